Source: an optimization exercise on an open RTL-to-GDS flow (aim: small area, a short achievable clock period and few clock cycles per item). Production flows keep margins and buffers that such runs may drop. Only simulation tests tie the RTL to the original design; equivalence was not proved. Runs are listed by start time; runs that overlapped did not see each other's results, and the first one shown may already differ from the original design. Not every run is shown, and edits may drop behaviour that the tests do not exercise. No activity file was given, so power comes from the tool's default toggle rates.

### design.v
`timescale 1ns/1ps
module int_reg_file (
  input  logic             clk_i,
  input  logic             rst_ni,
  input  logic [4:0]       raddr_a_i,
  input  logic [4:0]       raddr_b_i,
  output logic [32-1:0] rdata_a_o,
  output logic [32-1:0] rdata_b_o,
  input  logic             wr_valid_i,
  input  logic [4:0]       wr_rd_i,
  input  logic [32-1:0] wr_data_i
);
  logic [32*32-1:0] regs_q;
  assign regs_q[32-1:0] = '0;
  genvar g;
  generate
    for (g = 1; g < 32; g = g + 1) begin : gen_reg
      always_ff @(posedge clk_i or negedge rst_ni) begin
        if (!rst_ni) begin
          regs_q[g*32 +: 32] <= '0;
        end else if (wr_valid_i && wr_rd_i == g) begin
          regs_q[g*32 +: 32] <= wr_data_i;
        end
      end
    end
  endgenerate
  assign rdata_a_o = regs_q[raddr_a_i*32 +: 32];
  assign rdata_b_o = regs_q[raddr_b_i*32 +: 32];
endmodule
`timescale 1ns/1ps
module operand_bypass (
  input  logic [4:0]       de_rs1_i,
  input  logic [4:0]       de_rs2_i,
  input  logic [32-1:0] rf_rs1_i,
  input  logic [32-1:0] rf_rs2_i,
  input  logic             ex1_pending_i,
  input  logic [4:0]       ex1_rd_i,
  input  logic             ex1_data_valid_i,
  input  logic [32-1:0] ex1_data_i,
  input  logic             ex2_pending_i,
  input  logic [4:0]       ex2_rd_i,
  input  logic             ex2_data_valid_i,
  input  logic [32-1:0] ex2_data_i,
  output logic [32-1:0] rs1_o,
  output logic [32-1:0] rs2_o,
  output logic             data_hazard_o
);
  logic ex1_hit_rs1;
  logic ex2_hit_rs1;
  logic ex1_hit_rs2;
  logic ex2_hit_rs2;
  assign ex1_hit_rs1 = ex1_pending_i && ex1_rd_i == de_rs1_i && de_rs1_i != 5'd0;
  assign ex2_hit_rs1 = ex2_pending_i && ex2_rd_i == de_rs1_i && de_rs1_i != 5'd0;
  assign ex1_hit_rs2 = ex1_pending_i && ex1_rd_i == de_rs2_i && de_rs2_i != 5'd0;
  assign ex2_hit_rs2 = ex2_pending_i && ex2_rd_i == de_rs2_i && de_rs2_i != 5'd0;
  always_comb begin
    rs1_o = rf_rs1_i;
    rs2_o = rf_rs2_i;
    data_hazard_o = 1'b0;
    if (ex2_hit_rs1) begin
      if (ex2_data_valid_i) begin
        rs1_o = ex2_data_i;
      end else begin
        data_hazard_o = 1'b1;
      end
    end
    if (ex1_hit_rs1) begin
      if (ex1_data_valid_i) begin
        rs1_o = ex1_data_i;
      end else begin
        data_hazard_o = 1'b1;
      end
    end
    if (ex2_hit_rs2) begin
      if (ex2_data_valid_i) begin
        rs2_o = ex2_data_i;
      end else begin
        data_hazard_o = 1'b1;
      end
    end
    if (ex1_hit_rs2) begin
      if (ex1_data_valid_i) begin
        rs2_o = ex1_data_i;
      end else begin
        data_hazard_o = 1'b1;
      end
    end
  end
endmodule
`timescale 1ns/1ps
module iter_multiplier (
  input  logic             clk_i,
  input  logic             rst_ni,
  input  logic             req_valid_i,
  output logic             req_ready_o,
  input  logic [32-1:0] operand_a_i,
  input  logic [32-1:0] operand_b_i,
  output logic             resp_valid_o,
  output logic [32-1:0] resp_data_o
);
  localparam int unsigned num_steps = 32 / 8;
  localparam int unsigned cnt_w = $clog2(num_steps);
  localparam int unsigned last_cnt = num_steps - 1;
  logic             busy_q;
  logic [cnt_w-1:0] cnt_q;
  logic             resp_valid_q;
  logic             accept;
  logic [32-1:0] acc_q, acc_d;
  logic [32-1:0] mcand_q;
  logic [32-1:0] mplier_q;
  assign req_ready_o = !busy_q;
  assign accept = req_valid_i && req_ready_o;
  always_comb begin
    acc_d = acc_q;
    for (int i = 0; i < 8; i++) begin
      if (mplier_q[i]) begin
        acc_d = acc_d + (mcand_q << i);
      end
    end
  end
  always_ff @(posedge clk_i or negedge rst_ni) begin
    if (!rst_ni) begin
      busy_q <= 1'b0;
      cnt_q <= '0;
      resp_valid_q <= 1'b0;
    end else begin
      resp_valid_q <= 1'b0;
      if (accept) begin
        busy_q <= 1'b1;
        cnt_q <= '0;
      end else if (busy_q) begin
        cnt_q <= cnt_q + 1'b1;
        if (cnt_q == last_cnt[cnt_w-1:0]) begin
          busy_q <= 1'b0;
          resp_valid_q <= 1'b1;
        end
      end
    end
  end
  always_ff @(posedge clk_i) begin
    if (accept) begin
      acc_q <= '0;
      mcand_q <= operand_a_i;
      mplier_q <= operand_b_i;
    end else if (busy_q) begin
      acc_q <= acc_d;
      mcand_q <= mcand_q << 8;
      mplier_q <= mplier_q >> 8;
    end
  end
  assign resp_valid_o = resp_valid_q;
  assign resp_data_o = acc_q;
endmodule
`timescale 1ns/1ps
module exec_pipe (
  input  logic             clk_i,
  input  logic             rst_ni,
  input  logic             issue_i,
  input  logic [32-1:0] de_pc_i,
  input  logic [2:0]       de_op_i,
  input  logic [4:0]       de_rd_i,
  input  logic [32-1:0] de_imm_i,
  input  logic [32-1:0] rs1_i,
  input  logic [32-1:0] rs2_i,
  input  logic             mul_valid_i,
  input  logic [32-1:0] mul_data_i,
  output logic             mul_req_o,
  output logic             ex1_pending_o,
  output logic [4:0]       ex1_rd_o,
  output logic             ex1_data_valid_o,
  output logic [32-1:0] ex1_data_o,
  output logic             ex2_pending_o,
  output logic [4:0]       ex2_rd_o,
  output logic             ex2_data_valid_o,
  output logic [32-1:0] ex2_data_o,
  output logic             ex1_ready_o,
  output logic [32-1:0] expected_pc_o,
  output logic             commit_valid_o,
  output logic [32-1:0] commit_pc_o,
  output logic [4:0]       commit_rd_o,
  output logic [32-1:0] commit_data_o
);
  logic             ex1_pending_q, ex1_pending_d;
  logic             ex1_select_q,  ex1_select_d;
  logic [4:0]       ex1_rd_q,      ex1_rd_d;
  logic [32-1:0] ex1_pc_q,      ex1_pc_d;
  logic [32-1:0] ex1_data_q,    ex1_data_d;
  logic             ex2_pending_q, ex2_pending_d;
  logic             ex2_select_q,  ex2_select_d;
  logic [4:0]       ex2_rd_q,      ex2_rd_d;
  logic [32-1:0] ex2_pc_q,      ex2_pc_d;
  logic [32-1:0] ex2_data_q,    ex2_data_d;
  logic [32-1:0] expected_pc_q, expected_pc_d;
  logic [32-1:0] operand_b;
  logic [32-1:0] link_pc;
  logic [32-1:0] target_pc;
  logic [32-1:0] alu_result;
  logic             branch_taken;
  logic             ex1_data_valid;
  logic [32-1:0] ex1_data;
  logic             ex2_data_valid;
  logic [32-1:0] ex2_data;
  logic             ex2_ready;
  assign operand_b    = rs2_i + de_imm_i;
  assign link_pc      = de_pc_i + 32'd4;
  assign target_pc    = de_pc_i + de_imm_i;
  assign branch_taken = rs1_i == rs2_i;
  always_comb begin
    case (de_op_i)
      3'd0: alu_result = rs1_i + operand_b;
      3'd1: alu_result = rs1_i - operand_b;
      3'd2: alu_result = rs1_i & operand_b;
      3'd3:  alu_result = rs1_i | operand_b;
      3'd4: alu_result = rs1_i ^ operand_b;
      default: alu_result = link_pc;
    endcase
  end
  assign mul_req_o = issue_i && de_op_i == 3'd5;
  assign ex2_ready   = !ex2_pending_q || ex2_data_valid;
  assign ex1_ready_o = ex2_ready || !ex1_pending_q;
  always_comb begin
    if (ex1_select_q == 1'b1) begin
      ex1_data_valid = mul_valid_i && ex2_select_q != 1'b1;
      ex1_data = mul_data_i;
    end else begin
      ex1_data_valid = 1'b1;
      ex1_data = ex1_data_q;
    end
  end
  always_comb begin
    ex1_pending_d = ex1_pending_q;
    ex1_select_d  = ex1_select_q;
    ex1_rd_d      = ex1_rd_q;
    ex1_pc_d      = ex1_pc_q;
    ex1_data_d    = ex1_data_q;
    expected_pc_d = expected_pc_q;
    if (ex1_data_valid) begin
      ex1_select_d = 1'b0;
      ex1_data_d = ex1_data;
    end
    if (ex2_ready) begin
      ex1_pending_d = 1'b0;
      ex1_select_d = 1'b0;
      ex1_rd_d = 5'd0;
    end
    if (issue_i) begin
      ex1_pending_d = 1'b1;
      ex1_select_d = (de_op_i == 3'd5) ? 1'b1 : 1'b0;
      ex1_rd_d = (de_op_i == 3'd6) ? 5'd0 : de_rd_i;
      ex1_pc_d = de_pc_i;
      ex1_data_d = alu_result;
      expected_pc_d = link_pc;
      if (de_op_i == 3'd7 || (de_op_i == 3'd6 && branch_taken)) begin
        expected_pc_d = target_pc;
      end
    end
  end
  always_comb begin
    if (ex2_select_q == 1'b1) begin
      ex2_data_valid = mul_valid_i;
      ex2_data = mul_data_i;
    end else begin
      ex2_data_valid = 1'b1;
      ex2_data = ex2_data_q;
    end
  end
  always_comb begin
    ex2_pending_d = ex2_pending_q;
    ex2_select_d  = ex2_select_q;
    ex2_rd_d      = ex2_rd_q;
    ex2_pc_d      = ex2_pc_q;
    ex2_data_d    = ex2_data_q;
    if (ex2_data_valid) begin
      ex2_pending_d = 1'b0;
      ex2_select_d = 1'b0;
      ex2_rd_d = 5'd0;
    end
    if (ex1_pending_q && ex2_ready) begin
      ex2_pending_d = ex1_pending_q;
      ex2_select_d  = ex1_select_q;
      ex2_rd_d      = ex1_rd_q;
      ex2_pc_d      = ex1_pc_q;
      ex2_data_d    = ex1_data_q;
      if (ex1_data_valid) begin
        ex2_select_d = 1'b0;
        ex2_data_d = ex1_data;
      end
    end
  end
  always_ff @(posedge clk_i or negedge rst_ni) begin
    if (!rst_ni) begin
      ex1_pending_q <= 1'b0;
      ex1_select_q  <= 1'b0;
      ex1_rd_q      <= 5'd0;
      ex1_pc_q      <= '0;
      ex1_data_q    <= '0;
      ex2_pending_q <= 1'b0;
      ex2_select_q  <= 1'b0;
      ex2_rd_q      <= 5'd0;
      ex2_pc_q      <= '0;
      ex2_data_q    <= '0;
      expected_pc_q <= 32'h0000_0000;
    end else begin
      ex1_pending_q <= ex1_pending_d;
      ex1_select_q  <= ex1_select_d;
      ex1_rd_q      <= ex1_rd_d;
      ex1_pc_q      <= ex1_pc_d;
      ex1_data_q    <= ex1_data_d;
      ex2_pending_q <= ex2_pending_d;
      ex2_select_q  <= ex2_select_d;
      ex2_rd_q      <= ex2_rd_d;
      ex2_pc_q      <= ex2_pc_d;
      ex2_data_q    <= ex2_data_d;
      expected_pc_q <= expected_pc_d;
    end
  end
  assign expected_pc_o = expected_pc_q;
  assign ex1_pending_o    = ex1_pending_q;
  assign ex1_rd_o         = ex1_rd_q;
  assign ex1_data_valid_o = ex1_data_valid;
  assign ex1_data_o       = ex1_data;
  assign ex2_pending_o    = ex2_pending_q;
  assign ex2_rd_o         = ex2_rd_q;
  assign ex2_data_valid_o = ex2_data_valid;
  assign ex2_data_o       = ex2_data;
  assign commit_valid_o = ex2_pending_q && ex2_data_valid;
  assign commit_pc_o    = ex2_pc_q;
  assign commit_rd_o    = ex2_rd_q;
  assign commit_data_o  = ex2_data;
endmodule
`timescale 1ns/1ps
module issue_ctrl (
  input  logic             clk_i,
  input  logic             rst_ni,
  input  logic             fetch_valid_i,
  output logic             fetch_ready_o,
  input  logic [32-1:0] fetch_pc_i,
  input  logic [2:0]       fetch_op_i,
  input  logic [4:0]       fetch_rd_i,
  input  logic [4:0]       fetch_rs1_i,
  input  logic [4:0]       fetch_rs2_i,
  input  logic [32-1:0] fetch_imm_i,
  input  logic             fetch_redirected_i,
  input  logic             data_hazard_i,
  input  logic             ex1_ready_i,
  input  logic             mul_ready_i,
  input  logic [32-1:0] expected_pc_i,
  output logic [32-1:0] de_pc_o,
  output logic [2:0]       de_op_o,
  output logic [4:0]       de_rd_o,
  output logic [4:0]       de_rs1_o,
  output logic [4:0]       de_rs2_o,
  output logic [32-1:0] de_imm_o,
  output logic             issue_o,
  output logic             redirect_valid_o,
  output logic [32-1:0] redirect_pc_o
);
  logic             de_valid_q;
  logic [32-1:0] de_pc_q;
  logic [2:0]       de_op_q;
  logic [4:0]       de_rd_q;
  logic [4:0]       de_rs1_q;
  logic [4:0]       de_rs2_q;
  logic [32-1:0] de_imm_q;
  logic             de_redirected_q;
  logic             de_ready;
  logic [1:0] state_q;
  logic [1:0] state_d;
  logic pc_mismatch;
  logic struct_hazard;
  logic control_hazard;
  assign fetch_ready_o = !de_valid_q || de_ready;
  always_ff @(posedge clk_i or negedge rst_ni) begin
    if (!rst_ni) begin
      de_valid_q <= 1'b0;
    end else if (fetch_valid_i && fetch_ready_o) begin
      de_valid_q <= 1'b1;
    end else if (de_valid_q && de_ready) begin
      de_valid_q <= 1'b0;
    end
  end
  always_ff @(posedge clk_i) begin
    if (fetch_valid_i && fetch_ready_o) begin
      de_pc_q         <= fetch_pc_i;
      de_op_q         <= fetch_op_i;
      de_rd_q         <= fetch_rd_i;
      de_rs1_q        <= fetch_rs1_i;
      de_rs2_q        <= fetch_rs2_i;
      de_imm_q        <= fetch_imm_i;
      de_redirected_q <= fetch_redirected_i;
    end
  end
  assign de_pc_o  = de_pc_q;
  assign de_op_o  = de_op_q;
  assign de_rd_o  = de_rd_q;
  assign de_rs1_o = de_rs1_q;
  assign de_rs2_o = de_rs2_q;
  assign de_imm_o = de_imm_q;
  assign struct_hazard = !ex1_ready_i || (de_op_q == 3'd5 && !mul_ready_i);
  assign pc_mismatch   = expected_pc_i != de_pc_q;
  always_comb begin
    case (state_q)
      2'd0: control_hazard = pc_mismatch;
      default:    control_hazard = !de_redirected_q;
    endcase
  end
  assign issue_o  = de_valid_q && !data_hazard_i && !struct_hazard && !control_hazard;
  assign de_ready = (!data_hazard_i && !struct_hazard) || control_hazard;
  assign redirect_valid_o = state_q == 2'd0 && de_valid_q && pc_mismatch;
  assign redirect_pc_o    = expected_pc_i;
  always_comb begin
    state_d = state_q;
    case (state_q)
      2'd0: begin
        if (redirect_valid_o) begin
          state_d = 2'd1;
        end
      end
      2'd1, 2'd2: begin
        if (issue_o) begin
          state_d = 2'd0;
        end
      end
      default: state_d = 2'd2;
    endcase
  end
  always_ff @(posedge clk_i or negedge rst_ni) begin
    if (!rst_ni) begin
      state_q <= 2'd2;
    end else begin
      state_q <= state_d;
    end
  end
endmodule
`timescale 1ns/1ps
module int_backend (
  input  logic             clk_i,
  input  logic             rst_ni,
  input  logic             fetch_valid_i,
  output logic             fetch_ready_o,
  input  logic [32-1:0] fetch_pc_i,
  input  logic [2:0]       fetch_op_i,
  input  logic [4:0]       fetch_rd_i,
  input  logic [4:0]       fetch_rs1_i,
  input  logic [4:0]       fetch_rs2_i,
  input  logic [32-1:0] fetch_imm_i,
  input  logic             fetch_redirected_i,
  output logic             redirect_valid_o,
  output logic [32-1:0] redirect_pc_o,
  output logic             commit_valid_o,
  output logic [32-1:0] commit_pc_o,
  output logic [4:0]       commit_rd_o,
  output logic [32-1:0] commit_data_o
);
  logic [32-1:0] de_pc;
  logic [2:0]       de_op;
  logic [4:0]       de_rd;
  logic [4:0]       de_rs1;
  logic [4:0]       de_rs2;
  logic [32-1:0] de_imm;
  logic [32-1:0] rf_rs1;
  logic [32-1:0] rf_rs2;
  logic [32-1:0] ex_rs1;
  logic [32-1:0] ex_rs2;
  logic             ex1_pending;
  logic [4:0]       ex1_rd;
  logic             ex1_data_valid;
  logic [32-1:0] ex1_data;
  logic             ex2_pending;
  logic [4:0]       ex2_rd;
  logic             ex2_data_valid;
  logic [32-1:0] ex2_data;
  logic             data_hazard;
  logic             ex1_ready;
  logic             issue;
  logic [32-1:0] expected_pc;
  logic             mul_req;
  logic             mul_ready;
  logic             mul_valid;
  logic [32-1:0] mul_data;
  issue_ctrl issue_ctrl_inst (
    .clk_i              (clk_i),
    .rst_ni             (rst_ni),
    .fetch_valid_i      (fetch_valid_i),
    .fetch_ready_o      (fetch_ready_o),
    .fetch_pc_i         (fetch_pc_i),
    .fetch_op_i         (fetch_op_i),
    .fetch_rd_i         (fetch_rd_i),
    .fetch_rs1_i        (fetch_rs1_i),
    .fetch_rs2_i        (fetch_rs2_i),
    .fetch_imm_i        (fetch_imm_i),
    .fetch_redirected_i (fetch_redirected_i),
    .data_hazard_i      (data_hazard),
    .ex1_ready_i        (ex1_ready),
    .mul_ready_i        (mul_ready),
    .expected_pc_i      (expected_pc),
    .de_pc_o            (de_pc),
    .de_op_o            (de_op),
    .de_rd_o            (de_rd),
    .de_rs1_o           (de_rs1),
    .de_rs2_o           (de_rs2),
    .de_imm_o           (de_imm),
    .issue_o            (issue),
    .redirect_valid_o   (redirect_valid_o),
    .redirect_pc_o      (redirect_pc_o)
  );
  int_reg_file int_reg_file_inst (
    .clk_i      (clk_i),
    .rst_ni     (rst_ni),
    .raddr_a_i  (de_rs1),
    .raddr_b_i  (de_rs2),
    .rdata_a_o  (rf_rs1),
    .rdata_b_o  (rf_rs2),
    .wr_valid_i (commit_valid_o),
    .wr_rd_i    (commit_rd_o),
    .wr_data_i  (commit_data_o)
  );
  operand_bypass operand_bypass_inst (
    .de_rs1_i         (de_rs1),
    .de_rs2_i         (de_rs2),
    .rf_rs1_i         (rf_rs1),
    .rf_rs2_i         (rf_rs2),
    .ex1_pending_i    (ex1_pending),
    .ex1_rd_i         (ex1_rd),
    .ex1_data_valid_i (ex1_data_valid),
    .ex1_data_i       (ex1_data),
    .ex2_pending_i    (ex2_pending),
    .ex2_rd_i         (ex2_rd),
    .ex2_data_valid_i (ex2_data_valid),
    .ex2_data_i       (ex2_data),
    .rs1_o            (ex_rs1),
    .rs2_o            (ex_rs2),
    .data_hazard_o    (data_hazard)
  );
  exec_pipe exec_pipe_inst (
    .clk_i            (clk_i),
    .rst_ni           (rst_ni),
    .issue_i          (issue),
    .de_pc_i          (de_pc),
    .de_op_i          (de_op),
    .de_rd_i          (de_rd),
    .de_imm_i         (de_imm),
    .rs1_i            (ex_rs1),
    .rs2_i            (ex_rs2),
    .mul_valid_i      (mul_valid),
    .mul_data_i       (mul_data),
    .mul_req_o        (mul_req),
    .ex1_pending_o    (ex1_pending),
    .ex1_rd_o         (ex1_rd),
    .ex1_data_valid_o (ex1_data_valid),
    .ex1_data_o       (ex1_data),
    .ex2_pending_o    (ex2_pending),
    .ex2_rd_o         (ex2_rd),
    .ex2_data_valid_o (ex2_data_valid),
    .ex2_data_o       (ex2_data),
    .ex1_ready_o      (ex1_ready),
    .expected_pc_o    (expected_pc),
    .commit_valid_o   (commit_valid_o),
    .commit_pc_o      (commit_pc_o),
    .commit_rd_o      (commit_rd_o),
    .commit_data_o    (commit_data_o)
  );
  iter_multiplier iter_multiplier_inst (
    .clk_i        (clk_i),
    .rst_ni       (rst_ni),
    .req_valid_i  (mul_req),
    .req_ready_o  (mul_ready),
    .operand_a_i  (ex_rs1),
    .operand_b_i  (ex_rs2),
    .resp_valid_o (mul_valid),
    .resp_data_o  (mul_data)
  );
endmodule
### run.sh
#!/bin/bash
# synth_recipe.tcl (not shown) runs the flow's synth.tcl, then flattens the netlist and writes it again
# the make line also repeats each setting of config.mk as NAME=value (left out here)
make -C /OpenROAD-flow-scripts/flow DESIGN_CONFIG=/design/flow/config.mk WORK_HOME=/design/flow/orfs CLKGATE_MAP_FILE= SYNTH_SCRIPT=/design/flow/synth_recipe.tcl finish
### config.mk
export PLATFORM = sky130hd
export DESIGN_NAME = int_backend
export DESIGN_NICKNAME = int_backend
export VERILOG_FILES = /design/flow/design.v
export SDC_FILE = /design/flow/constraint.sdc
export NUM_CORES = 4
export LEC_CHECK = 0
export CAP_MARGIN = 20
export CORE_MARGIN = 2
export CORE_UTILIZATION = 40
export SLEW_MARGIN = 20
### constraint.sdc
create_clock -name core_clock -period 15.5 [get_ports {clk_i}]
set_input_delay 3.1000 -clock core_clock [delete_from_list [all_inputs] [get_ports {clk_i}]]
set_output_delay 3.1000 -clock core_clock [all_outputs]
set_load 0.01 [all_outputs]
==> impl_metrics.env, run 1 <==
export IMPL_status="no timing/DRC/antenna violations"
export IMPL_cts_sinks=1352
export IMPL_synth_area_leaders="dfrtp_1 (33%), mux4_2 (14%), a21oi_1 (6.5%), ha_1 (5.7%), edfxtp_1 (5.0%)"
export IMPL_vias=72900
export IMPL_synth_edf_count=147
export IMPL_final_area_um2=98900
export IMPL_syn_nets=9488
export IMPL_grt_max_degree=187
export IMPL_maxCapViolCount=0
export IMPL_synth_seq_cells=1352
export IMPL_crit_top_cell="ha_1"
export IMPL_cts_max_path_buffers=3
export IMPL_hold_path_end="exec_pipe_inst.ex2_pc_q[0]$_DFFE_PN0P_"
export IMPL_antenna_found_initial=16
export IMPL_crit_family="compound AO/OA/AOI/OAI gates"
export IMPL_multi_input_area_um2=51100
export IMPL_area_growth_pct=11.8
export IMPL_critPathBufInv=0
export IMPL_cts_made_buffers=144
export IMPL_synth_warnings=5
export IMPL_grt_ovfl_total=0
export IMPL_final_setup_viol_count=0
export IMPL_dp_hpwl_mm=209
export IMPL_avgRoutedWirePerCell_um=26.5
export IMPL_cp_arrival_ns=15.36
export IMPL_die_w_um=474
export IMPL_drive_gt1_share_pct=14.6
export IMPL_die_y_um=474
export IMPL_worst_slew_pin_slew_ns=1.25
export IMPL_clkLatencyLatePin_ns=0.84
export IMPL_r2r_slack_ns=0.86
export IMPL_whs_path_depth=2
export IMPL_vias_per_cell=6.09
export IMPL_yosysTopAreaCell="dfrtp_1"
export IMPL_fin_nets=9384
export IMPL_hp_start="exec_pipe_inst.ex1_pc_q[0]$_DFFE_PN0P_"
export IMPL_synth_top_area_share_pct=33.2
export IMPL_fin_ws_ns=0.861
export IMPL_ant_nets=0
export IMPL_r2r_start="iter_multiplier_inst.mcand_q[0]$_SDFFCE_PN0P_"
export IMPL_cp_start_kind="register"
export IMPL_ys_seq_area_share_pct=38.9
export IMPL_core_area_um2=220000
export IMPL_rsz0062_at_grt="no"
export IMPL_start_util_pct=40.2
export IMPL_firstDrtPassIters=9
export IMPL_dpl_cell_area_um2=93600
export IMPL_worstReg2RegEnd="iter_multiplier_inst.acc_q[31]$_SDFFE_PP0P_"
export IMPL_die_area_um2=225000
export IMPL_area_sequential_um2=34400
export IMPL_hold_viol=0
export IMPL_port_buffers=189
export IMPL_r2r_cells=68
export IMPL_slew_viol_final=0
export IMPL_cts_root_buf="clkbuf_16"
export IMPL_hold_path_class="reg2reg"
export IMPL_cts_tree="built"
export IMPL_route_detailed_drc=0
export IMPL_crit_type="reg2reg"
export IMPL_clk_pin_slew_worst_paths_ns=0.07
export IMPL_period_needed_ns=14.64
export IMPL_fill_cells=20600
export IMPL_first_global_vias=71100
export IMPL_drtIter0Drc=7931
export IMPL_worstPathMaxFanout=5
export IMPL_synth_most_common_cell="dfrtp_1"
export IMPL_grt_pass1_wl_mm=470
export IMPL_syn_area_um2=88400
export IMPL_cp_slowest_stage_delay_ns=0.63
export IMPL_syn_area_per_cell_um2=9.84
export IMPL_h_tree_depth=4
export IMPL_slowest_stage="or4b_2"
export IMPL_ys_flop_type="dfrtp_1"
export IMPL_worst_setup_path_end_kind="register"
export IMPL_synthDistinctLibCells=100
export IMPL_place_congestion=0.997
export IMPL_worstPathRequired_ns=16.22
export IMPL_setup_tns_final_ns=0
export IMPL_routed_wl_mm=317
export IMPL_finClkSkew_ns=0.0595
export IMPL_synth_cells=8988
export IMPL_slew_headroom_pct=16.0
export IMPL_dp_slack_ns=0.506
export IMPL_post_route_period_util_pct=94.4
export IMPL_clock_fmax_mhz=68.3
export IMPL_io_pin_count=190
export IMPL_synthArstFlopShare_pct=86.8
export IMPL_yosys_top_cells_count="dfrtp_1 (1172), a21oi_1 (1156), nor2_1 (1110), nand2_1 (894), o21ai_0 (634)"
export IMPL_grt_usage_pct=27.8
export IMPL_rows=172
==> layout make-up <==
type	count	share of cell area (%)
multi-input combinational	6750	51.6
sequential	1352	34.8
clock buffer	206	4.37
tap	2958	3.74
timing repair buffer	392	3.71
inverter	244	0.931
clock inverter	58	0.807
antenna	4	0.0101
==> cell usage in the layout (no fill, tap or decap), types with 147 or more instances in the layout <==
| cell type | netlist | routed |
|---|---|---|
| dfrtp_1 | 1172 | 1170 |
| a21oi_1 | 1156 | 1155 |
| nor2_1 | 1110 | 1089 |
| nand2_1 | 894 | 887 |
| o21ai_0 | 634 | 628 |
| mux4_2 | 550 | 550 |
| ha_1 | 403 | 403 |
| inv_1 | 239 | 238 |
| xnor2_1 | 237 | 237 |
| clkdlybuf4s50_1 | 0 | 188 |
| buf_4 | 25 | 185 |
| mux2_2 | 175 | 175 |
| mux2i_1 | 206 | 173 |
| xor2_1 | 152 | 152 |
| clkbuf_16 | 0 | 147 |
| edfxtp_1 | 147 | 147 |
==> cell families (layout without fill, tap and decap cells) <==
kind of cell	Yosys count	after routing	synth area share [%]
other	0	4	0
multiplexers	932	932	18.6
AND/OR/NAND/NOR	2533	2533	12.1
AO/OA/AOI/OAI	2477	2477	16.3
adder cells (fa/ha/maj)	414	414	5.95
flip-flops	1352	1352	38.9
buffers and inverters	886	900	4.16
XOR/XNOR	394	394	3.97
==> timing repair <==
| item | in CTS | in global routing |
|---|---|---|
| hold endpoints to repair | 0 | 0 |
| endpoints found under the setup margin | 0 | 4 |
| gates resized for setup | 0 | 15 |
| hold buffers | 0 | 0 |
| setup buffers | 0 | 2 |
==> worst register-to-register path, delay by kind of cell (launching register included) <==
kind,cells,cell delay [ns]
fa+ha+maj,9,3.09
simple gates,13,1.97
xor+xnor,9,1.26
compound gates,32,6.44
flops,1,0.41
mux,5,1.38
==> per-stage QoR <==
stage | cells | hold slack (ns) | utilization (%)
floorplan | 8988 | 0.439 | -
global placement | 11700 | 0.449 | 42.6
detailed placement | 11700 | 0.452 | 42.6
CTS | 12000 | 0.466 | 44.9
global route | 12000 | 0.494 | 45.0
finish | 12000 | 0.465 | 45.0
==> worst max-delay path by stage <==
stage / depth (start not counted) / slack (ns) / start / endpoint
after floorplan: 65 / 2.33 / iter_multiplier_inst.mcand_q[0]$_SDFFCE_PN0P_ / iter_multiplier_inst.acc_q[31]$_SDFFE_PP0P_
after global placement: 65 / 0.66 / iter_multiplier_inst.acc_q[0]$_SDFFE_PP0P_ / iter_multiplier_inst.acc_q[31]$_SDFFE_PP0P_
after detailed placement: 65 / 0.51 / iter_multiplier_inst.mcand_q[0]$_SDFFCE_PN0P_ / iter_multiplier_inst.acc_q[31]$_SDFFE_PP0P_
after CTS: 65 / 0.39 / iter_multiplier_inst.mcand_q[0]$_SDFFCE_PN0P_ / iter_multiplier_inst.acc_q[31]$_SDFFE_PP0P_
after global routing: 68 / 0.01 / iter_multiplier_inst.acc_q[0]$_SDFFE_PP0P_ / iter_multiplier_inst.acc_q[31]$_SDFFE_PP0P_
final: 68 / 0.86 / iter_multiplier_inst.mcand_q[0]$_SDFFCE_PN0P_ / iter_multiplier_inst.acc_q[31]$_SDFFE_PP0P_
==> metal layers <==
metal | track usage, % | vias up | part of all wire (%)
met3 | 6.05 | 770 | 8.6
li1 | - | 32400 | -
met1 | 36.6 | 36600 | 41
met4 | 12.5 | 20 | 4.9
met2 | 44.0 | 3160 | 46
met5 | 0 | - | 0.041
==> sequential cells by signal, indices dropped and copies added, names as in the netlist, 5 cells and up <==
register,flops
iter_multiplier_inst.mplier_q,32
issue_ctrl_inst.de_rs1_q,5
exec_pipe_inst.ex2_pc_q,32
issue_ctrl_inst.de_rd_q,5
exec_pipe_inst.ex2_data_q,32
issue_ctrl_inst.de_imm_q,32
exec_pipe_inst.ex1_rd_q,5
exec_pipe_inst.expected_pc_q,32
issue_ctrl_inst.de_rs2_q,5
exec_pipe_inst.ex2_rd_q,5
iter_multiplier_inst.mcand_q,32
exec_pipe_inst.ex1_pc_q,32
int_reg_file_inst.regs_q,992
issue_ctrl_inst.de_pc_q,32
iter_multiplier_inst.acc_q,32
exec_pipe_inst.ex1_data_q,32
Testbench counts, summed over its fixed seeds: cycles 17,926, instrs 12,000.
Power of run 1 is left out: the tool's default activity adds up to more than one toggle a clock period on the data nets, which glitch-free logic cannot reach.
==> run 2: changes to the inputs <==
==> design.v (replaced) <==
`timescale 1ns/1ps
module int_reg_file (
  input  logic             clk_i,
  input  logic             rst_ni,
  input  logic [4:0]       raddr_a_i,
  input  logic [4:0]       raddr_b_i,
  output logic [32-1:0] rdata_a_o,
  output logic [32-1:0] rdata_b_o,
  input  logic             wr_valid_i,
  input  logic [4:0]       wr_rd_i,
  input  logic [32-1:0] wr_data_i
);
  logic [32*32-1:0] regs_q;
  logic [32-1:0]       written_q;
  assign regs_q[32-1:0] = '0;
  assign written_q[0] = 1'b0;
  genvar g;
  generate
    for (g = 1; g < 32; g = g + 1) begin : gen_reg
      always_ff @(posedge clk_i or negedge rst_ni) begin
        if (!rst_ni) begin
          written_q[g] <= 1'b0;
        end else if (wr_valid_i && wr_rd_i == g) begin
          written_q[g] <= 1'b1;
        end
      end
      always_ff @(posedge clk_i) begin
        if (wr_valid_i && wr_rd_i == g) begin
          regs_q[g*32 +: 32] <= wr_data_i;
        end
      end
    end
  endgenerate
  assign rdata_a_o = written_q[raddr_a_i] ? regs_q[raddr_a_i*32 +: 32] : '0;
  assign rdata_b_o = written_q[raddr_b_i] ? regs_q[raddr_b_i*32 +: 32] : '0;
endmodule
`timescale 1ns/1ps
module iter_multiplier (
  input  logic             clk_i,
  input  logic             load_i,
  input  logic [32-1:0] operand_a_i,
  input  logic [32-1:0] operand_b_i,
  output logic [32-1:0] product_o
);
  logic [32-1:0] a_q;
  logic [32-1:0] b_q;
  always_ff @(posedge clk_i) begin
    if (load_i) begin
      a_q <= operand_a_i;
      b_q <= operand_b_i;
    end
  end
  assign product_o = a_q * b_q;
endmodule
`timescale 1ns/1ps
module exec_pipe (
  input  logic [32-1:0] pc_i,
  input  logic [2:0]       op_i,
  input  logic [32-1:0] imm_i,
  input  logic [32-1:0] rs1_i,
  input  logic [32-1:0] rs2_i,
  input  logic [32-1:0] mul_i,
  output logic [32-1:0] result_o,
  output logic [32-1:0] next_pc_o
);
  logic [32-1:0] operand_b;
  logic [32-1:0] link_pc;
  logic [32-1:0] target_pc;
  logic             taken;
  assign operand_b = rs2_i + imm_i;
  assign link_pc   = pc_i + 32'd4;
  assign target_pc = pc_i + imm_i;
  assign taken     = op_i == 3'd7 || (op_i == 3'd6 && rs1_i == rs2_i);
  assign next_pc_o = taken ? target_pc : link_pc;
  always_comb begin
    case (op_i)
      3'd0: result_o = rs1_i + operand_b;
      3'd1: result_o = rs1_i - operand_b;
      3'd2: result_o = rs1_i & operand_b;
      3'd3:  result_o = rs1_i | operand_b;
      3'd4: result_o = rs1_i ^ operand_b;
      3'd5: result_o = mul_i;
      default: result_o = link_pc;
    endcase
  end
endmodule
`timescale 1ns/1ps
module issue_ctrl (
  input  logic             clk_i,
  input  logic             rst_ni,
  input  logic             fetch_valid_i,
  output logic             fetch_ready_o,
  input  logic [32-1:0] fetch_pc_i,
  input  logic [2:0]       fetch_op_i,
  input  logic [4:0]       fetch_rd_i,
  input  logic [4:0]       fetch_rs1_i,
  input  logic [4:0]       fetch_rs2_i,
  input  logic [32-1:0] fetch_imm_i,
  input  logic             fetch_redirected_i,
  input  logic [32-1:0] next_pc_i,
  output logic [32-1:0] de_pc_o,
  output logic [2:0]       de_op_o,
  output logic [4:0]       de_rd_o,
  output logic [4:0]       de_rs1_o,
  output logic [4:0]       de_rs2_o,
  output logic [32-1:0] de_imm_o,
  output logic             mul_load_o,
  output logic             done_o,
  output logic             redirect_valid_o,
  output logic [32-1:0] redirect_pc_o
);
  logic             de_valid_q;
  logic [32-1:0] de_pc_q;
  logic [2:0]       de_op_q;
  logic [4:0]       de_rd_q;
  logic [4:0]       de_rs1_q;
  logic [4:0]       de_rs2_q;
  logic [32-1:0] de_imm_q;
  logic             de_redirected_q;
  logic             normal_q;
  logic [32-1:0] expected_pc_q;
  logic             mul_busy_q;
  logic             redirect_q;
  logic             accept;
  logic             pc_match;
  logic             run;
  logic             redirect;
  logic             is_mul;
  assign is_mul        = de_op_q == 3'd5;
  assign fetch_ready_o = !(de_valid_q && is_mul && !mul_busy_q);
  assign accept        = fetch_valid_i && fetch_ready_o;
  assign pc_match   = de_pc_q == expected_pc_q;
  assign run        = de_valid_q && (normal_q ? pc_match : de_redirected_q);
  assign redirect   = de_valid_q && normal_q && !pc_match;
  assign mul_load_o = run && is_mul && !mul_busy_q;
  assign done_o     = run && (!is_mul || mul_busy_q);
  always_ff @(posedge clk_i or negedge rst_ni) begin
    if (!rst_ni) begin
      de_valid_q    <= 1'b0;
      normal_q      <= 1'b0;
      expected_pc_q <= 32'h0000_0000;
      mul_busy_q    <= 1'b0;
      redirect_q    <= 1'b0;
    end else begin
      if (accept) begin
        de_valid_q <= 1'b1;
      end else if (!mul_load_o) begin
        de_valid_q <= 1'b0;
      end
      if (done_o) begin
        normal_q      <= 1'b1;
        expected_pc_q <= next_pc_i;
      end else if (redirect) begin
        normal_q <= 1'b0;
      end
      mul_busy_q <= mul_load_o;
      redirect_q <= redirect;
    end
  end
  always_ff @(posedge clk_i) begin
    if (accept) begin
      de_pc_q         <= fetch_pc_i;
      de_op_q         <= fetch_op_i;
      de_rd_q         <= fetch_rd_i;
      de_rs1_q        <= fetch_rs1_i;
      de_rs2_q        <= fetch_rs2_i;
      de_imm_q        <= fetch_imm_i;
      de_redirected_q <= fetch_redirected_i;
    end
  end
  assign de_pc_o  = de_pc_q;
  assign de_op_o  = de_op_q;
  assign de_rd_o  = de_rd_q;
  assign de_rs1_o = de_rs1_q;
  assign de_rs2_o = de_rs2_q;
  assign de_imm_o = de_imm_q;
  assign redirect_valid_o = redirect_q;
  assign redirect_pc_o    = expected_pc_q;
endmodule
`timescale 1ns/1ps
module int_backend (
  input  logic             clk_i,
  input  logic             rst_ni,
  input  logic             fetch_valid_i,
  output logic             fetch_ready_o,
  input  logic [32-1:0] fetch_pc_i,
  input  logic [2:0]       fetch_op_i,
  input  logic [4:0]       fetch_rd_i,
  input  logic [4:0]       fetch_rs1_i,
  input  logic [4:0]       fetch_rs2_i,
  input  logic [32-1:0] fetch_imm_i,
  input  logic             fetch_redirected_i,
  output logic             redirect_valid_o,
  output logic [32-1:0] redirect_pc_o,
  output logic             commit_valid_o,
  output logic [32-1:0] commit_pc_o,
  output logic [4:0]       commit_rd_o,
  output logic [32-1:0] commit_data_o
);
  logic [32-1:0] de_pc;
  logic [2:0]       de_op;
  logic [4:0]       de_rd;
  logic [4:0]       de_rs1;
  logic [4:0]       de_rs2;
  logic [32-1:0] de_imm;
  logic [32-1:0] rs1;
  logic [32-1:0] rs2;
  logic [32-1:0] mul_data;
  logic [32-1:0] result;
  logic [32-1:0] next_pc;
  logic [4:0]       wr_rd;
  logic             mul_load;
  logic             done;
  logic             commit_valid_q;
  logic [32-1:0] commit_pc_q;
  logic [4:0]       commit_rd_q;
  logic [32-1:0] commit_data_q;
  issue_ctrl issue_ctrl_inst (
    .clk_i              (clk_i),
    .rst_ni             (rst_ni),
    .fetch_valid_i      (fetch_valid_i),
    .fetch_ready_o      (fetch_ready_o),
    .fetch_pc_i         (fetch_pc_i),
    .fetch_op_i         (fetch_op_i),
    .fetch_rd_i         (fetch_rd_i),
    .fetch_rs1_i        (fetch_rs1_i),
    .fetch_rs2_i        (fetch_rs2_i),
    .fetch_imm_i        (fetch_imm_i),
    .fetch_redirected_i (fetch_redirected_i),
    .next_pc_i          (next_pc),
    .de_pc_o            (de_pc),
    .de_op_o            (de_op),
    .de_rd_o            (de_rd),
    .de_rs1_o           (de_rs1),
    .de_rs2_o           (de_rs2),
    .de_imm_o           (de_imm),
    .mul_load_o         (mul_load),
    .done_o             (done),
    .redirect_valid_o   (redirect_valid_o),
    .redirect_pc_o      (redirect_pc_o)
  );
  assign wr_rd = (de_op == 3'd6) ? 5'd0 : de_rd;
  int_reg_file int_reg_file_inst (
    .clk_i      (clk_i),
    .rst_ni     (rst_ni),
    .raddr_a_i  (de_rs1),
    .raddr_b_i  (de_rs2),
    .rdata_a_o  (rs1),
    .rdata_b_o  (rs2),
    .wr_valid_i (done),
    .wr_rd_i    (wr_rd),
    .wr_data_i  (result)
  );
  iter_multiplier iter_multiplier_inst (
    .clk_i       (clk_i),
    .load_i      (mul_load),
    .operand_a_i (rs1),
    .operand_b_i (rs2),
    .product_o   (mul_data)
  );
  exec_pipe exec_pipe_inst (
    .pc_i      (de_pc),
    .op_i      (de_op),
    .imm_i     (de_imm),
    .rs1_i     (rs1),
    .rs2_i     (rs2),
    .mul_i     (mul_data),
    .result_o  (result),
    .next_pc_o (next_pc)
  );
  always_ff @(posedge clk_i or negedge rst_ni) begin
    if (!rst_ni) begin
      commit_valid_q <= 1'b0;
    end else begin
      commit_valid_q <= done;
    end
  end
  always_ff @(posedge clk_i) begin
    commit_pc_q   <= de_pc;
    commit_rd_q   <= wr_rd;
    commit_data_q <= result;
  end
  assign commit_valid_o = commit_valid_q;
  assign commit_pc_o    = commit_pc_q;
  assign commit_rd_o    = commit_rd_q;
  assign commit_data_o  = commit_data_q;
endmodule
==> impl_metrics.env, run 2 <==
export IMPL_p_per_area_nw_per_um2=180
export IMPL_yosys_top_cells_count="edfxtp_1 (1139), inv_1 (483), nand2_1 (439), fa_1 (411), mux4_2 (395)"
export IMPL_synth_warnings=5
export IMPL_synth_edf_count=1139
export IMPL_fin_ws_ns=4.31
export IMPL_vias_per_cell=6.05
export IMPL_dp_slack_ns=4.52
export IMPL_cts_tree="built"
export IMPL_maxUsedRoutingLayer="met5"
export IMPL_dr_wl_met3_mm=24.3
export IMPL_port_buffers=189
export IMPL_route_detailed_drc=0
export IMPL_synth_xor_area_share_pct=2.97
export IMPL_grt_max_degree=117
export IMPL_fin_nets=6949
export IMPL_antenna_found_initial=14
export IMPL_layout_cells_most_common_list="edfxtp_1 (1139), inv_1 (483), nand2_1 (439)"
export IMPL_vdd_drop_max_uv=291
export IMPL_whs_path_depth=1
export IMPL_worst_setup_path_end_kind="register"
export IMPL_dp_hpwl_mm=184
export IMPL_start_util_pct=40.1
export IMPL_synthSimpleGateAreaFrac_pct=8.59
export IMPL_avgRoutedWirePerCell_um=30.7
export IMPL_r2r_start="issue_ctrl_inst.de_rs2_q[0]$_DFFE_PP_"
export IMPL_clk_pin_slew_worst_paths_ns=0.06
export IMPL_clkLatencyLatePin_ns=0.81
export IMPL_worstPathRequired_ns=15.88
export IMPL_cts_max_path_buffers=3
export IMPL_critical_path_startpoint="issue_ctrl_inst.de_rs2_q[0]$_DFFE_PP_"
export IMPL_syn_nets=6799
export IMPL_synth_comb_area_leader="multiplexers"
export IMPL_synth_area_leaders="edfxtp_1 (42%), mux4_2 (11%), fa_1 (10%), ha_1 (4.4%), and2_1 (2.6%)"
export IMPL_slew_headroom_pct=10.7
export IMPL_slowest_stage="edfxtp_1"
export IMPL_die_area_um2=206000
export IMPL_route_met2_wl_mm=131
export IMPL_area_growth_pct=12.0
export IMPL_cp_arrival_ns=11.57
export IMPL_worstPathMaxFanout=84
export IMPL_hold_path_class="reg2reg"
export IMPL_worst_slew_pin_slew_ns=1.32
export IMPL_r2r_cells=30
export IMPL_final_setup_viol_count=0
export IMPL_cts_root_buf="clkbuf_16"
export IMPL_synth_fa_ha_area_share_pct=14.5
export IMPL_synth_most_common_cell="edfxtp_1"
export IMPL_ys_seq_area_share_pct=46.1
export IMPL_hold_buffers=0
export IMPL_synth_seq_cells=1276
export IMPL_place_congestion=0.979
export IMPL_muxShareOfSynthArea_pct=15.6
export IMPL_hold_viol=0
export IMPL_hold_path_end="int_reg_file_inst.written_q[29]$_DFFE_PN0P_"
export IMPL_ant_nets=0
export IMPL_met1_length_mm=107
export IMPL_rows=165
export IMPL_vias=54200
export IMPL_die_w_um=454
export IMPL_status="no timing/DRC/antenna violations"
export IMPL_final_common_cell="edfxtp_1"
export IMPL_hp_start="int_reg_file_inst.written_q[29]$_DFFE_PN0P_"
export IMPL_r2r_slack_ns=4.31
export IMPL_die_y_um=454
export IMPL_setup_tns_final_ns=0
export IMPL_rsz0062_at_grt="no"
export IMPL_cts_resized=0
export IMPL_yosysTopAreaCell="edfxtp_1"
export IMPL_cp_slowest_stage_delay_ns=0.84
export IMPL_syn_area_per_cell_um2=13.4
export IMPL_firstDrtPassIters=6
export IMPL_slew_viol_final=0
export IMPL_first_global_vias=54400
export IMPL_ys_flop_type="edfxtp_1"
export IMPL_cts_setup_buffers=0
export IMPL_power_uw=16300
export IMPL_period_needed_ns=11.19
export IMPL_cts_made_buffers=138
export IMPL_clock_fmax_mhz=89.4
export IMPL_fill_cells=17800
export IMPL_grt_usage_pct=26.4
export IMPL_synthDistinctLibCells=106
export IMPL_post_route_period_util_pct=72.2
export IMPL_finClkSkew_ns=0.0750
export IMPL_synth_top_area_share_pct=42.3
export IMPL_cp_start_kind="register"
export IMPL_largest_reg_flops=992
export IMPL_core_area_um2=202000
export IMPL_grt_ovfl_total=0
export IMPL_final_util_pct=44.9
export IMPL_grt_pass1_wl_mm=390
export IMPL_synth_compound_area_share_pct=7.48
export IMPL_worstReg2RegEnd="int_reg_file_inst.regs_q[639]$_DFFE_PP_"
export IMPL_io_pin_count=190
export IMPL_synth_cells=6020
export IMPL_cts_sinks=1276
export IMPL_final_area_um2=90600
export IMPL_routed_wl_mm=275
export IMPL_drive_gt1_share_pct=16.5
export IMPL_p_leak_uw=0.0337
export IMPL_h_tree_depth=4
export IMPL_crit_type="reg2reg"
export IMPL_maxCapViolCount=0
export IMPL_synthArstFlopShare_pct=5.33
export IMPL_drtIter0Drc=6568
export IMPL_syn_area_um2=80900
export IMPL_dpl_cell_area_um2=85800
export IMPL_regMostFlops="int_reg_file_inst.regs_q"
==> run 2: cell types whose count changed after synthesis, moves of 400 or more <==
cell / change
o21ai_0: -532
fa_1: +400
a21oi_1: -938
dfrtp_1: -1104
nand2_1: -455
nor2_1: -867
edfxtp_1: +992
==> run 2: critical path: cells and delay by family (launching register included) <==
family / cells / cell delay (ns)
multiplexers: 2 / 1.38
AND/OR/NAND/NOR: 8 / 1.99
adder cells (fa/ha/maj): 2 / 0.76
AO/OA/AOI/OAI: 12 / 3.95
XOR/XNOR: 3 / 0.65
buffers and inverters: 3 / 1.11
flip-flops: 1 / 0.84
==> run 2: worst max-delay path by stage <==
stage / to / depth (start not counted)
detailed placement: int_reg_file_inst.regs_q[319]$_DFFE_PP_ / 30
finish: int_reg_file_inst.regs_q[639]$_DFFE_PP_ / 30
global route: int_reg_file_inst.regs_q[639]$_DFFE_PP_ / 30
floorplan: int_reg_file_inst.regs_q[1018]$_DFFE_PP_ / 25
global placement: int_reg_file_inst.regs_q[991]$_DFFE_PP_ / 30
CTS: int_reg_file_inst.regs_q[639]$_DFFE_PP_ / 30
==> run 2: metal layers <==
layer,global-route usage [%],up-vias
met3,4.88,611
met2,43.0,2845
met1,34.8,28200
met5,0,-
met4,11.0,4
li1,-,22600
==> run 2: per-stage QoR <==
stage          hold WS (ns)  instances
4_1_cts               0.488       8955
3_3_place_gp          0.470       8700
6_report              0.490       8964
5_1_grt               0.504       8957
2_1_floorplan         0.431       6020
3_5_place_dp          0.470       8701
==> run 2: logic make-up (layout without fill, tap and decap cells) <==
group / count (synthesis) / in the layout
AO/OA/AOI/OAI: 874 / 874
multiplexers: 691 / 691
adder cells (fa/ha/maj): 693 / 693
XOR/XNOR: 274 / 274
other: 0 / 8
buffers and inverters: 827 / 1091
AND/OR/NAND/NOR: 1385 / 1385
flip-flops: 1276 / 1276
==> run 2: layout make-up <==
cell class / count / area, um2 / share of cell area [%]
inverter: 488 / 1830 / 2.02
sequential: 1276 / 37300 / 41.1
clock buffer: 178 / 3850 / 4.25
timing repair buffer: 349 / 3160 / 3.49
antenna: 8 / 20.0 / 0.0221
clock inverter: 76 / 968 / 1.07
multi-input combinational: 3917 / 40200 / 44.3
tap: 2672 / 3340 / 3.69
==> run 2: power breakdown <==
group          leakage, uW  switching, uW  total [uW]  internal, uW
sequential          0.0117            184        5020          4830
clock              0.00234           1470        3470          2000
combinational       0.0197           4980        7850          2870
total               0.0337           6640       16300          9710
Testbench counts for the RTL of run 2, summed over its fixed seeds: cycles 14,100, instrs 12,000.
==> run 3: changes to the inputs <==
--- a/design.v
+++ b/design.v
@@ -36,20 +36,783 @@
 endmodule
 `timescale 1ns/1ps
+module operand_bypass (
+  input  logic             clk_i,
+  input  logic             hold_i,
+  input  logic [4:0]       de_rs1_i,
+  input  logic [4:0]       de_rs2_i,
+  input  logic [32-1:0] rf_rs1_i,
+  input  logic [32-1:0] rf_rs2_i,
+  input  logic             wr_valid_i,
+  input  logic [4:0]       wr_rd_i,
+  input  logic [32-1:0] wr_data_i,
+  output logic [32-1:0] rs1_o,
+  output logic [32-1:0] rs2_o
+);
+  logic             fwd_rs1;
+  logic             fwd_rs2;
+  logic [32-1:0] rs1_q;
+  logic [32-1:0] rs2_q;
+  assign fwd_rs1 = wr_valid_i && wr_rd_i == de_rs1_i && de_rs1_i != 5'd0;
+  assign fwd_rs2 = wr_valid_i && wr_rd_i == de_rs2_i && de_rs2_i != 5'd0;
+  always_ff @(posedge clk_i) begin
+    if (!hold_i) begin
+      rs1_q <= fwd_rs1 ? wr_data_i : rf_rs1_i;
+      rs2_q <= fwd_rs2 ? wr_data_i : rf_rs2_i;
+    end
+  end
+  assign rs1_o = rs1_q;
+  assign rs2_o = rs2_q;
+endmodule
+`timescale 1ns/1ps
 module iter_multiplier (
   input  logic             clk_i,
-  input  logic             load_i,
   input  logic [32-1:0] operand_a_i,
   input  logic [32-1:0] operand_b_i,
   output logic [32-1:0] product_o
 );
-  logic [32-1:0] a_q;
-  logic [32-1:0] b_q;
+  logic [15:0]      one;
+  logic [15:0]      two;
+  logic [15:0]      neg;
+  logic [32-1:0] row0, row1, row2;
+  logic [32-1:0] row0_q, row1_q, row2_q;
+  logic [32-1:0] csa_s;
+  logic [32-1:0] csa_c;
+  assign one[0] = operand_b_i[0] ^ 1'b0;
+  assign two[0] = (operand_b_i[1] & ~operand_b_i[0] & ~1'b0) | (~operand_b_i[1] & operand_b_i[0] & 1'b0);
+  assign neg[0] = operand_b_i[1];
+  assign one[1] = operand_b_i[2] ^ operand_b_i[1];
+  assign two[1] = (operand_b_i[3] & ~operand_b_i[2] & ~operand_b_i[1]) | (~operand_b_i[3] & operand_b_i[2] & operand_b_i[1]);
+  assign neg[1] = operand_b_i[3];
+  assign one[2] = operand_b_i[4] ^ operand_b_i[3];
+  assign two[2] = (operand_b_i[5] & ~operand_b_i[4] & ~operand_b_i[3]) | (~operand_b_i[5] & operand_b_i[4] & operand_b_i[3]);
+  assign neg[2] = operand_b_i[5];
+  assign one[3] = operand_b_i[6] ^ operand_b_i[5];
+  assign two[3] = (operand_b_i[7] & ~operand_b_i[6] & ~operand_b_i[5]) | (~operand_b_i[7] & operand_b_i[6] & operand_b_i[5]);
+  assign neg[3] = operand_b_i[7];
+  assign one[4] = operand_b_i[8] ^ operand_b_i[7];
+  assign two[4] = (operand_b_i[9] & ~operand_b_i[8] & ~operand_b_i[7]) | (~operand_b_i[9] & operand_b_i[8] & operand_b_i[7]);
+  assign neg[4] = operand_b_i[9];
+  assign one[5] = operand_b_i[10] ^ operand_b_i[9];
+  assign two[5] = (operand_b_i[11] & ~operand_b_i[10] & ~operand_b_i[9]) | (~operand_b_i[11] & operand_b_i[10] & operand_b_i[9]);
+  assign neg[5] = operand_b_i[11];
+  assign one[6] = operand_b_i[12] ^ operand_b_i[11];
+  assign two[6] = (operand_b_i[13] & ~operand_b_i[12] & ~operand_b_i[11]) | (~operand_b_i[13] & operand_b_i[12] & operand_b_i[11]);
+  assign neg[6] = operand_b_i[13];
+  assign one[7] = operand_b_i[14] ^ operand_b_i[13];
+  assign two[7] = (operand_b_i[15] & ~operand_b_i[14] & ~operand_b_i[13]) | (~operand_b_i[15] & operand_b_i[14] & operand_b_i[13]);
+  assign neg[7] = operand_b_i[15];
+  assign one[8] = operand_b_i[16] ^ operand_b_i[15];
+  assign two[8] = (operand_b_i[17] & ~operand_b_i[16] & ~operand_b_i[15]) | (~operand_b_i[17] & operand_b_i[16] & operand_b_i[15]);
+  assign neg[8] = operand_b_i[17];
+  assign one[9] = operand_b_i[18] ^ operand_b_i[17];
+  assign two[9] = (operand_b_i[19] & ~operand_b_i[18] & ~operand_b_i[17]) | (~operand_b_i[19] & operand_b_i[18] & operand_b_i[17]);
+  assign neg[9] = operand_b_i[19];
+  assign one[10] = operand_b_i[20] ^ operand_b_i[19];
+  assign two[10] = (operand_b_i[21] & ~operand_b_i[20] & ~operand_b_i[19]) | (~operand_b_i[21] & operand_b_i[20] & operand_b_i[19]);
+  assign neg[10] = operand_b_i[21];
+  assign one[11] = operand_b_i[22] ^ operand_b_i[21];
+  assign two[11] = (operand_b_i[23] & ~operand_b_i[22] & ~operand_b_i[21]) | (~operand_b_i[23] & operand_b_i[22] & operand_b_i[21]);
+  assign neg[11] = operand_b_i[23];
+  assign one[12] = operand_b_i[24] ^ operand_b_i[23];
+  assign two[12] = (operand_b_i[25] & ~operand_b_i[24] & ~operand_b_i[23]) | (~operand_b_i[25] & operand_b_i[24] & operand_b_i[23]);
+  assign neg[12] = operand_b_i[25];
+  assign one[13] = operand_b_i[26] ^ operand_b_i[25];
+  assign two[13] = (operand_b_i[27] & ~operand_b_i[26] & ~operand_b_i[25]) | (~operand_b_i[27] & operand_b_i[26] & operand_b_i[25]);
+  assign neg[13] = operand_b_i[27];
+  assign one[14] = operand_b_i[28] ^ operand_b_i[27];
+  assign two[14] = (operand_b_i[29] & ~operand_b_i[28] & ~operand_b_i[27]) | (~operand_b_i[29] & operand_b_i[28] & operand_b_i[27]);
+  assign neg[14] = operand_b_i[29];
+  assign one[15] = operand_b_i[30] ^ operand_b_i[29];
+  assign two[15] = (operand_b_i[31] & ~operand_b_i[30] & ~operand_b_i[29]) | (~operand_b_i[31] & operand_b_i[30] & operand_b_i[29]);
+  assign neg[15] = operand_b_i[31];
+  wire pp_0_0 = ((one[0] & operand_a_i[0]) | (two[0] & 1'b0)) ^ neg[0];
+  wire pp_0_1 = ((one[0] & operand_a_i[1]) | (two[0] & operand_a_i[0])) ^ neg[0];
+  wire pp_0_2 = ((one[0] & operand_a_i[2]) | (two[0] & operand_a_i[1])) ^ neg[0];
+  wire pp_0_3 = ((one[0] & operand_a_i[3]) | (two[0] & operand_a_i[2])) ^ neg[0];
+  wire pp_0_4 = ((one[0] & operand_a_i[4]) | (two[0] & operand_a_i[3])) ^ neg[0];
+  wire pp_0_5 = ((one[0] & operand_a_i[5]) | (two[0] & operand_a_i[4])) ^ neg[0];
+  wire pp_0_6 = ((one[0] & operand_a_i[6]) | (two[0] & operand_a_i[5])) ^ neg[0];
+  wire pp_0_7 = ((one[0] & operand_a_i[7]) | (two[0] & operand_a_i[6])) ^ neg[0];
+  wire pp_0_8 = ((one[0] & operand_a_i[8]) | (two[0] & operand_a_i[7])) ^ neg[0];
+  wire pp_0_9 = ((one[0] & operand_a_i[9]) | (two[0] & operand_a_i[8])) ^ neg[0];
+  wire pp_0_10 = ((one[0] & operand_a_i[10]) | (two[0] & operand_a_i[9])) ^ neg[0];
+  wire pp_0_11 = ((one[0] & operand_a_i[11]) | (two[0] & operand_a_i[10])) ^ neg[0];
+  wire pp_0_12 = ((one[0] & operand_a_i[12]) | (two[0] & operand_a_i[11])) ^ neg[0];
+  wire pp_0_13 = ((one[0] & operand_a_i[13]) | (two[0] & operand_a_i[12])) ^ neg[0];
+  wire pp_0_14 = ((one[0] & operand_a_i[14]) | (two[0] & operand_a_i[13])) ^ neg[0];
+  wire pp_0_15 = ((one[0] & operand_a_i[15]) | (two[0] & operand_a_i[14])) ^ neg[0];
+  wire pp_0_16 = ((one[0] & operand_a_i[16]) | (two[0] & operand_a_i[15])) ^ neg[0];
+  wire pp_0_17 = ((one[0] & operand_a_i[17]) | (two[0] & operand_a_i[16])) ^ neg[0];
+  wire pp_0_18 = ((one[0] & operand_a_i[18]) | (two[0] & operand_a_i[17])) ^ neg[0];
+  wire pp_0_19 = ((one[0] & operand_a_i[19]) | (two[0] & operand_a_i[18])) ^ neg[0];
+  wire pp_0_20 = ((one[0] & operand_a_i[20]) | (two[0] & operand_a_i[19])) ^ neg[0];
+  wire pp_0_21 = ((one[0] & operand_a_i[21]) | (two[0] & operand_a_i[20])) ^ neg[0];
+  wire pp_0_22 = ((one[0] & operand_a_i[22]) | (two[0] & operand_a_i[21])) ^ neg[0];
+  wire pp_0_23 = ((one[0] & operand_a_i[23]) | (two[0] & operand_a_i[22])) ^ neg[0];
+  wire pp_0_24 = ((one[0] & operand_a_i[24]) | (two[0] & operand_a_i[23])) ^ neg[0];
+  wire pp_0_25 = ((one[0] & operand_a_i[25]) | (two[0] & operand_a_i[24])) ^ neg[0];
+  wire pp_0_26 = ((one[0] & operand_a_i[26]) | (two[0] & operand_a_i[25])) ^ neg[0];
+  wire pp_0_27 = ((one[0] & operand_a_i[27]) | (two[0] & operand_a_i[26])) ^ neg[0];
+  wire pp_0_28 = ((one[0] & operand_a_i[28]) | (two[0] & operand_a_i[27])) ^ neg[0];
+  wire pp_0_29 = ((one[0] & operand_a_i[29]) | (two[0] & operand_a_i[28])) ^ neg[0];
+  wire pp_0_30 = ((one[0] & operand_a_i[30]) | (two[0] & operand_a_i[29])) ^ neg[0];
+  wire pp_0_31 = ((one[0] & operand_a_i[31]) | (two[0] & operand_a_i[30])) ^ neg[0];
+  wire pp_1_2 = ((one[1] & operand_a_i[0]) | (two[1] & 1'b0)) ^ neg[1];
+  wire pp_1_3 = ((one[1] & operand_a_i[1]) | (two[1] & operand_a_i[0])) ^ neg[1];
+  wire pp_1_4 = ((one[1] & operand_a_i[2]) | (two[1] & operand_a_i[1])) ^ neg[1];
+  wire pp_1_5 = ((one[1] & operand_a_i[3]) | (two[1] & operand_a_i[2])) ^ neg[1];
+  wire pp_1_6 = ((one[1] & operand_a_i[4]) | (two[1] & operand_a_i[3])) ^ neg[1];
+  wire pp_1_7 = ((one[1] & operand_a_i[5]) | (two[1] & operand_a_i[4])) ^ neg[1];
+  wire pp_1_8 = ((one[1] & operand_a_i[6]) | (two[1] & operand_a_i[5])) ^ neg[1];
+  wire pp_1_9 = ((one[1] & operand_a_i[7]) | (two[1] & operand_a_i[6])) ^ neg[1];
+  wire pp_1_10 = ((one[1] & operand_a_i[8]) | (two[1] & operand_a_i[7])) ^ neg[1];
+  wire pp_1_11 = ((one[1] & operand_a_i[9]) | (two[1] & operand_a_i[8])) ^ neg[1];
+  wire pp_1_12 = ((one[1] & operand_a_i[10]) | (two[1] & operand_a_i[9])) ^ neg[1];
+  wire pp_1_13 = ((one[1] & operand_a_i[11]) | (two[1] & operand_a_i[10])) ^ neg[1];
+  wire pp_1_14 = ((one[1] & operand_a_i[12]) | (two[1] & operand_a_i[11])) ^ neg[1];
+  wire pp_1_15 = ((one[1] & operand_a_i[13]) | (two[1] & operand_a_i[12])) ^ neg[1];
+  wire pp_1_16 = ((one[1] & operand_a_i[14]) | (two[1] & operand_a_i[13])) ^ neg[1];
+  wire pp_1_17 = ((one[1] & operand_a_i[15]) | (two[1] & operand_a_i[14])) ^ neg[1];
+  wire pp_1_18 = ((one[1] & operand_a_i[16]) | (two[1] & operand_a_i[15])) ^ neg[1];
+  wire pp_1_19 = ((one[1] & operand_a_i[17]) | (two[1] & operand_a_i[16])) ^ neg[1];
+  wire pp_1_20 = ((one[1] & operand_a_i[18]) | (two[1] & operand_a_i[17])) ^ neg[1];
+  wire pp_1_21 = ((one[1] & operand_a_i[19]) | (two[1] & operand_a_i[18])) ^ neg[1];
+  wire pp_1_22 = ((one[1] & operand_a_i[20]) | (two[1] & operand_a_i[19])) ^ neg[1];
+  wire pp_1_23 = ((one[1] & operand_a_i[21]) | (two[1] & operand_a_i[20])) ^ neg[1];
+  wire pp_1_24 = ((one[1] & operand_a_i[22]) | (two[1] & operand_a_i[21])) ^ neg[1];
+  wire pp_1_25 = ((one[1] & operand_a_i[23]) | (two[1] & operand_a_i[22])) ^ neg[1];
+  wire pp_1_26 = ((one[1] & operand_a_i[24]) | (two[1] & operand_a_i[23])) ^ neg[1];
+  wire pp_1_27 = ((one[1] & operand_a_i[25]) | (two[1] & operand_a_i[24])) ^ neg[1];
+  wire pp_1_28 = ((one[1] & operand_a_i[26]) | (two[1] & operand_a_i[25])) ^ neg[1];
+  wire pp_1_29 = ((one[1] & operand_a_i[27]) | (two[1] & operand_a_i[26])) ^ neg[1];
+  wire pp_1_30 = ((one[1] & operand_a_i[28]) | (two[1] & operand_a_i[27])) ^ neg[1];
+  wire pp_1_31 = ((one[1] & operand_a_i[29]) | (two[1] & operand_a_i[28])) ^ neg[1];
+  wire pp_2_4 = ((one[2] & operand_a_i[0]) | (two[2] & 1'b0)) ^ neg[2];
+  wire pp_2_5 = ((one[2] & operand_a_i[1]) | (two[2] & operand_a_i[0])) ^ neg[2];
+  wire pp_2_6 = ((one[2] & operand_a_i[2]) | (two[2] & operand_a_i[1])) ^ neg[2];
+  wire pp_2_7 = ((one[2] & operand_a_i[3]) | (two[2] & operand_a_i[2])) ^ neg[2];
+  wire pp_2_8 = ((one[2] & operand_a_i[4]) | (two[2] & operand_a_i[3])) ^ neg[2];
+  wire pp_2_9 = ((one[2] & operand_a_i[5]) | (two[2] & operand_a_i[4])) ^ neg[2];
+  wire pp_2_10 = ((one[2] & operand_a_i[6]) | (two[2] & operand_a_i[5])) ^ neg[2];
+  wire pp_2_11 = ((one[2] & operand_a_i[7]) | (two[2] & operand_a_i[6])) ^ neg[2];
+  wire pp_2_12 = ((one[2] & operand_a_i[8]) | (two[2] & operand_a_i[7])) ^ neg[2];
+  wire pp_2_13 = ((one[2] & operand_a_i[9]) | (two[2] & operand_a_i[8])) ^ neg[2];
+  wire pp_2_14 = ((one[2] & operand_a_i[10]) | (two[2] & operand_a_i[9])) ^ neg[2];
+  wire pp_2_15 = ((one[2] & operand_a_i[11]) | (two[2] & operand_a_i[10])) ^ neg[2];
+  wire pp_2_16 = ((one[2] & operand_a_i[12]) | (two[2] & operand_a_i[11])) ^ neg[2];
+  wire pp_2_17 = ((one[2] & operand_a_i[13]) | (two[2] & operand_a_i[12])) ^ neg[2];
+  wire pp_2_18 = ((one[2] & operand_a_i[14]) | (two[2] & operand_a_i[13])) ^ neg[2];
+  wire pp_2_19 = ((one[2] & operand_a_i[15]) | (two[2] & operand_a_i[14])) ^ neg[2];
+  wire pp_2_20 = ((one[2] & operand_a_i[16]) | (two[2] & operand_a_i[15])) ^ neg[2];
+  wire pp_2_21 = ((one[2] & operand_a_i[17]) | (two[2] & operand_a_i[16])) ^ neg[2];
+  wire pp_2_22 = ((one[2] & operand_a_i[18]) | (two[2] & operand_a_i[17])) ^ neg[2];
+  wire pp_2_23 = ((one[2] & operand_a_i[19]) | (two[2] & operand_a_i[18])) ^ neg[2];
+  wire pp_2_24 = ((one[2] & operand_a_i[20]) | (two[2] & operand_a_i[19])) ^ neg[2];
+  wire pp_2_25 = ((one[2] & operand_a_i[21]) | (two[2] & operand_a_i[20])) ^ neg[2];
+  wire pp_2_26 = ((one[2] & operand_a_i[22]) | (two[2] & operand_a_i[21])) ^ neg[2];
+  wire pp_2_27 = ((one[2] & operand_a_i[23]) | (two[2] & operand_a_i[22])) ^ neg[2];
+  wire pp_2_28 = ((one[2] & operand_a_i[24]) | (two[2] & operand_a_i[23])) ^ neg[2];
+  wire pp_2_29 = ((one[2] & operand_a_i[25]) | (two[2] & operand_a_i[24])) ^ neg[2];
+  wire pp_2_30 = ((one[2] & operand_a_i[26]) | (two[2] & operand_a_i[25])) ^ neg[2];
+  wire pp_2_31 = ((one[2] & operand_a_i[27]) | (two[2] & operand_a_i[26])) ^ neg[2];
+  wire pp_3_6 = ((one[3] & operand_a_i[0]) | (two[3] & 1'b0)) ^ neg[3];
+  wire pp_3_7 = ((one[3] & operand_a_i[1]) | (two[3] & operand_a_i[0])) ^ neg[3];
+  wire pp_3_8 = ((one[3] & operand_a_i[2]) | (two[3] & operand_a_i[1])) ^ neg[3];
+  wire pp_3_9 = ((one[3] & operand_a_i[3]) | (two[3] & operand_a_i[2])) ^ neg[3];
+  wire pp_3_10 = ((one[3] & operand_a_i[4]) | (two[3] & operand_a_i[3])) ^ neg[3];
+  wire pp_3_11 = ((one[3] & operand_a_i[5]) | (two[3] & operand_a_i[4])) ^ neg[3];
+  wire pp_3_12 = ((one[3] & operand_a_i[6]) | (two[3] & operand_a_i[5])) ^ neg[3];
+  wire pp_3_13 = ((one[3] & operand_a_i[7]) | (two[3] & operand_a_i[6])) ^ neg[3];
+  wire pp_3_14 = ((one[3] & operand_a_i[8]) | (two[3] & operand_a_i[7])) ^ neg[3];
+  wire pp_3_15 = ((one[3] & operand_a_i[9]) | (two[3] & operand_a_i[8])) ^ neg[3];
+  wire pp_3_16 = ((one[3] & operand_a_i[10]) | (two[3] & operand_a_i[9])) ^ neg[3];
+  wire pp_3_17 = ((one[3] & operand_a_i[11]) | (two[3] & operand_a_i[10])) ^ neg[3];
+  wire pp_3_18 = ((one[3] & operand_a_i[12]) | (two[3] & operand_a_i[11])) ^ neg[3];
+  wire pp_3_19 = ((one[3] & operand_a_i[13]) | (two[3] & operand_a_i[12])) ^ neg[3];
+  wire pp_3_20 = ((one[3] & operand_a_i[14]) | (two[3] & operand_a_i[13])) ^ neg[3];
+  wire pp_3_21 = ((one[3] & operand_a_i[15]) | (two[3] & operand_a_i[14])) ^ neg[3];
+  wire pp_3_22 = ((one[3] & operand_a_i[16]) | (two[3] & operand_a_i[15])) ^ neg[3];
+  wire pp_3_23 = ((one[3] & operand_a_i[17]) | (two[3] & operand_a_i[16])) ^ neg[3];
+  wire pp_3_24 = ((one[3] & operand_a_i[18]) | (two[3] & operand_a_i[17])) ^ neg[3];
+  wire pp_3_25 = ((one[3] & operand_a_i[19]) | (two[3] & operand_a_i[18])) ^ neg[3];
+  wire pp_3_26 = ((one[3] & operand_a_i[20]) | (two[3] & operand_a_i[19])) ^ neg[3];
+  wire pp_3_27 = ((one[3] & operand_a_i[21]) | (two[3] & operand_a_i[20])) ^ neg[3];
+  wire pp_3_28 = ((one[3] & operand_a_i[22]) | (two[3] & operand_a_i[21])) ^ neg[3];
+  wire pp_3_29 = ((one[3] & operand_a_i[23]) | (two[3] & operand_a_i[22])) ^ neg[3];
+  wire pp_3_30 = ((one[3] & operand_a_i[24]) | (two[3] & operand_a_i[23])) ^ neg[3];
+  wire pp_3_31 = ((one[3] & operand_a_i[25]) | (two[3] & operand_a_i[24])) ^ neg[3];
+  wire pp_4_8 = ((one[4] & operand_a_i[0]) | (two[4] & 1'b0)) ^ neg[4];
+  wire pp_4_9 = ((one[4] & operand_a_i[1]) | (two[4] & operand_a_i[0])) ^ neg[4];
+  wire pp_4_10 = ((one[4] & operand_a_i[2]) | (two[4] & operand_a_i[1])) ^ neg[4];
+  wire pp_4_11 = ((one[4] & operand_a_i[3]) | (two[4] & operand_a_i[2])) ^ neg[4];
+  wire pp_4_12 = ((one[4] & operand_a_i[4]) | (two[4] & operand_a_i[3])) ^ neg[4];
+  wire pp_4_13 = ((one[4] & operand_a_i[5]) | (two[4] & operand_a_i[4])) ^ neg[4];
+  wire pp_4_14 = ((one[4] & operand_a_i[6]) | (two[4] & operand_a_i[5])) ^ neg[4];
+  wire pp_4_15 = ((one[4] & operand_a_i[7]) | (two[4] & operand_a_i[6])) ^ neg[4];
+  wire pp_4_16 = ((one[4] & operand_a_i[8]) | (two[4] & operand_a_i[7])) ^ neg[4];
+  wire pp_4_17 = ((one[4] & operand_a_i[9]) | (two[4] & operand_a_i[8])) ^ neg[4];
+  wire pp_4_18 = ((one[4] & operand_a_i[10]) | (two[4] & operand_a_i[9])) ^ neg[4];
+  wire pp_4_19 = ((one[4] & operand_a_i[11]) | (two[4] & operand_a_i[10])) ^ neg[4];
+  wire pp_4_20 = ((one[4] & operand_a_i[12]) | (two[4] & operand_a_i[11])) ^ neg[4];
+  wire pp_4_21 = ((one[4] & operand_a_i[13]) | (two[4] & operand_a_i[12])) ^ neg[4];
+  wire pp_4_22 = ((one[4] & operand_a_i[14]) | (two[4] & operand_a_i[13])) ^ neg[4];
+  wire pp_4_23 = ((one[4] & operand_a_i[15]) | (two[4] & operand_a_i[14])) ^ neg[4];
+  wire pp_4_24 = ((one[4] & operand_a_i[16]) | (two[4] & operand_a_i[15])) ^ neg[4];
+  wire pp_4_25 = ((one[4] & operand_a_i[17]) | (two[4] & operand_a_i[16])) ^ neg[4];
+  wire pp_4_26 = ((one[4] & operand_a_i[18]) | (two[4] & operand_a_i[17])) ^ neg[4];
+  wire pp_4_27 = ((one[4] & operand_a_i[19]) | (two[4] & operand_a_i[18])) ^ neg[4];
+  wire pp_4_28 = ((one[4] & operand_a_i[20]) | (two[4] & operand_a_i[19])) ^ neg[4];
+  wire pp_4_29 = ((one[4] & operand_a_i[21]) | (two[4] & operand_a_i[20])) ^ neg[4];
+  wire pp_4_30 = ((one[4] & operand_a_i[22]) | (two[4] & operand_a_i[21])) ^ neg[4];
+  wire pp_4_31 = ((one[4] & operand_a_i[23]) | (two[4] & operand_a_i[22])) ^ neg[4];
+  wire pp_5_10 = ((one[5] & operand_a_i[0]) | (two[5] & 1'b0)) ^ neg[5];
+  wire pp_5_11 = ((one[5] & operand_a_i[1]) | (two[5] & operand_a_i[0])) ^ neg[5];
+  wire pp_5_12 = ((one[5] & operand_a_i[2]) | (two[5] & operand_a_i[1])) ^ neg[5];
+  wire pp_5_13 = ((one[5] & operand_a_i[3]) | (two[5] & operand_a_i[2])) ^ neg[5];
+  wire pp_5_14 = ((one[5] & operand_a_i[4]) | (two[5] & operand_a_i[3])) ^ neg[5];
+  wire pp_5_15 = ((one[5] & operand_a_i[5]) | (two[5] & operand_a_i[4])) ^ neg[5];
+  wire pp_5_16 = ((one[5] & operand_a_i[6]) | (two[5] & operand_a_i[5])) ^ neg[5];
+  wire pp_5_17 = ((one[5] & operand_a_i[7]) | (two[5] & operand_a_i[6])) ^ neg[5];
+  wire pp_5_18 = ((one[5] & operand_a_i[8]) | (two[5] & operand_a_i[7])) ^ neg[5];
+  wire pp_5_19 = ((one[5] & operand_a_i[9]) | (two[5] & operand_a_i[8])) ^ neg[5];
+  wire pp_5_20 = ((one[5] & operand_a_i[10]) | (two[5] & operand_a_i[9])) ^ neg[5];
+  wire pp_5_21 = ((one[5] & operand_a_i[11]) | (two[5] & operand_a_i[10])) ^ neg[5];
+  wire pp_5_22 = ((one[5] & operand_a_i[12]) | (two[5] & operand_a_i[11])) ^ neg[5];
+  wire pp_5_23 = ((one[5] & operand_a_i[13]) | (two[5] & operand_a_i[12])) ^ neg[5];
+  wire pp_5_24 = ((one[5] & operand_a_i[14]) | (two[5] & operand_a_i[13])) ^ neg[5];
+  wire pp_5_25 = ((one[5] & operand_a_i[15]) | (two[5] & operand_a_i[14])) ^ neg[5];
+  wire pp_5_26 = ((one[5] & operand_a_i[16]) | (two[5] & operand_a_i[15])) ^ neg[5];
+  wire pp_5_27 = ((one[5] & operand_a_i[17]) | (two[5] & operand_a_i[16])) ^ neg[5];
+  wire pp_5_28 = ((one[5] & operand_a_i[18]) | (two[5] & operand_a_i[17])) ^ neg[5];
+  wire pp_5_29 = ((one[5] & operand_a_i[19]) | (two[5] & operand_a_i[18])) ^ neg[5];
+  wire pp_5_30 = ((one[5] & operand_a_i[20]) | (two[5] & operand_a_i[19])) ^ neg[5];
+  wire pp_5_31 = ((one[5] & operand_a_i[21]) | (two[5] & operand_a_i[20])) ^ neg[5];
+  wire pp_6_12 = ((one[6] & operand_a_i[0]) | (two[6] & 1'b0)) ^ neg[6];
+  wire pp_6_13 = ((one[6] & operand_a_i[1]) | (two[6] & operand_a_i[0])) ^ neg[6];
+  wire pp_6_14 = ((one[6] & operand_a_i[2]) | (two[6] & operand_a_i[1])) ^ neg[6];
+  wire pp_6_15 = ((one[6] & operand_a_i[3]) | (two[6] & operand_a_i[2])) ^ neg[6];
+  wire pp_6_16 = ((one[6] & operand_a_i[4]) | (two[6] & operand_a_i[3])) ^ neg[6];
+  wire pp_6_17 = ((one[6] & operand_a_i[5]) | (two[6] & operand_a_i[4])) ^ neg[6];
+  wire pp_6_18 = ((one[6] & operand_a_i[6]) | (two[6] & operand_a_i[5])) ^ neg[6];
+  wire pp_6_19 = ((one[6] & operand_a_i[7]) | (two[6] & operand_a_i[6])) ^ neg[6];
+  wire pp_6_20 = ((one[6] & operand_a_i[8]) | (two[6] & operand_a_i[7])) ^ neg[6];
+  wire pp_6_21 = ((one[6] & operand_a_i[9]) | (two[6] & operand_a_i[8])) ^ neg[6];
+  wire pp_6_22 = ((one[6] & operand_a_i[10]) | (two[6] & operand_a_i[9])) ^ neg[6];
+  wire pp_6_23 = ((one[6] & operand_a_i[11]) | (two[6] & operand_a_i[10])) ^ neg[6];
+  wire pp_6_24 = ((one[6] & operand_a_i[12]) | (two[6] & operand_a_i[11])) ^ neg[6];
+  wire pp_6_25 = ((one[6] & operand_a_i[13]) | (two[6] & operand_a_i[12])) ^ neg[6];
+  wire pp_6_26 = ((one[6] & operand_a_i[14]) | (two[6] & operand_a_i[13])) ^ neg[6];
+  wire pp_6_27 = ((one[6] & operand_a_i[15]) | (two[6] & operand_a_i[14])) ^ neg[6];
+  wire pp_6_28 = ((one[6] & operand_a_i[16]) | (two[6] & operand_a_i[15])) ^ neg[6];
+  wire pp_6_29 = ((one[6] & operand_a_i[17]) | (two[6] & operand_a_i[16])) ^ neg[6];
+  wire pp_6_30 = ((one[6] & operand_a_i[18]) | (two[6] & operand_a_i[17])) ^ neg[6];
+  wire pp_6_31 = ((one[6] & operand_a_i[19]) | (two[6] & operand_a_i[18])) ^ neg[6];
+  wire pp_7_14 = ((one[7] & operand_a_i[0]) | (two[7] & 1'b0)) ^ neg[7];
+  wire pp_7_15 = ((one[7] & operand_a_i[1]) | (two[7] & operand_a_i[0])) ^ neg[7];
+  wire pp_7_16 = ((one[7] & operand_a_i[2]) | (two[7] & operand_a_i[1])) ^ neg[7];
+  wire pp_7_17 = ((one[7] & operand_a_i[3]) | (two[7] & operand_a_i[2])) ^ neg[7];
+  wire pp_7_18 = ((one[7] & operand_a_i[4]) | (two[7] & operand_a_i[3])) ^ neg[7];
+  wire pp_7_19 = ((one[7] & operand_a_i[5]) | (two[7] & operand_a_i[4])) ^ neg[7];
+  wire pp_7_20 = ((one[7] & operand_a_i[6]) | (two[7] & operand_a_i[5])) ^ neg[7];
+  wire pp_7_21 = ((one[7] & operand_a_i[7]) | (two[7] & operand_a_i[6])) ^ neg[7];
+  wire pp_7_22 = ((one[7] & operand_a_i[8]) | (two[7] & operand_a_i[7])) ^ neg[7];
+  wire pp_7_23 = ((one[7] & operand_a_i[9]) | (two[7] & operand_a_i[8])) ^ neg[7];
+  wire pp_7_24 = ((one[7] & operand_a_i[10]) | (two[7] & operand_a_i[9])) ^ neg[7];
+  wire pp_7_25 = ((one[7] & operand_a_i[11]) | (two[7] & operand_a_i[10])) ^ neg[7];
+  wire pp_7_26 = ((one[7] & operand_a_i[12]) | (two[7] & operand_a_i[11])) ^ neg[7];
+  wire pp_7_27 = ((one[7] & operand_a_i[13]) | (two[7] & operand_a_i[12])) ^ neg[7];
+  wire pp_7_28 = ((one[7] & operand_a_i[14]) | (two[7] & operand_a_i[13])) ^ neg[7];
+  wire pp_7_29 = ((one[7] & operand_a_i[15]) | (two[7] & operand_a_i[14])) ^ neg[7];
+  wire pp_7_30 = ((one[7] & operand_a_i[16]) | (two[7] & operand_a_i[15])) ^ neg[7];
+  wire pp_7_31 = ((one[7] & operand_a_i[17]) | (two[7] & operand_a_i[16])) ^ neg[7];
+  wire pp_8_16 = ((one[8] & operand_a_i[0]) | (two[8] & 1'b0)) ^ neg[8];
+  wire pp_8_17 = ((one[8] & operand_a_i[1]) | (two[8] & operand_a_i[0])) ^ neg[8];
+  wire pp_8_18 = ((one[8] & operand_a_i[2]) | (two[8] & operand_a_i[1])) ^ neg[8];
+  wire pp_8_19 = ((one[8] & operand_a_i[3]) | (two[8] & operand_a_i[2])) ^ neg[8];
+  wire pp_8_20 = ((one[8] & operand_a_i[4]) | (two[8] & operand_a_i[3])) ^ neg[8];
+  wire pp_8_21 = ((one[8] & operand_a_i[5]) | (two[8] & operand_a_i[4])) ^ neg[8];
+  wire pp_8_22 = ((one[8] & operand_a_i[6]) | (two[8] & operand_a_i[5])) ^ neg[8];
+  wire pp_8_23 = ((one[8] & operand_a_i[7]) | (two[8] & operand_a_i[6])) ^ neg[8];
+  wire pp_8_24 = ((one[8] & operand_a_i[8]) | (two[8] & operand_a_i[7])) ^ neg[8];
+  wire pp_8_25 = ((one[8] & operand_a_i[9]) | (two[8] & operand_a_i[8])) ^ neg[8];
+  wire pp_8_26 = ((one[8] & operand_a_i[10]) | (two[8] & operand_a_i[9])) ^ neg[8];
+  wire pp_8_27 = ((one[8] & operand_a_i[11]) | (two[8] & operand_a_i[10])) ^ neg[8];
+  wire pp_8_28 = ((one[8] & operand_a_i[12]) | (two[8] & operand_a_i[11])) ^ neg[8];
+  wire pp_8_29 = ((one[8] & operand_a_i[13]) | (two[8] & operand_a_i[12])) ^ neg[8];
+  wire pp_8_30 = ((one[8] & operand_a_i[14]) | (two[8] & operand_a_i[13])) ^ neg[8];
+  wire pp_8_31 = ((one[8] & operand_a_i[15]) | (two[8] & operand_a_i[14])) ^ neg[8];
+  wire pp_9_18 = ((one[9] & operand_a_i[0]) | (two[9] & 1'b0)) ^ neg[9];
+  wire pp_9_19 = ((one[9] & operand_a_i[1]) | (two[9] & operand_a_i[0])) ^ neg[9];
+  wire pp_9_20 = ((one[9] & operand_a_i[2]) | (two[9] & operand_a_i[1])) ^ neg[9];
+  wire pp_9_21 = ((one[9] & operand_a_i[3]) | (two[9] & operand_a_i[2])) ^ neg[9];
+  wire pp_9_22 = ((one[9] & operand_a_i[4]) | (two[9] & operand_a_i[3])) ^ neg[9];
+  wire pp_9_23 = ((one[9] & operand_a_i[5]) | (two[9] & operand_a_i[4])) ^ neg[9];
+  wire pp_9_24 = ((one[9] & operand_a_i[6]) | (two[9] & operand_a_i[5])) ^ neg[9];
+  wire pp_9_25 = ((one[9] & operand_a_i[7]) | (two[9] & operand_a_i[6])) ^ neg[9];
+  wire pp_9_26 = ((one[9] & operand_a_i[8]) | (two[9] & operand_a_i[7])) ^ neg[9];
+  wire pp_9_27 = ((one[9] & operand_a_i[9]) | (two[9] & operand_a_i[8])) ^ neg[9];
+  wire pp_9_28 = ((one[9] & operand_a_i[10]) | (two[9] & operand_a_i[9])) ^ neg[9];
+  wire pp_9_29 = ((one[9] & operand_a_i[11]) | (two[9] & operand_a_i[10])) ^ neg[9];
+  wire pp_9_30 = ((one[9] & operand_a_i[12]) | (two[9] & operand_a_i[11])) ^ neg[9];
+  wire pp_9_31 = ((one[9] & operand_a_i[13]) | (two[9] & operand_a_i[12])) ^ neg[9];
+  wire pp_10_20 = ((one[10] & operand_a_i[0]) | (two[10] & 1'b0)) ^ neg[10];
+  wire pp_10_21 = ((one[10] & operand_a_i[1]) | (two[10] & operand_a_i[0])) ^ neg[10];
+  wire pp_10_22 = ((one[10] & operand_a_i[2]) | (two[10] & operand_a_i[1])) ^ neg[10];
+  wire pp_10_23 = ((one[10] & operand_a_i[3]) | (two[10] & operand_a_i[2])) ^ neg[10];
+  wire pp_10_24 = ((one[10] & operand_a_i[4]) | (two[10] & operand_a_i[3])) ^ neg[10];
+  wire pp_10_25 = ((one[10] & operand_a_i[5]) | (two[10] & operand_a_i[4])) ^ neg[10];
+  wire pp_10_26 = ((one[10] & operand_a_i[6]) | (two[10] & operand_a_i[5])) ^ neg[10];
+  wire pp_10_27 = ((one[10] & operand_a_i[7]) | (two[10] & operand_a_i[6])) ^ neg[10];
+  wire pp_10_28 = ((one[10] & operand_a_i[8]) | (two[10] & operand_a_i[7])) ^ neg[10];
+  wire pp_10_29 = ((one[10] & operand_a_i[9]) | (two[10] & operand_a_i[8])) ^ neg[10];
+  wire pp_10_30 = ((one[10] & operand_a_i[10]) | (two[10] & operand_a_i[9])) ^ neg[10];
+  wire pp_10_31 = ((one[10] & operand_a_i[11]) | (two[10] & operand_a_i[10])) ^ neg[10];
+  wire pp_11_22 = ((one[11] & operand_a_i[0]) | (two[11] & 1'b0)) ^ neg[11];
+  wire pp_11_23 = ((one[11] & operand_a_i[1]) | (two[11] & operand_a_i[0])) ^ neg[11];
+  wire pp_11_24 = ((one[11] & operand_a_i[2]) | (two[11] & operand_a_i[1])) ^ neg[11];
+  wire pp_11_25 = ((one[11] & operand_a_i[3]) | (two[11] & operand_a_i[2])) ^ neg[11];
+  wire pp_11_26 = ((one[11] & operand_a_i[4]) | (two[11] & operand_a_i[3])) ^ neg[11];
+  wire pp_11_27 = ((one[11] & operand_a_i[5]) | (two[11] & operand_a_i[4])) ^ neg[11];
+  wire pp_11_28 = ((one[11] & operand_a_i[6]) | (two[11] & operand_a_i[5])) ^ neg[11];
+  wire pp_11_29 = ((one[11] & operand_a_i[7]) | (two[11] & operand_a_i[6])) ^ neg[11];
+  wire pp_11_30 = ((one[11] & operand_a_i[8]) | (two[11] & operand_a_i[7])) ^ neg[11];
+  wire pp_11_31 = ((one[11] & operand_a_i[9]) | (two[11] & operand_a_i[8])) ^ neg[11];
+  wire pp_12_24 = ((one[12] & operand_a_i[0]) | (two[12] & 1'b0)) ^ neg[12];
+  wire pp_12_25 = ((one[12] & operand_a_i[1]) | (two[12] & operand_a_i[0])) ^ neg[12];
+  wire pp_12_26 = ((one[12] & operand_a_i[2]) | (two[12] & operand_a_i[1])) ^ neg[12];
+  wire pp_12_27 = ((one[12] & operand_a_i[3]) | (two[12] & operand_a_i[2])) ^ neg[12];
+  wire pp_12_28 = ((one[12] & operand_a_i[4]) | (two[12] & operand_a_i[3])) ^ neg[12];
+  wire pp_12_29 = ((one[12] & operand_a_i[5]) | (two[12] & operand_a_i[4])) ^ neg[12];
+  wire pp_12_30 = ((one[12] & operand_a_i[6]) | (two[12] & operand_a_i[5])) ^ neg[12];
+  wire pp_12_31 = ((one[12] & operand_a_i[7]) | (two[12] & operand_a_i[6])) ^ neg[12];
+  wire pp_13_26 = ((one[13] & operand_a_i[0]) | (two[13] & 1'b0)) ^ neg[13];
+  wire pp_13_27 = ((one[13] & operand_a_i[1]) | (two[13] & operand_a_i[0])) ^ neg[13];
+  wire pp_13_28 = ((one[13] & operand_a_i[2]) | (two[13] & operand_a_i[1])) ^ neg[13];
+  wire pp_13_29 = ((one[13] & operand_a_i[3]) | (two[13] & operand_a_i[2])) ^ neg[13];
+  wire pp_13_30 = ((one[13] & operand_a_i[4]) | (two[13] & operand_a_i[3])) ^ neg[13];
+  wire pp_13_31 = ((one[13] & operand_a_i[5]) | (two[13] & operand_a_i[4])) ^ neg[13];
+  wire pp_14_28 = ((one[14] & operand_a_i[0]) | (two[14] & 1'b0)) ^ neg[14];
+  wire pp_14_29 = ((one[14] & operand_a_i[1]) | (two[14] & operand_a_i[0])) ^ neg[14];
+  wire pp_14_30 = ((one[14] & operand_a_i[2]) | (two[14] & operand_a_i[1])) ^ neg[14];
+  wire pp_14_31 = ((one[14] & operand_a_i[3]) | (two[14] & operand_a_i[2])) ^ neg[14];
+  wire pp_15_30 = ((one[15] & operand_a_i[0]) | (two[15] & 1'b0)) ^ neg[15];
+  wire pp_15_31 = ((one[15] & operand_a_i[1]) | (two[15] & operand_a_i[0])) ^ neg[15];
+  wire s1 = pp_0_24 ^ pp_1_24;
+  wire c2 = pp_0_24 & pp_1_24;
+  wire s3 = pp_0_25 ^ pp_1_25;
+  wire c4 = pp_0_25 & pp_1_25;
+  wire s5 = pp_0_26 ^ pp_1_26 ^ pp_2_26;
+  wire c6 = (pp_0_26 & pp_1_26) | (pp_0_26 & pp_2_26) | (pp_1_26 & pp_2_26);
+  wire s7 = pp_3_26 ^ pp_4_26;
+  wire c8 = pp_3_26 & pp_4_26;
+  wire s9 = pp_0_27 ^ pp_1_27 ^ pp_2_27;
+  wire c10 = (pp_0_27 & pp_1_27) | (pp_0_27 & pp_2_27) | (pp_1_27 & pp_2_27);
+  wire s11 = pp_3_27 ^ pp_4_27;
+  wire c12 = pp_3_27 & pp_4_27;
+  wire s13 = pp_0_28 ^ pp_1_28 ^ pp_2_28;
+  wire c14 = (pp_0_28 & pp_1_28) | (pp_0_28 & pp_2_28) | (pp_1_28 & pp_2_28);
+  wire s15 = pp_3_28 ^ pp_4_28 ^ pp_5_28;
+  wire c16 = (pp_3_28 & pp_4_28) | (pp_3_28 & pp_5_28) | (pp_4_28 & pp_5_28);
+  wire s17 = pp_6_28 ^ pp_7_28;
+  wire c18 = pp_6_28 & pp_7_28;
+  wire s19 = pp_0_29 ^ pp_1_29 ^ pp_2_29;
+  wire c20 = (pp_0_29 & pp_1_29) | (pp_0_29 & pp_2_29) | (pp_1_29 & pp_2_29);
+  wire s21 = pp_3_29 ^ pp_4_29 ^ pp_5_29;
+  wire c22 = (pp_3_29 & pp_4_29) | (pp_3_29 & pp_5_29) | (pp_4_29 & pp_5_29);
+  wire s23 = pp_6_29 ^ pp_7_29;
+  wire c24 = pp_6_29 & pp_7_29;
+  wire s25 = pp_0_30 ^ pp_1_30 ^ pp_2_30;
+  wire c26 = (pp_0_30 & pp_1_30) | (pp_0_30 & pp_2_30) | (pp_1_30 & pp_2_30);
+  wire s27 = pp_3_30 ^ pp_4_30 ^ pp_5_30;
+  wire c28 = (pp_3_30 & pp_4_30) | (pp_3_30 & pp_5_30) | (pp_4_30 & pp_5_30);
+  wire s29 = pp_6_30 ^ pp_7_30 ^ pp_8_30;
+  wire c30 = (pp_6_30 & pp_7_30) | (pp_6_30 & pp_8_30) | (pp_7_30 & pp_8_30);
+  wire s31 = pp_9_30 ^ pp_10_30;
+  wire c32 = pp_9_30 & pp_10_30;
+  wire s33 = pp_0_31 ^ pp_1_31 ^ pp_2_31;
+  wire s35 = pp_3_31 ^ pp_4_31 ^ pp_5_31;
+  wire s37 = pp_6_31 ^ pp_7_31 ^ pp_8_31;
+  wire s39 = pp_9_31 ^ pp_10_31;
+  wire s41 = pp_0_16 ^ pp_1_16;
+  wire c42 = pp_0_16 & pp_1_16;
+  wire s43 = pp_0_17 ^ pp_1_17;
+  wire c44 = pp_0_17 & pp_1_17;
+  wire s45 = pp_0_18 ^ pp_1_18 ^ pp_2_18;
+  wire c46 = (pp_0_18 & pp_1_18) | (pp_0_18 & pp_2_18) | (pp_1_18 & pp_2_18);
+  wire s47 = pp_3_18 ^ pp_4_18;
+  wire c48 = pp_3_18 & pp_4_18;
+  wire s49 = pp_0_19 ^ pp_1_19 ^ pp_2_19;
+  wire c50 = (pp_0_19 & pp_1_19) | (pp_0_19 & pp_2_19) | (pp_1_19 & pp_2_19);
+  wire s51 = pp_3_19 ^ pp_4_19;
+  wire c52 = pp_3_19 & pp_4_19;
+  wire s53 = pp_0_20 ^ pp_1_20 ^ pp_2_20;
+  wire c54 = (pp_0_20 & pp_1_20) | (pp_0_20 & pp_2_20) | (pp_1_20 & pp_2_20);
+  wire s55 = pp_3_20 ^ pp_4_20 ^ pp_5_20;
+  wire c56 = (pp_3_20 & pp_4_20) | (pp_3_20 & pp_5_20) | (pp_4_20 & pp_5_20);
+  wire s57 = pp_6_20 ^ pp_7_20;
+  wire c58 = pp_6_20 & pp_7_20;
+  wire s59 = pp_0_21 ^ pp_1_21 ^ pp_2_21;
+  wire c60 = (pp_0_21 & pp_1_21) | (pp_0_21 & pp_2_21) | (pp_1_21 & pp_2_21);
+  wire s61 = pp_3_21 ^ pp_4_21 ^ pp_5_21;
+  wire c62 = (pp_3_21 & pp_4_21) | (pp_3_21 & pp_5_21) | (pp_4_21 & pp_5_21);
+  wire s63 = pp_6_21 ^ pp_7_21;
+  wire c64 = pp_6_21 & pp_7_21;
+  wire s65 = pp_0_22 ^ pp_1_22 ^ pp_2_22;
+  wire c66 = (pp_0_22 & pp_1_22) | (pp_0_22 & pp_2_22) | (pp_1_22 & pp_2_22);
+  wire s67 = pp_3_22 ^ pp_4_22 ^ pp_5_22;
+  wire c68 = (pp_3_22 & pp_4_22) | (pp_3_22 & pp_5_22) | (pp_4_22 & pp_5_22);
+  wire s69 = pp_6_22 ^ pp_7_22 ^ pp_8_22;
+  wire c70 = (pp_6_22 & pp_7_22) | (pp_6_22 & pp_8_22) | (pp_7_22 & pp_8_22);
+  wire s71 = pp_9_22 ^ pp_10_22;
+  wire c72 = pp_9_22 & pp_10_22;
+  wire s73 = pp_0_23 ^ pp_1_23 ^ pp_2_23;
+  wire c74 = (pp_0_23 & pp_1_23) | (pp_0_23 & pp_2_23) | (pp_1_23 & pp_2_23);
+  wire s75 = pp_3_23 ^ pp_4_23 ^ pp_5_23;
+  wire c76 = (pp_3_23 & pp_4_23) | (pp_3_23 & pp_5_23) | (pp_4_23 & pp_5_23);
+  wire s77 = pp_6_23 ^ pp_7_23 ^ pp_8_23;
+  wire c78 = (pp_6_23 & pp_7_23) | (pp_6_23 & pp_8_23) | (pp_7_23 & pp_8_23);
+  wire s79 = pp_9_23 ^ pp_10_23;
+  wire c80 = pp_9_23 & pp_10_23;
+  wire s81 = s1 ^ pp_2_24 ^ pp_3_24;
+  wire c82 = (s1 & pp_2_24) | (s1 & pp_3_24) | (pp_2_24 & pp_3_24);
+  wire s83 = pp_4_24 ^ pp_5_24 ^ pp_6_24;
+  wire c84 = (pp_4_24 & pp_5_24) | (pp_4_24 & pp_6_24) | (pp_5_24 & pp_6_24);
+  wire s85 = pp_7_24 ^ pp_8_24 ^ pp_9_24;
+  wire c86 = (pp_7_24 & pp_8_24) | (pp_7_24 & pp_9_24) | (pp_8_24 & pp_9_24);
+  wire s87 = pp_10_24 ^ pp_11_24 ^ pp_12_24;
+  wire c88 = (pp_10_24 & pp_11_24) | (pp_10_24 & pp_12_24) | (pp_11_24 & pp_12_24);
+  wire s89 = c2 ^ s3 ^ pp_2_25;
+  wire c90 = (c2 & s3) | (c2 & pp_2_25) | (s3 & pp_2_25);
+  wire s91 = pp_3_25 ^ pp_4_25 ^ pp_5_25;
+  wire c92 = (pp_3_25 & pp_4_25) | (pp_3_25 & pp_5_25) | (pp_4_25 & pp_5_25);
+  wire s93 = pp_6_25 ^ pp_7_25 ^ pp_8_25;
+  wire c94 = (pp_6_25 & pp_7_25) | (pp_6_25 & pp_8_25) | (pp_7_25 & pp_8_25);
+  wire s95 = pp_9_25 ^ pp_10_25 ^ pp_11_25;
+  wire c96 = (pp_9_25 & pp_10_25) | (pp_9_25 & pp_11_25) | (pp_10_25 & pp_11_25);
+  wire s97 = c4 ^ s5 ^ s7;
+  wire c98 = (c4 & s5) | (c4 & s7) | (s5 & s7);
+  wire s99 = pp_5_26 ^ pp_6_26 ^ pp_7_26;
+  wire c100 = (pp_5_26 & pp_6_26) | (pp_5_26 & pp_7_26) | (pp_6_26 & pp_7_26);
+  wire s101 = pp_8_26 ^ pp_9_26 ^ pp_10_26;
+  wire c102 = (pp_8_26 & pp_9_26) | (pp_8_26 & pp_10_26) | (pp_9_26 & pp_10_26);
+  wire s103 = pp_11_26 ^ pp_12_26 ^ pp_13_26;
+  wire c104 = (pp_11_26 & pp_12_26) | (pp_11_26 & pp_13_26) | (pp_12_26 & pp_13_26);
+  wire s105 = c6 ^ c8 ^ s9;
+  wire c106 = (c6 & c8) | (c6 & s9) | (c8 & s9);
+  wire s107 = s11 ^ pp_5_27 ^ pp_6_27;
+  wire c108 = (s11 & pp_5_27) | (s11 & pp_6_27) | (pp_5_27 & pp_6_27);
+  wire s109 = pp_7_27 ^ pp_8_27 ^ pp_9_27;
+  wire c110 = (pp_7_27 & pp_8_27) | (pp_7_27 & pp_9_27) | (pp_8_27 & pp_9_27);
+  wire s111 = pp_10_27 ^ pp_11_27 ^ pp_12_27;
+  wire c112 = (pp_10_27 & pp_11_27) | (pp_10_27 & pp_12_27) | (pp_11_27 & pp_12_27);
+  wire s113 = c10 ^ c12 ^ s13;
+  wire c114 = (c10 & c12) | (c10 & s13) | (c12 & s13);
+  wire s115 = s15 ^ s17 ^ pp_8_28;
+  wire c116 = (s15 & s17) | (s15 & pp_8_28) | (s17 & pp_8_28);
+  wire s117 = pp_9_28 ^ pp_10_28 ^ pp_11_28;
+  wire c118 = (pp_9_28 & pp_10_28) | (pp_9_28 & pp_11_28) | (pp_10_28 & pp_11_28);
+  wire s119 = pp_12_28 ^ pp_13_28 ^ pp_14_28;
+  wire c120 = (pp_12_28 & pp_13_28) | (pp_12_28 & pp_14_28) | (pp_13_28 & pp_14_28);
+  wire s121 = c14 ^ c16 ^ c18;
+  wire c122 = (c14 & c16) | (c14 & c18) | (c16 & c18);
+  wire s123 = s19 ^ s21 ^ s23;
+  wire c124 = (s19 & s21) | (s19 & s23) | (s21 & s23);
+  wire s125 = pp_8_29 ^ pp_9_29 ^ pp_10_29;
+  wire c126 = (pp_8_29 & pp_9_29) | (pp_8_29 & pp_10_29) | (pp_9_29 & pp_10_29);
+  wire s127 = pp_11_29 ^ pp_12_29 ^ pp_13_29;
+  wire c128 = (pp_11_29 & pp_12_29) | (pp_11_29 & pp_13_29) | (pp_12_29 & pp_13_29);
+  wire s129 = c20 ^ c22 ^ c24;
+  wire c130 = (c20 & c22) | (c20 & c24) | (c22 & c24);
+  wire s131 = s25 ^ s27 ^ s29;
+  wire c132 = (s25 & s27) | (s25 & s29) | (s27 & s29);
+  wire s133 = s31 ^ pp_11_30 ^ pp_12_30;
+  wire c134 = (s31 & pp_11_30) | (s31 & pp_12_30) | (pp_11_30 & pp_12_30);
+  wire s135 = pp_13_30 ^ pp_14_30 ^ pp_15_30;
+  wire c136 = (pp_13_30 & pp_14_30) | (pp_13_30 & pp_15_30) | (pp_14_30 & pp_15_30);
+  wire s137 = c26 ^ c28 ^ c30;
+  wire s139 = c32 ^ s33 ^ s35;
+  wire s141 = s37 ^ s39 ^ pp_11_31;
+  wire s143 = pp_12_31 ^ pp_13_31 ^ pp_14_31;
+  wire s145 = pp_0_10 ^ pp_1_10;
+  wire c146 = pp_0_10 & pp_1_10;
+  wire s147 = pp_0_11 ^ pp_1_11;
+  wire c148 = pp_0_11 & pp_1_11;
+  wire s149 = pp_0_12 ^ pp_1_12 ^ pp_2_12;
+  wire c150 = (pp_0_12 & pp_1_12) | (pp_0_12 & pp_2_12) | (pp_1_12 & pp_2_12);
+  wire s151 = pp_3_12 ^ pp_4_12;
+  wire c152 = pp_3_12 & pp_4_12;
+  wire s153 = pp_0_13 ^ pp_1_13 ^ pp_2_13;
+  wire c154 = (pp_0_13 & pp_1_13) | (pp_0_13 & pp_2_13) | (pp_1_13 & pp_2_13);
+  wire s155 = pp_3_13 ^ pp_4_13;
+  wire c156 = pp_3_13 & pp_4_13;
+  wire s157 = pp_0_14 ^ pp_1_14 ^ pp_2_14;
+  wire c158 = (pp_0_14 & pp_1_14) | (pp_0_14 & pp_2_14) | (pp_1_14 & pp_2_14);
+  wire s159 = pp_3_14 ^ pp_4_14 ^ pp_5_14;
+  wire c160 = (pp_3_14 & pp_4_14) | (pp_3_14 & pp_5_14) | (pp_4_14 & pp_5_14);
+  wire s161 = pp_6_14 ^ pp_7_14;
+  wire c162 = pp_6_14 & pp_7_14;
+  wire s163 = pp_0_15 ^ pp_1_15 ^ pp_2_15;
+  wire c164 = (pp_0_15 & pp_1_15) | (pp_0_15 & pp_2_15) | (pp_1_15 & pp_2_15);
+  wire s165 = pp_3_15 ^ pp_4_15 ^ pp_5_15;
+  wire c166 = (pp_3_15 & pp_4_15) | (pp_3_15 & pp_5_15) | (pp_4_15 & pp_5_15);
+  wire s167 = pp_6_15 ^ pp_7_15;
+  wire c168 = pp_6_15 & pp_7_15;
+  wire s169 = s41 ^ pp_2_16 ^ pp_3_16;
+  wire c170 = (s41 & pp_2_16) | (s41 & pp_3_16) | (pp_2_16 & pp_3_16);
+  wire s171 = pp_4_16 ^ pp_5_16 ^ pp_6_16;
+  wire c172 = (pp_4_16 & pp_5_16) | (pp_4_16 & pp_6_16) | (pp_5_16 & pp_6_16);
+  wire s173 = pp_7_16 ^ pp_8_16 ^ neg[8];
+  wire c174 = (pp_7_16 & pp_8_16) | (pp_7_16 & neg[8]) | (pp_8_16 & neg[8]);
+  wire s175 = c42 ^ s43 ^ pp_2_17;
+  wire c176 = (c42 & s43) | (c42 & pp_2_17) | (s43 & pp_2_17);
+  wire s177 = pp_3_17 ^ pp_4_17 ^ pp_5_17;
+  wire c178 = (pp_3_17 & pp_4_17) | (pp_3_17 & pp_5_17) | (pp_4_17 & pp_5_17);
+  wire s179 = pp_6_17 ^ pp_7_17 ^ pp_8_17;
+  wire c180 = (pp_6_17 & pp_7_17) | (pp_6_17 & pp_8_17) | (pp_7_17 & pp_8_17);
+  wire s181 = c44 ^ s45 ^ s47;
+  wire c182 = (c44 & s45) | (c44 & s47) | (s45 & s47);
+  wire s183 = pp_5_18 ^ pp_6_18 ^ pp_7_18;
+  wire c184 = (pp_5_18 & pp_6_18) | (pp_5_18 & pp_7_18) | (pp_6_18 & pp_7_18);
+  wire s185 = pp_8_18 ^ pp_9_18 ^ neg[9];
+  wire c186 = (pp_8_18 & pp_9_18) | (pp_8_18 & neg[9]) | (pp_9_18 & neg[9]);
+  wire s187 = c46 ^ c48 ^ s49;
+  wire c188 = (c46 & c48) | (c46 & s49) | (c48 & s49);
+  wire s189 = s51 ^ pp_5_19 ^ pp_6_19;
+  wire c190 = (s51 & pp_5_19) | (s51 & pp_6_19) | (pp_5_19 & pp_6_19);
+  wire s191 = pp_7_19 ^ pp_8_19 ^ pp_9_19;
+  wire c192 = (pp_7_19 & pp_8_19) | (pp_7_19 & pp_9_19) | (pp_8_19 & pp_9_19);
+  wire s193 = c50 ^ c52 ^ s53;
+  wire c194 = (c50 & c52) | (c50 & s53) | (c52 & s53);
+  wire s195 = s55 ^ s57 ^ pp_8_20;
+  wire c196 = (s55 & s57) | (s55 & pp_8_20) | (s57 & pp_8_20);
+  wire s197 = pp_9_20 ^ pp_10_20 ^ neg[10];
+  wire c198 = (pp_9_20 & pp_10_20) | (pp_9_20 & neg[10]) | (pp_10_20 & neg[10]);
+  wire s199 = c54 ^ c56 ^ c58;
+  wire c200 = (c54 & c56) | (c54 & c58) | (c56 & c58);
+  wire s201 = s59 ^ s61 ^ s63;
+  wire c202 = (s59 & s61) | (s59 & s63) | (s61 & s63);
+  wire s203 = pp_8_21 ^ pp_9_21 ^ pp_10_21;
+  wire c204 = (pp_8_21 & pp_9_21) | (pp_8_21 & pp_10_21) | (pp_9_21 & pp_10_21);
+  wire s205 = c60 ^ c62 ^ c64;
+  wire c206 = (c60 & c62) | (c60 & c64) | (c62 & c64);
+  wire s207 = s65 ^ s67 ^ s69;
+  wire c208 = (s65 & s67) | (s65 & s69) | (s67 & s69);
+  wire s209 = s71 ^ pp_11_22 ^ neg[11];
+  wire c210 = (s71 & pp_11_22) | (s71 & neg[11]) | (pp_11_22 & neg[11]);
+  wire s211 = c66 ^ c68 ^ c70;
+  wire c212 = (c66 & c68) | (c66 & c70) | (c68 & c70);
+  wire s213 = c72 ^ s73 ^ s75;
+  wire c214 = (c72 & s73) | (c72 & s75) | (s73 & s75);
+  wire s215 = s77 ^ s79 ^ pp_11_23;
+  wire c216 = (s77 & s79) | (s77 & pp_11_23) | (s79 & pp_11_23);
+  wire s217 = c74 ^ c76 ^ c78;
+  wire c218 = (c74 & c76) | (c74 & c78) | (c76 & c78);
+  wire s219 = c80 ^ s81 ^ s83;
+  wire c220 = (c80 & s81) | (c80 & s83) | (s81 & s83);
+  wire s221 = s85 ^ s87 ^ neg[12];
+  wire c222 = (s85 & s87) | (s85 & neg[12]) | (s87 & neg[12]);
+  wire s223 = c82 ^ c84 ^ c86;
+  wire c224 = (c82 & c84) | (c82 & c86) | (c84 & c86);
+  wire s225 = c88 ^ s89 ^ s91;
+  wire c226 = (c88 & s89) | (c88 & s91) | (s89 & s91);
+  wire s227 = s93 ^ s95 ^ pp_12_25;
+  wire c228 = (s93 & s95) | (s93 & pp_12_25) | (s95 & pp_12_25);
+  wire s229 = c90 ^ c92 ^ c94;
+  wire c230 = (c90 & c92) | (c90 & c94) | (c92 & c94);
+  wire s231 = c96 ^ s97 ^ s99;
+  wire c232 = (c96 & s97) | (c96 & s99) | (s97 & s99);
+  wire s233 = s101 ^ s103 ^ neg[13];
+  wire c234 = (s101 & s103) | (s101 & neg[13]) | (s103 & neg[13]);
+  wire s235 = c98 ^ c100 ^ c102;
+  wire c236 = (c98 & c100) | (c98 & c102) | (c100 & c102);
+  wire s237 = c104 ^ s105 ^ s107;
+  wire c238 = (c104 & s105) | (c104 & s107) | (s105 & s107);
+  wire s239 = s109 ^ s111 ^ pp_13_27;
+  wire c240 = (s109 & s111) | (s109 & pp_13_27) | (s111 & pp_13_27);
+  wire s241 = c106 ^ c108 ^ c110;
+  wire c242 = (c106 & c108) | (c106 & c110) | (c108 & c110);
+  wire s243 = c112 ^ s113 ^ s115;
+  wire c244 = (c112 & s113) | (c112 & s115) | (s113 & s115);
+  wire s245 = s117 ^ s119 ^ neg[14];
+  wire c246 = (s117 & s119) | (s117 & neg[14]) | (s119 & neg[14]);
+  wire s247 = c114 ^ c116 ^ c118;
+  wire c248 = (c114 & c116) | (c114 & c118) | (c116 & c118);
+  wire s249 = c120 ^ s121 ^ s123;
+  wire c250 = (c120 & s121) | (c120 & s123) | (s121 & s123);
+  wire s251 = s125 ^ s127 ^ pp_14_29;
+  wire c252 = (s125 & s127) | (s125 & pp_14_29) | (s127 & pp_14_29);
+  wire s253 = c122 ^ c124 ^ c126;
+  wire c254 = (c122 & c124) | (c122 & c126) | (c124 & c126);
+  wire s255 = c128 ^ s129 ^ s131;
+  wire c256 = (c128 & s129) | (c128 & s131) | (s129 & s131);
+  wire s257 = s133 ^ s135 ^ neg[15];
+  wire c258 = (s133 & s135) | (s133 & neg[15]) | (s135 & neg[15]);
+  wire s259 = c130 ^ c132 ^ c134;
+  wire s261 = c136 ^ s137 ^ s139;
+  wire s263 = s141 ^ s143 ^ pp_15_31;
+  wire s265 = pp_0_6 ^ pp_1_6;
+  wire c266 = pp_0_6 & pp_1_6;
+  wire s267 = pp_0_7 ^ pp_1_7;
+  wire c268 = pp_0_7 & pp_1_7;
+  wire s269 = pp_0_8 ^ pp_1_8 ^ pp_2_8;
+  wire c270 = (pp_0_8 & pp_1_8) | (pp_0_8 & pp_2_8) | (pp_1_8 & pp_2_8);
+  wire s271 = pp_3_8 ^ pp_4_8;
+  wire c272 = pp_3_8 & pp_4_8;
+  wire s273 = pp_0_9 ^ pp_1_9 ^ pp_2_9;
+  wire c274 = (pp_0_9 & pp_1_9) | (pp_0_9 & pp_2_9) | (pp_1_9 & pp_2_9);
+  wire s275 = pp_3_9 ^ pp_4_9;
+  wire c276 = pp_3_9 & pp_4_9;
+  wire s277 = s145 ^ pp_2_10 ^ pp_3_10;
+  wire c278 = (s145 & pp_2_10) | (s145 & pp_3_10) | (pp_2_10 & pp_3_10);
+  wire s279 = pp_4_10 ^ pp_5_10 ^ neg[5];
+  wire c280 = (pp_4_10 & pp_5_10) | (pp_4_10 & neg[5]) | (pp_5_10 & neg[5]);
+  wire s281 = c146 ^ s147 ^ pp_2_11;
+  wire c282 = (c146 & s147) | (c146 & pp_2_11) | (s147 & pp_2_11);
+  wire s283 = pp_3_11 ^ pp_4_11 ^ pp_5_11;
+  wire c284 = (pp_3_11 & pp_4_11) | (pp_3_11 & pp_5_11) | (pp_4_11 & pp_5_11);
+  wire s285 = c148 ^ s149 ^ s151;
+  wire c286 = (c148 & s149) | (c148 & s151) | (s149 & s151);
+  wire s287 = pp_5_12 ^ pp_6_12 ^ neg[6];
+  wire c288 = (pp_5_12 & pp_6_12) | (pp_5_12 & neg[6]) | (pp_6_12 & neg[6]);
+  wire s289 = c150 ^ c152 ^ s153;
+  wire c290 = (c150 & c152) | (c150 & s153) | (c152 & s153);
+  wire s291 = s155 ^ pp_5_13 ^ pp_6_13;
+  wire c292 = (s155 & pp_5_13) | (s155 & pp_6_13) | (pp_5_13 & pp_6_13);
+  wire s293 = c154 ^ c156 ^ s157;
+  wire c294 = (c154 & c156) | (c154 & s157) | (c156 & s157);
+  wire s295 = s159 ^ s161 ^ neg[7];
+  wire c296 = (s159 & s161) | (s159 & neg[7]) | (s161 & neg[7]);
+  wire s297 = c158 ^ c160 ^ c162;
+  wire c298 = (c158 & c160) | (c158 & c162) | (c160 & c162);
+  wire s299 = s163 ^ s165 ^ s167;
+  wire c300 = (s163 & s165) | (s163 & s167) | (s165 & s167);
+  wire s301 = c164 ^ c166 ^ c168;
+  wire c302 = (c164 & c166) | (c164 & c168) | (c166 & c168);
+  wire s303 = s169 ^ s171 ^ s173;
+  wire c304 = (s169 & s171) | (s169 & s173) | (s171 & s173);
+  wire s305 = c170 ^ c172 ^ c174;
+  wire c306 = (c170 & c172) | (c170 & c174) | (c172 & c174);
+  wire s307 = s175 ^ s177 ^ s179;
+  wire c308 = (s175 & s177) | (s175 & s179) | (s177 & s179);
+  wire s309 = c176 ^ c178 ^ c180;
+  wire c310 = (c176 & c178) | (c176 & c180) | (c178 & c180);
+  wire s311 = s181 ^ s183 ^ s185;
+  wire c312 = (s181 & s183) | (s181 & s185) | (s183 & s185);
+  wire s313 = c182 ^ c184 ^ c186;
+  wire c314 = (c182 & c184) | (c182 & c186) | (c184 & c186);
+  wire s315 = s187 ^ s189 ^ s191;
+  wire c316 = (s187 & s189) | (s187 & s191) | (s189 & s191);
+  wire s317 = c188 ^ c190 ^ c192;
+  wire c318 = (c188 & c190) | (c188 & c192) | (c190 & c192);
+  wire s319 = s193 ^ s195 ^ s197;
+  wire c320 = (s193 & s195) | (s193 & s197) | (s195 & s197);
+  wire s321 = c194 ^ c196 ^ c198;
+  wire c322 = (c194 & c196) | (c194 & c198) | (c196 & c198);
+  wire s323 = s199 ^ s201 ^ s203;
+  wire c324 = (s199 & s201) | (s199 & s203) | (s201 & s203);
+  wire s325 = c200 ^ c202 ^ c204;
+  wire c326 = (c200 & c202) | (c200 & c204) | (c202 & c204);
+  wire s327 = s205 ^ s207 ^ s209;
+  wire c328 = (s205 & s207) | (s205 & s209) | (s207 & s209);
+  wire s329 = c206 ^ c208 ^ c210;
+  wire c330 = (c206 & c208) | (c206 & c210) | (c208 & c210);
+  wire s331 = s211 ^ s213 ^ s215;
+  wire c332 = (s211 & s213) | (s211 & s215) | (s213 & s215);
+  wire s333 = c212 ^ c214 ^ c216;
+  wire c334 = (c212 & c214) | (c212 & c216) | (c214 & c216);
+  wire s335 = s217 ^ s219 ^ s221;
+  wire c336 = (s217 & s219) | (s217 & s221) | (s219 & s221);
+  wire s337 = c218 ^ c220 ^ c222;
+  wire c338 = (c218 & c220) | (c218 & c222) | (c220 & c222);
+  wire s339 = s223 ^ s225 ^ s227;
+  wire c340 = (s223 & s225) | (s223 & s227) | (s225 & s227);
+  wire s341 = c224 ^ c226 ^ c228;
+  wire c342 = (c224 & c226) | (c224 & c228) | (c226 & c228);
+  wire s343 = s229 ^ s231 ^ s233;
+  wire c344 = (s229 & s231) | (s229 & s233) | (s231 & s233);
+  wire s345 = c230 ^ c232 ^ c234;
+  wire c346 = (c230 & c232) | (c230 & c234) | (c232 & c234);
+  wire s347 = s235 ^ s237 ^ s239;
+  wire c348 = (s235 & s237) | (s235 & s239) | (s237 & s239);
+  wire s349 = c236 ^ c238 ^ c240;
+  wire c350 = (c236 & c238) | (c236 & c240) | (c238 & c240);
+  wire s351 = s241 ^ s243 ^ s245;
+  wire c352 = (s241 & s243) | (s241 & s245) | (s243 & s245);
+  wire s353 = c242 ^ c244 ^ c246;
+  wire c354 = (c242 & c244) | (c242 & c246) | (c244 & c246);
+  wire s355 = s247 ^ s249 ^ s251;
+  wire c356 = (s247 & s249) | (s247 & s251) | (s249 & s251);
+  wire s357 = c248 ^ c250 ^ c252;
+  wire c358 = (c248 & c250) | (c248 & c252) | (c250 & c252);
+  wire s359 = s253 ^ s255 ^ s257;
+  wire c360 = (s253 & s255) | (s253 & s257) | (s255 & s257);
+  wire s361 = c254 ^ c256 ^ c258;
+  wire s363 = s259 ^ s261 ^ s263;
+  wire s365 = pp_0_4 ^ pp_1_4;
+  wire c366 = pp_0_4 & pp_1_4;
+  wire s367 = pp_0_5 ^ pp_1_5;
+  wire c368 = pp_0_5 & pp_1_5;
+  wire s369 = s265 ^ pp_2_6 ^ pp_3_6;
+  wire c370 = (s265 & pp_2_6) | (s265 & pp_3_6) | (pp_2_6 & pp_3_6);
+  wire s371 = c266 ^ s267 ^ pp_2_7;
+  wire c372 = (c266 & s267) | (c266 & pp_2_7) | (s267 & pp_2_7);
+  wire s373 = c268 ^ s269 ^ s271;
+  wire c374 = (c268 & s269) | (c268 & s271) | (s269 & s271);
+  wire s375 = c270 ^ c272 ^ s273;
+  wire c376 = (c270 & c272) | (c270 & s273) | (c272 & s273);
+  wire s377 = c274 ^ c276 ^ s277;
+  wire c378 = (c274 & c276) | (c274 & s277) | (c276 & s277);
+  wire s379 = c278 ^ c280 ^ s281;
+  wire c380 = (c278 & c280) | (c278 & s281) | (c280 & s281);
+  wire s381 = c282 ^ c284 ^ s285;
+  wire c382 = (c282 & c284) | (c282 & s285) | (c284 & s285);
+  wire s383 = c286 ^ c288 ^ s289;
+  wire c384 = (c286 & c288) | (c286 & s289) | (c288 & s289);
+  wire s385 = c290 ^ c292 ^ s293;
+  wire c386 = (c290 & c292) | (c290 & s293) | (c292 & s293);
+  wire s387 = c294 ^ c296 ^ s297;
+  wire c388 = (c294 & c296) | (c294 & s297) | (c296 & s297);
+  wire s389 = c298 ^ c300 ^ s301;
+  wire c390 = (c298 & c300) | (c298 & s301) | (c300 & s301);
+  wire s391 = c302 ^ c304 ^ s305;
+  wire c392 = (c302 & c304) | (c302 & s305) | (c304 & s305);
+  wire s393 = c306 ^ c308 ^ s309;
+  wire c394 = (c306 & c308) | (c306 & s309) | (c308 & s309);
+  wire s395 = c310 ^ c312 ^ s313;
+  wire c396 = (c310 & c312) | (c310 & s313) | (c312 & s313);
+  wire s397 = c314 ^ c316 ^ s317;
+  wire c398 = (c314 & c316) | (c314 & s317) | (c316 & s317);
+  wire s399 = c318 ^ c320 ^ s321;
+  wire c400 = (c318 & c320) | (c318 & s321) | (c320 & s321);
+  wire s401 = c322 ^ c324 ^ s325;
+  wire c402 = (c322 & c324) | (c322 & s325) | (c324 & s325);
+  wire s403 = c326 ^ c328 ^ s329;
+  wire c404 = (c326 & c328) | (c326 & s329) | (c328 & s329);
+  wire s405 = c330 ^ c332 ^ s333;
+  wire c406 = (c330 & c332) | (c330 & s333) | (c332 & s333);
+  wire s407 = c334 ^ c336 ^ s337;
+  wire c408 = (c334 & c336) | (c334 & s337) | (c336 & s337);
+  wire s409 = c338 ^ c340 ^ s341;
+  wire c410 = (c338 & c340) | (c338 & s341) | (c340 & s341);
+  wire s411 = c342 ^ c344 ^ s345;
+  wire c412 = (c342 & c344) | (c342 & s345) | (c344 & s345);
+  wire s413 = c346 ^ c348 ^ s349;
+  wire c414 = (c346 & c348) | (c346 & s349) | (c348 & s349);
+  wire s415 = c350 ^ c352 ^ s353;
+  wire c416 = (c350 & c352) | (c350 & s353) | (c352 & s353);
+  wire s417 = c354 ^ c356 ^ s357;
+  wire c418 = (c354 & c356) | (c354 & s357) | (c356 & s357);
+  wire s419 = c358 ^ c360 ^ s361;
+  assign row0 = {c418, c416, c414, c412, c410, c408, c406, c404, c402, c400, c398, c396, c394, c392, c390, c388, c386, c384, c382, c380, c378, c376, c374, c372, c370, c368, c366, s365, pp_0_3, pp_0_2, pp_0_1, pp_0_0};
+  assign row1 = {s419, s417, s415, s413, s411, s409, s407, s405, s403, s401, s399, s397, s395, s393, s391, s389, s387, s385, s383, s381, s379, s377, s375, s373, s371, s369, s367, pp_2_4, pp_1_3, pp_1_2, 1'b0, neg[0]};
+  assign row2 = {s363, s359, s355, s351, s347, s343, s339, s335, s331, s327, s323, s319, s315, s311, s307, s303, s299, s295, s291, s287, s283, s279, s275, neg[4], pp_3_7, neg[3], pp_2_5, neg[2], 1'b0, neg[1], 1'b0, 1'b0};
   always_ff @(posedge clk_i) begin
-    if (load_i) begin
-      a_q <= operand_a_i;
-      b_q <= operand_b_i;
-    end
+    row0_q <= row0;
+    row1_q <= row1;
+    row2_q <= row2;
   end
-  assign product_o = a_q * b_q;
+  assign csa_s = row0_q ^ row1_q ^ row2_q;
+  assign csa_c = (row0_q & row1_q) | (row0_q & row2_q) | (row1_q & row2_q);
+  assign product_o = csa_s + {csa_c[32-2:0], 1'b0};
 endmodule
 `timescale 1ns/1ps
@@ -68,4 +831,10 @@
   logic [32-1:0] target_pc;
   logic             taken;
+  logic             sub;
+  logic [32-1:0] csa_y;
+  logic [32-1:0] csa_z;
+  logic [32-1:0] csa_s;
+  logic [32-1:0] csa_c;
+  logic [32:0]   sum;
   assign operand_b = rs2_i + imm_i;
   assign link_pc   = pc_i + 32'd4;
@@ -73,8 +842,13 @@
   assign taken     = op_i == 3'd7 || (op_i == 3'd6 && rs1_i == rs2_i);
   assign next_pc_o = taken ? target_pc : link_pc;
+  assign sub   = op_i == 3'd1;
+  assign csa_y = sub ? ~rs2_i : rs2_i;
+  assign csa_z = sub ? ~imm_i : imm_i;
+  assign csa_s = rs1_i ^ csa_y ^ csa_z;
+  assign csa_c = (rs1_i & csa_y) | (rs1_i & csa_z) | (csa_y & csa_z);
+  assign sum   = {csa_s, sub} + {csa_c[32-2:0], sub, sub};
   always_comb begin
     case (op_i)
-      3'd0: result_o = rs1_i + operand_b;
-      3'd1: result_o = rs1_i - operand_b;
+      3'd0, 3'd1: result_o = sum[32:1];
       3'd2: result_o = rs1_i & operand_b;
       3'd3:  result_o = rs1_i | operand_b;
@@ -99,11 +873,11 @@
   input  logic             fetch_redirected_i,
   input  logic [32-1:0] next_pc_i,
-  output logic [32-1:0] de_pc_o,
-  output logic [2:0]       de_op_o,
-  output logic [4:0]       de_rd_o,
   output logic [4:0]       de_rs1_o,
   output logic [4:0]       de_rs2_o,
-  output logic [32-1:0] de_imm_o,
-  output logic             mul_load_o,
+  output logic             hold_o,
+  output logic [32-1:0] ex_pc_o,
+  output logic [2:0]       ex_op_o,
+  output logic [4:0]       ex_rd_o,
+  output logic [32-1:0] ex_imm_o,
   output logic             done_o,
   output logic             redirect_valid_o,
@@ -118,33 +892,44 @@
   logic [32-1:0] de_imm_q;
   logic             de_redirected_q;
+  logic             ex_valid_q;
+  logic [32-1:0] ex_pc_q;
+  logic [2:0]       ex_op_q;
+  logic [4:0]       ex_rd_q;
+  logic [32-1:0] ex_imm_q;
+  logic             ex_redirected_q;
   logic             normal_q;
   logic [32-1:0] expected_pc_q;
-  logic             mul_busy_q;
+  logic             hold_q;
+  logic             ready_q;
   logic             redirect_q;
   logic             accept;
+  logic             de_valid_d;
+  logic             hold_d;
+  logic             act;
   logic             pc_match;
   logic             run;
   logic             redirect;
-  logic             is_mul;
-  assign is_mul        = de_op_q == 3'd5;
-  assign fetch_ready_o = !(de_valid_q && is_mul && !mul_busy_q);
-  assign accept        = fetch_valid_i && fetch_ready_o;
-  assign pc_match   = de_pc_q == expected_pc_q;
-  assign run        = de_valid_q && (normal_q ? pc_match : de_redirected_q);
-  assign redirect   = de_valid_q && normal_q && !pc_match;
-  assign mul_load_o = run && is_mul && !mul_busy_q;
-  assign done_o     = run && (!is_mul || mul_busy_q);
+  assign accept = fetch_valid_i && ready_q;
+  assign hold_d = !hold_q && de_valid_q && de_op_q == 3'd5;
+  assign de_valid_d = accept || (hold_q && de_valid_q);
+  assign fetch_ready_o = ready_q;
+  assign act      = ex_valid_q && !hold_q;
+  assign pc_match = ex_pc_q == expected_pc_q;
+  assign run      = normal_q ? pc_match : ex_redirected_q;
+  assign redirect = act && normal_q && !pc_match;
+  assign done_o   = act && run;
   always_ff @(posedge clk_i or negedge rst_ni) begin
     if (!rst_ni) begin
       de_valid_q    <= 1'b0;
+      ex_valid_q    <= 1'b0;
       normal_q      <= 1'b0;
       expected_pc_q <= 32'h0000_0000;
-      mul_busy_q    <= 1'b0;
+      hold_q        <= 1'b0;
+      ready_q       <= 1'b1;
       redirect_q    <= 1'b0;
     end else begin
-      if (accept) begin
-        de_valid_q <= 1'b1;
-      end else if (!mul_load_o) begin
-        de_valid_q <= 1'b0;
+      de_valid_q <= de_valid_d;
+      if (!hold_q) begin
+        ex_valid_q <= de_valid_q;
       end
       if (done_o) begin
@@ -154,5 +939,6 @@
         normal_q <= 1'b0;
       end
-      mul_busy_q <= mul_load_o;
+      hold_q     <= hold_d;
+      ready_q    <= !(de_valid_d && hold_d);
       redirect_q <= redirect;
     end
@@ -168,11 +954,19 @@
       de_redirected_q <= fetch_redirected_i;
     end
+    if (!hold_q) begin
+      ex_pc_q         <= de_pc_q;
+      ex_op_q         <= de_op_q;
+      ex_rd_q         <= (de_op_q == 3'd6) ? 5'd0 : de_rd_q;
+      ex_imm_q        <= de_imm_q;
+      ex_redirected_q <= de_redirected_q;
+    end
   end
-  assign de_pc_o  = de_pc_q;
-  assign de_op_o  = de_op_q;
-  assign de_rd_o  = de_rd_q;
   assign de_rs1_o = de_rs1_q;
   assign de_rs2_o = de_rs2_q;
-  assign de_imm_o = de_imm_q;
+  assign hold_o   = hold_q;
+  assign ex_pc_o  = ex_pc_q;
+  assign ex_op_o  = ex_op_q;
+  assign ex_rd_o  = ex_rd_q;
+  assign ex_imm_o = ex_imm_q;
   assign redirect_valid_o = redirect_q;
   assign redirect_pc_o    = expected_pc_q;
@@ -198,10 +992,13 @@
   output logic [32-1:0] commit_data_o
 );
-  logic [32-1:0] de_pc;
-  logic [2:0]       de_op;
-  logic [4:0]       de_rd;
   logic [4:0]       de_rs1;
   logic [4:0]       de_rs2;
-  logic [32-1:0] de_imm;
+  logic             hold;
+  logic [32-1:0] ex_pc;
+  logic [2:0]       ex_op;
+  logic [4:0]       ex_rd;
+  logic [32-1:0] ex_imm;
+  logic [32-1:0] rf_rs1;
+  logic [32-1:0] rf_rs2;
   logic [32-1:0] rs1;
   logic [32-1:0] rs2;
@@ -209,6 +1006,4 @@
   logic [32-1:0] result;
   logic [32-1:0] next_pc;
-  logic [4:0]       wr_rd;
-  logic             mul_load;
   logic             done;
   logic             commit_valid_q;
@@ -229,16 +1024,15 @@
     .fetch_redirected_i (fetch_redirected_i),
     .next_pc_i          (next_pc),
-    .de_pc_o            (de_pc),
-    .de_op_o            (de_op),
-    .de_rd_o            (de_rd),
     .de_rs1_o           (de_rs1),
     .de_rs2_o           (de_rs2),
-    .de_imm_o           (de_imm),
-    .mul_load_o         (mul_load),
+    .hold_o             (hold),
+    .ex_pc_o            (ex_pc),
+    .ex_op_o            (ex_op),
+    .ex_rd_o            (ex_rd),
+    .ex_imm_o           (ex_imm),
     .done_o             (done),
     .redirect_valid_o   (redirect_valid_o),
     .redirect_pc_o      (redirect_pc_o)
   );
-  assign wr_rd = (de_op == 3'd6) ? 5'd0 : de_rd;
   int_reg_file int_reg_file_inst (
     .clk_i      (clk_i),
@@ -246,13 +1040,25 @@
     .raddr_a_i  (de_rs1),
     .raddr_b_i  (de_rs2),
-    .rdata_a_o  (rs1),
-    .rdata_b_o  (rs2),
+    .rdata_a_o  (rf_rs1),
+    .rdata_b_o  (rf_rs2),
     .wr_valid_i (done),
-    .wr_rd_i    (wr_rd),
+    .wr_rd_i    (ex_rd),
     .wr_data_i  (result)
   );
+  operand_bypass operand_bypass_inst (
+    .clk_i      (clk_i),
+    .hold_i     (hold),
+    .de_rs1_i   (de_rs1),
+    .de_rs2_i   (de_rs2),
+    .rf_rs1_i   (rf_rs1),
+    .rf_rs2_i   (rf_rs2),
+    .wr_valid_i (done),
+    .wr_rd_i    (ex_rd),
+    .wr_data_i  (result),
+    .rs1_o      (rs1),
+    .rs2_o      (rs2)
+  );
   iter_multiplier iter_multiplier_inst (
     .clk_i       (clk_i),
-    .load_i      (mul_load),
     .operand_a_i (rs1),
     .operand_b_i (rs2),
@@ -260,7 +1066,7 @@
   );
   exec_pipe exec_pipe_inst (
-    .pc_i      (de_pc),
-    .op_i      (de_op),
-    .imm_i     (de_imm),
+    .pc_i      (ex_pc),
+    .op_i      (ex_op),
+    .imm_i     (ex_imm),
     .rs1_i     (rs1),
     .rs2_i     (rs2),
@@ -277,6 +1083,6 @@
   end
   always_ff @(posedge clk_i) begin
-    commit_pc_q   <= de_pc;
-    commit_rd_q   <= wr_rd;
+    commit_pc_q   <= ex_pc;
+    commit_rd_q   <= ex_rd;
     commit_data_q <= result;
   end
==> impl_metrics.env, run 3 <==
export IMPL_status="no timing/DRC/antenna violations"
export IMPL_p_sw_uw=6840
export IMPL_port_buffers=189
export IMPL_synth_most_common_cell="edfxtp_1"
export IMPL_synth_area_leaders="edfxtp_1 (42%), mux4_2 (16%), fa_1 (5.2%), dfxtp_1 (3.7%), ha_1 (3.2%)"
export IMPL_worstPathRequired_ns=15.84
export IMPL_dp_slack_ns=8.44
export IMPL_p_seq_share_pct=32.6
export IMPL_cp_start_kind="register"
export IMPL_synth_warnings=6
export IMPL_synth_seq_cells=1443
export IMPL_io_pin_count=190
export IMPL_die_area_um2=219000
export IMPL_power_uw=16800
export IMPL_dp_hpwl_mm=179
export IMPL_hold_path_class="reg2reg"
export IMPL_cts_made_buffers=147
export IMPL_final_setup_viol_count=0
export IMPL_die_y_um=468
export IMPL_syn_area_um2=86100
export IMPL_fin_ws_ns=8.35
export IMPL_clock_fmax_mhz=140
export IMPL_setup_tns_final_ns=0
export IMPL_grt_pass1_wl_mm=415
export IMPL_r2r_start="issue_ctrl_inst.ex_op_q[0]$_DFFE_PN_"
export IMPL_syn_nets=7263
export IMPL_final_common_cell="edfxtp_1"
export IMPL_synthDistinctLibCells=80
export IMPL_cts_sinks=1443
export IMPL_final_area_um2=96000
export IMPL_rows=170
export IMPL_start_util_pct=40.2
export IMPL_holdWs_ns=0.409
export IMPL_crit_type="reg2reg"
export IMPL_syn_area_per_cell_um2=12.8
export IMPL_rsz0062_at_grt="no"
export IMPL_yosys_top_cells_count="edfxtp_1 (1212), mux4_2 (602), nor2_1 (466), nand2_1 (451), clkbuf_1 (438)"
export IMPL_grt_ovfl_total=0
export IMPL_cts_max_path_buffers=3
export IMPL_ys_seq_area_share_pct=48.0
export IMPL_p_clk_share_pct=21.5
export IMPL_avgRoutedWirePerCell_um=30.1
export IMPL_vias_per_cell=6.24
export IMPL_slew_headroom_pct=27.9
export IMPL_synth_edf_count=1212
export IMPL_slew_viol_final=0
export IMPL_ant_nets=0
export IMPL_grt_usage_pct=26.2
export IMPL_worst_slew_pin_slew_ns=1.08
export IMPL_dpl_cell_area_um2=91000
export IMPL_post_route_period_util_pct=46.2
export IMPL_clk_pin_slew_worst_paths_ns=0.07
export IMPL_first_global_vias=58000
export IMPL_r2r_cells=17
export IMPL_grt_max_degree=172
export IMPL_cts_resized=0
export IMPL_layout_cells_most_common_list="edfxtp_1 (1212), mux4_2 (602), nand2_1 (451)"
export IMPL_cts_tree="built"
export IMPL_whs_path_depth=0
export IMPL_drtIter0Drc=7415
export IMPL_synthArstFlopShare_pct=4.85
export IMPL_hold_viol=0
export IMPL_worst_setup_path_end_kind="register"
export IMPL_synth_top_area_share_pct=42.3
export IMPL_vias=60100
export IMPL_vdd_drop_max_uv=137
export IMPL_firstDrtPassIters=8
export IMPL_regMostFlops="int_reg_file_inst.regs_q"
export IMPL_place_congestion=0.962
export IMPL_hp_start="issue_ctrl_inst.de_imm_q[23]$_DFFE_PP_"
export IMPL_p_per_area_nw_per_um2=175
export IMPL_largest_reg_flops=992
export IMPL_antenna_found_initial=6
export IMPL_hold_buffers=0
export IMPL_p_leak_uw=0.0337
export IMPL_synth_cells=6735
export IMPL_fill_cells=19100
export IMPL_cts_setup_buffers=0
export IMPL_h_tree_depth=4
export IMPL_worstPathMaxFanout=67
export IMPL_cts_root_buf="clkbuf_16"
export IMPL_maxCapViolCount=0
export IMPL_clkLatencyLatePin_ns=0.82
export IMPL_p_int_uw=9940
export IMPL_critical_path_startpoint="issue_ctrl_inst.ex_op_q[0]$_DFFE_PN_"
export IMPL_core_area_um2=214000
export IMPL_period_needed_ns=7.15
export IMPL_fin_nets=7189
export IMPL_die_w_um=468
export IMPL_routed_wl_mm=290
export IMPL_yosysTopAreaCell="edfxtp_1"
export IMPL_ys_flop_type="edfxtp_1"
export IMPL_area_sequential_um2=41400
export IMPL_route_detailed_drc=0
export IMPL_cp_arrival_ns=7.50
export IMPL_finClkSkew_ns=0.0529
export IMPL_multi_input_area_um2=41600
export IMPL_pwr_share_comb_pct=45.9
export IMPL_drive_gt1_share_pct=17.3
export IMPL_swShare_pct=40.8
export IMPL_area_growth_pct=11.5
[run 3: final cells by class]
| cell class | count | area share [%] |
|---|---|---|
| clock buffers | 204 | 4.27 |
| repair buffers | 363 | 3.47 |
| multi-input cells | 4382 | 43.4 |
| flip-flops and latches | 1443 | 43.1 |
| clock inverters | 68 | 0.823 |
| diodes | 2 | 0.00521 |
| well taps | 2838 | 3.70 |
| inverters | 324 | 1.27 |
[run 3: logic make-up after synthesis]
family | Yosys count | synth area share, %
compound gates | 1536 | 11.3
flops | 1443 | 48.0
simple gates | 1201 | 5.99
buf+inv | 910 | 3.98
mux | 777 | 17.9
fa+ha+maj | 523 | 9.32
xor+xnor | 345 | 3.51
[run 3: critical path, stage by stage, from the launching register on]
cell and delay (ns):
edfxtp_1 0.32, buf_4 0.64, inv_1 0.20, nor2_4 0.14
buf_4 0.83, xnor2_1 0.20, fa_1 0.56, inv_1 0.05
ha_1 0.33, nor4bb_4 0.26, a32o_1 0.21, o2111ai_1 0.22
a21o_1 0.26, a211oi_1 0.58, o211ai_1 0.21, and2_1 0.20
a32oi_1 0.72, inv_1 0.68
[run 3: per-layer routing]
layer / up-vias / GRT usage (%) / routed length [um]
met5: - / 0 / 25
li1: 25500 / - / -
met3: 633 / 5.04 / 26800
met4: 4 / 10.7 / 13600
met2: 3205 / 41.4 / 135000
met1: 30800 / 35.5 / 115000
[run 3: final timing paths]
| path | end | slack [ns] |
|---|---|---|
| worst min-delay path | issue_ctrl_inst.ex_imm_q[23]$_DFFE_PN_ | 0.41 |
| worst min register to register | issue_ctrl_inst.ex_imm_q[23]$_DFFE_PN_ | 0.41 |
| worst max register to register | int_reg_file_inst.regs_q[284]$_DFFE_PP_ | 8.35 |
| min in group asynchronous | int_reg_file_inst.written_q[6]$_DFFE_PN0P_ | 2.43 |
| worst max-delay path | int_reg_file_inst.regs_q[284]$_DFFE_PP_ | 8.35 |
| max in group asynchronous | issue_ctrl_inst.expected_pc_q[2]$_DFFE_PN0P_ | 12.39 |
[run 3: power groups by stage]
| stage | Clock [uW] | Sequential, uW | Combinational (uW) |
|---|---|---|---|
| 2_1_floorplan | 0 | 5430 | 5010 |
| 3_3_place_gp | 0 | 5540 | 7420 |
| 4_1_cts | 3660 | 5470 | 7610 |
| 6_report | 3620 | 5470 | 7690 |
| 3_5_place_dp | 0 | 5550 | 7540 |
| 5_1_grt | 3810 | 5510 | 8430 |
[run 3: metrics by stage]
stage | utilization (%) | instances
global route | 44.8 | 9623
floorplan | - | 6735
detailed placement | 42.5 | 9348
finish | 44.8 | 9624
global placement | 42.5 | 9347
CTS | 44.7 | 9620
Testbench counts for the RTL of run 3, summed over its fixed seeds: cycles 14,108, instrs 12,000.
==> run 4: changes to the inputs <==
--- a/design.v
+++ b/design.v
@@ -38,26 +38,28 @@
 module operand_bypass (
   input  logic             clk_i,
-  input  logic             hold_i,
   input  logic [4:0]       de_rs1_i,
   input  logic [4:0]       de_rs2_i,
   input  logic [32-1:0] rf_rs1_i,
   input  logic [32-1:0] rf_rs2_i,
-  input  logic             wr_valid_i,
-  input  logic [4:0]       wr_rd_i,
-  input  logic [32-1:0] wr_data_i,
+  input  logic             ex1_done_i,
+  input  logic [4:0]       ex1_rd_i,
+  input  logic [32-1:0] ex1_data_i,
+  input  logic             ex2_done_i,
+  input  logic [4:0]       ex2_rd_i,
+  input  logic [32-1:0] ex2_data_i,
   output logic [32-1:0] rs1_o,
   output logic [32-1:0] rs2_o
 );
-  logic             fwd_rs1;
-  logic             fwd_rs2;
+  logic             ex1_rs1, ex1_rs2;
+  logic             ex2_rs1, ex2_rs2;
   logic [32-1:0] rs1_q;
   logic [32-1:0] rs2_q;
-  assign fwd_rs1 = wr_valid_i && wr_rd_i == de_rs1_i && de_rs1_i != 5'd0;
-  assign fwd_rs2 = wr_valid_i && wr_rd_i == de_rs2_i && de_rs2_i != 5'd0;
+  assign ex1_rs1 = ex1_done_i && ex1_rd_i == de_rs1_i && de_rs1_i != 5'd0;
+  assign ex1_rs2 = ex1_done_i && ex1_rd_i == de_rs2_i && de_rs2_i != 5'd0;
+  assign ex2_rs1 = ex2_done_i && ex2_rd_i == de_rs1_i && de_rs1_i != 5'd0;
+  assign ex2_rs2 = ex2_done_i && ex2_rd_i == de_rs2_i && de_rs2_i != 5'd0;
   always_ff @(posedge clk_i) begin
-    if (!hold_i) begin
-      rs1_q <= fwd_rs1 ? wr_data_i : rf_rs1_i;
-      rs2_q <= fwd_rs2 ? wr_data_i : rf_rs2_i;
-    end
+    rs1_q <= ex1_rs1 ? ex1_data_i : ex2_rs1 ? ex2_data_i : rf_rs1_i;
+    rs2_q <= ex1_rs2 ? ex1_data_i : ex2_rs2 ? ex2_data_i : rf_rs2_i;
   end
   assign rs1_o = rs1_q;
@@ -823,5 +825,4 @@
   input  logic [32-1:0] rs1_i,
   input  logic [32-1:0] rs2_i,
-  input  logic [32-1:0] mul_i,
   output logic [32-1:0] result_o,
   output logic [32-1:0] next_pc_o
@@ -854,5 +855,4 @@
       3'd3:  result_o = rs1_i | operand_b;
       3'd4: result_o = rs1_i ^ operand_b;
-      3'd5: result_o = mul_i;
       default: result_o = link_pc;
     endcase
@@ -875,10 +875,10 @@
   output logic [4:0]       de_rs1_o,
   output logic [4:0]       de_rs2_o,
-  output logic             hold_o,
-  output logic [32-1:0] ex_pc_o,
-  output logic [2:0]       ex_op_o,
-  output logic [4:0]       ex_rd_o,
-  output logic [32-1:0] ex_imm_o,
-  output logic             done_o,
+  output logic             stall_o,
+  output logic [32-1:0] ex1_pc_o,
+  output logic [2:0]       ex1_op_o,
+  output logic [4:0]       ex1_rd_o,
+  output logic [32-1:0] ex1_imm_o,
+  output logic             ex1_done_o,
   output logic             redirect_valid_o,
   output logic [32-1:0] redirect_pc_o
@@ -892,46 +892,41 @@
   logic [32-1:0] de_imm_q;
   logic             de_redirected_q;
-  logic             ex_valid_q;
-  logic [32-1:0] ex_pc_q;
-  logic [2:0]       ex_op_q;
-  logic [4:0]       ex_rd_q;
-  logic [32-1:0] ex_imm_q;
-  logic             ex_redirected_q;
+  logic             ex1_valid_q;
+  logic [32-1:0] ex1_pc_q;
+  logic [2:0]       ex1_op_q;
+  logic [4:0]       ex1_rd_q;
+  logic [32-1:0] ex1_imm_q;
+  logic             ex1_redirected_q;
   logic             normal_q;
   logic [32-1:0] expected_pc_q;
-  logic             hold_q;
-  logic             ready_q;
+  logic             stall_q;
   logic             redirect_q;
   logic             accept;
-  logic             de_valid_d;
-  logic             hold_d;
-  logic             act;
+  logic             de_mul_rd;
+  logic             stall_d;
   logic             pc_match;
   logic             run;
   logic             redirect;
-  assign accept = fetch_valid_i && ready_q;
-  assign hold_d = !hold_q && de_valid_q && de_op_q == 3'd5;
-  assign de_valid_d = accept || (hold_q && de_valid_q);
-  assign fetch_ready_o = ready_q;
-  assign act      = ex_valid_q && !hold_q;
-  assign pc_match = ex_pc_q == expected_pc_q;
-  assign run      = normal_q ? pc_match : ex_redirected_q;
-  assign redirect = act && normal_q && !pc_match;
-  assign done_o   = act && run;
+  assign accept        = fetch_valid_i && !stall_q;
+  assign fetch_ready_o = !stall_q;
+  assign de_mul_rd     = de_valid_q && de_op_q == 3'd5 && de_rd_q != 5'd0;
+  assign stall_d       = !stall_q && accept && de_mul_rd &&
+                         (de_rd_q == fetch_rs1_i || de_rd_q == fetch_rs2_i);
+  assign pc_match   = ex1_pc_q == expected_pc_q;
+  assign run        = normal_q ? pc_match : ex1_redirected_q;
+  assign redirect   = ex1_valid_q && normal_q && !pc_match;
+  assign ex1_done_o = ex1_valid_q && run;
   always_ff @(posedge clk_i or negedge rst_ni) begin
     if (!rst_ni) begin
       de_valid_q    <= 1'b0;
-      ex_valid_q    <= 1'b0;
+      ex1_valid_q   <= 1'b0;
       normal_q      <= 1'b0;
       expected_pc_q <= 32'h0000_0000;
-      hold_q        <= 1'b0;
-      ready_q       <= 1'b1;
+      stall_q       <= 1'b0;
       redirect_q    <= 1'b0;
     end else begin
-      de_valid_q <= de_valid_d;
-      if (!hold_q) begin
-        ex_valid_q <= de_valid_q;
-      end
-      if (done_o) begin
+      de_valid_q  <= accept || (stall_q && de_valid_q);
+      ex1_valid_q <= de_valid_q && !stall_q;
+      if (ex1_done_o) begin
         normal_q      <= 1'b1;
         expected_pc_q <= next_pc_i;
@@ -939,6 +934,5 @@
         normal_q <= 1'b0;
       end
-      hold_q     <= hold_d;
-      ready_q    <= !(de_valid_d && hold_d);
+      stall_q    <= stall_d;
       redirect_q <= redirect;
     end
@@ -954,19 +948,17 @@
       de_redirected_q <= fetch_redirected_i;
     end
-    if (!hold_q) begin
-      ex_pc_q         <= de_pc_q;
-      ex_op_q         <= de_op_q;
-      ex_rd_q         <= (de_op_q == 3'd6) ? 5'd0 : de_rd_q;
-      ex_imm_q        <= de_imm_q;
-      ex_redirected_q <= de_redirected_q;
-    end
+    ex1_pc_q         <= de_pc_q;
+    ex1_op_q         <= de_op_q;
+    ex1_rd_q         <= (de_op_q == 3'd6) ? 5'd0 : de_rd_q;
+    ex1_imm_q        <= de_imm_q;
+    ex1_redirected_q <= de_redirected_q;
   end
-  assign de_rs1_o = de_rs1_q;
-  assign de_rs2_o = de_rs2_q;
-  assign hold_o   = hold_q;
-  assign ex_pc_o  = ex_pc_q;
-  assign ex_op_o  = ex_op_q;
-  assign ex_rd_o  = ex_rd_q;
-  assign ex_imm_o = ex_imm_q;
+  assign de_rs1_o  = de_rs1_q;
+  assign de_rs2_o  = de_rs2_q;
+  assign stall_o   = stall_q;
+  assign ex1_pc_o  = ex1_pc_q;
+  assign ex1_op_o  = ex1_op_q;
+  assign ex1_rd_o  = ex1_rd_q;
+  assign ex1_imm_o = ex1_imm_q;
   assign redirect_valid_o = redirect_q;
   assign redirect_pc_o    = expected_pc_q;
@@ -994,17 +986,23 @@
   logic [4:0]       de_rs1;
   logic [4:0]       de_rs2;
-  logic             hold;
-  logic [32-1:0] ex_pc;
-  logic [2:0]       ex_op;
-  logic [4:0]       ex_rd;
-  logic [32-1:0] ex_imm;
+  logic             stall;
+  logic [32-1:0] ex1_pc;
+  logic [2:0]       ex1_op;
+  logic [4:0]       ex1_rd;
+  logic [32-1:0] ex1_imm;
+  logic             ex1_done;
   logic [32-1:0] rf_rs1;
   logic [32-1:0] rf_rs2;
   logic [32-1:0] rs1;
   logic [32-1:0] rs2;
-  logic [32-1:0] mul_data;
-  logic [32-1:0] result;
+  logic [32-1:0] alu_result;
   logic [32-1:0] next_pc;
-  logic             done;
+  logic [32-1:0] mul_data;
+  logic             ex2_done_q;
+  logic             ex2_mul_q;
+  logic [4:0]       ex2_rd_q;
+  logic [32-1:0] ex2_pc_q;
+  logic [32-1:0] ex2_data_q;
+  logic [32-1:0] ex2_result;
   logic             commit_valid_q;
   logic [32-1:0] commit_pc_q;
@@ -1026,10 +1024,10 @@
     .de_rs1_o           (de_rs1),
     .de_rs2_o           (de_rs2),
-    .hold_o             (hold),
-    .ex_pc_o            (ex_pc),
-    .ex_op_o            (ex_op),
-    .ex_rd_o            (ex_rd),
-    .ex_imm_o           (ex_imm),
-    .done_o             (done),
+    .stall_o            (stall),
+    .ex1_pc_o           (ex1_pc),
+    .ex1_op_o           (ex1_op),
+    .ex1_rd_o           (ex1_rd),
+    .ex1_imm_o          (ex1_imm),
+    .ex1_done_o         (ex1_done),
     .redirect_valid_o   (redirect_valid_o),
     .redirect_pc_o      (redirect_pc_o)
@@ -1042,18 +1040,20 @@
     .rdata_a_o  (rf_rs1),
     .rdata_b_o  (rf_rs2),
-    .wr_valid_i (done),
-    .wr_rd_i    (ex_rd),
-    .wr_data_i  (result)
+    .wr_valid_i (ex2_done_q),
+    .wr_rd_i    (ex2_rd_q),
+    .wr_data_i  (ex2_result)
   );
   operand_bypass operand_bypass_inst (
     .clk_i      (clk_i),
-    .hold_i     (hold),
     .de_rs1_i   (de_rs1),
     .de_rs2_i   (de_rs2),
     .rf_rs1_i   (rf_rs1),
     .rf_rs2_i   (rf_rs2),
-    .wr_valid_i (done),
-    .wr_rd_i    (ex_rd),
-    .wr_data_i  (result),
+    .ex1_done_i (ex1_done),
+    .ex1_rd_i   (ex1_rd),
+    .ex1_data_i (alu_result),
+    .ex2_done_i (ex2_done_q),
+    .ex2_rd_i   (ex2_rd_q),
+    .ex2_data_i (ex2_result),
     .rs1_o      (rs1),
     .rs2_o      (rs2)
@@ -1066,25 +1066,31 @@
   );
   exec_pipe exec_pipe_inst (
-    .pc_i      (ex_pc),
-    .op_i      (ex_op),
-    .imm_i     (ex_imm),
+    .pc_i      (ex1_pc),
+    .op_i      (ex1_op),
+    .imm_i     (ex1_imm),
     .rs1_i     (rs1),
     .rs2_i     (rs2),
-    .mul_i     (mul_data),
-    .result_o  (result),
+    .result_o  (alu_result),
     .next_pc_o (next_pc)
   );
   always_ff @(posedge clk_i or negedge rst_ni) begin
     if (!rst_ni) begin
+      ex2_done_q     <= 1'b0;
       commit_valid_q <= 1'b0;
     end else begin
-      commit_valid_q <= done;
+      ex2_done_q     <= ex1_done;
+      commit_valid_q <= ex2_done_q;
     end
   end
   always_ff @(posedge clk_i) begin
-    commit_pc_q   <= ex_pc;
-    commit_rd_q   <= ex_rd;
-    commit_data_q <= result;
+    ex2_mul_q     <= ex1_op == 3'd5;
+    ex2_rd_q      <= ex1_rd;
+    ex2_pc_q      <= ex1_pc;
+    ex2_data_q    <= alu_result;
+    commit_pc_q   <= ex2_pc_q;
+    commit_rd_q   <= ex2_rd_q;
+    commit_data_q <= ex2_result;
   end
+  assign ex2_result = ex2_mul_q ? mul_data : ex2_data_q;
   assign commit_valid_o = commit_valid_q;
   assign commit_pc_o    = commit_pc_q;
==> impl_metrics.env, run 4 <==
export IMPL_regMostFlops="int_reg_file_inst.regs_q"
export IMPL_ys_seq_area_share_pct=47.5
export IMPL_firstDrtPassIters=8
export IMPL_hp_start="ex2_pc_q[11]$_DFF_P_"
export IMPL_hold_viol=0
export IMPL_hold_buffers=0
export IMPL_cp_slowest_stage_delay_ns=0.85
export IMPL_worstPathMaxFanout=74
export IMPL_p_per_area_nw_per_um2=161
export IMPL_critical_path_startpoint="issue_ctrl_inst.ex1_op_q[2]$_DFF_P_"
export IMPL_slew_viol_final=0
export IMPL_synthArstFlopShare_pct=4.63
export IMPL_synth_top_area_share_pct=37.0
export IMPL_period_needed_ns=5.59
export IMPL_area_sequential_um2=41500
export IMPL_vias_per_cell=6.17
export IMPL_die_area_um2=222000
export IMPL_routed_wl_mm=290
export IMPL_yosysTopAreaCell="edfxtp_1"
export IMPL_syn_area_um2=87100
export IMPL_final_setup_viol_count=0
export IMPL_h_tree_depth=4
export IMPL_fin_cells=9866
export IMPL_ant_nets=0
export IMPL_cts_setup_buffers=0
export IMPL_place_congestion=0.941
export IMPL_antenna_found_initial=12
export IMPL_largest_reg_flops=992
export IMPL_grt_max_degree=126
export IMPL_status="no timing/DRC/antenna violations"
export IMPL_syn_nets=7493
export IMPL_die_w_um=471
export IMPL_grt_ovfl_total=0
export IMPL_crit_top_cell="xnor2_1"
export IMPL_io_pin_count=190
export IMPL_ys_flop_type="edfxtp_1"
export IMPL_cp_start_kind="register"
export IMPL_dpl_cell_count=9567
export IMPL_hold_path_class="reg2reg"
export IMPL_cts_tree="built"
export IMPL_cts_root_buf="clkbuf_16"
export IMPL_layout_cells_most_common_list="edfxtp_1 (1075), mux4_2 (592), nor2_1 (470)"
export IMPL_grt_usage_pct=25.8
export IMPL_finClkSkew_ns=0.0683
export IMPL_grt_pass1_wl_mm=418
export IMPL_slowest_stage="and2_4"
export IMPL_cts_resized=0
export IMPL_p_leak_uw=0.0345
export IMPL_rsz0062_at_grt="no"
export IMPL_r2r_start="issue_ctrl_inst.ex1_op_q[2]$_DFF_P_"
export IMPL_cts_made_buffers=159
export IMPL_core_area_um2=217000
export IMPL_setup_tns_final_ns=0
export IMPL_final_area_um2=97300
export IMPL_slew_headroom_pct=23.3
export IMPL_multi_input_area_um2=42400
export IMPL_dp_hpwl_mm=187
export IMPL_fin_nets=7403
export IMPL_die_y_um=471
export IMPL_final_common_cell="edfxtp_1"
export IMPL_crit_type="reg2reg"
export IMPL_dp_slack_ns=10.04
export IMPL_synth_cells=6965
export IMPL_synth_warnings=6
export IMPL_synthDistinctLibCells=90
export IMPL_vdd_drop_max_uv=101
export IMPL_path_cells="buf_4 -> nor2_1 -> and2_4 -> xnor2_1 -> fa_1 -> inv_1 -> ha_1 -> or3_1 -> o22a_1 -> a2111oi_4 -> o2111ai_1 -> and3_1 -> o31ai_1 -> nand2b_1 -> xnor2_1 -> o22ai_1 -> a2bb2oi_1"
export IMPL_post_route_period_util_pct=36.0
export IMPL_yosys_top_cells_count="edfxtp_1 (1075), mux4_2 (592), nor2_1 (503), clkbuf_1 (426), nand2_1 (420)"
export IMPL_rows=171
export IMPL_fill_cells=19300
export IMPL_port_buffers=189
export IMPL_drtIter0Drc=7859
export IMPL_drive_gt1_share_pct=17.4
export IMPL_synth_seq_cells=1513
export IMPL_synth_most_common_cell="edfxtp_1"
export IMPL_vias=60900
export IMPL_first_global_vias=58500
export IMPL_maxCapViolCount=0
export IMPL_start_util_pct=40.2
export IMPL_worst_slew_pin_slew_ns=1.15
export IMPL_clk_pin_slew_worst_paths_ns=0.06
export IMPL_syn_area_per_cell_um2=12.5
export IMPL_fin_ws_ns=9.91
export IMPL_synth_area_leaders="edfxtp_1 (37%), mux4_2 (15%), dfxtp_1 (8.5%), fa_1 (5.1%), ha_1 (3.1%)"
export IMPL_dpl_cell_area_um2=92000
export IMPL_worstPathRequired_ns=16.22
export IMPL_avgRoutedWirePerCell_um=29.4
export IMPL_area_growth_pct=11.7
export IMPL_worst_setup_path_end_kind="register"
export IMPL_cts_max_path_buffers=3
export IMPL_cts_sinks=1513
export IMPL_route_detailed_drc=0
export IMPL_synth_edf_count=1075
export IMPL_clock_fmax_mhz=179
export IMPL_clkLatencyLatePin_ns=0.82
export IMPL_cp_arrival_ns=6.30
## run 4: changes by cell type in the layout (fill, tap and decap cells not counted), sizes merged, moves of 35 or more
cell    delta
o22ai     -44
dfxtp    +207
nor2      +37
a211oi    +35
edfxtp   -137
o21ai     -35
a21oi     +44
## run 4: area by class of cell
| type | count | area share [%] |
|---|---|---|
| repair buffers | 354 | 3.35 |
| inverters | 352 | 1.36 |
| clock buffers | 207 | 4.47 |
| well taps | 2854 | 3.67 |
| diodes | 2 | 0.00514 |
| flip-flops and latches | 1513 | 42.6 |
| clock inverters | 89 | 0.993 |
| multi-input cells | 4495 | 43.6 |
## run 4: through the flow
stage | total power, uW | util, % | hold WS, ns
2_1_floorplan | 9360 | - | 0.310
3_3_place_gp | 11600 | 42.4 | 0.312
3_5_place_dp | 11700 | 42.4 | 0.312
4_1_cts | 15600 | 44.9 | 0.325
5_1_grt | 16400 | 44.9 | 0.328
6_report | 15600 | 44.9 | 0.324
## run 4: power breakdown
group          leakage [uW]  internal [uW]  switching [uW]  total, uW
Combinational        0.0182           2300            4000       6300
Sequential           0.0137           5090             369       5460
Clock               0.00258           2210            1670       3880
Total                0.0345           9600            6040      15600
## run 4: worst paths after layout
path                            slack [ns]  cells past startpoint                                      endpoint
worst max register to register        9.91                     17         operand_bypass_inst.rs1_q[27]$_DFF_P_
worst min-delay path                  0.32                      0                       commit_pc_q[11]$_DFF_P_
min in group asynchronous             2.15                      1  issue_ctrl_inst.expected_pc_q[5]$_DFFE_PN0P_
worst max-delay path                  9.91                     17         operand_bypass_inst.rs1_q[27]$_DFF_P_
max in group asynchronous            12.23                      2   int_reg_file_inst.written_q[16]$_DFFE_PN0P_
worst min register to register        0.32                      0                       commit_pc_q[11]$_DFF_P_
## run 4: worst max-delay path: cells and delay by family, from the launching register on
| kind | cells | cell delay (ns) |
|---|---|---|
| and+or+nand+nor | 5 | 1.87 |
| AOI/OAI and AO/OA | 6 | 1.75 |
| adders and majority gates | 2 | 0.76 |
| buffers and inverters | 2 | 0.38 |
| xor gates and xnor gates | 2 | 0.35 |
| DFF | 1 | 0.31 |
## run 4: cells by family after synthesis
kind of cell | Yosys count | share of synthesized area [%]
adder cells (fa/ha/maj) | 508 | 9.04
AO/OA/AOI/OAI | 1595 | 11.9
multiplexers | 773 | 17.5
buffers and inverters | 957 | 4.18
XOR/XNOR | 359 | 3.61
flip-flops | 1513 | 47.5
AND/OR/NAND/NOR | 1260 | 6.30
## run 4: per-layer routing
layer	vias up	part of all wire [%]	track usage (%)
met4	6	4.3	9.79
met2	3097	46	40.4
li1	26100	-	-
met1	31100	40	35.1
met5	-	0.0097	0
met3	575	9.5	5.49
Testbench counts for the RTL of run 4, summed over its fixed seeds: cycles 12,322, instrs 12,000.
==> run 5: changes to the inputs <==
--- a/design.v
+++ b/design.v
@@ -816,10 +816,47 @@
   assign csa_s = row0_q ^ row1_q ^ row2_q;
   assign csa_c = (row0_q & row1_q) | (row0_q & row2_q) | (row1_q & row2_q);
-  assign product_o = csa_s + {csa_c[32-2:0], 1'b0};
+  prefix_add #(.W(32)) add_product (
+    .a_i (csa_s), .b_i ({csa_c[32-2:0], 1'b0}), .ci_i (1'b0), .sum_o (product_o)
+  );
 endmodule
 `timescale 1ns/1ps
+module prefix_add #(
+  parameter int W = 32
+) (
+  input  logic [W-1:0] a_i,
+  input  logic [W-1:0] b_i,
+  input  logic         ci_i,
+  output logic [W-1:0] sum_o
+);
+  localparam int L = $clog2(W);
+  logic [W-1:0] g [0:L];
+  logic [W-1:0] p [0:L];
+  logic [W-1:0] x;
+  assign x = a_i ^ b_i;
+  assign p[0] = x;
+  assign g[0] = (a_i & b_i) | {{(W-1){1'b0}}, x[0] & ci_i};
+  genvar l, i;
+  generate
+    for (l = 0; l < L; l++) begin : gen_level
+      for (i = 0; i < W; i++) begin : gen_bit
+        if ((i >> l) & 1) begin : gen_op
+          localparam int J = ((i >> l) << l) - 1;
+          assign g[l+1][i] = g[l][i] | (p[l][i] & g[l][J]);
+          assign p[l+1][i] = p[l][i] & p[l][J];
+        end else begin : gen_pass
+          assign g[l+1][i] = g[l][i];
+          assign p[l+1][i] = p[l][i];
+        end
+      end
+    end
+  endgenerate
+  assign sum_o = x ^ {g[L][W-2:0], ci_i};
+endmodule
 module exec_pipe (
   input  logic [32-1:0] pc_i,
-  input  logic [2:0]       op_i,
+  input  logic [4:0]       sel_i,
+  input  logic             sub_i,
+  input  logic             jal_i,
+  input  logic             beq_i,
   input  logic [32-1:0] imm_i,
   input  logic [32-1:0] rs1_i,
@@ -832,30 +869,28 @@
   logic [32-1:0] target_pc;
   logic             taken;
-  logic             sub;
   logic [32-1:0] csa_y;
-  logic [32-1:0] csa_z;
   logic [32-1:0] csa_s;
   logic [32-1:0] csa_c;
-  logic [32:0]   sum;
-  assign operand_b = rs2_i + imm_i;
-  assign link_pc   = pc_i + 32'd4;
-  assign target_pc = pc_i + imm_i;
-  assign taken     = op_i == 3'd7 || (op_i == 3'd6 && rs1_i == rs2_i);
+  logic [32-1:0] sum;
+  prefix_add #(.W(32)) add_b (
+    .a_i (rs2_i), .b_i (imm_i), .ci_i (1'b0), .sum_o (operand_b)
+  );
+  prefix_add #(.W(32)) add_target (
+    .a_i (pc_i), .b_i (imm_i), .ci_i (1'b0), .sum_o (target_pc)
+  );
+  assign link_pc   = {pc_i[32-1:2] + 30'd1, pc_i[1:0]};
+  assign taken     = jal_i || (beq_i && rs1_i == rs2_i);
   assign next_pc_o = taken ? target_pc : link_pc;
-  assign sub   = op_i == 3'd1;
-  assign csa_y = sub ? ~rs2_i : rs2_i;
-  assign csa_z = sub ? ~imm_i : imm_i;
-  assign csa_s = rs1_i ^ csa_y ^ csa_z;
-  assign csa_c = (rs1_i & csa_y) | (rs1_i & csa_z) | (csa_y & csa_z);
-  assign sum   = {csa_s, sub} + {csa_c[32-2:0], sub, sub};
-  always_comb begin
-    case (op_i)
-      3'd0, 3'd1: result_o = sum[32:1];
-      3'd2: result_o = rs1_i & operand_b;
-      3'd3:  result_o = rs1_i | operand_b;
-      3'd4: result_o = rs1_i ^ operand_b;
-      default: result_o = link_pc;
-    endcase
-  end
+  assign csa_y = sub_i ? ~rs2_i : rs2_i;
+  assign csa_s = rs1_i ^ csa_y ^ imm_i;
+  assign csa_c = (rs1_i & csa_y) | (rs1_i & imm_i) | (csa_y & imm_i);
+  prefix_add #(.W(32)) add_sum (
+    .a_i (csa_s), .b_i ({csa_c[32-2:0], sub_i}), .ci_i (sub_i), .sum_o (sum)
+  );
+  assign result_o = ({32{sel_i[0]}} & sum)
+                  | ({32{sel_i[1]}} & (rs1_i & operand_b))
+                  | ({32{sel_i[2]}} & (rs1_i | operand_b))
+                  | ({32{sel_i[3]}} & (rs1_i ^ operand_b))
+                  | ({32{sel_i[4]}} & link_pc);
 endmodule
 `timescale 1ns/1ps
@@ -877,5 +912,9 @@
   output logic             stall_o,
   output logic [32-1:0] ex1_pc_o,
-  output logic [2:0]       ex1_op_o,
+  output logic [4:0]       ex1_sel_o,
+  output logic             ex1_sub_o,
+  output logic             ex1_jal_o,
+  output logic             ex1_beq_o,
+  output logic             ex1_mul_o,
   output logic [4:0]       ex1_rd_o,
   output logic [32-1:0] ex1_imm_o,
@@ -894,5 +933,9 @@
   logic             ex1_valid_q;
   logic [32-1:0] ex1_pc_q;
-  logic [2:0]       ex1_op_q;
+  logic [4:0]       ex1_sel_q;
+  logic             ex1_sub_q;
+  logic             ex1_jal_q;
+  logic             ex1_beq_q;
+  logic             ex1_mul_q;
   logic [4:0]       ex1_rd_q;
   logic [32-1:0] ex1_imm_q;
@@ -939,5 +982,5 @@
   end
   always_ff @(posedge clk_i) begin
-    if (accept) begin
+    if (!stall_q) begin
       de_pc_q         <= fetch_pc_i;
       de_op_q         <= fetch_op_i;
@@ -949,7 +992,15 @@
     end
     ex1_pc_q         <= de_pc_q;
-    ex1_op_q         <= de_op_q;
+    ex1_sel_q[0]     <= de_op_q == 3'd0 || de_op_q == 3'd1;
+    ex1_sel_q[1]     <= de_op_q == 3'd2;
+    ex1_sel_q[2]     <= de_op_q == 3'd3;
+    ex1_sel_q[3]     <= de_op_q == 3'd4;
+    ex1_sel_q[4]     <= de_op_q == 3'd6 || de_op_q == 3'd7;
+    ex1_sub_q        <= de_op_q == 3'd1;
+    ex1_jal_q        <= de_op_q == 3'd7;
+    ex1_beq_q        <= de_op_q == 3'd6;
+    ex1_mul_q        <= de_op_q == 3'd5;
     ex1_rd_q         <= (de_op_q == 3'd6) ? 5'd0 : de_rd_q;
-    ex1_imm_q        <= de_imm_q;
+    ex1_imm_q        <= (de_op_q == 3'd1) ? ~de_imm_q : de_imm_q;
     ex1_redirected_q <= de_redirected_q;
   end
@@ -958,5 +1009,9 @@
   assign stall_o   = stall_q;
   assign ex1_pc_o  = ex1_pc_q;
-  assign ex1_op_o  = ex1_op_q;
+  assign ex1_sel_o = ex1_sel_q;
+  assign ex1_sub_o = ex1_sub_q;
+  assign ex1_jal_o = ex1_jal_q;
+  assign ex1_beq_o = ex1_beq_q;
+  assign ex1_mul_o = ex1_mul_q;
   assign ex1_rd_o  = ex1_rd_q;
   assign ex1_imm_o = ex1_imm_q;
@@ -988,5 +1043,9 @@
   logic             stall;
   logic [32-1:0] ex1_pc;
-  logic [2:0]       ex1_op;
+  logic [4:0]       ex1_sel;
+  logic             ex1_sub;
+  logic             ex1_jal;
+  logic             ex1_beq;
+  logic             ex1_mul;
   logic [4:0]       ex1_rd;
   logic [32-1:0] ex1_imm;
@@ -1026,5 +1085,9 @@
     .stall_o            (stall),
     .ex1_pc_o           (ex1_pc),
-    .ex1_op_o           (ex1_op),
+    .ex1_sel_o          (ex1_sel),
+    .ex1_sub_o          (ex1_sub),
+    .ex1_jal_o          (ex1_jal),
+    .ex1_beq_o          (ex1_beq),
+    .ex1_mul_o          (ex1_mul),
     .ex1_rd_o           (ex1_rd),
     .ex1_imm_o          (ex1_imm),
@@ -1067,5 +1130,8 @@
   exec_pipe exec_pipe_inst (
     .pc_i      (ex1_pc),
-    .op_i      (ex1_op),
+    .sel_i     (ex1_sel),
+    .sub_i     (ex1_sub),
+    .jal_i     (ex1_jal),
+    .beq_i     (ex1_beq),
     .imm_i     (ex1_imm),
     .rs1_i     (rs1),
@@ -1084,5 +1150,5 @@
   end
   always_ff @(posedge clk_i) begin
-    ex2_mul_q     <= ex1_op == 3'd5;
+    ex2_mul_q     <= ex1_mul;
     ex2_rd_q      <= ex1_rd;
     ex2_pc_q      <= ex1_pc;
==> impl_metrics.env, run 5 <==
export IMPL_status="no timing/DRC/antenna violations"
export IMPL_hold_buffers=0
export IMPL_core_area_um2=215000
export IMPL_vias=59800
export IMPL_die_area_um2=220000
export IMPL_drive_gt1_share_pct=18.7
export IMPL_syn_area_um2=86400
export IMPL_p_clk_share_pct=24.7
export IMPL_cts_root_buf="clkbuf_16"
export IMPL_slew_headroom_pct=21.3
export IMPL_grt_pass1_wl_mm=421
export IMPL_worstPathRequired_ns=16.17
export IMPL_period_needed_ns=5.65
export IMPL_synth_most_common_cell="edfxtp_1"
export IMPL_layout_cells_most_common_list="edfxtp_1 (1075), mux4_2 (594), a21oi_1 (505)"
export IMPL_synthDistinctLibCells=91
export IMPL_routed_wl_mm=291
export IMPL_cts_made_buffers=159
export IMPL_r2r_cells=15
export IMPL_dpl_cell_count=9382
export IMPL_final_setup_viol_count=0
export IMPL_crit_type="reg2reg"
export IMPL_h_tree_depth=4
export IMPL_firstDrtPassIters=7
export IMPL_hold_viol=0
export IMPL_p_seq_share_pct=34.4
export IMPL_ys_flop_type="edfxtp_1"
export IMPL_p_leak_uw=0.0344
export IMPL_power_uw=16100
export IMPL_swShare_pct=38.7
export IMPL_synth_top_area_share_pct=37.4
export IMPL_synth_warnings=8
export IMPL_slew_viol_final=0
export IMPL_dp_hpwl_mm=180
export IMPL_cts_tree="built"
export IMPL_syn_nets=7300
export IMPL_hold_path_class="reg2reg"
export IMPL_route_detailed_drc=0
export IMPL_p_int_uw=9890
export IMPL_maxCapViolCount=0
export IMPL_largest_reg_flops=992
export IMPL_worst_setup_path_end_kind="register"
export IMPL_yosysTopAreaCell="edfxtp_1"
export IMPL_syn_area_per_cell_um2=12.8
export IMPL_die_w_um=469
export IMPL_pwr_share_comb_pct=40.9
export IMPL_clkLatencyLatePin_ns=0.85
export IMPL_vias_per_cell=6.18
export IMPL_rsz0062_at_grt="no"
export IMPL_final_common_cell="edfxtp_1"
export IMPL_ys_seq_area_share_pct=48.1
export IMPL_ant_nets=0
export IMPL_rows=170
export IMPL_cts_max_path_buffers=3
export IMPL_start_util_pct=40.2
export IMPL_p_sw_uw=6250
export IMPL_antenna_found_initial=5
export IMPL_clock_fmax_mhz=177
export IMPL_first_global_vias=58800
export IMPL_port_buffers=189
export IMPL_fin_cells=9683
export IMPL_cp_arrival_ns=6.32
export IMPL_critical_path_startpoint="operand_bypass_inst.rs2_q[3]$_DFF_P_"
export IMPL_final_util_pct=45.2
export IMPL_grt_usage_pct=26.4
export IMPL_cp_start_kind="register"
export IMPL_area_growth_pct=12.2
export IMPL_r2r_start="operand_bypass_inst.rs2_q[3]$_DFF_P_"
export IMPL_synthArstFlopShare_pct=4.61
export IMPL_avgRoutedWirePerCell_um=30.1
export IMPL_place_congestion=0.944
export IMPL_fill_cells=19000
export IMPL_synth_edf_count=1075
export IMPL_drtIter0Drc=7819
export IMPL_yosys_top_cells_count="edfxtp_1 (1075), mux4_2 (594), a21oi_1 (505), inv_1 (396), clkbuf_1 (392)"
export IMPL_regMostFlops="int_reg_file_inst.regs_q"
export IMPL_critPathCapture="iter_multiplier_inst.row1_q[30]$_DFF_P_"
export IMPL_fin_nets=7247
export IMPL_grt_ovfl_total=0
export IMPL_synth_cells=6760
export IMPL_worstPathMaxFanout=70
export IMPL_r2r_slack_ns=9.85
export IMPL_cts_sinks=1519
export IMPL_grt_max_degree=124
export IMPL_io_pin_count=190
export IMPL_finClkSkew_ns=0.0898
export IMPL_setup_tns_final_ns=0
export IMPL_die_y_um=469
export IMPL_vdd_drop_max_uv=146
export IMPL_worstReg2RegEnd="iter_multiplier_inst.row1_q[30]$_DFF_P_"
export IMPL_synth_seq_cells=1519
export IMPL_p_per_area_nw_per_um2=166
export IMPL_cts_setup_buffers=0
export IMPL_clk_pin_slew_worst_paths_ns=0.07
export IMPL_worst_slew_pin_slew_ns=1.17
export IMPL_synth_area_leaders="edfxtp_1 (37%), mux4_2 (15%), dfxtp_1 (8.7%), fa_1 (5.6%), ha_1 (3.1%)"
export IMPL_cts_resized=0
export IMPL_post_route_period_util_pct=36.5
==> run 5: cell count changes in the layout (fill, tap and decap cells not counted), moves of 41 or more <==
cell      change
nand2_1      -88
o22ai_1      +62
nor2_1      -122
o21a_1       -41
o21ai_0      -73
inv_1        +56
a21oi_1     +131
a211oi_1     -43
==> run 5: worst min-delay path by stage <==
stage | start | to | slack [ns] | depth (start not counted)
after detailed placement | issue_ctrl_inst.ex1_mul_q$_DFF_P_ | ex2_mul_q$_DFF_P_ | 0.31 | 0
after global routing | ex2_pc_q[26]$_DFF_P_ | commit_pc_q[26]$_DFF_P_ | 0.31 | 0
after floorplan | ex2_pc_q[0]$_DFF_P_ | commit_pc_q[0]$_DFF_P_ | 0.31 | 0
final | ex2_pc_q[26]$_DFF_P_ | commit_pc_q[26]$_DFF_P_ | 0.32 | 0
after global placement | ex2_pc_q[15]$_DFF_P_ | commit_pc_q[15]$_DFF_P_ | 0.31 | 0
after CTS | ex2_pc_q[26]$_DFF_P_ | commit_pc_q[26]$_DFF_P_ | 0.30 | 0
==> run 5: area by class of cell <==
class	instances	area (um2)	area share, %
timing repair buffer	390	3500	3.61
tap	2838	3550	3.66
sequential	1519	41600	42.9
antenna	2	5.00	0.00516
clock buffer	213	4410	4.55
multi-input combinational	4229	41300	42.6
clock inverter	84	1040	1.07
inverter	408	1530	1.58
==> run 5: logic make-up after synthesis <==
kind of cell	share of synthesized area [%]
xor+xnor	3.60
flops	48.1
compound gates	11.6
mux	17.9
fa+ha+maj	9.20
buf+inv	4.54
simple gates	5.06
==> run 5: metal layers <==
layer  global-route usage (%)  routed length (um)  vias up
li1                         -                   -    25400
met1                     36.0              116000    30700
met2                     41.1              134000     3126
met3                     5.38               27400      601
met4                     11.2               13700        2
met5                        0                  15        -
==> run 5: power by group through the flow <==
stage / Clock, uW / Combinational, uW / Sequential, uW
after floorplan: 0 / 4070 / 5480
after global routing: 4210 / 7190 / 5590
after global placement: 0 / 6350 / 5630
after CTS: 4050 / 6510 / 5550
final: 3990 / 6600 / 5550
after detailed placement: 0 / 6450 / 5630
==> run 5: critical path: stages, from the launching register on <==
cell and delay, ns:
dfxtp_4 0.84, inv_2 0.61, nor2_2 0.61, buf_4 0.35, a21oi_1 0.11, o22ai_1 0.17
a21oi_1 0.09, fa_1 0.56, inv_1 0.06, fa_1 0.53, inv_1 0.07, fa_1 0.48
inv_1 0.05, fa_1 0.39, inv_1 0.09, fa_1 0.41
==> run 5: per-stage QoR <==
stage | hold WS (ns) | instance area, um2 | setup WS, ns
global route | 0.313 | 96900 | 9.62
detailed placement | 0.312 | 91400 | 10.06
CTS | 0.298 | 96900 | 10.00
floorplan | 0.310 | 86400 | 10.33
finish | 0.316 | 96900 | 9.85
global placement | 0.311 | 91400 | 10.06
Testbench counts for the RTL of run 5, summed over its fixed seeds: cycles 12,322, instrs 12,000.
==> run 6: changes to the inputs <==
==> flow/run.sh (new file) <==
#!/bin/bash
# The standard layout, with the resizer's setup repair (after floorplan,
# CTS and global route) aiming for slack beyond the clock period's.
set -euo pipefail
bash standard.sh SETUP_SLACK_MARGIN=11 finish > make_finish.log 2>&1
==> standard.sh (new file) <==
#!/bin/bash
# synth_recipe.tcl (not shown) runs the flow's synth.tcl, then flattens the netlist and writes it again
# the make line also repeats each setting of config.mk as NAME=value (left out here)
make -C /OpenROAD-flow-scripts/flow DESIGN_CONFIG=/design/flow/config.mk WORK_HOME=/design/flow/orfs CLKGATE_MAP_FILE= SYNTH_SCRIPT=/design/flow/synth_recipe.tcl "${@:-finish}"
removed: run.sh
==> impl_metrics.env, run 6 <==
export IMPL_firstDrtPassIters=8
export IMPL_r2r_start="operand_bypass_inst.rs2_q[1]$_DFF_P_"
export IMPL_r2r_cells=18
export IMPL_h_tree_depth=4
export IMPL_grt_ovfl_total=0
export IMPL_worst_setup_path_end_kind="output pin"
export IMPL_swShare_pct=39.2
export IMPL_final_area_um2=98500
export IMPL_die_y_um=469
export IMPL_dp_hpwl_mm=183
export IMPL_final_setup_viol_count=0
export IMPL_status="no timing/DRC/antenna violations"
export IMPL_cts_root_buf="clkbuf_16"
export IMPL_ant_nets=0
export IMPL_hold_buffers=0
export IMPL_worstPathRequired_ns=12.40
export IMPL_p_int_uw=10100
export IMPL_place_congestion=0.950
export IMPL_cts_made_buffers=158
export IMPL_slew_viol_final=0
export IMPL_setup_tns_final_ns=0
export IMPL_clkLatencyLatePin_ns=0.82
export IMPL_first_global_vias=58900
export IMPL_vias=60700
export IMPL_drtIter0Drc=7982
export IMPL_post_route_period_util_pct=29.4
export IMPL_cts_max_path_buffers=3
export IMPL_dpl_cell_area_um2=91400
export IMPL_grtUsageMet1_pct=34.6
export IMPL_critical_path_startpoint="issue_ctrl_inst.stall_q$_DFF_PN0_"
export IMPL_yosysTopAreaCell="edfxtp_1"
export IMPL_critPathCapture="fetch_ready_o"
export IMPL_io_pin_count=190
export IMPL_syn_area_um2=86400
export IMPL_worstPathMaxFanout=2
export IMPL_p_sw_uw=6500
export IMPL_multi_input_area_um2=41600
export IMPL_slew_headroom_pct=14.3
export IMPL_final_common_cell="edfxtp_1"
export IMPL_worstReg2RegEnd="operand_bypass_inst.rs1_q[30]$_DFF_P_"
export IMPL_grt_max_degree=119
export IMPL_cts_sinks=1519
export IMPL_synth_top_area_share_pct=37.4
export IMPL_fin_ws_ns=10.94
export IMPL_pwr_share_comb_pct=43.0
export IMPL_ys_seq_area_share_pct=48.1
export IMPL_dp_slack_ns=10.18
export IMPL_synth_edf_count=1075
export IMPL_finClkSkew_ns=0.0616
export IMPL_core_area_um2=215000
export IMPL_die_area_um2=220000
export IMPL_routed_wl_mm=295
export IMPL_hold_viol=0
export IMPL_grt_pass1_wl_mm=421
export IMPL_maxCapViolCount=0
export IMPL_area_growth_pct=14.1
export IMPL_vdd_drop_max_uv=149
export IMPL_layout_cells_most_common_list="edfxtp_1 (1075), mux4_2 (594), a21oi_1 (500)"
export IMPL_largest_reg_flops=992
export IMPL_p_seq_share_pct=33.2
export IMPL_avgRoutedWirePerCell_um=30.2
export IMPL_yosys_top_cells_count="edfxtp_1 (1075), mux4_2 (594), a21oi_1 (505), inv_1 (396), clkbuf_1 (392)"
export IMPL_die_w_um=469
export IMPL_grt_busiest_layer="met2"
export IMPL_regMostFlops="int_reg_file_inst.regs_q"
export IMPL_final_util_pct=45.9
export IMPL_power_uw=16600
export IMPL_start_util_pct=40.2
export IMPL_synth_warnings=8
export IMPL_grt_usage_pct=26.3
export IMPL_synth_area_leaders="edfxtp_1 (37%), mux4_2 (15%), dfxtp_1 (8.7%), fa_1 (5.6%), ha_1 (3.1%)"
export IMPL_syn_area_per_cell_um2=12.8
export IMPL_r2r_slack_ns=11.03
export IMPL_rsz0062_at_grt="yes"
export IMPL_period_needed_ns=4.56
export IMPL_vias_per_cell=6.20
export IMPL_synth_cells=6760
export IMPL_cp_start_kind="register"
export IMPL_crit_type="reg2out"
export IMPL_hold_path_class="reg2reg"
export IMPL_synth_seq_cells=1519
export IMPL_p_per_area_nw_per_um2=168
export IMPL_syn_nets=7300
export IMPL_p_clk_share_pct=23.8
export IMPL_grt_use_met3_pct=5.90
export IMPL_fin_nets=7351
export IMPL_synth_most_common_cell="edfxtp_1"
export IMPL_cp_arrival_ns=1.46
export IMPL_clock_fmax_mhz=219
export IMPL_p_leak_uw=0.0353
export IMPL_synthDistinctLibCells=91
export IMPL_cts_tree="built"
export IMPL_route_detailed_drc=0
export IMPL_drive_gt1_share_pct=22.5
export IMPL_ys_flop_type="edfxtp_1"
export IMPL_synthArstFlopShare_pct=4.61
export IMPL_worst_slew_pin_slew_ns=1.28
export IMPL_rows=170
export IMPL_antenna_found_initial=8
export IMPL_fill_cells=18800
export IMPL_clk_pin_slew_worst_paths_ns=0.06
export IMPL_area_sequential_um2=41600
export IMPL_use_met2_pct=41.9
export IMPL_port_buffers=189
==> run 6: cell count changes in the layout (fill, tap and decap cells not counted), sizes merged <==
cell and change:
buf +157, bufbuf +3, bufinv +1, clkbuf +20
clkdlybuf4s15 +23, clkdlybuf4s50 -104, clkinv -14, clkinvlp +20
diode +2, inv -4, mux2i +1, o211ai +1
==> run 6: cell families (layout without fill, tap and decap cells) <==
group | after synthesis | after routing | share of synthesized area [%]
buffers and inverters | 1012 | 1197 | 4.54
AND/OR/NAND/NOR | 991 | 991 | 5.06
AO/OA/AOI/OAI | 1591 | 1592 | 11.6
other | 0 | 4 | 0
flip-flops | 1519 | 1519 | 48.1
adder cells (fa/ha/maj) | 500 | 500 | 9.20
multiplexers | 792 | 793 | 17.9
XOR/XNOR | 355 | 355 | 3.60
==> run 6: cell type report <==
type | count | share of cell area, %
sequential | 1519 | 42.3
antenna | 4 | 0.0102
multi-input combinational | 4231 | 42.3
clock inverter | 81 | 1.04
tap | 2838 | 3.60
timing repair inverter | 6 | 0.0406
inverter | 408 | 1.63
clock buffer | 215 | 4.38
timing repair buffer | 487 | 4.78
==> run 6: power groups by stage <==
stage | clock (uW) | combinational (uW) | sequential [uW]
after global placement | 0 | 6490 | 5580
after global routing | 4160 | 7670 | 5540
after CTS | 4000 | 6780 | 5510
after floorplan | 0 | 4070 | 5480
after detailed placement | 0 | 6560 | 5590
final | 3940 | 7120 | 5500
==> run 6: how the worst min path moves through the flow <==
stage	from	to	slack (ns)	cells after the start
floorplan	ex2_pc_q[0]$_DFF_P_	commit_pc_q[0]$_DFF_P_	0.31	0
global placement	ex2_pc_q[7]$_DFF_P_	commit_pc_q[7]$_DFF_P_	0.31	0
detailed placement	ex2_pc_q[22]$_DFF_P_	commit_pc_q[22]$_DFF_P_	0.31	0
CTS	ex2_pc_q[22]$_DFF_P_	commit_pc_q[22]$_DFF_P_	0.33	0
global route	ex2_pc_q[30]$_DFF_P_	commit_pc_q[30]$_DFF_P_	0.33	0
finish	ex2_pc_q[11]$_DFF_P_	commit_pc_q[11]$_DFF_P_	0.33	0
==> run 6: critical path, stage by stage (launching register included) <==
cell and delay, ns:
dfrtp_2 0.39, clkinvlp_4 0.13, buf_6 0.14
==> run 6: per-layer routing <==
metal  wire length (um)  share of wire [%]
met5                 38              0.013
met4              15000                5.1
met3              29400                9.9
met2             138000                 47
met1             114000                 38
==> run 6: through the flow <==
step	hold slack, ns	cells
final	0.326	9789
after global routing	0.330	9786
after CTS	0.326	9719
after detailed placement	0.313	9372
after global placement	0.312	9370
after floorplan	0.310	6760
==> run 6: repair_timing <==
item | in CTS | in global routing
gates cloned | 8 | 13
gates resized for setup | 531 | 116
pin swaps | 9 | 12
setup buffers | 43 | 52
setup endpoints to repair | 316 | 333
--- run 7: outline of the changes from run 6 ---
design.v: 1165 -> 1832 lines; modules unchanged: 2
  int_reg_file: edited, 35 -> 45 lines
  iter_multiplier: edited, 753 -> 1393 lines, shown in part
  exec_pipe: edited, 41 -> 41 lines
  issue_ctrl: edited, 124 -> 137 lines
  int_backend: edited, 144 -> 148 lines
==> module int_reg_file as of run 7 <==
module int_reg_file (
  input  logic                 clk_i,
  input  logic                 rst_ni,
  input  logic [32-1:0] rsel_a_i,
  input  logic [32-1:0] rsel_b_i,
  output logic [32-1:0]     rdata_a_o,
  output logic [32-1:0]     rdata_b_o,
  input  logic                 wr_valid_i,
  input  logic [4:0]           wr_rd_i,
  input  logic [32-1:0]     wr_data_i
);
  logic [32*32-1:0] regs_q;
  logic [32-1:0]       written_q;
  logic [32-1:0]       take_a;
  logic [32-1:0]       take_b;
  assign regs_q[32-1:0] = '0;
  assign written_q[0] = 1'b0;
  genvar g;
  generate
    for (g = 1; g < 32; g = g + 1) begin : gen_reg
      always_ff @(posedge clk_i or negedge rst_ni) begin
        if (!rst_ni) begin
          written_q[g] <= 1'b0;
        end else if (wr_valid_i && wr_rd_i == g) begin
          written_q[g] <= 1'b1;
        end
      end
      always_ff @(posedge clk_i) begin
        if (wr_valid_i && wr_rd_i == g) begin
          regs_q[g*32 +: 32] <= wr_data_i;
        end
      end
    end
  endgenerate
  assign take_a = rsel_a_i & written_q;
  assign take_b = rsel_b_i & written_q;
  always_comb begin
    rdata_a_o = '0;
    rdata_b_o = '0;
    for (int i = 1; i < 32; i++) begin
      rdata_a_o = rdata_a_o | ({32{take_a[i]}} & regs_q[i*32 +: 32]);
      rdata_b_o = rdata_b_o | ({32{take_b[i]}} & regs_q[i*32 +: 32]);
    end
  end
endmodule
==> module iter_multiplier as of run 7, first 39 of 1393 lines <==
module iter_multiplier (
  input  logic             clk_i,
  input  logic [32-1:0] operand_a_i,
  input  logic [32-1:0] operand_b_i,
  output logic [32-1:0] product_o
);
  logic [32-1:0] row0, row1, row2;
  logic [32-1:0] row0_q, row1_q, row2_q;
  logic [32-1:0] csa_s;
  logic [32-1:0] csa_c;
  wire pp_0_0 = operand_a_i[0] & operand_b_i[0];
  wire pp_0_1 = operand_a_i[1] & operand_b_i[0];
  wire pp_0_2 = operand_a_i[2] & operand_b_i[0];
  wire pp_0_3 = operand_a_i[3] & operand_b_i[0];
  wire pp_0_4 = operand_a_i[4] & operand_b_i[0];
  wire pp_0_5 = operand_a_i[5] & operand_b_i[0];
  wire pp_0_6 = operand_a_i[6] & operand_b_i[0];
  wire pp_0_7 = operand_a_i[7] & operand_b_i[0];
  wire pp_0_8 = operand_a_i[8] & operand_b_i[0];
  wire pp_0_9 = operand_a_i[9] & operand_b_i[0];
  wire pp_0_10 = operand_a_i[10] & operand_b_i[0];
  wire pp_0_11 = operand_a_i[11] & operand_b_i[0];
  wire pp_0_12 = operand_a_i[12] & operand_b_i[0];
  wire pp_0_13 = operand_a_i[13] & operand_b_i[0];
  wire pp_0_14 = operand_a_i[14] & operand_b_i[0];
  wire pp_0_15 = operand_a_i[15] & operand_b_i[0];
  wire pp_0_16 = operand_a_i[16] & operand_b_i[0];
  wire pp_0_17 = operand_a_i[17] & operand_b_i[0];
  wire pp_0_18 = operand_a_i[18] & operand_b_i[0];
  wire pp_0_19 = operand_a_i[19] & operand_b_i[0];
  wire pp_0_20 = operand_a_i[20] & operand_b_i[0];
  wire pp_0_21 = operand_a_i[21] & operand_b_i[0];
  wire pp_0_22 = operand_a_i[22] & operand_b_i[0];
  wire pp_0_23 = operand_a_i[23] & operand_b_i[0];
  wire pp_0_24 = operand_a_i[24] & operand_b_i[0];
  wire pp_0_25 = operand_a_i[25] & operand_b_i[0];
  wire pp_0_26 = operand_a_i[26] & operand_b_i[0];
  wire pp_0_27 = operand_a_i[27] & operand_b_i[0];
  wire pp_0_28 = operand_a_i[28] & operand_b_i[0];
==> module exec_pipe, changes in run 7 <==
@@ -11,4 +11,5 @@
   output logic [32-1:0] next_pc_o
 );
+  logic [32-1:0] add_x;
   logic [32-1:0] operand_b;
   logic [32-1:0] link_pc;
@@ -19,10 +20,9 @@
   logic [32-1:0] csa_c;
   logic [32-1:0] sum;
-  prefix_add #(.W(32)) add_b (
-    .a_i (rs2_i), .b_i (imm_i), .ci_i (1'b0), .sum_o (operand_b)
+  assign add_x = (jal_i || beq_i) ? pc_i : rs2_i;
+  prefix_add #(.W(32)) add_imm (
+    .a_i (add_x), .b_i (imm_i), .ci_i (1'b0), .sum_o (operand_b)
   );
-  prefix_add #(.W(32)) add_target (
-    .a_i (pc_i), .b_i (imm_i), .ci_i (1'b0), .sum_o (target_pc)
-  );
+  assign target_pc = operand_b;
   assign link_pc   = {pc_i[32-1:2] + 30'd1, pc_i[1:0]};
   assign taken     = jal_i || (beq_i && rs1_i == rs2_i);
==> module issue_ctrl, changes in run 7 <==
@@ -14,4 +14,6 @@
   output logic [4:0]       de_rs1_o,
   output logic [4:0]       de_rs2_o,
+  output logic [32-1:0] de_sel1_o,
+  output logic [32-1:0] de_sel2_o,
   output logic             stall_o,
   output logic [32-1:0] ex1_pc_o,
@@ -33,4 +35,6 @@
   logic [4:0]       de_rs1_q;
   logic [4:0]       de_rs2_q;
+  logic [32-1:0] de_sel1_q;
+  logic [32-1:0] de_sel2_q;
   logic [32-1:0] de_imm_q;
   logic             de_redirected_q;
@@ -48,4 +52,5 @@
   logic [32-1:0] expected_pc_q;
   logic             stall_q;
+  logic             ready_q;
   logic             redirect_q;
   logic             accept;
@@ -56,5 +61,5 @@
   logic             redirect;
   assign accept        = fetch_valid_i && !stall_q;
-  assign fetch_ready_o = !stall_q;
+  assign fetch_ready_o = ready_q;
   assign de_mul_rd     = de_valid_q && de_op_q == 3'd5 && de_rd_q != 5'd0;
   assign stall_d       = !stall_q && accept && de_mul_rd &&
@@ -71,4 +76,5 @@
       expected_pc_q <= 32'h0000_0000;
       stall_q       <= 1'b0;
+      ready_q       <= 1'b1;
       redirect_q    <= 1'b0;
     end else begin
@@ -82,4 +88,5 @@
       end
       stall_q    <= stall_d;
+      ready_q    <= !stall_d;
       redirect_q <= redirect;
     end
@@ -92,4 +99,8 @@
       de_rs1_q        <= fetch_rs1_i;
       de_rs2_q        <= fetch_rs2_i;
+      for (int i = 0; i < 32; i++) begin
+        de_sel1_q[i] <= fetch_rs1_i == i;
+        de_sel2_q[i] <= fetch_rs2_i == i;
+      end
       de_imm_q        <= fetch_imm_i;
       de_redirected_q <= fetch_redirected_i;
@@ -111,4 +122,6 @@
   assign de_rs1_o  = de_rs1_q;
   assign de_rs2_o  = de_rs2_q;
+  assign de_sel1_o = de_sel1_q;
+  assign de_sel2_o = de_sel2_q;
   assign stall_o   = stall_q;
   assign ex1_pc_o  = ex1_pc_q;
==> module int_backend, changes in run 7 <==
@@ -20,4 +20,6 @@
   logic [4:0]       de_rs1;
   logic [4:0]       de_rs2;
+  logic [32-1:0] de_sel1;
+  logic [32-1:0] de_sel2;
   logic             stall;
   logic [32-1:0] ex1_pc;
@@ -62,4 +64,6 @@
     .de_rs1_o           (de_rs1),
     .de_rs2_o           (de_rs2),
+    .de_sel1_o          (de_sel1),
+    .de_sel2_o          (de_sel2),
     .stall_o            (stall),
     .ex1_pc_o           (ex1_pc),
@@ -78,6 +82,6 @@
     .clk_i      (clk_i),
     .rst_ni     (rst_ni),
-    .raddr_a_i  (de_rs1),
-    .raddr_b_i  (de_rs2),
+    .rsel_a_i   (de_sel1),
+    .rsel_b_i   (de_sel2),
     .rdata_a_o  (rf_rs1),
     .rdata_b_o  (rf_rs2),
==> impl_metrics.env, run 7 <==
export IMPL_r2r_start="issue_ctrl_inst.ex1_beq_q$_DFF_P_"
export IMPL_antenna_found_initial=23
export IMPL_rows=165
export IMPL_vias=64100
export IMPL_synth_seq_cells=1583
export IMPL_crit_type="reg2out"
export IMPL_fin_nets=7431
export IMPL_worstReg2RegEnd="operand_bypass_inst.rs1_q[31]$_DFF_P_"
export IMPL_port_buffers=189
export IMPL_area_growth_pct=15.3
export IMPL_final_common_cell="edfxtp_1"
export IMPL_p_leak_uw=0.0352
export IMPL_syn_area_per_cell_um2=12.5
export IMPL_worst_slew_pin_slew_ns=1.22
export IMPL_slew_headroom_pct=18.7
export IMPL_avgRoutedWirePerCell_um=37.2
export IMPL_core_area_um2=202000
export IMPL_p_clk_share_pct=34.9
export IMPL_synth_top_area_share_pct=42.1
export IMPL_finClkSkew_ns=0.0575
export IMPL_critPathBufInv=1
export IMPL_grt_usage_pct=33.7
export IMPL_slew_viol_final=0
export IMPL_h_tree_depth=4
export IMPL_vias_per_cell=6.73
export IMPL_cts_root_buf="clkbuf_16"
export IMPL_firstDrtPassIters=12
export IMPL_cp_slowest_stage_delay_ns=0.53
export IMPL_cts_max_path_buffers=3
export IMPL_synth_most_common_cell="edfxtp_1"
export IMPL_p_sw_uw=3700
export IMPL_synthArstFlopShare_pct=4.49
export IMPL_routed_wl_mm=354
export IMPL_period_needed_ns=4.54
export IMPL_grt_ovfl_total=0
export IMPL_synth_edf_count=1137
export IMPL_drive_gt1_share_pct=14.4
export IMPL_dp_hpwl_mm=204
export IMPL_hold_path_class="reg2reg"
export IMPL_use_met2_pct=49.7
export IMPL_yosysTopAreaCell="edfxtp_1"
export IMPL_ys_seq_area_share_pct=53.6
export IMPL_regMostFlops="int_reg_file_inst.regs_q"
export IMPL_cp_arrival_ns=1.44
export IMPL_p_per_area_nw_per_um2=127
export IMPL_path_cells="buf_6"
export IMPL_worstPathMaxFanout=1
export IMPL_vdd_drop_max_uv=127
export IMPL_route_detailed_drc=0
export IMPL_cts_made_buffers=164
export IMPL_cp_start_kind="register"
export IMPL_r2r_slack_ns=10.99
export IMPL_r2r_cells=20
export IMPL_grt_use_met3_pct=14.1
export IMPL_synth_warnings=8
export IMPL_p_seq_share_pct=43.8
export IMPL_drtIter0Drc=11400
export IMPL_hold_viol=0
export IMPL_first_global_vias=62500
export IMPL_slowest_stage="dfstp_2"
export IMPL_swShare_pct=31.1
export IMPL_worstPathRequired_ns=12.40
export IMPL_synth_area_leaders="edfxtp_1 (42%), fa_1 (11%), dfxtp_1 (9.3%), a22oi_1 (4.2%), and2_1 (3.5%)"
export IMPL_crit_family="flip-flops"
export IMPL_rsz0062_at_grt="yes"
export IMPL_hold_path_end="commit_pc_q[15]$_DFF_P_"
export IMPL_largest_reg_flops=992
export IMPL_hp_start="ex2_pc_q[15]$_DFF_P_"
export IMPL_post_route_period_util_pct=29.3
export IMPL_synthDistinctLibCells=85
export IMPL_syn_nets=7242
export IMPL_ys_flop_type="edfxtp_1"
export IMPL_power_uw=11900
export IMPL_yosys_top_cells_count="edfxtp_1 (1137), inv_1 (589), a22oi_1 (454), fa_1 (452), and2_1 (450)"
export IMPL_clk_pin_slew_worst_paths_ns=0.06
export IMPL_ant_nets=0
export IMPL_final_setup_viol_count=0
export IMPL_whs_path_depth=0
export IMPL_cts_tree="built"
export IMPL_p_int_uw=8210
export IMPL_grtUsageMet1_pct=40.4
export IMPL_fill_cells=17900
export IMPL_die_y_um=454
export IMPL_maxCapViolCount=0
export IMPL_io_pin_count=190
export IMPL_die_area_um2=206000
export IMPL_place_congestion=0.975
export IMPL_grt_max_degree=85
export IMPL_clkLatencyLatePin_ns=0.85
export IMPL_start_util_pct=40.2
export IMPL_worst_setup_path_end_kind="output pin"
export IMPL_syn_area_um2=81100
export IMPL_die_w_um=454
export IMPL_cts_sinks=1583
export IMPL_grt_busiest_layer="met2"
export IMPL_pwr_share_comb_pct=21.3
export IMPL_layout_cells_most_common_list="edfxtp_1 (1137), inv_1 (587), a22oi_1 (453)"
export IMPL_status="no timing/DRC/antenna violations"
export IMPL_setup_tns_final_ns=0
export IMPL_synth_cells=6507
export IMPL_grt_pass1_wl_mm=486
export IMPL_clock_fmax_mhz=220
-- run 7: cell types whose count changed in the layout (fill, tap and decap cells not counted), moves of 73 or more --
cell	delta
nand2_1	-73
mux4_2	-594
nor2_1	-223
and2_1	+371
a221oi_1	+199
o22ai_1	-188
nand4_1	+146
o21ai_0	-203
inv_1	+208
a22oi_1	+361
fa_1	+211
a21oi_1	-442
a22o_1	+170
-- run 7: metrics by stage --
stage / cell area (um2) / std cells / setup slack (ns) / util, % / hold slack [ns]
6_report: 93500 / 9528 / 10.96 / 46.3 / 0.310
2_1_floorplan: 81100 / 6507 / 11.05 / - / 0.310
5_1_grt: 93400 / 9506 / 10.83 / 46.3 / 0.320
4_1_cts: 92900 / 9477 / 10.93 / 46.0 / 0.314
3_5_place_dp: 86600 / 9112 / 9.97 / 42.9 / 0.312
3_3_place_gp: 86500 / 9109 / 10.05 / 42.9 / 0.310
-- run 7: cell families after synthesis --
kind of cell,share of synthesized area (%)
muxes,0.935
AOI/OAI and AO/OA,13.8
and+or+nand+nor,9.75
xor gates and xnor gates,2.94
buffers and inverters,4.84
DFF,53.6
adders and majority gates,14.2
-- run 7: layer usage --
layer	routed length [um]	share of wire, %
met3	54400	15
met2	149000	42
met1	119000	34
met5	169	0.048
met4	31700	8.9
-- run 7: cell type report --
type                       count  area [um2]  share of cell area, %
inverter                     590        2220                   2.37
clock inverter                97        1160                   1.24
antenna                       23        57.6                 0.0616
clock buffer                 206        4410                   4.71
timing repair buffer         474        3970                   4.25
tap                         2672        3340                   3.58
sequential                  1583       43500                   46.5
multi-input combinational   3883       34800                   37.2
-- run 7: how the worst max path moves through the flow --
stage,from,endpoint,slack [ns],cells past startpoint
floorplan,issue_ctrl_inst.ex1_beq_q$_DFF_P_,operand_bypass_inst.rs2_q[28]$_DFF_P_,11.05,19
global placement,issue_ctrl_inst.ex1_jal_q$_DFF_P_,operand_bypass_inst.rs2_q[28]$_DFF_P_,10.05,21
detailed placement,issue_ctrl_inst.ex1_jal_q$_DFF_P_,operand_bypass_inst.rs2_q[28]$_DFF_P_,9.97,21
CTS,issue_ctrl_inst.ready_q$_DFF_PN1_,fetch_ready_o,10.93,1
global route,issue_ctrl_inst.ex1_beq_q$_DFF_P_,operand_bypass_inst.rs2_q[28]$_DFF_P_,10.83,22
finish,issue_ctrl_inst.ready_q$_DFF_PN1_,fetch_ready_o,10.96,1
-- run 7: repair_timing --
action	in CTS	in global routing
hold endpoints to repair	0	0
resized for setup	534	102
setup buffers	59	25
pin swaps	30	25
setup endpoints to repair	242	202
cloned	3	3
hold buffers	0	0
-- run 7: power groups by stage --
stage	Combinational [uW]	Sequential [uW]	Clock (uW)
after floorplan	1240	5210	0
after CTS	2390	5210	4150
final	2540	5210	4150
after global routing	2690	5220	4320
after detailed placement	2280	5300	0
after global placement	2250	5300	0
Testbench counts for the RTL of run 7, summed over its fixed seeds: cycles 12,322, instrs 12,000.
==> run 8: changes to the inputs <==
--- a/config.mk
+++ b/config.mk
@@ -8,4 +8,4 @@
 export CAP_MARGIN = 20
 export CORE_MARGIN = 2
-export CORE_UTILIZATION = 40
+export CORE_UTILIZATION = 55
 export SLEW_MARGIN = 20
==> impl_metrics.env, run 8 <==
export IMPL_die_area_um2=150000
export IMPL_worst_setup_path_end_kind="register"
export IMPL_synthArstFlopShare_pct=4.49
export IMPL_hold_path_class="reg2reg"
export IMPL_crit_type="reg2reg"
export IMPL_r2r_slack_ns=10.76
export IMPL_rsz0062_at_grt="yes"
export IMPL_syn_nets=7242
export IMPL_synth_most_common_cell="edfxtp_1"
export IMPL_rows=140
export IMPL_cts_root_buf="clkbuf_16"
export IMPL_port_buffers=189
export IMPL_antenna_found_initial=23
export IMPL_synth_top_area_share_pct=42.1
export IMPL_start_util_pct=55.5
export IMPL_synthDistinctLibCells=85
export IMPL_grt_ovfl_total=0
export IMPL_hold_viol=0
export IMPL_first_global_vias=61700
export IMPL_slew_viol_final=0
export IMPL_dpl_cell_count=8353
export IMPL_whs_path_depth=0
export IMPL_vias=63700
export IMPL_cts_tree="built"
export IMPL_syn_area_per_cell_um2=12.5
export IMPL_place_congestion=0.973
export IMPL_ys_flop_type="edfxtp_1"
export IMPL_vias_per_cell=7.25
export IMPL_area_growth_pct=14.5
export IMPL_synth_seq_cells=1583
export IMPL_setup_tns_final_ns=0
export IMPL_io_pin_count=190
export IMPL_hold_buffers=0
export IMPL_cp_arrival_ns=5.40
export IMPL_post_route_period_util_pct=30.6
export IMPL_synth_cells=6507
export IMPL_clk_pin_slew_worst_paths_ns=0.07
export IMPL_slew_headroom_pct=15.1
export IMPL_r2r_cells=8
export IMPL_clock_fmax_mhz=211
export IMPL_layout_cells_most_common_list="edfxtp_1 (1137), inv_1 (584), a22oi_1 (451)"
export IMPL_p_per_area_nw_per_um2=128
export IMPL_clkLatencyLatePin_ns=0.84
export IMPL_worstPathRequired_ns=16.16
export IMPL_largest_reg_flops=992
export IMPL_status="no timing/DRC/antenna violations"
export IMPL_drtIter0Drc=11300
export IMPL_yosys_top_cells_count="edfxtp_1 (1137), inv_1 (589), a22oi_1 (454), fa_1 (452), and2_1 (450)"
export IMPL_p_leak_uw=0.0353
export IMPL_cts_made_buffers=167
export IMPL_synth_area_leaders="edfxtp_1 (42%), fa_1 (11%), dfxtp_1 (9.3%), a22oi_1 (4.2%), and2_1 (3.5%)"
export IMPL_syn_area_um2=81100
export IMPL_maxCapViolCount=0
export IMPL_cp_start_kind="register"
export IMPL_ys_seq_area_share_pct=53.6
export IMPL_synth_edf_count=1137
export IMPL_route_detailed_drc=0
export IMPL_worstPathMaxFanout=55
export IMPL_yosysTopAreaCell="edfxtp_1"
export IMPL_final_common_cell="edfxtp_1"
export IMPL_routed_wl_mm=352
export IMPL_firstDrtPassIters=8
export IMPL_final_setup_viol_count=0
export IMPL_synth_warnings=8
export IMPL_period_needed_ns=4.74
export IMPL_ant_nets=0
export IMPL_core_area_um2=146000
export IMPL_grt_max_degree=79
export IMPL_vdd_drop_max_uv=121
export IMPL_avgRoutedWirePerCell_um=40.1
export IMPL_fin_cells=8793
export IMPL_dp_hpwl_mm=198
export IMPL_worst_slew_pin_slew_ns=1.27
export IMPL_grt_pass1_wl_mm=482
export IMPL_finClkSkew_ns=0.0743
export IMPL_drive_gt1_share_pct=14.1
export IMPL_fin_nets=7450
export IMPL_die_w_um=388
export IMPL_h_tree_depth=4
export IMPL_die_y_um=388
export IMPL_grt_usage_pct=46.1
export IMPL_cts_max_path_buffers=3
export IMPL_regMostFlops="int_reg_file_inst.regs_q"
export IMPL_cts_sinks=1583
run 8: cell counts after synthesis:
No cell type changed its count.
run 8: path summary, 6_finish.rpt:
kind,startpoint,end
min reg2reg,ex2_pc_q[28]$_DFF_P_,commit_pc_q[28]$_DFF_P_
max,operand_bypass_inst.rs2_q[13]$_DFF_P_,issue_ctrl_inst.expected_pc_q[25]$_DFFE_PN0P_
max in group asynchronous,rst_ni,issue_ctrl_inst.expected_pc_q[22]$_DFFE_PN0P_
min in group asynchronous,rst_ni,int_reg_file_inst.written_q[17]$_DFFE_PN0P_
max reg2reg,operand_bypass_inst.rs2_q[13]$_DFF_P_,issue_ctrl_inst.expected_pc_q[25]$_DFFE_PN0P_
min,ex2_pc_q[28]$_DFF_P_,commit_pc_q[28]$_DFF_P_
run 8: critical path, stage by stage, from the launching register on:
cell and delay, ns:
dfxtp_1 0.50, buf_4 0.48, ha_1 0.42, or4b_2 0.86, nor4_1 0.83, a21oi_4 0.10, buf_4 0.34, nand2b_1 0.47
o21ai_0 0.54
run 8: metal layers:
metal / global-route usage [%] / part of all wire, %
met1: 57.1 / 33
met2: 67.1 / 42
met3: 17.1 / 15
met4: 32.1 / 9.3
met5: 0 / 0.019
run 8: where the power goes:
| group | switching (uW) | internal, uW |
|---|---|---|
| logic | 1690 | 885 |
| clock network | 1780 | 2300 |
| registers | 209 | 4980 |
| total | 3680 | 8170 |
run 8: per-stage QoR:
stage	instance area (um2)	setup WS (ns)	total power (uW)	utilization, %	hold slack [ns]
floorplan	81100	11.05	6440	-	0.310
global placement	85600	9.59	7520	58.6	0.310
detailed placement	85600	9.59	7540	58.6	0.312
CTS	92000	10.93	11700	63.1	0.324
global route	92700	10.77	12200	63.6	0.329
finish	92800	10.76	11800	63.6	0.325
run 8: timing repair:
item                                    4_1_cts  5_1_grt
resized for setup                           430      123
endpoints found under the hold margin         0        0
setup buffers                                69       34
pin swaps                                    23       47
gates cloned                                  4        3
endpoints found under the setup margin      320      162
run 8: kinds of logic after synthesis:
logic type / synth area share, %
fa+ha+maj: 14.2
simple gates: 9.75
xor+xnor: 2.94
compound gates: 13.8
mux: 0.935
buf+inv: 4.84
flops: 53.6
run 8: cell type report:
type / instances / area (um2)
Fill cell: 11400 / 53100
Clock inverter: 79 / 878
Sequential cell: 1583 / 43500
Timing Repair Buffer: 488 / 4230
Multi-Input combinational cell: 3885 / 34800
Antenna cell: 20 / 50.0
Tap cell: 1917 / 2400
Inverter: 590 / 2220
Clock buffer: 231 / 4650
==> run 9: changes to the inputs <==
--- a/design.v
+++ b/design.v
@@ -1515,5 +1515,4 @@
   output logic [32-1:0] next_pc_o
 );
-  logic [32-1:0] add_x;
   logic [32-1:0] operand_b;
   logic [32-1:0] link_pc;
@@ -1524,9 +1523,8 @@
   logic [32-1:0] csa_c;
   logic [32-1:0] sum;
-  assign add_x = (jal_i || beq_i) ? pc_i : rs2_i;
-  prefix_add #(.W(32)) add_imm (
-    .a_i (add_x), .b_i (imm_i), .ci_i (1'b0), .sum_o (operand_b)
+  prefix_add #(.W(32)) add_b (
+    .a_i (rs2_i), .b_i (imm_i), .ci_i (1'b0), .sum_o (operand_b)
   );
-  assign target_pc = operand_b;
+  assign target_pc = imm_i;
   assign link_pc   = {pc_i[32-1:2] + 30'd1, pc_i[1:0]};
   assign taken     = jal_i || (beq_i && rs1_i == rs2_i);
@@ -1601,4 +1599,5 @@
   logic             redirect_q;
   logic             accept;
+  logic [32-1:0] de_target;
   logic             de_mul_rd;
   logic             stall_d;
@@ -1611,4 +1610,7 @@
   assign stall_d       = !stall_q && accept && de_mul_rd &&
                          (de_rd_q == fetch_rs1_i || de_rd_q == fetch_rs2_i);
+  prefix_add #(.W(32)) add_target (
+    .a_i (de_pc_q), .b_i (de_imm_q), .ci_i (1'b0), .sum_o (de_target)
+  );
   assign pc_match   = ex1_pc_q == expected_pc_q;
   assign run        = normal_q ? pc_match : ex1_redirected_q;
@@ -1622,5 +1624,5 @@
       expected_pc_q <= 32'h0000_0000;
       stall_q       <= 1'b0;
-      ready_q       <= 1'b1;
+      ready_q       <= 1'b0;
       redirect_q    <= 1'b0;
     end else begin
@@ -1663,5 +1665,11 @@
     ex1_mul_q        <= de_op_q == 3'd5;
     ex1_rd_q         <= (de_op_q == 3'd6) ? 5'd0 : de_rd_q;
-    ex1_imm_q        <= (de_op_q == 3'd1) ? ~de_imm_q : de_imm_q;
+    if (de_op_q == 3'd6 || de_op_q == 3'd7) begin
+      ex1_imm_q      <= de_target;
+    end else if (de_op_q == 3'd1) begin
+      ex1_imm_q      <= ~de_imm_q;
+    end else begin
+      ex1_imm_q      <= de_imm_q;
+    end
     ex1_redirected_q <= de_redirected_q;
   end
--- a/config.mk
+++ b/config.mk
@@ -9,3 +9,5 @@
 export CORE_MARGIN = 2
 export CORE_UTILIZATION = 55
+export CTS_CLUSTER_DIAMETER = 100
+export CTS_CLUSTER_SIZE = 22
 export SLEW_MARGIN = 20
==> impl_metrics.env, run 9 <==
export IMPL_synth_xor_area_share_pct=3.43
export IMPL_layout_cells_most_common_list="edfxtp_1 (1137), inv_1 (582), fa_1 (455)"
export IMPL_path_depth=1
export IMPL_hold_buffers=0
export IMPL_post_route_period_util_pct=28.9
export IMPL_synth_seq_cells=1583
export IMPL_place_congestion=0.959
export IMPL_largest_reg_flops=992
export IMPL_fill_cells=11800
export IMPL_worstReg2RegEnd="operand_bypass_inst.rs2_q[19]$_DFF_P_"
export IMPL_die_area_um2=151000
export IMPL_die_w_um=388
export IMPL_vias_per_cell=7.17
export IMPL_area_sequential_um2=43500
export IMPL_clk_pin_slew_worst_paths_ns=0.09
export IMPL_port_buffers=189
export IMPL_synth_edf_count=1137
export IMPL_vias=61600
export IMPL_final_area_um2=89000
export IMPL_h_tree_depth=3
export IMPL_syn_area_per_cell_um2=12.5
export IMPL_start_util_pct=55.2
export IMPL_ys_flop_type="edfxtp_1"
export IMPL_final_common_cell="edfxtp_1"
export IMPL_cts_made_buffers=85
export IMPL_slowest_stage="dfxtp_1"
export IMPL_synth_warnings=8
export IMPL_multi_input_area_um2=34600
export IMPL_rows=141
export IMPL_holdWs_ns=0.332
export IMPL_synth_top_area_share_pct=42.0
export IMPL_worstPathRequired_ns=12.40
export IMPL_final_setup_viol_count=0
export IMPL_slew_headroom_pct=12.5
export IMPL_regMostFlops="int_reg_file_inst.regs_q"
export IMPL_synthArstFlopShare_pct=4.49
export IMPL_slew_viol_final=0
export IMPL_ant_nets=0
export IMPL_rsz0062_at_grt="yes"
export IMPL_worstPathMaxFanout=1
export IMPL_finClkSkew_ns=0.101
export IMPL_worst_slew_pin_slew_ns=1.30
export IMPL_cp_slowest_stage_delay_ns=0.37
export IMPL_status="no timing/DRC/antenna violations"
export IMPL_antenna_found_initial=13
export IMPL_setup_tns_final_ns=0
export IMPL_route_detailed_drc=0
export IMPL_cts_sinks=1583
export IMPL_dpl_cell_area_um2=85800
export IMPL_synth_compound_area_share_pct=13.7
export IMPL_p_per_area_nw_per_um2=127
export IMPL_routed_wl_mm=338
export IMPL_drive_gt1_share_pct=9.84
export IMPL_r2r_start="iter_multiplier_inst.row2_q[10]$_DFF_P_"
export IMPL_ys_seq_area_share_pct=53.5
export IMPL_synth_comb_area_leader="adder cells"
export IMPL_cts_tree="built"
export IMPL_hold_path_class="reg2reg"
export IMPL_cp_start_kind="register"
export IMPL_hold_viol=0
export IMPL_cts_max_path_buffers=3
export IMPL_period_needed_ns=4.48
export IMPL_synth_cells=6487
export IMPL_grt_max_degree=78
export IMPL_firstDrtPassIters=13
export IMPL_synthSimpleGateAreaFrac_pct=9.22
export IMPL_power_uw=11300
export IMPL_synth_fa_ha_area_share_pct=14.8
export IMPL_drtIter0Drc=10100
export IMPL_r2r_cells=12
export IMPL_cts_root_buf="clkbuf_16"
export IMPL_cp_arrival_ns=1.38
export IMPL_first_global_vias=59600
export IMPL_synthDistinctLibCells=82
export IMPL_r2r_slack_ns=11.04
export IMPL_muxShareOfSynthArea_pct=0.729
export IMPL_critical_path_startpoint="commit_data_q[18]$_DFF_P_"
export IMPL_grt_usage_pct=44.3
export IMPL_die_y_um=388
export IMPL_grt_ovfl_total=0
export IMPL_io_pin_count=190
export IMPL_crit_family="flip-flops"
export IMPL_maxCapViolCount=0
export IMPL_yosys_top_cells_count="edfxtp_1 (1137), inv_1 (585), fa_1 (457), and2_1 (436), a22oi_1 (424)"
export IMPL_path_cells="clkdlybuf4s15_1"
export IMPL_critPathCapture="commit_data_o[18]"
export IMPL_worst_setup_path_end_kind="output pin"
export IMPL_crit_type="reg2out"
export IMPL_grt_pass1_wl_mm=465
export IMPL_syn_nets=7257
export IMPL_fin_nets=7342
export IMPL_syn_area_um2=81200
export IMPL_avgRoutedWirePerCell_um=39.4
export IMPL_core_area_um2=147000
export IMPL_dp_hpwl_mm=202
export IMPL_p_leak_uw=0.0339
export IMPL_yosysTopAreaCell="edfxtp_1"
export IMPL_critPathBufInv=1
export IMPL_synth_most_common_cell="edfxtp_1"
export IMPL_area_growth_pct=9.63
export IMPL_clock_fmax_mhz=223
export IMPL_vdd_drop_max_uv=115
export IMPL_synth_area_leaders="edfxtp_1 (42%), fa_1 (11%), dfxtp_1 (9.2%), a22oi_1 (3.9%), ha_1 (3.5%)"
export IMPL_clkLatencyLatePin_ns=0.78
==> run 9: cell count changes after synthesis, sizes merged, moves of 29 or more <==
cell and change:
o21ai +40, a22oi -30, xor2 +36, clkbuf -29, ha +30
==> run 9: routing by layer <==
layer,vias to the layer above,share of wire [%],global-route usage [%]
li1,23900,-,-
met4,12,8.3,26.9
met5,-,0.024,0
met1,30500,34,55.4
met3,1688,14,14.9
met2,5517,43,66.7
==> run 9: repair_timing <==
action,4_1_cts,5_1_grt
gates resized for setup,274,68
setup endpoints to repair,284,132
setup buffers,26,6
cloned,1,6
pin swaps,2,10
==> run 9: report_power, final <==
part / internal [uW] / leakage [uW] / total, uW / switching (uW)
Clock: 1090 / 0.00123 / 2550 / 1460
Combinational: 1120 / 0.0180 / 3330 / 2210
Sequential: 5170 / 0.0147 / 5430 / 259
==> run 9: how the worst min path moves through the flow <==
stage,from,end,depth (start not counted)
final,ex2_pc_q[9]$_DFF_P_,commit_pc_q[9]$_DFF_P_,0
after detailed placement,ex2_pc_q[18]$_DFF_P_,commit_pc_q[18]$_DFF_P_,0
after CTS,ex2_pc_q[9]$_DFF_P_,commit_pc_q[9]$_DFF_P_,0
after floorplan,ex2_pc_q[0]$_DFF_P_,commit_pc_q[0]$_DFF_P_,0
after global placement,ex2_pc_q[3]$_DFF_P_,commit_pc_q[3]$_DFF_P_,0
after global routing,ex2_pc_q[3]$_DFF_P_,commit_pc_q[3]$_DFF_P_,0
==> run 9: per-stage QoR <==
| stage | utilization (%) | setup slack, ns | cells |
|---|---|---|---|
| global placement | 58.3 | 10.46 | 8374 |
| global route | 60.5 | 10.96 | 8577 |
| floorplan | - | 11.01 | 6487 |
| finish | 60.5 | 11.02 | 8591 |
| CTS | 60.3 | 11.00 | 8561 |
| detailed placement | 58.3 | 10.47 | 8375 |
==> run 9: area by class of cell <==
cell class | count | share of cell area (%)
flip-flops and latches | 1583 | 48.9
clock buffers | 147 | 2.67
multi-input cells | 3890 | 38.9
repair buffers | 424 | 4.11
inverters | 588 | 2.49
diodes | 17 | 0.0478
well taps | 1930 | 2.71
clock inverters | 12 | 0.247
==> run 9: cells by family (layout without fill, tap and decap cells) <==
family / count (synthesis) / after routing
XOR/XNOR: 318 / 318
buffers and inverters: 1015 / 1171
other: 0 / 17
flip-flops: 1583 / 1583
AO/OA/AOI/OAI: 1438 / 1438
adder cells (fa/ha/maj): 684 / 684
AND/OR/NAND/NOR: 1396 / 1396
multiplexers: 53 / 54
Testbench counts for the RTL of run 9, summed over its fixed seeds: cycles 12,322, instrs 12,000.
==> run 10: changes to the inputs <==
==> flow/run.sh (replaced) <==
#!/bin/bash
# The standard layout, with the resizer's setup repair (after floorplan,
# CTS and global route) aiming for slack beyond the clock period's, and a
# clock tree of fewer, larger sink clusters without dummy loads.
set -euo pipefail
bash standard.sh SETUP_SLACK_MARGIN=11 \
  "CTS_ARGS=-sink_clustering_enable -repair_clock_nets -sink_clustering_size 22 -sink_clustering_max_diameter 100 -dont_use_dummy_load" \
  finish > make_finish.log 2>&1
--- a/config.mk
+++ b/config.mk
@@ -9,5 +9,3 @@
 export CORE_MARGIN = 2
 export CORE_UTILIZATION = 55
-export CTS_CLUSTER_DIAMETER = 100
-export CTS_CLUSTER_SIZE = 22
 export SLEW_MARGIN = 20
==> impl_metrics.env, run 10 <==
export IMPL_cp_slowest_stage_delay_ns=0.37
export IMPL_grt_max_degree=78
export IMPL_synthArstFlopShare_pct=4.49
export IMPL_slew_headroom_pct=11.9
export IMPL_synth_top_area_share_pct=42.0
export IMPL_synth_fa_ha_area_share_pct=14.8
export IMPL_synth_cells=6487
export IMPL_synth_xor_area_share_pct=3.43
export IMPL_regMostFlops="int_reg_file_inst.regs_q"
export IMPL_antenna_found_initial=13
export IMPL_area_growth_pct=9.13
export IMPL_avgRoutedWirePerCell_um=39.7
export IMPL_r2r_cells=9
export IMPL_vias_per_cell=7.22
export IMPL_synth_warnings=8
export IMPL_rsz0062_at_grt="yes"
export IMPL_whs_path_depth=0
export IMPL_critical_path_startpoint="commit_data_q[12]$_DFF_P_"
export IMPL_die_area_um2=151000
export IMPL_port_buffers=189
export IMPL_cp_arrival_ns=1.37
export IMPL_rows=141
export IMPL_r2r_start="operand_bypass_inst.rs2_q[14]$_DFF_P_"
export IMPL_die_y_um=388
export IMPL_synth_most_common_cell="edfxtp_1"
export IMPL_hold_path_end="commit_pc_q[9]$_DFF_P_"
export IMPL_muxShareOfSynthArea_pct=0.729
export IMPL_final_common_cell="edfxtp_1"
export IMPL_final_setup_viol_count=0
export IMPL_setup_tns_final_ns=0
export IMPL_drtIter0Drc=9973
export IMPL_drive_gt1_share_pct=9.58
export IMPL_synthSimpleGateAreaFrac_pct=9.22
export IMPL_core_area_um2=147000
export IMPL_post_route_period_util_pct=28.8
export IMPL_die_w_um=388
export IMPL_ys_flop_type="edfxtp_1"
export IMPL_ant_nets=0
export IMPL_grt_pass1_wl_mm=464
export IMPL_worstPathMaxFanout=1
export IMPL_crit_family="flip-flops"
export IMPL_syn_area_per_cell_um2=12.5
export IMPL_synth_area_leaders="edfxtp_1 (42%), fa_1 (11%), dfxtp_1 (9.2%), a22oi_1 (3.9%), ha_1 (3.5%)"
export IMPL_grt_usage_pct=44.3
export IMPL_yosys_top_cells_count="edfxtp_1 (1137), inv_1 (585), fa_1 (457), and2_1 (436), a22oi_1 (424)"
export IMPL_clock_fmax_mhz=224
export IMPL_io_pin_count=190
export IMPL_maxCapViolCount=0
export IMPL_syn_area_um2=81200
export IMPL_clkLatencyLatePin_ns=0.77
export IMPL_h_tree_depth=3
export IMPL_grt_ovfl_total=0
export IMPL_hold_viol=0
export IMPL_worstReg2RegEnd="iter_multiplier_inst.row1_q[29]$_DFF_P_"
export IMPL_finClkSkew_ns=0.154
export IMPL_path_cells="clkdlybuf4s15_2"
export IMPL_worstPathRequired_ns=12.40
export IMPL_worst_slew_pin_slew_ns=1.31
export IMPL_power_uw=11100
export IMPL_synth_edf_count=1137
export IMPL_syn_nets=7257
export IMPL_largest_reg_flops=992
export IMPL_crit_type="reg2out"
export IMPL_critPathBufInv=1
export IMPL_synth_comb_area_leader="adder cells"
export IMPL_r2r_slack_ns=11.05
export IMPL_place_congestion=0.959
export IMPL_period_needed_ns=4.47
export IMPL_cts_made_buffers=85
export IMPL_status="no timing/DRC/antenna violations"
export IMPL_start_util_pct=55.2
export IMPL_worst_setup_path_end_kind="output pin"
export IMPL_p_leak_uw=0.0337
export IMPL_p_per_area_nw_per_um2=125
export IMPL_synth_compound_area_share_pct=13.7
export IMPL_layout_cells_most_common_list="edfxtp_1 (1137), inv_1 (582), fa_1 (455)"
export IMPL_cts_root_buf="clkbuf_16"
export IMPL_cts_max_path_buffers=3
export IMPL_hp_start="ex2_pc_q[9]$_DFF_P_"
export IMPL_synth_seq_cells=1583
export IMPL_clk_pin_slew_worst_paths_ns=0.10
export IMPL_vias=61500
export IMPL_cp_start_kind="register"
export IMPL_vdd_drop_max_uv=107
export IMPL_cts_tree="built"
export IMPL_fin_nets=7347
export IMPL_cts_sinks=1583
export IMPL_slew_viol_final=0
export IMPL_synthDistinctLibCells=82
export IMPL_firstDrtPassIters=10
export IMPL_yosysTopAreaCell="edfxtp_1"
export IMPL_routed_wl_mm=338
export IMPL_ys_seq_area_share_pct=53.5
export IMPL_slowest_stage="dfxtp_2"
export IMPL_hold_path_class="reg2reg"
export IMPL_route_detailed_drc=0
export IMPL_dp_hpwl_mm=202
export IMPL_first_global_vias=59500
run 10: stage by stage:
stage / area (um2) / instances / hold WS, ns / setup WS (ns) / utilization, %
2_1_floorplan: 81200 / 6487 / 0.310 / 11.01 / -
3_3_place_gp: 85800 / 8374 / 0.311 / 10.46 / 58.3
3_5_place_dp: 85800 / 8375 / 0.312 / 10.47 / 58.3
4_1_cts: 88200 / 8486 / 0.329 / 11.00 / 59.9
5_1_grt: 88600 / 8506 / 0.338 / 10.86 / 60.2
6_report: 88600 / 8519 / 0.328 / 11.03 / 60.2
run 10: repair_timing:
| item | CTS | global route |
|---|---|---|
| resized for setup | 228 | 64 |
| setup buffers | 25 | 13 |
| cloned | 1 | 6 |
| pin swaps | 2 | 10 |
| hold buffers | 0 | 0 |
| setup endpoints to repair | 284 | 188 |
run 10: worst max-delay path by stage:
stage	endpoint	slack [ns]	cells after the start
finish	commit_data_o[12]	11.03	1
detailed placement	int_reg_file_inst.regs_q[637]$_DFFE_PP_	10.47	13
floorplan	iter_multiplier_inst.row1_q[30]$_DFF_P_	11.01	13
global placement	int_reg_file_inst.regs_q[445]$_DFFE_PP_	10.46	13
CTS	redirect_pc_o[13]	11.00	1
global route	operand_bypass_inst.rs1_q[25]$_DFF_P_	10.86	12
run 10: layout make-up:
cell class | count | area (um2)
antenna | 14 | 35.0
multi-input combinational | 3890 | 34600
tap | 1930 | 2410
clock buffer | 85 | 2130
timing repair buffer | 429 | 3740
sequential | 1583 | 43500
inverter | 588 | 2220
fill | 11800 | 58500
run 10: cell families after synthesis:
| family | Yosys count |
|---|---|
| DFF | 1583 |
| AOI/OAI and AO/OA | 1438 |
| and+or+nand+nor | 1396 |
| buffers and inverters | 1015 |
| adders and majority gates | 684 |
| xor gates and xnor gates | 318 |
| muxes | 53 |
run 10: where the power goes:
| part | total [uW] | switching, uW | internal [uW] |
|---|---|---|---|
| Combinational | 3340 | 2210 | 1130 |
| Sequential | 5430 | 260 | 5170 |
| Clock | 2330 | 1350 | 977 |
run 10: per-layer routing:
metal	global-route usage (%)	up-vias	share of wire [%]
li1	-	23800	-
met3	14.9	1722	14
met1	55.3	30400	34
met4	27.2	16	8.4
met5	0.0957	-	0.048
met2	66.6	5626	43
==> run 11: changes to the inputs <==
--- a/design.v
+++ b/design.v
@@ -1647,11 +1647,11 @@
       de_rs1_q        <= fetch_rs1_i;
       de_rs2_q        <= fetch_rs2_i;
-      for (int i = 0; i < 32; i++) begin
-        de_sel1_q[i] <= fetch_rs1_i == i;
-        de_sel2_q[i] <= fetch_rs2_i == i;
-      end
       de_imm_q        <= fetch_imm_i;
       de_redirected_q <= fetch_redirected_i;
     end
+    for (int i = 0; i < 32; i++) begin
+      de_sel1_q[i] <= (stall_q ? de_rs1_q : fetch_rs1_i) == i;
+      de_sel2_q[i] <= (stall_q ? de_rs2_q : fetch_rs2_i) == i;
+    end
     ex1_pc_q         <= de_pc_q;
     ex1_sel_q[0]     <= de_op_q == 3'd0 || de_op_q == 3'd1;
==> impl_metrics.env, run 11 <==
export IMPL_yosys_top_cells_count="edfxtp_1 (1065), inv_1 (598), fa_1 (457), dfxtp_1 (447), and2_1 (435)"
export IMPL_hold_viol=0
export IMPL_synth_most_common_cell="edfxtp_1"
export IMPL_grt_busiest_layer="met2"
export IMPL_ant_nets=0
export IMPL_vias=61900
export IMPL_synth_cells=6493
export IMPL_firstDrtPassIters=13
export IMPL_rsz0062_at_grt="yes"
export IMPL_regMostFlops="int_reg_file_inst.regs_q"
export IMPL_path_cells="dlygate4sd2_1"
export IMPL_routed_wl_mm=343
export IMPL_cp_start_kind="register"
export IMPL_fin_ws_ns=11.01
export IMPL_syn_nets=7263
export IMPL_clock_fmax_mhz=223
export IMPL_clkLatencyLatePin_ns=0.77
export IMPL_drtIter0Drc=11400
export IMPL_slew_viol_final=0
export IMPL_grt_usage_pct=45.1
export IMPL_maxCapViolCount=0
export IMPL_synthArstFlopShare_pct=4.49
export IMPL_vdd_drop_max_uv=121
export IMPL_grt_ovfl_total=0
export IMPL_power_uw=11000
export IMPL_p_leak_uw=0.0338
export IMPL_synth_seq_cells=1583
export IMPL_synthDistinctLibCells=78
export IMPL_worstPathMaxFanout=1
export IMPL_die_area_um2=150000
export IMPL_io_pin_count=190
export IMPL_die_w_um=387
export IMPL_port_buffers=189
export IMPL_final_setup_viol_count=0
export IMPL_critical_path_startpoint="commit_rd_q[2]$_DFF_P_"
export IMPL_cts_max_path_buffers=3
export IMPL_dp_hpwl_mm=202
export IMPL_period_needed_ns=4.49
export IMPL_synth_area_leaders="edfxtp_1 (40%), fa_1 (11%), dfxtp_1 (11%), a22oi_1 (3.7%), ha_1 (3.5%)"
export IMPL_final_area_um2=88400
export IMPL_largest_reg_flops=992
export IMPL_final_common_cell="edfxtp_1"
export IMPL_crit_type="reg2out"
export IMPL_slowest_stage="dlygate4sd2_1"
export IMPL_cp_arrival_ns=1.39
export IMPL_cts_tree="built"
export IMPL_r2r_start="operand_bypass_inst.rs2_q[1]$_DFF_P_"
export IMPL_core_area_um2=146000
export IMPL_worstPathRequired_ns=12.40
export IMPL_syn_area_um2=80600
export IMPL_h_tree_depth=3
export IMPL_synth_edf_count=1065
export IMPL_grt_use_met3_pct=15.7
export IMPL_dp_slack_ns=10.14
export IMPL_avgRoutedWirePerCell_um=40.2
export IMPL_dpl_cell_area_um2=85200
export IMPL_place_congestion=0.946
export IMPL_p_per_area_nw_per_um2=124
export IMPL_yosysTopAreaCell="edfxtp_1"
export IMPL_synth_warnings=8
export IMPL_cp_slowest_stage_delay_ns=0.35
export IMPL_cts_root_buf="clkbuf_16"
export IMPL_route_detailed_drc=0
export IMPL_hp_start="ex2_pc_q[22]$_DFF_P_"
export IMPL_critPathBufInv=1
export IMPL_status="no timing/DRC/antenna violations"
export IMPL_crit_family="buffers and inverters"
export IMPL_grt_pass1_wl_mm=471
export IMPL_slew_headroom_pct=19.0
export IMPL_hold_path_class="reg2reg"
export IMPL_antenna_found_initial=20
export IMPL_finClkSkew_ns=0.129
export IMPL_ys_flop_type="edfxtp_1"
export IMPL_worst_slew_pin_slew_ns=1.22
export IMPL_cts_made_buffers=87
export IMPL_synth_top_area_share_pct=39.7
export IMPL_use_met2_pct=66.7
export IMPL_fin_nets=7376
export IMPL_syn_area_per_cell_um2=12.4
export IMPL_grt_max_degree=70
export IMPL_area_growth_pct=9.72
export IMPL_worst_setup_path_end_kind="output pin"
export IMPL_clk_pin_slew_worst_paths_ns=0.09
export IMPL_cts_sinks=1583
export IMPL_setup_tns_final_ns=0
export IMPL_die_y_um=387
export IMPL_grtUsageMet1_pct=56.2
export IMPL_first_global_vias=60000
export IMPL_rows=140
export IMPL_start_util_pct=55.4
export IMPL_post_route_period_util_pct=28.9
export IMPL_layout_cells_most_common_list="edfxtp_1 (1065), inv_1 (595), fa_1 (454)"
export IMPL_ys_seq_area_share_pct=53.0
export IMPL_vias_per_cell=7.25
export IMPL_drive_gt1_share_pct=9.96
run 11: per-layer routing:
layer | vias to the layer above | wire (um)
met5 | - | 231
met3 | 1850 | 51400
met2 | 5807 | 145000
met4 | 16 | 31300
li1 | 23800 | -
met1 | 30400 | 115000
run 11: worst register-to-register path, stage by stage (launching register included):
cell and delay (ns):
dfxtp_4 0.39, buf_12 0.16, nand2_1 0.10, fa_1 0.51
inv_1 0.05, fa_1 0.49, inv_1 0.06, fa_1 0.48
fa_1 0.55, inv_1 0.06, fa_1 0.39, inv_1 0.08
fa_1 0.41, inv_1 0.08, fa_1 0.40
run 11: metrics by stage:
step	instances	utilization [%]	hold slack [ns]
after global routing	8522	60.7	0.332
after CTS	8492	60.3	0.307
after detailed placement	8366	58.5	0.312
final	8537	60.7	0.316
after floorplan	6493	-	0.310
after global placement	8361	58.5	0.311
run 11: what timing repair did:
action                     4_1_cts  5_1_grt
hold buffers                     0        0
setup buffers                   35       23
gates resized for setup        273       66
setup endpoints to repair      307      213
gates cloned                     4        6
pin swaps                       14       35
run 11: path summary, 6_finish.rpt:
check                                                                      to  slack [ns]  cells after the start
worst max register to register        iter_multiplier_inst.row1_q[30]$_DFF_P_       11.11                     14
worst max-delay path                                           commit_rd_o[2]       11.01                      1
max in group asynchronous       issue_ctrl_inst.expected_pc_q[22]$_DFFE_PN0P_       12.06                      2
worst min register to register                        commit_pc_q[22]$_DFF_P_        0.32                      0
min in group asynchronous         int_reg_file_inst.written_q[10]$_DFFE_PN0P_        2.24                      1
worst min-delay path                                  commit_pc_q[22]$_DFF_P_        0.32                      0
run 11: logic make-up after synthesis:
| group | Yosys count | synth area share [%] |
|---|---|---|
| AOI/OAI and AO/OA | 1449 | 14.0 |
| xor gates and xnor gates | 316 | 3.43 |
| adders and majority gates | 684 | 14.9 |
| buffers and inverters | 1019 | 4.75 |
| DFF | 1583 | 53.0 |
| muxes | 64 | 0.863 |
| and+or+nand+nor | 1378 | 9.07 |
run 11: final cells by class:
| cell class | instances | area [um2] |
|---|---|---|
| fillers | 11600 | 57100 |
| diodes | 16 | 40.0 |
| repair inverters | 2 | 15.0 |
| inverters | 601 | 2260 |
| well taps | 1917 | 2400 |
| multi-input cells | 3891 | 34900 |
| repair buffers | 440 | 3890 |
| flip-flops and latches | 1583 | 42800 |
| clock buffers | 87 | 2180 |
run 11: where the power goes:
group / internal, uW / switching [uW] / total [uW]
Clock: 998 / 1370 / 2370
Sequential: 5110 / 270 / 5380
Combinational: 1100 / 2120 / 3220
Total: 7210 / 3760 / 11000
Testbench counts for the RTL of run 11, summed over its fixed seeds: cycles 12,322, instrs 12,000.
==> run 12: changes to the inputs <==
--- a/config.mk
+++ b/config.mk
@@ -6,6 +6,6 @@
 export NUM_CORES = 4
 export LEC_CHECK = 0
-export CAP_MARGIN = 20
+export CAP_MARGIN = 10
 export CORE_MARGIN = 2
-export CORE_UTILIZATION = 55
-export SLEW_MARGIN = 20
+export CORE_UTILIZATION = 60
+export SLEW_MARGIN = 10
==> impl_metrics.env, run 12 <==
export IMPL_status="no timing/DRC/antenna violations"
export IMPL_cts_max_path_buffers=3
export IMPL_met1_length_mm=109
export IMPL_avgRoutedWirePerCell_um=39.7
export IMPL_layout_cells_most_common_list="edfxtp_1 (1065), inv_1 (594), fa_1 (456)"
export IMPL_post_route_period_util_pct=29.7
export IMPL_syn_area_per_cell_um2=12.4
export IMPL_regMostFlops="int_reg_file_inst.regs_q"
export IMPL_place_congestion=0.966
export IMPL_area_growth_pct=9.24
export IMPL_synth_most_common_cell="edfxtp_1"
export IMPL_die_w_um=370
export IMPL_clk_pin_slew_worst_paths_ns=0.09
export IMPL_synth_cells=6493
export IMPL_io_pin_count=190
export IMPL_synth_area_leaders="edfxtp_1 (40%), fa_1 (11%), dfxtp_1 (11%), a22oi_1 (3.7%), ha_1 (3.5%)"
export IMPL_hold_viol=0
export IMPL_route_detailed_drc=0
export IMPL_critPathBufInv=2
export IMPL_firstDrtPassIters=17
export IMPL_synthDistinctLibCells=78
export IMPL_syn_area_um2=80600
export IMPL_routed_wl_mm=332
export IMPL_ant_nets=0
export IMPL_synth_warnings=8
export IMPL_cts_made_buffers=86
export IMPL_antenna_found_initial=22
export IMPL_die_area_um2=137000
export IMPL_drive_gt1_share_pct=9.51
export IMPL_p_per_area_nw_per_um2=124
export IMPL_cts_sinks=1583
export IMPL_path_cells="or4_1 -> nor2_1 -> or4_2 -> clkinvlp_4 -> buf_4 -> nor3_1 -> nand4_1 -> o211ai_1 -> o21ai_0"
export IMPL_ys_seq_area_share_pct=53.0
export IMPL_slew_viol_final=0
export IMPL_maxCapViolCount=0
export IMPL_synth_top_area_share_pct=39.7
export IMPL_worstPathMaxFanout=16
export IMPL_worstPathRequired_ns=16.00
export IMPL_drtIter0Drc=11300
export IMPL_grt_ovfl_total=0
export IMPL_crit_family="simple AND/OR/NAND/NOR gates"
export IMPL_largest_reg_flops=992
export IMPL_synth_seq_cells=1583
export IMPL_clock_fmax_mhz=217
export IMPL_route_met2_wl_mm=140
export IMPL_grt_usage_pct=47.9
export IMPL_p_leak_uw=0.0337
export IMPL_syn_nets=7263
export IMPL_cts_tree="built"
export IMPL_slew_headroom_pct=11.8
export IMPL_ys_flop_type="edfxtp_1"
export IMPL_final_common_cell="edfxtp_1"
export IMPL_cp_start_kind="register"
export IMPL_power_uw=10900
export IMPL_worst_setup_path_end_kind="register"
export IMPL_setup_tns_final_ns=0
export IMPL_vias=61900
export IMPL_grt_pass1_wl_mm=456
export IMPL_yosys_top_cells_count="edfxtp_1 (1065), inv_1 (598), fa_1 (457), dfxtp_1 (447), and2_1 (435)"
export IMPL_cts_root_buf="clkbuf_16"
export IMPL_grt_max_degree=70
export IMPL_hold_path_class="reg2reg"
export IMPL_cp_arrival_ns=5.11
export IMPL_final_setup_viol_count=0
export IMPL_dr_wl_met3_mm=52.7
export IMPL_yosysTopAreaCell="edfxtp_1"
export IMPL_die_y_um=370
export IMPL_dp_hpwl_mm=196
export IMPL_crit_type="reg2reg"
export IMPL_synth_edf_count=1065
export IMPL_rsz0062_at_grt="yes"
export IMPL_h_tree_depth=3
export IMPL_port_buffers=189
export IMPL_fin_nets=7357
export IMPL_maxUsedRoutingLayer="met5"
export IMPL_first_global_vias=60200
export IMPL_synthArstFlopShare_pct=4.49
export IMPL_fill_cells=10100
export IMPL_vias_per_cell=7.39
export IMPL_period_needed_ns=4.60
export IMPL_vdd_drop_max_uv=125
export IMPL_clkLatencyLatePin_ns=0.75
export IMPL_finClkSkew_ns=0.0944
export IMPL_worst_slew_pin_slew_ns=1.31
export IMPL_rows=134
export IMPL_cp_slowest_stage_delay_ns=0.76
export IMPL_slowest_stage="clkinvlp_4"
export IMPL_start_util_pct=60.4
export IMPL_core_area_um2=133000
-- run 12: cell count changes in the layout (fill, tap and decap cells not counted), moves of 5 or more --
| cell | before | now |
|---|---|---|
| clkdlybuf4s15_2 | 4 | 11 |
| buf_4 | 229 | 213 |
| buf_2 | 23 | 14 |
| clkdlybuf4s15_1 | 16 | 21 |
| dfxtp_4 | 13 | 5 |
| dfxtp_1 | 416 | 425 |
-- run 12: cell families (layout without fill, tap and decap cells) --
logic type	count (synthesis)	count (layout)	synth area share [%]
AOI/OAI and AO/OA	1449	1450	14.0
xor gates and xnor gates	316	316	3.43
adders and majority gates	684	684	14.9
buffers and inverters	1019	1110	4.75
DFF	1583	1583	53.0
muxes	64	64	0.863
other	0	20	0
and+or+nand+nor	1378	1378	9.07
-- run 12: what timing repair did --
action,4_1_cts,5_1_grt
cloned,3,5
setup buffers,28,19
resized for setup,255,48
hold buffers,0,0
pin swaps,10,17
endpoints found under the setup margin,333,169
-- run 12: path summary, 6_finish.rpt --
check / to / startpoint / slack, ns / depth (start not counted)
min reg2reg: commit_pc_q[19]$_DFF_P_ / ex2_pc_q[19]$_DFF_P_ / 0.33 / 0
min in group asynchronous: int_reg_file_inst.written_q[22]$_DFFE_PN0P_ / rst_ni / 2.25 / 1
max: operand_bypass_inst.rs1_q[20]$_DFF_P_ / issue_ctrl_inst.de_rs1_q[1]$_DFF_P_ / 10.90 / 9
min: commit_pc_q[19]$_DFF_P_ / ex2_pc_q[19]$_DFF_P_ / 0.33 / 0
max in group asynchronous: issue_ctrl_inst.expected_pc_q[11]$_DFFE_PN0P_ / rst_ni / 12.04 / 2
max reg2reg: operand_bypass_inst.rs1_q[20]$_DFF_P_ / issue_ctrl_inst.de_rs1_q[1]$_DFF_P_ / 10.90 / 9
-- run 12: routing by layer --
metal | vias to the layer above | global-route usage, %
met5 | - | 1.33
met1 | 30200 | 58.5
met2 | 5997 | 70.5
met3 | 1906 | 18.7
met4 | 24 | 32.3
li1 | 23800 | -
-- run 12: where the power goes --
part           switching [uW]  internal, uW  total, uW
clock network            1360           987       2340
logic                    2150          1100       3240
registers                 242          5110       5350
-- run 12: cell type report --
type                       instances  area [um2]  share of cell area [%]
timing repair buffer             421        3740                    4.25
antenna                           20        50.0                  0.0569
sequential                      1583       42800                    48.6
timing repair inverter             2        15.0                  0.0171
tap                             1768        2210                    2.51
clock buffer                      86        2150                    2.44
inverter                         601        2270                    2.58
multi-input combinational       3892       34800                    39.6
-- run 12: worst register-to-register path, cell delays in order (launching register included) --
cell and delay, ns:
dfxtp_1 0.36, or4_1 0.53, nor2_1 0.12, or4_2 0.55, clkinvlp_4 0.77, buf_4 0.52
nor3_1 0.25, nand4_1 0.47, o211ai_1 0.57, o21ai_0 0.23
-- run 12: per-stage QoR --
step                      util [%]  cells  worst slack [ns]  cell area (um2)  hold slack (ns)
after CTS                     65.6   8329             11.00            87500            0.331
after floorplan                  -   6493             11.01            80600            0.310
after global routing          65.9   8356             10.81            88000            0.338
after detailed placement      63.7   8212             10.21            85000            0.312
final                         66.0   8373             10.90            88000            0.329
after global placement        63.6   8211             10.33            84900            0.310

[afterwards: timing with drivers on the ports]
In the flow no input, the clock included, has a driving cell. The finished layouts below were timed again as built, in two steps.
Step 1 (the two cells are an assumption about what drives the block):
set clk [get_ports {clk_i}]
set_driving_cell -lib_cell sky130_fd_sc_hd__clkbuf_16 $clk
set_driving_cell -lib_cell sky130_fd_sc_hd__buf_2 [delete_from_list [all_inputs] $clk]
Step 2 adds t to the input delays and takes it off the output delays; t is the mean of the earliest and latest rising clock arrival at the registers after step 1. Input paths then give back, and output paths get back, about the clock's delay inside the block.
Three values: ideal, step 1, step 2; two values: the first two.
| run | t (ns) | slack for setup (ns) | worst setup path after step 2 | worst slew at a driven data input, ns |
|---|---|---|---|---|
| run 1 | 0.890 | 0.861 / 0.861 / 0.861 | register to register | 0.09 |
| run 2 | 0.861 | 4.312 / 4.312 / 4.312 | register to register | 0.07 |
| run 3 | 0.887 | 8.346 / 8.346 / 8.346 | register to register | 0.08 |
| run 4 | 0.879 | 9.914 / 9.914 / 9.914 | register to register | 0.08 |
| run 5 | 0.899 | 9.848 / 9.848 / 9.848 | register to register | 0.08 |
| run 6 | 0.876 | 10.940 / 10.855 / 11.026 | register to register | 0.08 |
| run 7 | 0.920 | 10.957 / 10.860 / 10.632 | input to register | 0.08 |
| run 8 | 0.893 | 10.763 / 10.763 / 10.488 | input to register | 0.05 |
| run 9 | 0.816 | 11.018 / 10.935 / 10.570 | input to register | 0.06 |
| run 10 | 0.783 | 11.029 / 10.944 / 10.573 | input to register | 0.06 |
| run 11 | 0.790 | 11.014 / 10.931 / 10.824 | input to register | 0.06 |
| run 12 | 0.787 | 10.896 / 10.896 / 10.811 | input to register | 0.07 |
After both steps every run listed still meets setup and hold. For run 10, which loses most, drivers alone change the setup slack by -0.085 ns; drivers and shift together by -0.456 ns.
